What follows belongs to an exercise in optimizing a design on an open flow for small area, a short achievable clock period and few clock cycles; a production flow would make more cautious choices.
Function was checked by simulation only, so behaviour that the tests miss may differ from the original.
Runs are listed by start time; runs that overlapped did not see each other's results, and the first one shown may already differ from the original design.
The series may have gaps, and a smaller design here may also do less where the tests do not look.
Power and IR drop assume default switching activity.

$ cat constraint.sdc
create_clock -name core_clock -period 8.3 [get_ports {clk}]
set_input_delay 1.6600 -clock core_clock [delete_from_list [all_inputs] [get_ports {clk}]]
set_output_delay 1.6600 -clock core_clock [all_outputs]
set_load 0.01 [all_outputs]
$ cat config.mk
export PLATFORM = sky130hd
export DESIGN_NAME = dense_polynomial_add_multiply
export DESIGN_NICKNAME = dense_polynomial_add_multiply
export VERILOG_FILES = /design/flow/design.v
export SDC_FILE = /design/flow/constraint.sdc
export NUM_CORES = 4
export LEC_CHECK = 0
export CAP_MARGIN = 20
export CORE_MARGIN = 2
export CORE_UTILIZATION = 45
export SLEW_MARGIN = 20
$ cat run.sh
#!/bin/bash
# synth_recipe.tcl (not shown) runs the flow's synth.tcl, then flattens the netlist and writes it again
# the make line also repeats each setting of config.mk as NAME=value (left out here)
make -C /OpenROAD-flow-scripts/flow DESIGN_CONFIG=/design/flow/config.mk WORK_HOME=/design/flow/orfs CLKGATE_MAP_FILE= SYNTH_SCRIPT=/design/flow/synth_recipe.tcl finish
$ cat design.v
`timescale 1ns / 1ps
package dpam_pkg;
  localparam int IDX_W  = 6;
  localparam int COEF_W = 32;
  localparam int DEPTH  = 1 << IDX_W;
  typedef logic [IDX_W-1:0]  idx_t;
  typedef logic [COEF_W-1:0] coef_t;
  typedef logic [2:0]        func_t;
  typedef logic [1:0]        err_t;
  localparam func_t FUNC_CLEAR  = 3'd0;
  localparam func_t FUNC_LOAD_A = 3'd1;
  localparam func_t FUNC_LOAD_B = 3'd2;
  localparam func_t FUNC_ADD    = 3'd3;
  localparam func_t FUNC_MUL    = 3'd4;
  localparam err_t ERR_NONE     = 2'd0;
  localparam err_t ERR_PRODUCT  = 2'd1;
  localparam err_t ERR_EXPONENT = 2'd2;
  typedef struct packed {
    logic vld;
    logic last;
    idx_t k;
  } mac_tag_t;
  typedef struct packed {
    logic vld;
    idx_t k;
  } mac_wr_t;
endpackage
`timescale 1ns / 1ps
module dpam_mac
 (
  input  logic              clk,
  input  logic              rst,
  input  dpam_pkg::mac_tag_t tag,
  input  dpam_pkg::coef_t   a,
  input  dpam_pkg::coef_t   b,
  output dpam_pkg::mac_wr_t wr,
  output dpam_pkg::coef_t   wr_data
);
  dpam_pkg::mac_tag_t s2;
  dpam_pkg::coef_t    prod;
  dpam_pkg::coef_t    acc;
  always_ff @(posedge clk) begin
    if (rst) begin
      s2  <= '0;
      acc <= '0;
    end else begin
      s2 <= tag;
      if (s2.vld) begin
        acc <= s2.last ? '0 : acc + prod;
      end
    end
  end
  always_ff @(posedge clk) begin
    prod <= a * b;
  end
  assign wr.vld  = s2.vld && s2.last;
  assign wr.k    = s2.k;
  assign wr_data = acc + prod;
endmodule
`timescale 1ns / 1ps
module dense_polynomial_add_multiply
 #(
  parameter int MAX_DEGREE = 63
) (
  input  logic                  clk,
  input  logic                  rst,
  input  logic                  cmd_valid,
  output logic                  cmd_ready,
  input  logic [2:0]            cmd_func,
  input  logic [5:0]            cmd_exponent,
  input  logic [31:0]           cmd_coefficient,
  output logic                  result_valid,
  input  logic                  result_ready,
  output logic [5:0]            result_degree_index,
  output logic [31:0]           result_coefficient,
  output logic                  result_is_last,
  output logic [1:0]            result_error_code
);
  typedef enum logic [5:0] {
    S_IDLE  = 6'b000001,
    S_ERR   = 6'b000010,
    S_ISSUE = 6'b000100,
    S_DRAIN = 6'b001000,
    S_RD    = 6'b010000,
    S_WB    = 6'b100000
  } state_t;
  localparam logic [dpam_pkg::IDX_W:0] MAX_D = (dpam_pkg::IDX_W+1)'(MAX_DEGREE);
  state_t           state;
  dpam_pkg::idx_t             first_deg, second_deg, tgt_deg;
  dpam_pkg::idx_t             k, i;
  logic             emit_add;
  dpam_pkg::err_t             err_q;
  logic [dpam_pkg::DEPTH-1:0] first_vld, second_vld;
  dpam_pkg::coef_t first_mem  [dpam_pkg::DEPTH];
  dpam_pkg::coef_t second_mem [dpam_pkg::DEPTH];
  dpam_pkg::coef_t prod_mem   [dpam_pkg::DEPTH];
  dpam_pkg::coef_t    a_q, b_q, p_q;
  logic     a_vq, b_vq;
  dpam_pkg::coef_t    a_val, b_val, emit_val;
  dpam_pkg::idx_t     a_addr, b_addr, ihi, kn, ilo_n, max_deg;
  logic     rd_en, take, out_free, commit, load_ok;
  logic [dpam_pkg::IDX_W:0] prod_deg;
  logic     first_we;
  dpam_pkg::idx_t     first_wa;
  dpam_pkg::coef_t    first_wd;
  dpam_pkg::mac_tag_t s1;
  dpam_pkg::mac_wr_t  mac_wr;
  dpam_pkg::coef_t    mac_data;
  logic     out_vld, out_last;
  dpam_pkg::idx_t     out_idx;
  dpam_pkg::coef_t    out_coef;
  dpam_pkg::err_t     out_err;
  assign take     = cmd_valid && cmd_ready;
  assign cmd_ready = (state == S_IDLE);
  assign out_free = !out_vld || result_ready;
  assign commit   = (state == S_WB) && out_free;
  assign load_ok  = {1'b0, cmd_exponent} <= MAX_D;
  assign prod_deg = {1'b0, first_deg} + {1'b0, second_deg};
  assign max_deg  = (first_deg > second_deg) ? first_deg : second_deg;
  assign ihi   = (k < first_deg) ? k : first_deg;
  assign kn    = k + dpam_pkg::idx_t'(1);
  assign ilo_n = (kn > second_deg) ? kn - second_deg : '0;
  assign rd_en  = (state == S_ISSUE) || (state == S_RD);
  assign a_addr = (state == S_ISSUE) ? i : k;
  assign b_addr = (state == S_ISSUE) ? k - i : k;
  assign a_val    = a_vq ? a_q : '0;
  assign b_val    = b_vq ? b_q : '0;
  assign emit_val = emit_add ? a_val + b_val : p_q;
  always_comb begin
    first_we = 1'b0;
    first_wa = k;
    first_wd = emit_val;
    if (commit) begin
      first_we = 1'b1;
    end else if (take && cmd_func == dpam_pkg::FUNC_LOAD_A && load_ok) begin
      first_we = 1'b1;
      first_wa = cmd_exponent;
      first_wd = cmd_coefficient;
    end
  end
  always_ff @(posedge clk) begin
    if (first_we) first_mem[first_wa] <= first_wd;
    if (take && cmd_func == dpam_pkg::FUNC_LOAD_B && load_ok) begin
      second_mem[cmd_exponent] <= cmd_coefficient;
    end
    if (mac_wr.vld) prod_mem[mac_wr.k] <= mac_data;
    if (rd_en) begin
      a_q  <= first_mem[a_addr];
      b_q  <= second_mem[b_addr];
      p_q  <= prod_mem[k];
      a_vq <= first_vld[a_addr];
      b_vq <= second_vld[b_addr];
    end
  end
  always_ff @(posedge clk) begin
    if (rst) begin
      first_vld  <= '0;
      second_vld <= '0;
    end else if (take && cmd_func == dpam_pkg::FUNC_CLEAR) begin
      first_vld  <= '0;
      second_vld <= '0;
    end else begin
      if (first_we) first_vld[first_wa] <= 1'b1;
      if (take && cmd_func == dpam_pkg::FUNC_LOAD_B && load_ok) second_vld[cmd_exponent] <= 1'b1;
    end
  end
  always_ff @(posedge clk) begin
    if (rst) begin
      s1 <= '0;
    end else begin
      s1.vld  <= (state == S_ISSUE);
      s1.last <= (i == ihi);
      s1.k    <= k;
    end
  end
  dpam_mac u_mac (
    .clk     (clk),
    .rst     (rst),
    .tag     (s1),
    .a       (a_val),
    .b       (b_val),
    .wr      (mac_wr),
    .wr_data (mac_data)
  );
  always_ff @(posedge clk) begin
    if (rst) begin
      state      <= S_IDLE;
      first_deg  <= '0;
      second_deg <= '0;
      tgt_deg    <= '0;
      k          <= '0;
      i          <= '0;
      emit_add   <= 1'b0;
      err_q      <= dpam_pkg::ERR_NONE;
    end else begin
      unique case (state)
        S_IDLE: begin
          if (take) begin
            unique case (cmd_func)
              dpam_pkg::FUNC_CLEAR: begin
                first_deg  <= '0;
                second_deg <= '0;
              end
              dpam_pkg::FUNC_LOAD_A, dpam_pkg::FUNC_LOAD_B: begin
                if (!load_ok) begin
                  err_q <= dpam_pkg::ERR_EXPONENT;
                  state <= S_ERR;
                end else if (cmd_func == dpam_pkg::FUNC_LOAD_A) begin
                  if (cmd_exponent > first_deg) first_deg <= cmd_exponent;
                end else begin
                  if (cmd_exponent > second_deg) second_deg <= cmd_exponent;
                end
              end
              dpam_pkg::FUNC_ADD: begin
                first_deg <= max_deg;
                k         <= '0;
                emit_add  <= 1'b1;
                state     <= S_RD;
              end
              dpam_pkg::FUNC_MUL: begin
                if (prod_deg > MAX_D) begin
                  err_q <= dpam_pkg::ERR_PRODUCT;
                  state <= S_ERR;
                end else begin
                  tgt_deg <= prod_deg[dpam_pkg::IDX_W-1:0];
                  k       <= '0;
                  i       <= '0;
                  state   <= S_ISSUE;
                end
              end
              default: ;
            endcase
          end
        end
        S_ERR: begin
          if (out_free) state <= S_IDLE;
        end
        S_ISSUE: begin
          if (i == ihi) begin
            if (k == tgt_deg) begin
              state <= S_DRAIN;
            end else begin
              k <= kn;
              i <= ilo_n;
            end
          end else begin
            i <= i + dpam_pkg::idx_t'(1);
          end
        end
        S_DRAIN: begin
          if (mac_wr.vld && mac_wr.k == tgt_deg) begin
            first_deg <= tgt_deg;
            k         <= '0;
            emit_add  <= 1'b0;
            state     <= S_RD;
          end
        end
        S_RD: begin
          state <= S_WB;
        end
        S_WB: begin
          if (commit) begin
            if (k == first_deg) begin
              state <= S_IDLE;
            end else begin
              k     <= kn;
              state <= S_RD;
            end
          end
        end
        default: state <= S_IDLE;
      endcase
    end
  end
  always_ff @(posedge clk) begin
    if (rst) begin
      out_vld <= 1'b0;
    end else if (commit || (state == S_ERR && out_free)) begin
      out_vld <= 1'b1;
    end else if (result_ready) begin
      out_vld <= 1'b0;
    end
  end
  always_ff @(posedge clk) begin
    if (commit) begin
      out_idx  <= k;
      out_coef <= emit_val;
      out_last <= (k == first_deg);
      out_err  <= dpam_pkg::ERR_NONE;
    end else if (state == S_ERR && out_free) begin
      out_idx  <= '0;
      out_coef <= '0;
      out_last <= 1'b1;
      out_err  <= err_q;
    end
  end
  assign result_valid        = out_vld;
  assign result_degree_index = out_idx;
  assign result_coefficient  = out_coef;
  assign result_is_last      = out_last;
  assign result_error_code   = out_err;
endmodule
==> summary.txt, run 1 <==
First-pass iteration count of the detailed router - 6
Post-DRT Antenna Nets - 0
Cell repeated most along the worst path - fa_1
Placed cell area - 289400 sq um
Ports - 88
Share of cells above drive strength 1 - 0.1322
Least-Margin Pin Slew - 1164 ps
Global route overflow - 0
Delay-heaviest family, CP - adder cells
Fmax - 124.8 MHz
DRC - 0
Clock Tree Buf Depth - 4
Status - finished clean
Rows - 287
Total die area - 617000 sq um
Post-synth ARST share - 0
Via density - 5.928
Total wire length - 822.0 mm
Synth cell types - 90
Pwr per Cell Area - 234.2 nW/um^2
Crit path buffers/inverters - 5
Max Cap Viol - 0
Inserted Clock Buffers - 678
Worst EP arrival - 8980 ps
Largest family of logic cells by synthesized area - simple AND/OR/NAND/NOR gates
Final Instance Area - 310500 sq um
Final #Nets - 20400
Syn Area/Cell - 14.12 sq um
CP Class - flop to flop
Core Util, Final - 0.5093
Post-synthesis xor/xnor area fraction - 0.005928
Most common cell in the netlist - edfxtp_1
Vias in the first global route - 161600
RSZ-0062 raised after global routing - no
Post-synth EDFFs - 6281
Compound-gate portion of the synthesized area - 0.04232
Post-synthesis simple-gate area fraction - 0.1252
H-tree levels - 6
Final Hold Fails - 0
Slowest cell on crit path - fa_1
IO buf count - 87
Critical path launch point type - flop
DR vias - 168200
Yosys warning total - 2
Initial Utilization - 0.4507
CORE AREA - 609700 sq um
P&R area growth vs syn - 13.00%
Largest cells by area after synthesis - edfxtp_1 69%, nand2_1 6.4%, mux4_2 5.5%
CP Data Required Time - 9270 ps
Syn nets - 20150
Crit-path max cell delay - 580 ps
Largest area contributor in the netlist - edfxtp_1
Adder-Cell Fraction of Synth Area - 0.04069
Hold crit path type - flop to flop
Mapped Area - 274800 sq um
Post-Syn Instances - 19460
Synth cell count leaders - 6281 x edfxtp_1, 4653 x nand2_1, 2077 x nand3_1
Final min period - 8013 ps
Overall routing resource usage - 0.2616
DIE HEIGHT - 785.5 microns
Sink Count - 6531
GPL Wtd Cong - 0.9625
Relative slew margins - 0.2015
Wire length per cell - 28.97 microns
Crit. End Element - flop
Worst vdd ir - 0.0002416 V
Seq cells post-synth - 6531
Mux share of post-synthesis cell area - 0.05645
Synth top area share - 0.6863
Pleak - 104.4 nW
Number of DRC markers in iteration 0 - 19640
First-pass GRT wire length - 1178 mm
Largest net degree at the start of global routing - 133
Clk pin slew, worst setup/hold paths - 60 ps
Final setup violation count - 0
WHS - 440.7 ps
Clock tree root buffer cell - clkbuf_16
Tot Pwr - 72.74 mW
Dpl hpwl - 487.6 mm
Primary FF master, synth - edfxtp_1
Seq/Total Area, Yosys - 0.7045
Pins over their slew limit - 0
Worst-Skew Late Latency - 1110 ps
Hold_buf cts - 0
Die W - 785.5 microns
Final period utilization - 0.9654
TritonCTS clock tree - done
Initial antenna violation count - 41
Layout Skew - 48.99 ps
Crit path max fanout - 28
where the power goes:
group	total, mW	internal [mW]	leakage (nW)	switching, mW
logic	5.84	1.64	35.6	4.19
registers	37.8	37.8	58.6	0.0810
clock network	29.1	16.2	10.2	12.9
total	72.7	55.6	104	17.2
layout by cell type (no fill, tap or decap), types with 23 or more instances in the layout:
cell type,Yosys,routed
a21o_1,48,48
edfxtp_1,6281,6281
o211ai_1,30,30
nor2_4,2,193
o21ai_0,52,48
bufinv_16,0,25
a21oi_4,0,23
a31oi_1,164,161
nand2_1,4653,4644
buf_4,6,630
mux4_2,672,672
a21oi_1,357,329
clkdlybuf4s50_1,0,54
nor2b_1,53,52
buf_2,206,32
buf_12,0,70
fa_1,413,412
nand3_1,2077,2077
mux2i_1,30,26
a311oi_1,653,648
clkinv_2,1,113
nor3_1,34,31
xnor2_1,137,116
o21bai_1,23,23
a22o_1,50,50
and3_1,305,304
inv_1,499,499
and2_1,32,26
clkbuf_16,0,688
xor2_1,44,34
a311o_1,27,27
clkinv_1,22,178
nand2b_1,29,29
ha_1,233,232
clkbuf_1,852,177
dfxtp_1,250,244
a211oi_1,77,66
nor2_1,777,583
state kept, by name, indices dropped and copies added (netlist names), 32 cells and up:
register / count
u_mac.prod: 32
out_coef: 32
first_vld: 64
p_q: 32
first_mem: 2048
u_mac.acc: 32
second_vld: 64
a_q: 32
prod_mem: 2048
second_mem: 2048
b_q: 32
repair_timing:
action                                  4_1_cts  5_1_grt
hold endpoints to repair                      0        0
resized for setup                             1        7
endpoints found under the setup margin        2        6
setup buffers                                 0        2
cells by family after synthesis:
group | after synthesis
simple gates | 8067
flops | 6531
buf+inv | 1746
compound gates | 1578
mux | 708
fa+ha+maj | 646
xor+xnor | 183
layer usage:
layer | part of all wire | global-route usage
met1 | 0.41 | 0.3699
met2 | 0.46 | 0.4107
met3 | 0.084 | 0.04480
met4 | 0.041 | 0.09526
met5 | 0.00014 | 0
metrics by stage:
step,std cells,TNS (ps),setup slack [ps]
2_1_floorplan,19460,0,577.4
5_1_grt,28360,0,48.39
4_1_cts,28350,0,42.64
3_5_place_dp,27110,-214.9,-108.0
6_report,28370,0,287.3
3_3_place_gp,27110,-185.7,-111.1
cell type report:
cell class / instances / area [sq um]
Clock inverter: 367 / 3074
Tap cell: 8092 / 10120
Multi-Input combinational cell: 11180 / 76840
Inverter: 524 / 1982
Clock buffer: 871 / 17960
Sequential cell: 6531 / 193600
Fill cell: 50810 / 299200
Antenna cell: 19 / 47.55
Timing Repair Buffer: 788 / 6874
worst register-to-register path: stages, from the launching register on:
cell and delay, ps:
edfxtp_1 460, buf_12 270, nand2_1 270, nor2_1 260
fa_1 450, inv_1 80, fa_1 450, fa_1 560
fa_1 580, inv_1 60, fa_1 500, inv_1 50
fa_1 540, inv_1 50, fa_1 380, fa_1 470
ha_1 250, nor2_1 180, nand4_1 160, or3b_2 500
nor3_2 290, nor4_1 110, a211o_1 360, o221a_2 300
nand4_1 100, nand2_1 70, xor2_1 140
final timing paths:
| check | end | slack (ps) | cells after the start | from |
|---|---|---|---|---|
| max | u_mac.prod[30] | 290 | 26 | a_vq |
| min | u_mac.s2[1] | 440 | 1 | s1[1] |
| max reg2reg | u_mac.prod[30] | 290 | 26 | a_vq |
| min reg2reg | u_mac.s2[1] | 440 | 1 | s1[1] |
Testbench counts, summed over its fixed seeds: cycles 43,463.
==> run 2: too many edits to list; what changed since run 1 <==
design.v: 302 -> 8615 lines; modules unchanged: 0
  dpam_mac: edited, 31 -> 8302 lines, shown in part
  dense_polynomial_add_multiply: edited, 242 -> 284 lines
==> module dpam_mac, changes in run 2, first 91 of 8325 lines <==
@@ -1,31 +1,8302 @@
 module dpam_mac
  (
-  input  logic              clk,
-  input  logic              rst,
-  input  dpam_pkg::mac_tag_t tag,
-  input  dpam_pkg::coef_t   a,
-  input  dpam_pkg::coef_t   b,
-  output dpam_pkg::mac_wr_t wr,
-  output dpam_pkg::coef_t   wr_data
+  input  logic        clk,
+  input  logic        p_en,      
+  input  logic        acc_en,    
+  input  logic        first,     
+  input  logic [31:0] a0, a1, a2, a3,
+  input  logic [31:0] b0, b1, b2, b3,
+  output logic [31:0] sum
 );
-  dpam_pkg::mac_tag_t s2;
-  dpam_pkg::coef_t    prod;
-  dpam_pkg::coef_t    acc;
+  logic l0_s1;
+  logic l0_c2;
+  logic l0_s3;
+  logic l0_c4;
+  logic l0_s5;
+  logic l0_c6;
+  logic l0_s7;
+  logic l0_c8;
+  logic l0_s9;
+  logic l0_c10;
+  logic l0_s11;
+  logic l0_c12;
+  logic l0_s13;
+  logic l0_c14;
+  logic l0_s15;
+  logic l0_c16;
+  logic l0_s17;
+  logic l0_c18;
+  logic l0_s19;
+  logic l0_c20;
+  logic l0_s21;
+  logic l0_c22;
+  logic l0_s23;
+  logic l0_c24;
+  logic l0_s25;
+  logic l0_c26;
+  logic l0_s27;
+  logic l0_c28;
+  logic l0_s29;
+  logic l0_c30;
+  logic l0_s31;
+  logic l0_c32;
+  logic l0_s33;
+  logic l0_c34;
+  logic l0_s35;
+  logic l0_c36;
+  logic l0_s37;
+  logic l0_c38;
+  logic l0_s39;
+  logic l0_c40;
+  logic l0_s41;
+  logic l0_c42;
+  logic l0_s43;
+  logic l0_c44;
+  logic l0_s45;
+  logic l0_c46;
+  logic l0_s47;
+  logic l0_c48;
+  logic l0_s49;
+  logic l0_c50;
+  logic l0_s51;
+  logic l0_c52;
+  logic l0_s53;
+  logic l0_c54;
+  logic l0_s55;
+  logic l0_c56;
+  logic l0_s57;
+  logic l0_c58;
+  logic l0_s59;
+  logic l0_c60;
+  logic l0_s61;
+  logic l0_c62;
+  logic l0_s63;
+  logic l0_c64;
+  logic l0_s65;
+  logic l0_c66;
+  logic l0_s67;
+  logic l0_c68;
+  logic l0_s69;
+  logic l0_c70;
==> module dense_polynomial_add_multiply as of run 2 <==
module dense_polynomial_add_multiply
 #(
  parameter int MAX_DEGREE = 63
) (
  input  logic                  clk,
  input  logic                  rst,
  input  logic                  cmd_valid,
  output logic                  cmd_ready,
  input  logic [2:0]            cmd_func,
  input  logic [5:0]            cmd_exponent,
  input  logic [31:0]           cmd_coefficient,
  output logic                  result_valid,
  input  logic                  result_ready,
  output logic [5:0]            result_degree_index,
  output logic [31:0]           result_coefficient,
  output logic                  result_is_last,
  output logic [1:0]            result_error_code
);
  logic [63:0][31:0] a_mem, b_mem;
  logic [63:0]       a_vld, b_vld;
  logic [5:0]        da, db, abase;
  logic        e_vld;
  logic [2:0]  e_func;
  logic [5:0]  e_exp;
  logic [31:0] e_coef;
  logic       sq_busy, sq_add, sq_err, sq_first;
  logic [5:0] sq_k, sq_s, sq_hi, sq_tgt, sq_da, sq_db, sq_rbase;
  logic       o_vld, o_first, o_last, o_lastcmd, o_err;    
  logic [5:0] o_k;
  logic       p_vld, p_first, p_last, p_lastcmd, p_err;    
  logic [5:0] p_k;
  logic       w_vld;
  logic [5:0] w_slot;
  logic       wb_kill;
  logic [31:0] o_a [4];
  logic [31:0] o_b [4];
  logic        out_vld, out_last;
  logic [5:0]  out_idx;
  logic [31:0] out_coef;
  logic [1:0]  out_err;
  logic stall, adv;
  assign stall = out_vld && !result_ready;
  assign adv   = !stall;
  logic pipe_busy, e_exec;
  logic x_clr, x_lda, x_ldb, x_add, x_mul;
  logic [6:0] prod_deg;
  assign pipe_busy = o_vld || p_vld || w_vld;
  assign prod_deg  = {1'b0, da} + {1'b0, db};
  always_comb begin
    e_exec = 1'b0;
    if (e_vld) begin
      unique case (e_func)
        dpam_pkg::FUNC_CLEAR:  e_exec = !sq_busy;
        dpam_pkg::FUNC_LOAD_A: e_exec = !sq_busy && (wb_kill || !pipe_busy);
        dpam_pkg::FUNC_LOAD_B: e_exec = !sq_busy;
        dpam_pkg::FUNC_ADD,
        dpam_pkg::FUNC_MUL:    e_exec = !sq_busy && !pipe_busy;
        default:               e_exec = 1'b1;
      endcase
    end
  end
  assign x_clr = e_exec && e_func == dpam_pkg::FUNC_CLEAR;
  assign x_lda = e_exec && e_func == dpam_pkg::FUNC_LOAD_A;
  assign x_ldb = e_exec && e_func == dpam_pkg::FUNC_LOAD_B;
  assign x_add = e_exec && e_func == dpam_pkg::FUNC_ADD;
  assign x_mul = e_exec && e_func == dpam_pkg::FUNC_MUL;
  assign cmd_ready = !e_vld || e_exec;
  always_ff @(posedge clk) begin
    if (rst) begin
      e_vld <= 1'b0;
    end else if (cmd_ready) begin
      e_vld <= cmd_valid;
    end
  end
  always_ff @(posedge clk) begin
    if (cmd_ready && cmd_valid) begin
      e_func <= cmd_func;
      e_exp  <= cmd_exponent;
      e_coef <= cmd_coefficient;
    end
  end
  logic        w_en;
  logic [5:0]  a_wslot;
  logic [31:0] a_wd;
  assign w_en    = w_vld && !wb_kill && !x_clr;
  assign a_wslot = x_lda ? e_exp + abase : w_slot;
  assign a_wd    = x_lda ? e_coef : out_coef;
  always_ff @(posedge clk) begin
    for (int w = 0; w < 64; w++) begin
      if ((x_lda || w_en) && a_wslot == 6'(w)) a_mem[w] <= a_wd;
      if (x_ldb && e_exp == 6'(w))             b_mem[w] <= e_coef;
    end
  end
  always_ff @(posedge clk) begin
    if (rst || x_clr) begin
      a_vld <= '0;
      b_vld <= '0;
    end else begin
      for (int w = 0; w < 64; w++) begin
        if ((x_lda || w_en) && a_wslot == 6'(w)) a_vld[w] <= 1'b1;
        if (x_ldb && e_exp == 6'(w))             b_vld[w] <= 1'b1;
      end
    end
  end
  always_ff @(posedge clk) begin
    if (rst) begin
      da      <= '0;
      db      <= '0;
      abase   <= '0;
      wb_kill <= 1'b0;
    end else begin
      if (x_clr) begin
        da      <= '0;
        db      <= '0;
        wb_kill <= 1'b1;
      end
      if (x_lda && e_exp > da) da <= e_exp;
      if (x_ldb && e_exp > db) db <= e_exp;
      if (x_add) begin
        if (db > da) da <= db;
        wb_kill <= 1'b0;
      end
      if (x_mul) begin
        wb_kill <= 1'b0;
        if (!prod_deg[6]) begin
          da    <= prod_deg[5:0];
          abase <= abase - db;
        end
      end
    end
  end
  logic [5:0] hs;           
  logic       win_last;     
  logic       kdone;        
  logic [5:0] k1, lo1, hi1;
  assign hs       = sq_hi - sq_s;
  assign win_last = sq_add || sq_err || hs < 6'd4;
  assign kdone    = sq_k == sq_tgt;
  assign k1       = sq_k + 6'd1;
  assign lo1      = (k1 > sq_db) ? k1 - sq_db : 6'd0;
  assign hi1      = (k1 < sq_da) ? k1 : sq_da;
  always_ff @(posedge clk) begin
    if (rst) begin
      sq_busy <= 1'b0;
    end else if (x_add || x_mul) begin
      sq_busy <= 1'b1;
    end else if (sq_busy && adv && win_last && kdone) begin
      sq_busy <= 1'b0;
    end
  end
  always_ff @(posedge clk) begin
    if (x_add || x_mul) begin
      sq_add   <= x_add;
      sq_err   <= x_mul && prod_deg[6];
      sq_first <= 1'b1;
      sq_k     <= '0;
      sq_s     <= '0;
      sq_hi    <= '0;
      sq_rbase <= abase;
      if (x_add) begin
        sq_tgt <= (db > da) ? db : da;
        sq_da  <= (db > da) ? db : da;
        sq_db  <= '0;
      end else begin
        sq_tgt <= prod_deg[6] ? 6'd0 : prod_deg[5:0];
        sq_da  <= da;
        sq_db  <= db;
      end
    end else if (sq_busy && adv) begin
      if (win_last) begin
        sq_k     <= k1;
        sq_s     <= lo1;
        sq_hi    <= hi1;
        sq_first <= 1'b1;
      end else begin
        sq_s     <= sq_s + 6'd4;
        sq_first <= 1'b0;
      end
    end
  end
  logic [5:0]  pa, pb;      
  logic [3:0]  lane_ok;
  logic [31:0] ab_d [4];    
  logic        ab_v [4];
  logic [31:0] bb_d [4];    
  logic        bb_v [4];
  logic [31:0] ra [4];      
  logic [31:0] rb [4];
  assign pa = sq_s + sq_rbase;
  assign pb = sq_add ? k1 : sq_k - sq_s;
  always_comb begin
    for (int l = 0; l < 4; l++) begin
      lane_ok[l] = !sq_err && (sq_add ? (l < 2) : (6'(l) <= hs));
    end
  end
  always_comb begin
    for (int b = 0; b < 4; b++) begin
      logic [3:0] ra_row, rb_row;
      ra_row = pa[5:2] + ((2'(b) < pa[1:0]) ? 4'd1 : 4'd0);
      rb_row = pb[5:2] - ((2'(b) > pb[1:0]) ? 4'd1 : 4'd0);
      ab_d[b] = a_mem[{ra_row, 2'(b)}];
      ab_v[b] = a_vld[{ra_row, 2'(b)}];
      bb_d[b] = b_mem[{rb_row, 2'(b)}];
      bb_v[b] = b_vld[{rb_row, 2'(b)}];
    end
  end
  always_comb begin
    for (int l = 0; l < 4; l++) begin
      logic [1:0] ba, bbk;
      ba  = pa[1:0] + 2'(l);
      bbk = pb[1:0] - 2'(l);
      ra[l] = (lane_ok[l] && ab_v[ba])  ? ab_d[ba]  : 32'd0;
      rb[l] = (lane_ok[l] && bb_v[bbk]) ? bb_d[bbk] : 32'd0;
    end
    if (sq_add) begin
      rb[0] = 32'd1;
      ra[1] = 32'd1;
    end
  end
  always_ff @(posedge clk) begin
    if (rst) begin
      o_vld <= 1'b0;
      p_vld <= 1'b0;
      w_vld <= 1'b0;
    end else begin
      if (adv) begin
        o_vld <= sq_busy;
        p_vld <= o_vld;
      end
      w_vld <= adv && p_vld && p_last && !p_err;
    end
  end
  always_ff @(posedge clk) begin
    if (adv) begin
      o_first   <= sq_first;
      o_last    <= win_last;
      o_lastcmd <= win_last && kdone;
      o_err     <= sq_err;
      o_k       <= sq_k;
      for (int l = 0; l < 4; l++) begin
        o_a[l] <= ra[l];
        o_b[l] <= rb[l];
      end
      p_first   <= o_first;
      p_last    <= o_last;
      p_lastcmd <= o_lastcmd;
      p_err     <= o_err;
      p_k       <= o_k;
    end
    w_slot <= p_k + abase;
  end
  logic [31:0] sum;
  dpam_mac u_mac (
    .clk    (clk),
    .p_en   (adv),
    .acc_en (adv && p_vld),
    .first  (p_first),
    .a0     (o_a[0]), .a1 (o_a[1]), .a2 (o_a[2]), .a3 (o_a[3]),
    .b0     (o_b[0]), .b1 (o_b[1]), .b2 (o_b[2]), .b3 (o_b[3]),
    .sum    (sum)
  );
  always_ff @(posedge clk) begin
    if (rst) begin
      out_vld <= 1'b0;
    end else if (adv && p_vld && p_last) begin
      out_vld <= 1'b1;
    end else if (result_ready) begin
      out_vld <= 1'b0;
    end
  end
  always_ff @(posedge clk) begin
    if (adv && p_vld && p_last) begin
      out_idx  <= p_k;
      out_coef <= sum;
      out_last <= p_lastcmd;
      out_err  <= p_err ? dpam_pkg::ERR_PRODUCT : dpam_pkg::ERR_NONE;
    end
  end
  assign result_valid        = out_vld;
  assign result_degree_index = out_idx;
  assign result_coefficient  = out_coef;
  assign result_is_last      = out_last;
  assign result_error_code   = out_err;
endmodule
==> summary.txt, run 2 <==
Pwr per Cell Area - 292.7 nW/um^2
Min-delay src - o_err
Post-Syn Instances - 16270
Global route overflow - 0
GR Util met2 - 0.4238
Initial Utilization - 0.4511
Post-synth ARST share - 0
DRC - 0
Syn Area/Cell - 15.64 sq um
Hold crit path type - flop to flop
Largest area contributor in the netlist - edfxtp_1
IO buf count - 86
Most frequent cells in the layout - 4793 x edfxtp_1, 2023 x and2_1, 1915 x inv_1
Final setup violation count - 0
Total die area - 571600 sq um
DR vias - 146700
Inserted Clock Buffers - 536
Worst EP arrival - 7990 ps
Overall routing resource usage - 0.2913
Die W - 756.1 microns
Place WS - 1143 ps
Fin Setup TNS - 0 ps
Busiest grt layer - met2
Max Cap Viol - 0
Initial antenna violation count - 121
CTS-repair resized insts - 0
Post-synth EDFFs - 4793
Relative slew margins - 0.07300
Layout Skew - 66.17 ps
Synth top area share - 0.5655
Critical path origin - u_mac.q_1_2
Critical path launch point type - flop
Number of DRC markers in iteration 0 - 20280
Crit. End Element - flop
Post-CTS Setup Inserts - 0
Fmax - 139.1 MHz
Worst r2r src - u_mac.q_1_2
Wire length per cell - 33.95 microns
Total wire length - 835.4 mm
Least-Margin Pin Slew - 1391 ps
Via density - 5.962
Synth cell types - 83
Dpl hpwl - 540.8 mm
PnR worst setup slack - 1111 ps
First-pass GRT wire length - 1160 mm
Most common cell in the netlist - edfxtp_1
Largest net degree at the start of global routing - 136
Tot Pwr - 83.25 mW
Pleak - 99.75 nW
Vias in the first global route - 145900
Synth cell count leaders - 4793 x edfxtp_1, 2027 x and2_1, 1919 x inv_1
Fillers - 47170
DIE HEIGHT - 756.1 microns
Share of cells above drive strength 1 - 0.1567
CORE AREA - 564300 sq um
Sink Count - 4971
Largest regs - a_mem x2048, b_mem x2048
First-pass iteration count of the detailed router - 8
Yosys warning total - 18
Clk pin slew, worst setup/hold paths - 60 ps
Met1 GRT Util - 0.4020
Register area - 147500 sq um
Crit path max fanout - 3
Ports - 88
Final period utilization - 0.8662
Syn nets - 18300
TritonCTS clock tree - done
Commonest non-fill, non-tap cell in the layout - edfxtp_1
Seq/Total Area, Yosys - 0.5795
Post-DRT Antenna Nets - 0
Worst-Skew Late Latency - 1100 ps
Rows - 276
Clock Tree Buf Depth - 4
GPL Wtd Cong - 0.9651
Final Hold Fails - 0
Final min period - 7189 ps
Largest cells by area after synthesis - edfxtp_1 57%, fa_1 14%, mux4_2 9.3%
Mapped Area - 254500 sq um
Final #Nets - 18630
Worst vdd ir - 0.0004580 V
Hold_buf cts - 0
P&R area growth vs syn - 11.75%
Seq cells post-synth - 4971
H-tree levels - 6
Primary FF master, synth - edfxtp_1
CP Class - flop to flop
Clock tree root buffer cell - clkbuf_16
RSZ-0062 raised after global routing - no
CP Data Required Time - 9100 ps
Met3 Resource Use GR - 0.08822
Area of the multi-input gates - 97960 sq um
Pins over their slew limit - 0
Status - finished clean
[run 2: cell types whose count changed after synthesis, sizes merged, moves of 652 or more]
cell / before / now
edfxtp: 6281 / 4793
and2: 33 / 2034
nand3: 2077 / 75
a311oi: 653 / 1
inv: 501 / 1920
nand2: 4655 / 977
fa: 413 / 1842
[run 2: worst paths after layout]
kind / slack, ps / end / depth (start not counted)
worst max-delay path: 1110 / out_coef[31] / 21
worst min-delay path: 420 / p_err / 0
worst max register to register: 1110 / out_coef[31] / 21
worst min register to register: 420 / p_err / 0
[run 2: metrics by stage]
stage	instances	util	hold WS, ps	instance area [sq um]
3_3_place_gp	23560	0.4736	400.9	267200
3_5_place_dp	23570	0.4740	406.8	267500
2_1_floorplan	16270	-	400.3	254500
4_1_cts	24520	0.5034	422.5	284100
6_report	24610	0.5041	424.5	284400
5_1_grt	24530	0.5038	425.9	284300
[run 2: critical path, cell delays in order (launching register included)]
cell and delay, ps:
edfxtp_1 310, inv_1 60, fa_1 530, inv_1 60
fa_1 500, fa_1 510, fa_1 520, inv_1 50
fa_1 500, inv_1 70, ha_1 290, a21o_1 170
a21oi_1 220, o21bai_1 120, o311ai_0 780, a21oi_1 570
o21ai_0 400, a21oi_1 200, a31o_2 370, a31o_2 290
a211oi_1 250, xnor2_1 130
[run 2: routing by layer]
layer / vias to the layer above / wire, microns
li1: 58090 / -
met1: 78040 / 324000
met2: 8765 / 363200
met3: 1782 / 100500
met4: 30 / 47420
met5: - / 257
[run 2: area by class of cell]
class / instances / area share
sequential: 4971 / 0.5185
clock buffer: 696 / 0.05063
antenna: 81 / 0.0007126
multi-input combinational: 8516 / 0.3444
tap: 7506 / 0.03302
timing repair buffer: 656 / 0.01964
clock inverter: 260 / 0.007702
inverter: 1921 / 0.02537
[run 2: cell families (layout without fill, tap and decap cells)]
logic type	count (synthesis)	in the layout	synth area share
compound gates	1215	1215	0.03329
xor+xnor	341	341	0.01198
fa+ha+maj	1986	1986	0.1520
buf+inv	2783	3533	0.04210
flops	4971	4971	0.5795
mux	1350	1350	0.1052
other cells	1	82	0.00001473
simple gates	3623	3623	0.07593
[run 2: where the power goes]
part / total (mW) / switching, mW / internal (mW)
logic: 31.9 / 20.4 / 11.5
clock network: 23.0 / 10.1 / 12.9
registers: 28.4 / 0.594 / 27.8
total: 83.2 / 31.1 / 52.1
Testbench counts for the RTL of run 2, summed over its fixed seeds: cycles 14,681.
==> run 3: too many edits to list; what changed since run 2 <==
design.v: 8615 -> 7776 lines; modules unchanged: 0
  dpam_mac: edited, 8302 -> 7401 lines, shown in part
  dense_polynomial_add_multiply: edited, 284 -> 346 lines
==> module dpam_mac as of run 3, first 94 of 7401 lines <==
module dpam_mac
 (
  input  logic        clk,
  input  logic        p_en,      
  input  logic        acc_en,    
  input  logic        first,     
  input  logic [31:0] a0, a1, a2, a3,
  input  logic [31:0] b0, b1, b2, b3,
  output logic [31:0] sum
);
  logic one0_0, two0_0, neg0_0;
  logic pp0_0_1;
  logic pp0_0_2;
  logic pp0_0_3;
  logic pp0_0_4;
  logic pp0_0_5;
  logic pp0_0_6;
  logic pp0_0_7;
  logic pp0_0_8;
  logic pp0_0_9;
  logic pp0_0_10;
  logic pp0_0_11;
  logic pp0_0_12;
  logic pp0_0_13;
  logic pp0_0_14;
  logic pp0_0_15;
  logic pp0_0_16;
  logic pp0_0_17;
  logic pp0_0_18;
  logic pp0_0_19;
  logic pp0_0_20;
  logic pp0_0_21;
  logic pp0_0_22;
  logic pp0_0_23;
  logic pp0_0_24;
  logic pp0_0_25;
  logic pp0_0_26;
  logic pp0_0_27;
  logic pp0_0_28;
  logic pp0_0_29;
  logic pp0_0_30;
  logic pp0_0_31;
  logic pp0_0_32;
  logic one0_1, two0_1, neg0_1;
  logic pp0_1_33;
  logic pp0_1_34;
  logic pp0_1_35;
  logic pp0_1_36;
  logic pp0_1_37;
  logic pp0_1_38;
  logic pp0_1_39;
  logic pp0_1_40;
  logic pp0_1_41;
  logic pp0_1_42;
  logic pp0_1_43;
  logic pp0_1_44;
  logic pp0_1_45;
  logic pp0_1_46;
  logic pp0_1_47;
  logic pp0_1_48;
  logic pp0_1_49;
  logic pp0_1_50;
  logic pp0_1_51;
  logic pp0_1_52;
  logic pp0_1_53;
  logic pp0_1_54;
  logic pp0_1_55;
  logic pp0_1_56;
  logic pp0_1_57;
  logic pp0_1_58;
  logic pp0_1_59;
  logic pp0_1_60;
  logic pp0_1_61;
  logic pp0_1_62;
  logic one0_2, two0_2, neg0_2;
  logic pp0_2_63;
  logic pp0_2_64;
  logic pp0_2_65;
  logic pp0_2_66;
  logic pp0_2_67;
  logic pp0_2_68;
  logic pp0_2_69;
  logic pp0_2_70;
  logic pp0_2_71;
  logic pp0_2_72;
  logic pp0_2_73;
  logic pp0_2_74;
  logic pp0_2_75;
  logic pp0_2_76;
  logic pp0_2_77;
  logic pp0_2_78;
  logic pp0_2_79;
  logic pp0_2_80;
  logic pp0_2_81;
==> module dense_polynomial_add_multiply as of run 3 <==
module dense_polynomial_add_multiply
 #(
  parameter int MAX_DEGREE = 63
) (
  input  logic                  clk,
  input  logic                  rst,
  input  logic                  cmd_valid,
  output logic                  cmd_ready,
  input  logic [2:0]            cmd_func,
  input  logic [5:0]            cmd_exponent,
  input  logic [31:0]           cmd_coefficient,
  output logic                  result_valid,
  input  logic                  result_ready,
  output logic [5:0]            result_degree_index,
  output logic [31:0]           result_coefficient,
  output logic                  result_is_last,
  output logic [1:0]            result_error_code
);
  logic [63:0][31:0] a_mem, b_mem;
  logic [63:0]       a_vld, b_vld;
  logic [5:0]        da, db, abase;
  logic        e_vld;
  logic [2:0]  e_func;
  logic [5:0]  e_exp;
  logic [5:0]  e_slot;      
  logic [31:0] e_coef;
  logic       sq_busy, sq_add, sq_err, sq_first;
  logic [5:0] sq_k, sq_s, sq_hi, sq_tgt, sq_da, sq_db, sq_rbase, sq_pa, sq_pb;
  logic       o_vld, o_first, o_last, o_lastcmd, o_err;    
  logic [5:0] o_k;
  logic       p_vld, p_first, p_last, p_lastcmd, p_err;    
  logic [5:0] p_k;
  logic       s_vld, s_last, s_lastcmd, s_err;             
  logic [5:0] s_k;
  logic       w_vld;
  logic [5:0] w_slot;
  logic       wb_kill;
  logic       clr_pend;     
  logic [31:0] o_a [4];
  logic [31:0] o_b [4];
  logic        out_vld, out_last;
  logic [5:0]  out_idx;
  logic [31:0] out_coef;
  logic [1:0]  out_err;
  logic stall, adv;
  assign stall = out_vld && !result_ready;
  assign adv   = !stall;
  logic pipe_busy, e_exec;
  logic x_clr, x_lda, x_ldb, x_add, x_mul;
  logic x_clr_busy, behind, clr_act, leave, ph_end;
  logic [6:0] prod_deg;
  logic [5:0] abase_nxt;
  assign abase_nxt = (x_mul && !prod_deg[6]) ? abase - db : abase;
  assign pipe_busy = o_vld || p_vld || s_vld || w_vld;
  assign prod_deg  = {1'b0, da} + {1'b0, db};
  always_comb begin
    e_exec = 1'b0;
    if (e_vld) begin
      unique case (e_func)
        dpam_pkg::FUNC_CLEAR:  e_exec = !sq_busy || (!clr_pend && !sq_err);
        dpam_pkg::FUNC_LOAD_A: e_exec = sq_busy ? (clr_pend && behind)
                                                : (wb_kill || !pipe_busy);
        dpam_pkg::FUNC_LOAD_B: e_exec = !sq_busy || (clr_pend && sq_add && behind);
        dpam_pkg::FUNC_ADD,
        dpam_pkg::FUNC_MUL:    e_exec = !sq_busy && !pipe_busy;
        default:               e_exec = 1'b1;
      endcase
    end
  end
  assign x_clr = e_exec && e_func == dpam_pkg::FUNC_CLEAR;
  assign x_clr_busy = x_clr && sq_busy;
  assign x_lda = e_exec && e_func == dpam_pkg::FUNC_LOAD_A;
  assign x_ldb = e_exec && e_func == dpam_pkg::FUNC_LOAD_B;
  assign x_add = e_exec && e_func == dpam_pkg::FUNC_ADD;
  assign x_mul = e_exec && e_func == dpam_pkg::FUNC_MUL;
  assign cmd_ready = !e_vld || e_exec;
  always_ff @(posedge clk) begin
    if (rst) begin
      e_vld <= 1'b0;
    end else if (cmd_ready) begin
      e_vld <= cmd_valid;
    end
  end
  always_ff @(posedge clk) begin
    if (cmd_ready && cmd_valid) begin
      e_func <= cmd_func;
      e_exp  <= cmd_exponent;
      e_coef <= cmd_coefficient;
      e_slot <= cmd_exponent + abase_nxt;
    end
  end
  logic        w_en;
  logic [5:0]  a_wslot;
  logic [31:0] a_wd;
  assign w_en    = w_vld && !wb_kill && !x_clr;
  assign a_wslot = x_lda ? e_slot : w_slot;
  assign a_wd    = x_lda ? e_coef : out_coef;
  always_ff @(posedge clk) begin
    for (int w = 0; w < 64; w++) begin
      if ((x_lda || w_en) && a_wslot == 6'(w)) a_mem[w] <= a_wd;
      if (x_ldb && e_exp == 6'(w))             b_mem[w] <= e_coef;
    end
  end
  logic [5:0]  lv_slot, ahi;
  logic        awrap;
  logic [63:0] a_behind, b_behind;
  assign behind  = e_exp < sq_k;
  assign clr_act = clr_pend || x_clr_busy;
  assign leave   = sq_busy && adv && win_last && !sq_err;
  assign ph_end  = sq_busy && adv && win_last && kdone;
  assign lv_slot = sq_k + abase;
  assign {awrap, ahi} = {1'b0, abase} + {1'b0, sq_k};
  always_comb begin
    for (int w = 0; w < 64; w++) begin
      a_behind[w] = awrap ? (6'(w) >= abase || 6'(w) < ahi)
                          : (6'(w) >= abase && 6'(w) < ahi);
      b_behind[w] = 6'(w) < sq_k;
    end
  end
  always_ff @(posedge clk) begin
    if (rst) begin
      clr_pend <= 1'b0;
    end else if (ph_end) begin
      clr_pend <= 1'b0;
    end else if (x_clr_busy) begin
      clr_pend <= 1'b1;
    end
  end
  always_ff @(posedge clk) begin
    if (rst || (x_clr && !sq_busy)) begin
      a_vld <= '0;
    end else begin
      for (int w = 0; w < 64; w++) begin
        if ((x_lda || w_en) && a_wslot == 6'(w)) begin
          a_vld[w] <= 1'b1;
        end else if ((x_clr_busy && a_behind[w]) ||
                     (clr_act && leave && lv_slot == 6'(w))) begin
          a_vld[w] <= 1'b0;
        end
      end
    end
  end
  always_ff @(posedge clk) begin
    if (rst || (x_clr && !sq_busy) || (clr_act && ph_end && !sq_add)) begin
      b_vld <= '0;
    end else begin
      for (int w = 0; w < 64; w++) begin
        if (x_ldb && e_exp == 6'(w)) begin
          b_vld[w] <= 1'b1;
        end else if (sq_add && ((x_clr_busy && b_behind[w]) ||
                                (clr_act && leave && sq_k == 6'(w)))) begin
          b_vld[w] <= 1'b0;
        end
      end
    end
  end
  always_ff @(posedge clk) begin
    if (rst) begin
      da      <= '0;
      db      <= '0;
      abase   <= '0;
      wb_kill <= 1'b0;
    end else begin
      abase <= abase_nxt;
      if (x_clr) begin
        da      <= '0;
        db      <= '0;
        wb_kill <= 1'b1;
      end
      if (x_lda && e_exp > da) da <= e_exp;
      if (x_ldb && e_exp > db) db <= e_exp;
      if (x_add) begin
        if (db > da) da <= db;
        wb_kill <= 1'b0;
      end
      if (x_mul) begin
        wb_kill <= 1'b0;
        if (!prod_deg[6]) da <= prod_deg[5:0];
      end
    end
  end
  logic [5:0] hs;           
  logic       win_last;     
  logic       kdone;        
  logic [5:0] k1, lo1, hi1;
  assign hs       = sq_hi - sq_s;
  assign win_last = sq_add || sq_err || hs < 6'd4;
  assign kdone    = sq_k == sq_tgt;
  assign k1       = sq_k + 6'd1;
  assign lo1      = (k1 > sq_db) ? k1 - sq_db : 6'd0;
  assign hi1      = (k1 < sq_da) ? k1 : sq_da;
  always_ff @(posedge clk) begin
    if (rst) begin
      sq_busy <= 1'b0;
    end else if (x_add || x_mul) begin
      sq_busy <= 1'b1;
    end else if (sq_busy && adv && win_last && kdone) begin
      sq_busy <= 1'b0;
    end
  end
  always_ff @(posedge clk) begin
    if (x_add || x_mul) begin
      sq_add   <= x_add;
      sq_err   <= x_mul && prod_deg[6];
      sq_first <= 1'b1;
      sq_k     <= '0;
      sq_s     <= '0;
      sq_hi    <= '0;
      sq_rbase <= abase;
      sq_pa    <= abase;
      sq_pb    <= x_add ? 6'd1 : 6'd0;
      if (x_add) begin
        sq_tgt <= (db > da) ? db : da;
        sq_da  <= (db > da) ? db : da;
        sq_db  <= '0;
      end else begin
        sq_tgt <= prod_deg[6] ? 6'd0 : prod_deg[5:0];
        sq_da  <= da;
        sq_db  <= db;
      end
    end else if (sq_busy && adv) begin
      if (win_last) begin
        sq_k     <= k1;
        sq_s     <= lo1;
        sq_hi    <= hi1;
        sq_first <= 1'b1;
        sq_pa    <= lo1 + sq_rbase;
        sq_pb    <= sq_add ? sq_pb + 6'd1 : ((k1 > sq_db) ? sq_db : k1);
      end else begin
        sq_s     <= sq_s + 6'd4;
        sq_pa    <= sq_pa + 6'd4;
        sq_pb    <= sq_pb - 6'd4;
        sq_first <= 1'b0;
      end
    end
  end
  logic [5:0]  pa, pb;      
  logic [3:0]  lane_ok;
  logic [31:0] ab_d [4];    
  logic        ab_v [4];
  logic [31:0] bb_d [4];    
  logic        bb_v [4];
  logic [31:0] ra [4];      
  logic [31:0] rb [4];
  assign pa = sq_pa;
  assign pb = sq_pb;
  always_comb begin
    for (int l = 0; l < 4; l++) begin
      lane_ok[l] = !sq_err && (sq_add ? (l < 2) : (6'(l) <= hs));
    end
  end
  always_comb begin
    for (int b = 0; b < 4; b++) begin
      logic [3:0] ra_row, rb_row;
      ra_row = pa[5:2] + ((2'(b) < pa[1:0]) ? 4'd1 : 4'd0);
      rb_row = pb[5:2] - ((2'(b) > pb[1:0]) ? 4'd1 : 4'd0);
      ab_d[b] = a_mem[{ra_row, 2'(b)}];
      ab_v[b] = a_vld[{ra_row, 2'(b)}];
      bb_d[b] = b_mem[{rb_row, 2'(b)}];
      bb_v[b] = b_vld[{rb_row, 2'(b)}];
    end
  end
  always_comb begin
    for (int l = 0; l < 4; l++) begin
      logic [1:0] ba, bbk;
      ba  = pa[1:0] + 2'(l);
      bbk = pb[1:0] - 2'(l);
      ra[l] = (lane_ok[l] && ab_v[ba])  ? ab_d[ba]  : 32'd0;
      rb[l] = (lane_ok[l] && bb_v[bbk]) ? bb_d[bbk] : 32'd0;
    end
    if (sq_add) begin
      rb[0] = 32'd1;
      ra[1] = 32'd1;
    end
  end
  always_ff @(posedge clk) begin
    if (rst) begin
      o_vld <= 1'b0;
      p_vld <= 1'b0;
      s_vld <= 1'b0;
      w_vld <= 1'b0;
    end else begin
      if (adv) begin
        o_vld <= sq_busy;
        p_vld <= o_vld;
        s_vld <= p_vld;
      end
      w_vld <= adv && s_vld && s_last && !s_err;
    end
  end
  always_ff @(posedge clk) begin
    if (adv) begin
      o_first   <= sq_first;
      o_last    <= win_last;
      o_lastcmd <= win_last && kdone;
      o_err     <= sq_err;
      o_k       <= sq_k;
      for (int l = 0; l < 4; l++) begin
        o_a[l] <= ra[l];
        o_b[l] <= rb[l];
      end
      p_first   <= o_first;
      p_last    <= o_last;
      p_lastcmd <= o_lastcmd;
      p_err     <= o_err;
      p_k       <= o_k;
      s_last    <= p_last;
      s_lastcmd <= p_lastcmd;
      s_err     <= p_err;
      s_k       <= p_k;
    end
    w_slot <= s_k + abase;
  end
  logic [31:0] sum;
  dpam_mac u_mac (
    .clk    (clk),
    .p_en   (adv),
    .acc_en (adv && p_vld),
    .first  (p_first),
    .a0     (o_a[0]), .a1 (o_a[1]), .a2 (o_a[2]), .a3 (o_a[3]),
    .b0     (o_b[0]), .b1 (o_b[1]), .b2 (o_b[2]), .b3 (o_b[3]),
    .sum    (sum)
  );
  always_ff @(posedge clk) begin
    if (rst) begin
      out_vld <= 1'b0;
    end else if (adv && s_vld && s_last) begin
      out_vld <= 1'b1;
    end else if (result_ready) begin
      out_vld <= 1'b0;
    end
  end
  always_ff @(posedge clk) begin
    if (adv && s_vld && s_last) begin
      out_idx  <= s_k;
      out_coef <= sum;
      out_last <= s_lastcmd;
      out_err  <= s_err ? dpam_pkg::ERR_PRODUCT : dpam_pkg::ERR_NONE;
    end
  end
  assign result_valid        = out_vld;
  assign result_degree_index = out_idx;
  assign result_coefficient  = out_coef;
  assign result_is_last      = out_last;
  assign result_error_code   = out_err;
endmodule
--- a/config.mk
+++ b/config.mk
@@ -7,5 +7,6 @@
 export LEC_CHECK = 0
 export CAP_MARGIN = 20
 export CORE_MARGIN = 2
-export CORE_UTILIZATION = 45
+export CORE_UTILIZATION = 55
+export SETUP_SLACK_MARGIN = 3.8
 export SLEW_MARGIN = 20
==> summary.txt, run 3 <==
WHS - 419.9 ps
Seq/Total Area, Yosys - 0.5602
Largest area contributor in the netlist - edfxtp_1
Fin Setup TNS - 0 ps
Place WS - 2222 ps
Sink Count - 5031
Placed cell area - 275100 sq um
CORE AREA - 482400 sq um
R2R cell count - 12
Number of DRC markers in iteration 0 - 30850
Post-synthesis xor/xnor area fraction - 0.01628
Ports - 88
DRC - 0
Clock Tree Buf Depth - 4
Worst EP arrival - 5620 ps
Core Util, Final - 0.6256
Overall routing resource usage - 0.4008
Adder-Cell Fraction of Synth Area - 0.09200
CP Data Required Time - 9150 ps
Worst reg-to-reg setup slack - 3540 ps
Total wire length - 1002 mm
Die W - 700.0 microns
Max Cap Viol - 0
Synth cell count leaders - 4851 x edfxtp_1, 1646 x nand2_1, 1546 x nor2_1
Cells after DPL - 25570
Syn Area/Cell - 13.18 sq um
Post-synth EDFFs - 4851
Final period utilization - 0.5738
Primary FF master, synth - edfxtp_1
Fmax - 210.0 MHz
First-pass iteration count of the detailed router - 12
Final Hold Fails - 0
P&R area growth vs syn - 13.26%
Initial Utilization - 0.5524
Largest family of logic cells by synthesized area - compound AO/OA/AOI/OAI gates
Via density - 6.887
Commonest non-fill, non-tap cell in the layout - edfxtp_1
TritonCTS clock tree - done
Crit. End Element - flop
Post-DRT Antenna Nets - 0
Total die area - 490100 sq um
GPL Wtd Cong - 1.026
Critical path launch point type - flop
Final min period - 4762 ps
Clk pin slew, worst setup/hold paths - 60 ps
First-pass GRT wire length - 1370 mm
Tot Pwr - 76.96 mW
Synth cell types - 96
CP Class - flop to flop
Post-synth ARST share - 0
IO buf count - 86
Global route overflow - 0
Pleak - 99.40 nW
Final #Nets - 21370
Vias in the first global route - 172700
Worst vdd ir - 0.0002385 V
Clock tree root buffer cell - clkbuf_16
Largest net degree at the start of global routing - 153
Wire length per cell - 37.03 microns
Most common cell in the netlist - edfxtp_1
Post-synthesis simple-gate area fraction - 0.06428
DIE HEIGHT - 700.0 microns
Dpl hpwl - 665.8 mm
DR vias - 186400
Largest regs - a_mem x2048, b_mem x2048
H-tree levels - 6
Synth top area share - 0.5467
Fin cells - 27070
Least-Margin Pin Slew - 1294 ps
Share of cells above drive strength 1 - 0.1876
RSZ-0062 raised after global routing - yes
Status - finished clean
Initial antenna violation count - 75
Pins over their slew limit - 0
Layout Skew - 124.3 ps
Rows - 255
Syn nets - 21430
Hold_buf cts - 0
Relative slew margins - 0.1373
Hold path cells - 0
Most frequent cells in the layout - 4851 x edfxtp_1, 1622 x nand2_1, 1453 x nor2_1
Inserted Clock Buffers - 539
Compound-gate portion of the synthesized area - 0.1203
Mux share of post-synthesis cell area - 0.1062
Yosys warning total - 18
Final Instance Area - 301800 sq um
PnR worst setup slack - 3538 ps
Crit path max fanout - 3
Seq cells post-synth - 5031
Final setup violation count - 0
Post-Syn Instances - 20220
Largest cells by area after synthesis - edfxtp_1 55%, mux4_2 9.2%, fa_1 7.5%
Hold crit path type - flop to flop
Mapped Area - 266500 sq um
Pwr per Cell Area - 255.0 nW/um^2
Worst-Skew Late Latency - 1130 ps
## run 3: logic make-up after synthesis
logic type | count (synthesis)
AO/OA/AOI/OAI | 4947
AND/OR/NAND/NOR | 4045
XOR/XNOR | 489
other | 1
flip-flops | 5031
buffers and inverters | 2848
adder cells (fa/ha/maj) | 1406
multiplexers | 1455
## run 3: final cells by class
type	instances	area, sq um
clock inverter	301	3053
fill	36650	180600
sequential	5031	149300
multi-input combinational	12350	109700
antenna	49	122.6
timing repair buffer	1226	13380
inverter	1008	3965
clock buffer	676	14210
tap	6425	8039
timing repair inverter	1	5.005
## run 3: per-layer routing
layer	vias to the layer above	GRT usage	wire (microns)
met4	46	0.2404	76650
met5	-	0	644
met3	2650	0.1236	135600
li1	76340	-	-
met2	12580	0.5687	422400
met1	94810	0.5461	367000
## run 3: what timing repair did
item / in CTS / in global routing
pin swaps: 148 / 136
setup buffers: 297 / 103
cloned: 44 / 25
gates resized for setup: 674 / 413
endpoints found under the setup margin: 6609 / 1219
## run 3: final timing paths
check / startpoint / end
min: o_k[0] / p_k[0]
min reg2reg: o_k[0] / p_k[0]
max: o_b[0][1] / u_mac.q_30_7
max reg2reg: o_b[0][1] / u_mac.q_30_7
## run 3: report_power, final
part / leakage, nW / switching [mW] / internal (mW)
Clock: 8.33 / 10.5 / 13.2
Combinational: 44.2 / 15.4 / 8.49
Sequential: 46.9 / 0.530 / 28.9
## run 3: critical path, stage by stage, from the launching register on
cell and delay, ps:
edfxtp_1 480, buf_12 180, maj3_2 300, o22ai_2 160, a21oi_2 60, fa_2 630, inv_2 70, fa_2 700
fa_2 480, fa_1 510, fa_1 410, inv_1 90, fa_2 420
Testbench counts for the RTL of run 3, summed over its fixed seeds: cycles 13,176.
--- run 4: outline of the changes from run 3 ---
design.v: 7776 -> 8331 lines; modules unchanged: 0
  dpam_mac: edited, 7401 -> 7877 lines, shown in part
  dense_polynomial_add_multiply: edited, 346 -> 425 lines
==> module dpam_mac as of run 4, first 96 of 7877 lines <==
module dpam_mac
 (
  input  logic        clk,
  input  logic        en,        
  input  logic        acc_en,    
  input  logic        first,     
  input  logic [31:0] a0, a1, a2, a3,
  input  logic [47:0] bd0, bd1, bd2, bd3,
  output logic [31:0] sum
);
  logic pp0_0_1;
  logic pp0_0_2;
  logic pp0_0_3;
  logic pp0_0_4;
  logic pp0_0_5;
  logic pp0_0_6;
  logic pp0_0_7;
  logic pp0_0_8;
  logic pp0_0_9;
  logic pp0_0_10;
  logic pp0_0_11;
  logic pp0_0_12;
  logic pp0_0_13;
  logic pp0_0_14;
  logic pp0_0_15;
  logic pp0_0_16;
  logic pp0_0_17;
  logic pp0_0_18;
  logic pp0_0_19;
  logic pp0_0_20;
  logic pp0_0_21;
  logic pp0_0_22;
  logic pp0_0_23;
  logic pp0_0_24;
  logic pp0_0_25;
  logic pp0_0_26;
  logic pp0_0_27;
  logic pp0_0_28;
  logic pp0_0_29;
  logic pp0_0_30;
  logic pp0_0_31;
  logic pp0_0_32;
  logic pp0_1_33;
  logic pp0_1_34;
  logic pp0_1_35;
  logic pp0_1_36;
  logic pp0_1_37;
  logic pp0_1_38;
  logic pp0_1_39;
  logic pp0_1_40;
  logic pp0_1_41;
  logic pp0_1_42;
  logic pp0_1_43;
  logic pp0_1_44;
  logic pp0_1_45;
  logic pp0_1_46;
  logic pp0_1_47;
  logic pp0_1_48;
  logic pp0_1_49;
  logic pp0_1_50;
  logic pp0_1_51;
  logic pp0_1_52;
  logic pp0_1_53;
  logic pp0_1_54;
  logic pp0_1_55;
  logic pp0_1_56;
  logic pp0_1_57;
  logic pp0_1_58;
  logic pp0_1_59;
  logic pp0_1_60;
  logic pp0_1_61;
  logic pp0_1_62;
  logic pp0_2_63;
  logic pp0_2_64;
  logic pp0_2_65;
  logic pp0_2_66;
  logic pp0_2_67;
  logic pp0_2_68;
  logic pp0_2_69;
  logic pp0_2_70;
  logic pp0_2_71;
  logic pp0_2_72;
  logic pp0_2_73;
  logic pp0_2_74;
  logic pp0_2_75;
  logic pp0_2_76;
  logic pp0_2_77;
  logic pp0_2_78;
  logic pp0_2_79;
  logic pp0_2_80;
  logic pp0_2_81;
  logic pp0_2_82;
  logic pp0_2_83;
  logic pp0_2_84;
  logic pp0_2_85;
  logic pp0_2_86;
==> module dense_polynomial_add_multiply as of run 4 <==
module dense_polynomial_add_multiply
 #(
  parameter int MAX_DEGREE = 63
) (
  input  logic                  clk,
  input  logic                  rst,
  input  logic                  cmd_valid,
  output logic                  cmd_ready,
  input  logic [2:0]            cmd_func,
  input  logic [5:0]            cmd_exponent,
  input  logic [31:0]           cmd_coefficient,
  output logic                  result_valid,
  input  logic                  result_ready,
  output logic [5:0]            result_degree_index,
  output logic [31:0]           result_coefficient,
  output logic                  result_is_last,
  output logic [1:0]            result_error_code
);
  logic [63:0][31:0] a_mem, b_mem;
  logic [63:0]       a_vld, b_vld;
  logic [5:0]        da, db, abase;
  logic        e_vld;
  logic [2:0]  e_func;
  logic [5:0]  e_exp;
  logic [5:0]  e_slot;      
  logic [31:0] e_coef;
  logic       sq_busy, sq_add, sq_err, sq_first, sq_wb;
  logic [5:0] sq_k, sq_s, sq_hi, sq_tgt, sq_da, sq_db, sq_rbase, sq_pa, sq_pb;
  logic [5:0] nx_lo, nx_hi, nx_pa, nx_pb;    
  logic [5:0] sq_pk2;       
  logic       d_vld, d_first, d_last, d_lastcmd, d_err, d_add, d_wb;
  logic [5:0] d_k;
  logic [3:0] d_arow [4];
  logic [3:0] d_brow [4];
  logic [1:0] d_arot, d_brot;
  logic [3:0] d_lane;
  logic        o_vld, o_first, o_last, o_lastcmd, o_err, o_wb;
  logic [5:0]  o_k;
  logic [31:0] o_a  [4];
  logic [47:0] o_bd [4];
  logic       p_vld, p_first, p_last, p_lastcmd, p_err, p_wb;    
  logic [5:0] p_k;
  logic       m_vld, m_first, m_last, m_lastcmd, m_err, m_wb;    
  logic [5:0] m_k;
  logic       c_vld, c_last, c_lastcmd, c_err, c_wb;             
  logic [5:0] c_k;
  logic       w_vld;
  logic [5:0] w_slot;
  logic       clr_pend;     
  logic       clr_d;        
  logic [63:0] am_q, bm_q;  
  logic        out_vld, out_last;
  logic [5:0]  out_idx;
  logic [31:0] out_coef;
  logic [1:0]  out_err;
  logic stall, adv;
  assign stall = out_vld && !result_ready;
  assign adv   = !stall;
  logic       phase, wpend, e_exec;
  logic       behind;
  logic       x_clr, x_lda, x_ldb, x_add, x_mul, x_clr_busy;
  logic [5:0] front;
  logic [6:0] prod_deg;
  logic [5:0] abase_nxt, abase_mul;
  assign phase     = sq_busy || d_vld;
  assign front     = d_vld ? d_k : sq_k;
  always_ff @(posedge clk) begin
    behind <= ((cmd_ready && cmd_valid) ? cmd_exponent : e_exp) < front;
  end
  assign wpend     = (d_vld && d_wb) || (o_vld && o_wb) || (p_vld && p_wb) ||
                     (m_vld && m_wb) || (c_vld && c_wb) || w_vld;
  assign prod_deg  = {1'b0, da} + {1'b0, db};
  assign abase_mul = abase - db;
  assign abase_nxt = (x_mul && !prod_deg[6]) ? abase_mul : abase;
  always_comb begin
    e_exec = 1'b0;
    if (e_vld) begin
      unique case (e_func)
        dpam_pkg::FUNC_CLEAR:  e_exec = !phase || (!clr_pend && !sq_err);
        dpam_pkg::FUNC_LOAD_A: e_exec = phase ? (clr_pend && behind) : !wpend;
        dpam_pkg::FUNC_LOAD_B: e_exec = !phase || (clr_pend && sq_add && behind);
        dpam_pkg::FUNC_ADD,
        dpam_pkg::FUNC_MUL:    e_exec = !phase && !wpend;
        default:               e_exec = 1'b1;
      endcase
    end
  end
  assign x_clr      = e_exec && e_func == dpam_pkg::FUNC_CLEAR;
  assign x_lda      = e_exec && e_func == dpam_pkg::FUNC_LOAD_A;
  assign x_ldb      = e_exec && e_func == dpam_pkg::FUNC_LOAD_B;
  assign x_add      = e_exec && e_func == dpam_pkg::FUNC_ADD;
  assign x_mul      = e_exec && e_func == dpam_pkg::FUNC_MUL;
  assign x_clr_busy = x_clr && phase;
  assign cmd_ready = !e_vld || e_exec;
  always_ff @(posedge clk) begin
    if (rst) begin
      e_vld <= 1'b0;
    end else if (cmd_ready) begin
      e_vld <= cmd_valid;
    end
  end
  always_ff @(posedge clk) begin
    if (cmd_ready && cmd_valid) begin
      e_func <= cmd_func;
      e_exp  <= cmd_exponent;
      e_coef <= cmd_coefficient;
      e_slot <= (x_mul && !prod_deg[6]) ? cmd_exponent + abase_mul
                                        : cmd_exponent + abase;
    end
  end
  always_ff @(posedge clk) begin
    if (rst) begin
      da    <= '0;
      db    <= '0;
      abase <= '0;
    end else begin
      abase <= abase_nxt;
      if (x_clr) begin
        da <= '0;
        db <= '0;
      end
      if (x_lda && e_exp > da) da <= e_exp;
      if (x_ldb && e_exp > db) db <= e_exp;
      if (x_add && db > da) da <= db;
      if (x_mul && !prod_deg[6]) da <= prod_deg[5:0];
    end
  end
  logic        w_en, rd_adv, leave, ph_end, clr_act;
  logic [5:0]  a_wslot, lv_slot;
  logic [31:0] a_wd;
  assign w_en    = w_vld && !x_clr;
  assign a_wslot = x_lda ? e_slot : w_slot;
  assign a_wd    = x_lda ? e_coef : out_coef;
  assign rd_adv  = d_vld && adv;
  assign clr_act = clr_pend || x_clr_busy;
  assign leave   = rd_adv && d_last && !d_err && clr_act;
  assign ph_end  = rd_adv && d_lastcmd;
  assign lv_slot = d_k + abase;
  always_ff @(posedge clk) begin
    for (int w = 0; w < 64; w++) begin
      if ((x_lda || w_en) && a_wslot == 6'(w)) a_mem[w] <= a_wd;
      if (x_ldb && e_exp == 6'(w))             b_mem[w] <= e_coef;
    end
  end
  always_ff @(posedge clk) begin
    for (int w = 0; w < 64; w++) begin
      am_q[w] <= 6'(6'(w) - abase) < front;
      bm_q[w] <= 6'(w) < front;
    end
  end
  always_ff @(posedge clk) begin
    if (rst) begin
      clr_pend <= 1'b0;
      clr_d    <= 1'b0;
    end else begin
      clr_d <= x_clr_busy;
      if (ph_end) begin
        clr_pend <= 1'b0;
      end else if (x_clr_busy) begin
        clr_pend <= 1'b1;
      end
    end
  end
  always_ff @(posedge clk) begin
    if (rst || (x_clr && !phase)) begin
      a_vld <= '0;
    end else begin
      for (int w = 0; w < 64; w++) begin
        if ((x_lda || w_en) && a_wslot == 6'(w)) begin
          a_vld[w] <= 1'b1;
        end else if ((clr_d && am_q[w]) || (leave && lv_slot == 6'(w))) begin
          a_vld[w] <= 1'b0;
        end
      end
    end
  end
  always_ff @(posedge clk) begin
    if (rst || (x_clr && !phase) || (clr_act && ph_end && !d_add)) begin
      b_vld <= '0;
    end else begin
      for (int w = 0; w < 64; w++) begin
        if (x_ldb && e_exp == 6'(w)) begin
          b_vld[w] <= 1'b1;
        end else if ((sq_add && clr_d && bm_q[w]) || (d_add && leave && d_k == 6'(w))) begin
          b_vld[w] <= 1'b0;
        end
      end
    end
  end
  logic [5:0] hs;           
  logic       win_last;     
  logic       kdone;        
  logic       issue, gt2;
  logic [5:0] k2, lo2, hi2, pb2;
  assign hs       = sq_hi - sq_s;
  assign win_last = sq_add || sq_err || hs < 6'd4;
  assign kdone    = sq_k == sq_tgt;
  assign issue    = sq_busy && adv;
  assign k2       = sq_k + 6'd2;
  assign gt2      = k2 > sq_db;
  assign lo2      = gt2 ? k2 - sq_db : 6'd0;
  assign hi2      = (k2 < sq_da) ? k2 : sq_da;
  assign pb2      = sq_add ? k2 + 6'd1 : (gt2 ? sq_db : k2);
  always_ff @(posedge clk) begin
    if (rst) begin
      sq_busy <= 1'b0;
    end else if (x_add || x_mul) begin
      sq_busy <= 1'b1;
    end else if (issue && win_last && kdone) begin
      sq_busy <= 1'b0;
    end
  end
  always_ff @(posedge clk) begin
    if (x_add || x_mul) begin
      sq_add   <= x_add;
      sq_err   <= x_mul && prod_deg[6];
      sq_wb    <= !(x_mul && prod_deg[6]);
      sq_first <= 1'b1;
      sq_k     <= '0;
      sq_s     <= '0;
      sq_hi    <= '0;
      sq_rbase <= abase;
      sq_pa    <= abase;
      sq_pk2   <= abase + 6'd2 - (x_add ? 6'd0 : db);
      if (x_add) begin
        sq_tgt <= (db > da) ? db : da;
        sq_da  <= (db > da) ? db : da;
        sq_db  <= '0;
        sq_pb  <= 6'd1;
        nx_lo  <= 6'd1;
        nx_hi  <= 6'd1;
        nx_pa  <= abase + 6'd1;
        nx_pb  <= 6'd2;
      end else begin
        sq_tgt <= prod_deg[6] ? 6'd0 : prod_deg[5:0];
        sq_da  <= da;
        sq_db  <= db;
        sq_pb  <= 6'd0;
        nx_lo  <= (db == 6'd0) ? 6'd1 : 6'd0;
        nx_hi  <= (da == 6'd0) ? 6'd0 : 6'd1;
        nx_pa  <= abase + ((db == 6'd0) ? 6'd1 : 6'd0);
        nx_pb  <= (db == 6'd0) ? 6'd0 : 6'd1;
      end
    end else begin
      if (x_clr) sq_wb <= 1'b0;
      if (issue) begin
        if (win_last) begin
          sq_k     <= sq_k + 6'd1;
          sq_s     <= nx_lo;
          sq_hi    <= nx_hi;
          sq_pa    <= nx_pa;
          sq_pb    <= nx_pb;
          sq_first <= 1'b1;
          nx_lo    <= lo2;
          nx_hi    <= hi2;
          nx_pa    <= gt2 ? sq_pk2 : sq_rbase;
          sq_pk2   <= sq_pk2 + 6'd1;
          nx_pb    <= pb2;
        end else begin
          sq_s     <= sq_s + 6'd4;
          sq_pa    <= sq_pa + 6'd4;
          sq_pb    <= sq_pb - 6'd4;
          sq_first <= 1'b0;
        end
      end
    end
  end
  always_ff @(posedge clk) begin
    if (rst) begin
      d_vld <= 1'b0;
    end else if (adv) begin
      d_vld <= sq_busy;
    end
  end
  always_ff @(posedge clk) begin
    if (adv) begin
      for (int b = 0; b < 4; b++) begin
        d_arow[b] <= sq_pa[5:2] + ((2'(b) < sq_pa[1:0]) ? 4'd1 : 4'd0);
        d_brow[b] <= sq_pb[5:2] - ((2'(b) > sq_pb[1:0]) ? 4'd1 : 4'd0);
      end
      for (int l = 0; l < 4; l++) begin
        d_lane[l] <= !sq_err && (sq_add ? (l < 2) : (6'(l) <= hs));
      end
      d_arot    <= sq_pa[1:0];
      d_brot    <= sq_pb[1:0];
      d_first   <= sq_first;
      d_last    <= win_last;
      d_lastcmd <= win_last && kdone;
      d_err     <= sq_err;
      d_add     <= sq_add;
      d_k       <= sq_k;
    end
  end
  always_ff @(posedge clk) begin
    if (x_clr) begin
      d_wb <= 1'b0;
      o_wb <= 1'b0;
      p_wb <= 1'b0;
      m_wb <= 1'b0;
      c_wb <= 1'b0;
    end else if (adv) begin
      d_wb <= sq_wb;
      o_wb <= d_wb;
      p_wb <= o_wb;
      m_wb <= p_wb;
      c_wb <= m_wb;
    end
  end
  logic [31:0] ab_d [4];    
  logic        ab_v [4];
  logic [31:0] bb_d [4];    
  logic        bb_v [4];
  logic [31:0] ra [4];      
  logic [31:0] rb [4];
  logic [47:0] rbd [4];     
  always_comb begin
    for (int b = 0; b < 4; b++) begin
      ab_d[b] = a_mem[{d_arow[b], 2'(b)}];
      ab_v[b] = a_vld[{d_arow[b], 2'(b)}];
      bb_d[b] = b_mem[{d_brow[b], 2'(b)}];
      bb_v[b] = b_vld[{d_brow[b], 2'(b)}];
    end
  end
  always_comb begin
    for (int l = 0; l < 4; l++) begin
      logic [1:0] ba, bbk;
      ba  = d_arot + 2'(l);
      bbk = d_brot - 2'(l);
      ra[l] = (d_lane[l] && ab_v[ba])  ? ab_d[ba]  : 32'd0;
      rb[l] = (d_lane[l] && bb_v[bbk]) ? bb_d[bbk] : 32'd0;
    end
    if (d_add) begin
      rb[0] = 32'd1;
      ra[1] = 32'd1;
    end
    for (int l = 0; l < 4; l++) begin
      for (int r = 0; r < 16; r++) begin
        logic bm1, b0, b1;
        bm1 = (r == 0) ? 1'b0 : rb[l][2*r-1];
        b0  = rb[l][2*r];
        b1  = rb[l][2*r+1];
        rbd[l][3*r]   = b0 ^ bm1;                                 
        rbd[l][3*r+1] = (b1 & ~b0 & ~bm1) | (~b1 & b0 & bm1);    
        rbd[l][3*r+2] = b1;                                       
      end
    end
  end
  always_ff @(posedge clk) begin
    if (rst) begin
      o_vld <= 1'b0;
      p_vld <= 1'b0;
      m_vld <= 1'b0;
      c_vld <= 1'b0;
      w_vld <= 1'b0;
    end else begin
      if (adv) begin
        o_vld <= d_vld;
        p_vld <= o_vld;
        m_vld <= p_vld;
        c_vld <= m_vld;
      end
      w_vld <= adv && c_vld && c_last && c_wb && !x_clr;
    end
  end
  always_ff @(posedge clk) begin
    if (adv) begin
      o_first   <= d_first;
      o_last    <= d_last;
      o_lastcmd <= d_lastcmd;
      o_err     <= d_err;
      o_k       <= d_k;
      for (int l = 0; l < 4; l++) begin
        o_a[l]  <= ra[l];
        o_bd[l] <= rbd[l];
      end
      p_first   <= o_first;
      p_last    <= o_last;
      p_lastcmd <= o_lastcmd;
      p_err     <= o_err;
      p_k       <= o_k;
      m_first   <= p_first;
      m_last    <= p_last;
      m_lastcmd <= p_lastcmd;
      m_err     <= p_err;
      m_k       <= p_k;
      c_last    <= m_last;
      c_lastcmd <= m_lastcmd;
      c_err     <= m_err;
      c_k       <= m_k;
    end
    w_slot <= c_k + abase;
  end
  logic [31:0] sum;
  dpam_mac u_mac (
    .clk    (clk),
    .en     (adv),
    .acc_en (adv && m_vld),
    .first  (m_first),
    .a0     (o_a[0]),  .a1  (o_a[1]),  .a2  (o_a[2]),  .a3  (o_a[3]),
    .bd0    (o_bd[0]), .bd1 (o_bd[1]), .bd2 (o_bd[2]), .bd3 (o_bd[3]),
    .sum    (sum)
  );
  always_ff @(posedge clk) begin
    if (rst) begin
      out_vld <= 1'b0;
    end else if (adv && c_vld && c_last) begin
      out_vld <= 1'b1;
    end else if (result_ready) begin
      out_vld <= 1'b0;
    end
  end
  always_ff @(posedge clk) begin
    if (adv && c_vld && c_last) begin
      out_idx  <= c_k;
      out_coef <= sum;
      out_last <= c_lastcmd;
      out_err  <= c_err ? dpam_pkg::ERR_PRODUCT : dpam_pkg::ERR_NONE;
    end
  end
  assign result_valid        = out_vld;
  assign result_degree_index = out_idx;
  assign result_coefficient  = out_coef;
  assign result_is_last      = out_last;
  assign result_error_code   = out_err;
endmodule
--- a/config.mk
+++ b/config.mk
@@ -8,5 +8,5 @@
 export CAP_MARGIN = 20
 export CORE_MARGIN = 2
 export CORE_UTILIZATION = 55
-export SETUP_SLACK_MARGIN = 3.8
+export SETUP_SLACK_MARGIN = 4.6
 export SLEW_MARGIN = 20
==> summary.txt, run 4 <==
Final setup violation count - 0
Worst-Skew Late Latency - 1110 ps
Final min period - 3972 ps
Worst EP arrival - 2310 ps
First-pass iteration count of the detailed router - 9
Largest net degree at the start of global routing - 145
R2R cell count - 6
Sink Count - 5688
Yosys warning total - 24
Pleak - 104.3 nW
Crit path buffers/inverters - 1
Wire length per cell - 39.03 microns
Post-synthesis xor/xnor area fraction - 0.04652
P&R area growth vs syn - 11.82%
Primary FF master, synth - edfxtp_1
Fin cells - 23340
Largest regs - a_mem x2048, b_mem x2048, o_bd x192
Crit path max fanout - 2
TritonCTS clock tree - done
Worst reg-to-reg setup slack - 4530 ps
Clock Tree Buf Depth - 4
Clock tree root buffer cell - clkbuf_16
Inserted Clock Buffers - 605
Delay-heaviest family, CP - simple AND/OR/NAND/NOR gates
Final Hold Fails - 0
Core Util, Final - 0.6170
Syn Area/Cell - 16.70 sq um
Global route overflow - 0
Total die area - 493100 sq um
GPL Wtd Cong - 1.007
Post-DRT Antenna Nets - 0
Slowest cell on crit path - edfxtp_1
Share of cells above drive strength 1 - 0.1957
IO buf count - 86
DR vias - 156400
Fmax - 251.8 MHz
Commonest non-fill, non-tap cell in the layout - edfxtp_1
Status - finished clean
CORE AREA - 485900 sq um
Vias in the first global route - 156800
Max Cap Viol - 0
Final period utilization - 0.4785
Most common cell in the netlist - edfxtp_1
Adder-Cell Fraction of Synth Area - 0.08942
Seq cells post-synth - 5688
DIE HEIGHT - 702.2 microns
Overall routing resource usage - 0.3686
Worst vdd ir - 0.0002249 V
Rows - 256
Final #Nets - 17710
RSZ-0062 raised after global routing - yes
Mux share of post-synthesis cell area - 0.1258
Number of DRC markers in iteration 0 - 23060
Fin Setup TNS - 0 ps
First-pass GRT wire length - 1246 mm
DRC - 0
Worst r2r src - o_a[0][16]
Cell breakdown of the critical path - or3_4, nand4_1, o21ai_1, nand3_2, buf_6
Crit-path max cell delay - 420 ps
Pwr per Cell Area - 228.4 nW/um^2
Synth cell count leaders - 5367 x edfxtp_1, 1316 x mux4_2, 1284 x inv_1
Ports - 88
Least-Margin Pin Slew - 1242 ps
Clk pin slew, worst setup/hold paths - 60 ps
Post-synthesis simple-gate area fraction - 0.02500
Die W - 702.2 microns
CP Class - flop to primary output
Hold crit path type - flop to flop
Largest cells by area after synthesis - edfxtp_1 60%, mux4_2 11%, fa_1 7.5%
Critical path launch point type - flop
Synth cell types - 74
Most frequent cells in the layout - 5367 x edfxtp_1, 1316 x mux4_2, 1160 x inv_1
Cells after DPL - 22040
Relative slew margins - 0.1718
Critical path depth - 5
Critical path origin - e_func[1]
Total wire length - 910.8 mm
Layout Skew - 77.52 ps
Compound-gate portion of the synthesized area - 0.05388
CP Data Required Time - 6640 ps
Setup crit end - cmd_ready
Dpl hpwl - 583.4 mm
Crit. End Element - primary output
Post-synth EDFFs - 5367
Syn nets - 17410
Post-synth ARST share - 0
Largest family of logic cells by synthesized area - multiplexers
Seq/Total Area, Yosys - 0.6251
H-tree levels - 6
Synth top area share - 0.6011
Mapped Area - 268100 sq um
Initial antenna violation count - 57
Largest area contributor in the netlist - edfxtp_1
Post-Syn Instances - 16050
Pins over their slew limit - 0
Hold_buf cts - 0
Initial Utilization - 0.5518
Via density - 6.702
Worst reg2reg endpoint - u_mac.q1_27_15
[run 4: cell count changes after synthesis, sizes merged, moves of 281 or more]
cell,previous run,this run
a21oi,1313,320
inv,986,1287
xor2,202,522
edfxtp,4851,5367
xnor2,283,902
nor2,1550,423
a22oi,483,1026
o22ai,286,5
a211oi,579,133
o21ai,1119,217
clkbuf,1384,710
nand2,1646,674
[run 4: cell type report]
type / count / area [sq um]
Clock inverter: 352 / 3557
Inverter: 1288 / 4908
Fill cell: 35200 / 186100
Sequential cell: 5688 / 167600
Timing Repair Buffer: 771 / 7784
Multi-Input combinational cell: 8002 / 91950
Tap cell: 6450 / 8070
Antenna cell: 37 / 92.59
Clock buffer: 748 / 15810
[run 4: kinds of logic after synthesis]
family                     Yosys count
AOI/OAI and AO/OA                 2059
adders and majority gates         1312
and+or+nand+nor                   1503
xor gates and xnor gates          1424
buffers and inverters             2365
muxes                             1701
DFF                               5688
other                                1
[run 4: worst min path at each step]
stage / start / endpoint / slack, ps / cells after the start
floorplan: m_err / c_err / 400 / 0
global placement: u_mac.q1_0_6 / u_mac.q2_0_1 / 410 / 0
detailed placement: p_k[3] / m_k[3] / 410 / 0
CTS: p_k[3] / m_k[3] / 420 / 0
global route: p_k[3] / m_k[3] / 420 / 0
finish: p_k[3] / m_k[3] / 410 / 0
[run 4: worst register-to-register path: stages, from the launching register on]
cell,delay (ps)
edfxtp_1,1020
a22oi_1,260
xor2_1,280
fa_1,490
fa_1,480
inv_1,380
fa_1,550
[run 4: what timing repair did]
item	CTS	global route
cloned	19	9
resized for setup	227	88
pin swaps	6	7
setup buffers	86	50
setup endpoints to repair	5241	2015
[run 4: through the flow]
step	area, sq um	setup slack [ps]	hold slack (ps)	power (mW)
finish	299800	4328	414.7	68.48
global route	299700	4244	415.4	70.38
CTS	298700	4204	415.1	68.56
detailed placement	277200	2627	405.4	42.01
global placement	277000	2734	405.1	41.84
floorplan	268100	2281	400.3	38.32
[run 4: report_power, final]
group	switching [mW]	total [mW]	internal, mW
combinational	5.77	9.25	3.48
clock	11.7	26.7	14.9
sequential	0.590	32.5	32.0
total	18.1	68.5	50.4
[run 4: per-layer routing]
layer  global-route usage  share of wire  vias up  wire length [microns]
met5             0.001765        0.00032        -                    294
met4               0.1903          0.065       10                  58820
met3              0.08773           0.11     2106                 101400
met2               0.5636           0.46    10270                 415500
met1               0.4977           0.37    82790                 334700
li1                     -              -    61210                      -
Testbench counts for the RTL of run 4, summed over its fixed seeds: cycles 13,327.
==> run 5, diff against run 4 <==
--- a/design.v
+++ b/design.v
@@ -7935,21 +7935,21 @@
   logic [5:0] nx_lo, nx_hi, nx_pa, nx_pb;    
   logic [5:0] sq_pk2;       
   logic       d_vld, d_first, d_last, d_lastcmd, d_err, d_add, d_wb;
-  logic [5:0] d_k;
+  logic [5:0] d_k, d_slot;   
   logic [3:0] d_arow [4];
   logic [3:0] d_brow [4];
   logic [1:0] d_arot, d_brot;
   logic [3:0] d_lane;
   logic        o_vld, o_first, o_last, o_lastcmd, o_err, o_wb;
-  logic [5:0]  o_k;
+  logic [5:0]  o_k, o_slot;
   logic [31:0] o_a  [4];
   logic [47:0] o_bd [4];
   logic       p_vld, p_first, p_last, p_lastcmd, p_err, p_wb;    
-  logic [5:0] p_k;
+  logic [5:0] p_k, p_slot;
   logic       m_vld, m_first, m_last, m_lastcmd, m_err, m_wb;    
-  logic [5:0] m_k;
+  logic [5:0] m_k, m_slot;
   logic       c_vld, c_last, c_lastcmd, c_err, c_wb;             
-  logic [5:0] c_k;
+  logic [5:0] c_k, c_slot;
   logic       w_vld;
   logic [5:0] w_slot;
   logic       clr_pend;     
@@ -7962,20 +7962,27 @@
   logic stall, adv;
   assign stall = out_vld && !result_ready;
   assign adv   = !stall;
-  logic       phase, wpend, e_exec;
-  logic       behind;
+  logic       phase, wpend, late_ok, e_exec;
+  logic       behind, behind_b;
+  logic [5:0] bshift;       
+  logic [5:0] bfront;       
+  logic       bfront_ok;    
   logic       x_clr, x_lda, x_ldb, x_add, x_mul, x_clr_busy;
   logic [5:0] front;
   logic [6:0] prod_deg;
   logic [5:0] abase_nxt, abase_mul;
   assign phase     = sq_busy || d_vld;
   assign front     = d_vld ? d_k : sq_k;
+  assign bfront    = front - bshift;
+  assign bfront_ok = front > bshift;
   always_ff @(posedge clk) begin
-    behind <= ((cmd_ready && cmd_valid) ? cmd_exponent : e_exp) < front;
+    behind   <= nxt_exp < front;
+    behind_b <= bfront_ok && nxt_exp < bfront;
   end
   assign wpend     = (d_vld && d_wb) || (o_vld && o_wb) || (p_vld && p_wb) ||
                      (m_vld && m_wb) || (c_vld && c_wb) || w_vld;
   assign prod_deg  = {1'b0, da} + {1'b0, db};
+  assign late_ok   = sq_tgt >= 6'd8;
   assign abase_mul = abase - db;
   assign abase_nxt = (x_mul && !prod_deg[6]) ? abase_mul : abase;
   always_comb begin
@@ -7983,10 +7990,10 @@
     if (e_vld) begin
       unique case (e_func)
         dpam_pkg::FUNC_CLEAR:  e_exec = !phase || (!clr_pend && !sq_err);
-        dpam_pkg::FUNC_LOAD_A: e_exec = phase ? (clr_pend && behind) : !wpend;
-        dpam_pkg::FUNC_LOAD_B: e_exec = !phase || (clr_pend && sq_add && behind);
+        dpam_pkg::FUNC_LOAD_A: e_exec = !wpend && (!phase || (clr_pend && behind));
+        dpam_pkg::FUNC_LOAD_B: e_exec = !phase || (clr_pend && behind_b);
         dpam_pkg::FUNC_ADD,
-        dpam_pkg::FUNC_MUL:    e_exec = !phase && !wpend;
+        dpam_pkg::FUNC_MUL:    e_exec = !phase && (!wpend || late_ok);
         default:               e_exec = 1'b1;
       endcase
     end
@@ -7997,21 +8004,43 @@
   assign x_add      = e_exec && e_func == dpam_pkg::FUNC_ADD;
   assign x_mul      = e_exec && e_func == dpam_pkg::FUNC_MUL;
   assign x_clr_busy = x_clr && phase;
-  assign cmd_ready = !e_vld || e_exec;
+  logic        s_vld;
+  logic [2:0]  s_func;
+  logic [5:0]  s_exp;
+  logic [31:0] s_coef;
+  logic        take, e_free;
+  logic [2:0]  nxt_func;
+  logic [5:0]  nxt_exp;
+  logic [31:0] nxt_coef;
+  assign cmd_ready = !s_vld;
+  assign take      = cmd_valid && !s_vld;
+  assign e_free    = !e_vld || e_exec;
+  assign nxt_func  = e_free ? (s_vld ? s_func : cmd_func)        : e_func;
+  assign nxt_exp   = e_free ? (s_vld ? s_exp  : cmd_exponent)    : e_exp;
+  assign nxt_coef  = s_vld ? s_coef : cmd_coefficient;
   always_ff @(posedge clk) begin
     if (rst) begin
       e_vld <= 1'b0;
-    end else if (cmd_ready) begin
-      e_vld <= cmd_valid;
+      s_vld <= 1'b0;
+    end else if (e_free) begin
+      e_vld <= s_vld || take;
+      s_vld <= 1'b0;
+    end else if (take) begin
+      s_vld <= 1'b1;
     end
   end
   always_ff @(posedge clk) begin
-    if (cmd_ready && cmd_valid) begin
-      e_func <= cmd_func;
-      e_exp  <= cmd_exponent;
-      e_coef <= cmd_coefficient;
-      e_slot <= (x_mul && !prod_deg[6]) ? cmd_exponent + abase_mul
-                                        : cmd_exponent + abase;
+    if (take) begin
+      s_func <= cmd_func;
+      s_exp  <= cmd_exponent;
+      s_coef <= cmd_coefficient;
+    end
+    if (e_free) begin
+      e_func <= nxt_func;
+      e_exp  <= nxt_exp;
+      e_coef <= nxt_coef;
+      if (x_mul && !prod_deg[6]) e_slot <= s_vld ? s_exp + abase_mul : cmd_exponent + abase_mul;
+      else                       e_slot <= s_vld ? s_exp + abase     : cmd_exponent + abase;
     end
   end
   always_ff @(posedge clk) begin
@@ -8032,16 +8061,20 @@
     end
   end
   logic        w_en, rd_adv, leave, ph_end, clr_act;
-  logic [5:0]  a_wslot, lv_slot;
+  logic [5:0]  a_wslot, lv_slot, lv_bslot;
+  logic        lv_bok;
   logic [31:0] a_wd;
-  assign w_en    = w_vld && !x_clr;
+  assign w_en    = w_vld && !kill_w;
   assign a_wslot = x_lda ? e_slot : w_slot;
   assign a_wd    = x_lda ? e_coef : out_coef;
   assign rd_adv  = d_vld && adv;
   assign clr_act = clr_pend || x_clr_busy;
   assign leave   = rd_adv && d_last && !d_err && clr_act;
   assign ph_end  = rd_adv && d_lastcmd;
-  assign lv_slot = d_k + abase;
+  assign lv_slot = d_slot;
+  assign bshift   = sq_add ? 6'd0 : sq_da;
+  assign lv_bok   = d_k >= bshift;
+  assign lv_bslot = d_k - bshift;
   always_ff @(posedge clk) begin
     for (int w = 0; w < 64; w++) begin
       if ((x_lda || w_en) && a_wslot == 6'(w)) a_mem[w] <= a_wd;
@@ -8051,7 +8084,7 @@
   always_ff @(posedge clk) begin
     for (int w = 0; w < 64; w++) begin
       am_q[w] <= 6'(6'(w) - abase) < front;
-      bm_q[w] <= 6'(w) < front;
+      bm_q[w] <= bfront_ok && 6'(w) < bfront;
     end
   end
   always_ff @(posedge clk) begin
@@ -8081,13 +8114,13 @@
     end
   end
   always_ff @(posedge clk) begin
-    if (rst || (x_clr && !phase) || (clr_act && ph_end && !d_add)) begin
+    if (rst || (x_clr && !phase)) begin
       b_vld <= '0;
     end else begin
       for (int w = 0; w < 64; w++) begin
         if (x_ldb && e_exp == 6'(w)) begin
           b_vld[w] <= 1'b1;
-        end else if ((sq_add && clr_d && bm_q[w]) || (d_add && leave && d_k == 6'(w))) begin
+        end else if ((clr_d && bm_q[w]) || (leave && lv_bok && lv_bslot == 6'(w))) begin
           b_vld[w] <= 1'b0;
         end
       end
@@ -8195,22 +8228,43 @@
       d_err     <= sq_err;
       d_add     <= sq_add;
       d_k       <= sq_k;
+      d_slot    <= sq_k + abase;
     end
   end
+  logic cur_ph, d_ph, o_ph, p_ph, m_ph, c_ph, w_ph;
+  logic kill_o, kill_p, kill_m, kill_c, kill_w;
+  assign kill_o = x_clr && (!phase || o_ph == cur_ph);
+  assign kill_p = x_clr && (!phase || p_ph == cur_ph);
+  assign kill_m = x_clr && (!phase || m_ph == cur_ph);
+  assign kill_c = x_clr && (!phase || c_ph == cur_ph);
+  assign kill_w = x_clr && (!phase || w_ph == cur_ph);
   always_ff @(posedge clk) begin
-    if (x_clr) begin
-      d_wb <= 1'b0;
-      o_wb <= 1'b0;
-      p_wb <= 1'b0;
-      m_wb <= 1'b0;
-      c_wb <= 1'b0;
-    end else if (adv) begin
-      d_wb <= sq_wb;
-      o_wb <= d_wb;
-      p_wb <= o_wb;
-      m_wb <= p_wb;
-      c_wb <= m_wb;
+    if (rst) begin
+      cur_ph <= 1'b0;
+    end else if (x_add || x_mul) begin
+      cur_ph <= !cur_ph;
+    end
+  end
+  always_ff @(posedge clk) begin
+    if (adv) begin
+      d_wb <= sq_wb && !x_clr;
+      o_wb <= d_wb && !x_clr;
+      p_wb <= o_wb && !kill_o;
+      m_wb <= p_wb && !kill_p;
+      c_wb <= m_wb && !kill_m;
+      d_ph <= cur_ph;
+      o_ph <= d_ph;
+      p_ph <= o_ph;
+      m_ph <= p_ph;
+      c_ph <= m_ph;
+    end else begin
+      d_wb <= d_wb && !x_clr;
+      o_wb <= o_wb && !kill_o;
+      p_wb <= p_wb && !kill_p;
+      m_wb <= m_wb && !kill_m;
+      c_wb <= c_wb && !kill_c;
     end
+    w_ph <= c_ph;
   end
   logic [31:0] ab_d [4];    
   logic        ab_v [4];
@@ -8265,7 +8319,7 @@
         m_vld <= p_vld;
         c_vld <= m_vld;
       end
-      w_vld <= adv && c_vld && c_last && c_wb && !x_clr;
+      w_vld <= adv && c_vld && c_last && c_wb && !kill_c;
     end
   end
   always_ff @(posedge clk) begin
@@ -8275,6 +8329,7 @@
       o_lastcmd <= d_lastcmd;
       o_err     <= d_err;
       o_k       <= d_k;
+      o_slot    <= d_slot;
       for (int l = 0; l < 4; l++) begin
         o_a[l]  <= ra[l];
         o_bd[l] <= rbd[l];
@@ -8284,17 +8339,20 @@
       p_lastcmd <= o_lastcmd;
       p_err     <= o_err;
       p_k       <= o_k;
+      p_slot    <= o_slot;
       m_first   <= p_first;
       m_last    <= p_last;
       m_lastcmd <= p_lastcmd;
       m_err     <= p_err;
       m_k       <= p_k;
+      m_slot    <= p_slot;
       c_last    <= m_last;
       c_lastcmd <= m_lastcmd;
       c_err     <= m_err;
       c_k       <= m_k;
+      c_slot    <= m_slot;
     end
-    w_slot <= c_k + abase;
+    w_slot <= c_slot;
   end
   logic [31:0] sum;
   dpam_mac u_mac (
--- a/config.mk
+++ b/config.mk
@@ -8,5 +8,5 @@
 export CAP_MARGIN = 20
 export CORE_MARGIN = 2
 export CORE_UTILIZATION = 55
-export SETUP_SLACK_MARGIN = 4.6
+export SETUP_SLACK_MARGIN = 4.7
 export SLEW_MARGIN = 20
==> summary.txt, run 5 <==
P&R area growth vs syn - 13.40%
Cell repeated most along the worst path - a21oi_2
Status - finished clean
Dpl hpwl - 568.0 mm
Final setup violation count - 0
IO buf count - 86
Wire length per cell - 37.31 microns
Vias in the first global route - 156500
Crit path max fanout - 4
Primary FF master, synth - edfxtp_1
First-pass iteration count of the detailed router - 9
CORE AREA - 492900 sq um
Mapped Area - 271900 sq um
Initial Utilization - 0.5515
Overall routing resource usage - 0.3504
Total wire length - 889.8 mm
Total die area - 499900 sq um
GPL Wtd Cong - 0.9585
Synth cell count leaders - 5449 x edfxtp_1, 1309 x mux4_2, 1258 x inv_1
Yosys warning total - 24
Largest cells by area after synthesis - edfxtp_1 60%, mux4_2 11%, fa_1 7.4%
DIE HEIGHT - 707.1 microns
DRC - 0
Post-synth EDFFs - 5449
Final #Nets - 18170
Hold crit path type - flop to flop
Fillers - 35100
Cell breakdown of the critical path - or3b_1, and2_4, a211oi_4, o31ai_4, or2_4, inv_4, and3_4, mux2_4, ha_4, a21o_1, a21oi_2, o21bai_1, a21oi_2, xor2_1, xnor2_1
Post-Syn Instances - 16450
Worst vdd ir - 0.0003132 V
Seq/Total Area, Yosys - 0.6254
Post-DRT Antenna Nets - 0
Ports - 88
Largest area contributor in the netlist - edfxtp_1
Clk pin slew, worst setup/hold paths - 60 ps
Seq cells post-synth - 5768
Clock Tree Buf Depth - 4
DR vias - 156000
PnR worst setup slack - 4518 ps
Pleak - 106.8 nW
TritonCTS clock tree - done
WHS - 339.2 ps
Largest regs - a_mem x2048, b_mem x2048, o_bd x192
Pins over their slew limit - 0
RSZ-0062 raised after global routing - yes
Final period utilization - 0.4557
First-pass GRT wire length - 1218 mm
Rows - 258
Max Cap Viol - 0
Hold_buf cts - 0
Global route overflow - 0
Final Hold Fails - 0
Share of cells above drive strength 1 - 0.2097
Crit-path max cell delay - 410 ps
Fmax - 264.4 MHz
Slowest cell on crit path - edfxtp_1
Layout Skew - 85.40 ps
Largest net degree at the start of global routing - 169
Synth cell types - 90
CP Data Required Time - 9080 ps
Relative slew margins - 0.07052
Number of DRC markers in iteration 0 - 22420
Most frequent cells in the layout - 5449 x edfxtp_1, 1309 x mux4_2, 1171 x inv_1
Sink Count - 5768
Worst-Skew Late Latency - 1110 ps
CP Class - flop to flop
Via density - 6.540
Synth top area share - 0.6019
Post-synth ARST share - 0
Place WS - 3119 ps
Least-Margin Pin Slew - 1394 ps
Critical path launch point type - flop
Syn Area/Cell - 16.53 sq um
Syn nets - 17820
Initial antenna violation count - 49
Fin Setup TNS - 0 ps
H-tree levels - 6
Die W - 707.1 microns
Final min period - 3782 ps
Crit. End Element - flop
Pwr per Cell Area - 282.3 nW/um^2
Inserted Clock Buffers - 611
Clock tree root buffer cell - clkbuf_16
Most common cell in the netlist - edfxtp_1
Worst EP arrival - 4570 ps
Commonest non-fill, non-tap cell in the layout - edfxtp_1
==> run 5: critical path, delay by kind of cell (launching register included) <==
kind	cells	cell delay, ps
compound gates	6	1040
mux	1	330
simple gates	4	1110
xor+xnor	2	320
flops	1	410
buf+inv	1	80
fa+ha+maj	1	210
==> run 5: cell families after synthesis <==
family,Yosys count,synth area share
and+or+nand+nor,1765,0.02885
muxes,1716,0.1245
other,1,0.00001379
buffers and inverters,2359,0.03358
xor gates and xnor gates,1431,0.04610
DFF,5768,0.6254
adders and majority gates,1324,0.08877
AOI/OAI and AO/OA,2084,0.05287
==> run 5: worst paths after layout <==
| check | start | to | slack (ps) | cells after the start |
|---|---|---|---|---|
| max | e_func[0] | e_slot[5] | 4520 | 15 |
| min | c_slot[4] | w_slot[4] | 340 | 0 |
| min reg2reg | c_slot[4] | w_slot[4] | 340 | 0 |
| max reg2reg | e_func[0] | e_slot[5] | 4520 | 15 |
==> run 5: repair_timing <==
action | in CTS | in global routing
gates cloned | 29 | 45
endpoints found under the setup margin | 7522 | 5969
gates resized for setup | 599 | 470
pin swaps | 30 | 46
setup buffers | 90 | 102
==> run 5: power by group <==
| group | switching [mW] | internal [mW] |
|---|---|---|
| clock network | 11.8 | 15.3 |
| registers | 1.34 | 34.4 |
| logic | 14.9 | 9.24 |
==> run 5: layout make-up <==
class                           instances  area (sq um)  area share
Inverter                             1266          5281     0.01713
Multi-Input combinational cell       8326         94570      0.3067
Tap cell                             6500          8133     0.02638
Sequential cell                      5768        170000      0.5516
Antenna cell                           53         132.6   0.0004302
Timing Repair inverter                  5         51.30   0.0001664
Clock inverter                        359          3847     0.01248
Clock buffer                          745         15970     0.05181
Timing Repair Buffer                  827         10270     0.03332
==> run 5: metrics by stage <==
stage	utilization	std cells	power, mW	cell area, sq um
after floorplan	-	16450	50.10	271900
after global placement	0.5698	22420	59.23	280900
after detailed placement	0.5702	22420	59.70	281100
after CTS	0.6177	23650	87.03	304500
after global routing	0.6253	23830	90.53	308200
final	0.6254	23850	87.03	308300
==> run 5: layer usage <==
layer,track usage,wire (microns)
met5,0,56
met2,0.5447,411300
met4,0.1566,47120
met3,0.08059,94990
met1,0.4775,336300
Testbench counts for the RTL of run 5, summed over its fixed seeds: cycles 12,999.
--- run 6: outline of the changes from run 5 ---
design.v: 8389 -> 7710 lines; modules unchanged: 0
  dpam_mac: edited, 7877 -> 7195 lines, shown in part
  dense_polynomial_add_multiply: edited, 483 -> 486 lines
==> module dpam_mac as of run 6, first 96 of 7195 lines <==
module dpam_mac
 (
  input  logic        clk,
  input  logic        en,        
  input  logic        acc_en,    
  input  logic        first,     
  input  logic [31:0] a0, a1, a2, a3,
  input  logic [47:0] bd0, bd1, bd2, bd3,
  output logic [31:0] sum
);
  logic pp0_0_1;
  logic pp0_0_2;
  logic pp0_0_3;
  logic pp0_0_4;
  logic pp0_0_5;
  logic pp0_0_6;
  logic pp0_0_7;
  logic pp0_0_8;
  logic pp0_0_9;
  logic pp0_0_10;
  logic pp0_0_11;
  logic pp0_0_12;
  logic pp0_0_13;
  logic pp0_0_14;
  logic pp0_0_15;
  logic pp0_0_16;
  logic pp0_0_17;
  logic pp0_0_18;
  logic pp0_0_19;
  logic pp0_0_20;
  logic pp0_0_21;
  logic pp0_0_22;
  logic pp0_0_23;
  logic pp0_0_24;
  logic pp0_0_25;
  logic pp0_0_26;
  logic pp0_0_27;
  logic pp0_0_28;
  logic pp0_0_29;
  logic pp0_0_30;
  logic pp0_0_31;
  logic pp0_0_32;
  logic pp0_1_33;
  logic pp0_1_34;
  logic pp0_1_35;
  logic pp0_1_36;
  logic pp0_1_37;
  logic pp0_1_38;
  logic pp0_1_39;
  logic pp0_1_40;
  logic pp0_1_41;
  logic pp0_1_42;
  logic pp0_1_43;
  logic pp0_1_44;
  logic pp0_1_45;
  logic pp0_1_46;
  logic pp0_1_47;
  logic pp0_1_48;
  logic pp0_1_49;
  logic pp0_1_50;
  logic pp0_1_51;
  logic pp0_1_52;
  logic pp0_1_53;
  logic pp0_1_54;
  logic pp0_1_55;
  logic pp0_1_56;
  logic pp0_1_57;
  logic pp0_1_58;
  logic pp0_1_59;
  logic pp0_1_60;
  logic pp0_1_61;
  logic pp0_1_62;
  logic pp0_2_63;
  logic pp0_2_64;
  logic pp0_2_65;
  logic pp0_2_66;
  logic pp0_2_67;
  logic pp0_2_68;
  logic pp0_2_69;
  logic pp0_2_70;
  logic pp0_2_71;
  logic pp0_2_72;
  logic pp0_2_73;
  logic pp0_2_74;
  logic pp0_2_75;
  logic pp0_2_76;
  logic pp0_2_77;
  logic pp0_2_78;
  logic pp0_2_79;
  logic pp0_2_80;
  logic pp0_2_81;
  logic pp0_2_82;
  logic pp0_2_83;
  logic pp0_2_84;
  logic pp0_2_85;
  logic pp0_2_86;
==> module dense_polynomial_add_multiply, changes in run 6 <==
@@ -22,7 +22,6 @@
   logic        e_vld;
   logic [2:0]  e_func;
   logic [5:0]  e_exp;
-  logic [5:0]  e_slot;      
   logic [31:0] e_coef;
   logic       sq_busy, sq_add, sq_err, sq_first, sq_wb;
   logic [5:0] sq_k, sq_s, sq_hi, sq_tgt, sq_da, sq_db, sq_rbase, sq_pa, sq_pb;
@@ -32,8 +31,10 @@
   logic [5:0] d_k, d_slot;   
   logic [3:0] d_arow [4];
   logic [3:0] d_brow [4];
-  logic [1:0] d_arot, d_brot;
+  logic [1:0] d_bsel;       
   logic [3:0] d_lane;
+  logic [3:0] d_one_b;      
+  logic [3:0] d_one_a;      
   logic        o_vld, o_first, o_last, o_lastcmd, o_err, o_wb;
   logic [5:0]  o_k, o_slot;
   logic [31:0] o_a  [4];
@@ -133,8 +134,6 @@
       e_func <= nxt_func;
       e_exp  <= nxt_exp;
       e_coef <= nxt_coef;
-      if (x_mul && !prod_deg[6]) e_slot <= s_vld ? s_exp + abase_mul : cmd_exponent + abase_mul;
-      else                       e_slot <= s_vld ? s_exp + abase     : cmd_exponent + abase;
     end
   end
   always_ff @(posedge clk) begin
@@ -155,11 +154,17 @@
     end
   end
   logic        w_en, rd_adv, leave, ph_end, clr_act;
-  logic [5:0]  a_wslot, lv_slot, lv_bslot;
+  logic [5:0]  e_slot, lv_slot, lv_bslot;
+  logic [63:0] a_we;
   logic        lv_bok;
   logic [31:0] a_wd;
   assign w_en    = w_vld && !kill_w;
-  assign a_wslot = x_lda ? e_slot : w_slot;
+  assign e_slot  = e_exp + abase;
+  always_comb begin
+    for (int w = 0; w < 64; w++) begin
+      a_we[w] = (x_lda && e_slot == 6'(w)) || (w_en && w_slot == 6'(w));
+    end
+  end
   assign a_wd    = x_lda ? e_coef : out_coef;
   assign rd_adv  = d_vld && adv;
   assign clr_act = clr_pend || x_clr_busy;
@@ -171,7 +176,7 @@
   assign lv_bslot = d_k - bshift;
   always_ff @(posedge clk) begin
     for (int w = 0; w < 64; w++) begin
-      if ((x_lda || w_en) && a_wslot == 6'(w)) a_mem[w] <= a_wd;
+      if (a_we[w])                             a_mem[w] <= a_wd;
       if (x_ldb && e_exp == 6'(w))             b_mem[w] <= e_coef;
     end
   end
@@ -199,7 +204,7 @@
       a_vld <= '0;
     end else begin
       for (int w = 0; w < 64; w++) begin
-        if ((x_lda || w_en) && a_wslot == 6'(w)) begin
+        if (a_we[w]) begin
           a_vld[w] <= 1'b1;
         end else if ((clr_d && am_q[w]) || (leave && lv_slot == 6'(w))) begin
           a_vld[w] <= 1'b0;
@@ -312,10 +317,13 @@
         d_brow[b] <= sq_pb[5:2] - ((2'(b) > sq_pb[1:0]) ? 4'd1 : 4'd0);
       end
       for (int l = 0; l < 4; l++) begin
-        d_lane[l] <= !sq_err && (sq_add ? (l < 2) : (6'(l) <= hs));
+        logic [1:0] u;
+        u = 2'(l) - sq_pa[1:0];
+        d_lane[l]  <= !sq_err && (sq_add ? (u < 2'd2) : (6'(u) <= hs));
+        d_one_b[l] <= sq_add && u == 2'd0;
+        d_one_a[l] <= sq_add && u == 2'd1;
       end
-      d_arot    <= sq_pa[1:0];
-      d_brot    <= sq_pb[1:0];
+      d_bsel    <= sq_pb[1:0] + sq_pa[1:0];
       d_first   <= sq_first;
       d_last    <= win_last;
       d_lastcmd <= win_last && kdone;
@@ -377,15 +385,10 @@
   end
   always_comb begin
     for (int l = 0; l < 4; l++) begin
-      logic [1:0] ba, bbk;
-      ba  = d_arot + 2'(l);
-      bbk = d_brot - 2'(l);
-      ra[l] = (d_lane[l] && ab_v[ba])  ? ab_d[ba]  : 32'd0;
-      rb[l] = (d_lane[l] && bb_v[bbk]) ? bb_d[bbk] : 32'd0;
-    end
-    if (d_add) begin
-      rb[0] = 32'd1;
-      ra[1] = 32'd1;
+      logic [1:0] bbk;
+      bbk = d_bsel - 2'(l);
+      ra[l] = d_one_a[l] ? 32'd1 : (d_lane[l] && ab_v[l]) ? ab_d[l] : 32'd0;
+      rb[l] = d_one_b[l] ? 32'd1 : (d_lane[l] && bb_v[bbk]) ? bb_d[bbk] : 32'd0;
     end
     for (int l = 0; l < 4; l++) begin
       for (int r = 0; r < 16; r++) begin
==> summary.txt, run 6 <==
IO buf count - 86
Worst vdd ir - 0.0002303 V
Share of cells above drive strength 1 - 0.2514
Max Cap Viol - 0
Crit. End Element - flop
Rows - 252
Initial antenna violation count - 83
Total die area - 477300 sq um
Mapped Area - 259500 sq um
Layout Skew - 95.19 ps
Overall routing resource usage - 0.3582
Cell breakdown of the critical path - buf_12, buf_12, buf_16, a22oi_2, xor2_1, fa_2, fa_2, inv_2, fa_2, fa_2
Clk pin slew, worst setup/hold paths - 60 ps
Inserted Clock Buffers - 572
Sink Count - 5435
Fmax - 257.7 MHz
Fillers - 33000
Dpl hpwl - 555.1 mm
Number of DRC markers in iteration 0 - 22580
Cell repeated most along the worst path - fa_2
Vias in the first global route - 150500
Seq cells post-synth - 5435
Pleak - 100.9 nW
Pins over their slew limit - 46
Synth top area share - 0.5921
Placed cell area - 268700 sq um
Clock Tree Buf Depth - 4
Syn Area/Cell - 16.81 sq um
Post-DRT Antenna Nets - 0
DRC - 0
Delay-heaviest family, CP - adder cells
Total wire length - 867.8 mm
CORE AREA - 470400 sq um
GPL Wtd Cong - 0.9927
H-tree levels - 6
Tot Pwr - 77.73 mW
Hold crit path type - flop to flop
Violated checks - max-slew violations
First-pass iteration count of the detailed router - 7
Die W - 690.9 microns
Clock tree root buffer cell - clkbuf_16
Synth cell count leaders - 5116 x edfxtp_1, 1301 x mux4_2, 1033 x a22oi_1
Fin cells - 22740
Status - failed layout checks
Least-Margin Pin Slew - 1563 ps
Syn nets - 16790
DR vias - 151100
Slowest cell on crit path - fa_2
Synth cell types - 92
Crit path max fanout - 7
Final setup violation count - 0
Cells after DPL - 21190
Primary FF master, synth - edfxtp_1
Final min period - 3881 ps
Yosys warning total - 24
RSZ-0062 raised after global routing - yes
CP Data Required Time - 9080 ps
Final #Nets - 17370
CP Class - flop to flop
Commonest non-fill, non-tap cell in the layout - edfxtp_1
Largest area contributor in the netlist - edfxtp_1
Final period utilization - 0.4675
Global route overflow - 0
Crit path buffers/inverters - 4
Post-synth EDFFs - 5116
Hold_buf cts - 0
First-pass GRT wire length - 1189 mm
Most common cell in the netlist - edfxtp_1
Largest net degree at the start of global routing - 168
Post-Syn Instances - 15430
Largest cells by area after synthesis - edfxtp_1 59%, mux4_2 11%, fa_1 7.6%
Crit-path max cell delay - 640 ps
Worst EP arrival - 4660 ps
Final Hold Fails - 0
Seq/Total Area, Yosys - 0.6167
Ports - 88
Final Instance Area - 298900 sq um
Pwr per Cell Area - 260.1 nW/um^2
Wire length per cell - 38.16 microns
Most frequent cells in the layout - 5116 x edfxtp_1, 1301 x mux4_2, 927 x xor2_1
P&R area growth vs syn - 15.19%
Largest regs - a_mem x2048, b_mem x2048, o_bd x192
Post-synth ARST share - 0
TritonCTS clock tree - done
Critical path launch point type - flop
Relative slew margins - -0.04228
Fin Setup TNS - 0 ps
Worst-Skew Late Latency - 1110 ps
Via density - 6.643
DIE HEIGHT - 690.9 microns
Initial Utilization - 0.5516
==> run 6: cell type report <==
| type | count | area, sq um | area share |
|---|---|---|---|
| inverter | 987 | 3924 | 0.01313 |
| clock inverter | 313 | 3463 | 0.01159 |
| multi-input combinational | 7974 | 95390 | 0.3192 |
| sequential | 5435 | 160000 | 0.5354 |
| antenna | 42 | 105.1 | 0.0003517 |
| tap | 6223 | 7786 | 0.02605 |
| timing repair buffer | 1040 | 13220 | 0.04422 |
| clock buffer | 725 | 14960 | 0.05005 |
==> run 6: power breakdown <==
group | leakage, nW | internal (mW) | total, mW | switching [mW]
logic | 41.1 | 7.93 | 20.2 | 12.3
clock network | 8.86 | 14.1 | 25.2 | 11.1
registers | 50.9 | 31.7 | 32.4 | 0.655
total | 101 | 53.7 | 77.7 | 24.0
==> run 6: final timing paths <==
check                                start            end  slack, ps  cells after the start
worst max-delay path            o_bd[0][4]  u_mac.q1_17_6       4420                     10
worst min-delay path             c_slot[2]      w_slot[2]        340                      0
worst max register to register  o_bd[0][4]  u_mac.q1_17_6       4420                     10
worst min register to register   c_slot[2]      w_slot[2]        340                      0
==> run 6: repair_timing <==
action	in CTS	in global routing
gates resized for setup	889	622
setup endpoints to repair	6998	5184
cloned	44	23
setup buffers	284	119
pin swaps	201	297
==> run 6: per-layer routing <==
layer	routed length, microns	vias up	share of wire	track usage
met4	39230	20	0.045	0.1309
li1	-	59780	-	-
met5	519	-	0.00060	0
met3	107700	1871	0.12	0.1047
met1	335400	79820	0.39	0.5097
met2	385000	9560	0.44	0.5306
==> run 6: cells by family (layout without fill, tap and decap cells) <==
| logic type | count (synthesis) | after routing | share of synthesized area |
|---|---|---|---|
| flip-flops | 5435 | 5435 | 0.6167 |
| buffers and inverters | 2030 | 3065 | 0.03146 |
| AO/OA/AOI/OAI | 2001 | 2002 | 0.05488 |
| multiplexers | 1633 | 1633 | 0.1277 |
| AND/OR/NAND/NOR | 1590 | 1595 | 0.02903 |
| XOR/XNOR | 1429 | 1429 | 0.04823 |
| adder cells (fa/ha/maj) | 1314 | 1314 | 0.09198 |
| other | 1 | 43 | 0.00001445 |
==> run 6: metrics by stage <==
stage                 util  setup slack (ps)  hold slack, ps
floorplan                -              3964           323.3
global placement    0.5711              2963           331.7
detailed placement  0.5712              3004           331.6
CTS                 0.6265              4450           335.6
global route        0.6352              4404           341.9
finish              0.6353              4419           338.0
Testbench counts for the RTL of run 6, summed over its fixed seeds: cycles 12,999.
==> run 7: too many edits to list; what changed since run 6 <==
design.v: 7710 -> 7932 lines; modules unchanged: 0
  dpam_mac: edited, 7195 -> 7415 lines, shown in part
  dense_polynomial_add_multiply: edited, 486 -> 488 lines
==> module dpam_mac, changes in run 7, first 94 of 3061 lines <==
@@ -2593,501 +2593,501 @@
   logic l2_s2583;
   logic l2_s2584;
   logic l2_s2585;
-  logic l3_s2586;
-  logic l3_c2587;
-  logic l3_s2588;
-  logic l3_c2589;
-  logic l3_s2590;
-  logic l3_c2591;
-  logic l3_s2592;
-  logic l3_c2593;
-  logic l3_s2594;
-  logic l3_c2595;
-  logic l3_s2596;
-  logic l3_c2597;
-  logic l3_s2598;
-  logic l3_c2599;
-  logic l3_s2600;
-  logic l3_c2601;
-  logic l3_s2602;
-  logic l3_c2603;
-  logic l3_s2604;
-  logic l3_c2605;
-  logic l3_s2606;
-  logic l3_c2607;
-  logic l3_s2608;
-  logic l3_c2609;
-  logic l3_s2610;
-  logic l3_c2611;
-  logic l3_s2612;
-  logic l3_c2613;
-  logic l3_s2614;
-  logic l3_c2615;
-  logic l3_s2616;
-  logic l3_c2617;
-  logic l3_s2618;
-  logic l3_c2619;
-  logic l3_s2620;
-  logic l3_c2621;
-  logic l3_s2622;
-  logic l3_c2623;
-  logic l3_s2624;
-  logic l3_c2625;
-  logic l3_s2626;
-  logic l3_c2627;
-  logic l3_s2628;
-  logic l3_c2629;
-  logic l3_s2630;
-  logic l3_c2631;
-  logic l3_s2632;
-  logic l3_c2633;
-  logic l3_s2634;
-  logic l3_c2635;
-  logic l3_s2636;
-  logic l3_c2637;
-  logic l3_s2638;
-  logic l3_c2639;
-  logic l3_s2640;
-  logic l3_c2641;
-  logic l3_s2642;
-  logic l3_c2643;
-  logic l3_s2644;
-  logic l3_c2645;
-  logic l3_s2646;
-  logic l3_c2647;
-  logic l3_s2648;
-  logic l3_c2649;
-  logic l3_s2650;
-  logic l3_c2651;
-  logic l3_s2652;
-  logic l3_c2653;
-  logic l3_s2654;
-  logic l3_c2655;
-  logic l3_s2656;
-  logic l3_c2657;
-  logic l3_s2658;
-  logic l3_c2659;
-  logic l3_s2660;
-  logic l3_c2661;
-  logic l3_s2662;
-  logic l3_c2663;
-  logic l3_s2664;
-  logic l3_c2665;
-  logic l3_s2666;
-  logic l3_c2667;
-  logic l3_s2668;
-  logic l3_c2669;
-  logic l3_s2670;
-  logic l3_c2671;
-  logic l3_s2672;
-  logic l3_c2673;
-  logic l3_s2674;
-  logic l3_c2675;
==> module dense_polynomial_add_multiply, changes in run 7 <==
@@ -18,15 +18,17 @@
 );
   logic [63:0][31:0] a_mem, b_mem;
   logic [63:0]       a_vld, b_vld;
-  logic [5:0]        da, db, abase;
+  logic [5:0]        da, db, abase, bbase;
+  logic [5:0]        bnew;    
   logic        e_vld;
-  logic [2:0]  e_func;
   logic [5:0]  e_exp;
   logic [31:0] e_coef;
   logic       sq_busy, sq_add, sq_err, sq_first, sq_wb;
   logic [5:0] sq_k, sq_s, sq_hi, sq_tgt, sq_da, sq_db, sq_rbase, sq_pa, sq_pb;
   logic [5:0] nx_lo, nx_hi, nx_pa, nx_pb;    
   logic [5:0] sq_pk2;       
+  logic [5:0] sq_kb2;       
+  logic [5:0] sq_dbb;       
   logic       d_vld, d_first, d_last, d_lastcmd, d_err, d_add, d_wb;
   logic [5:0] d_k, d_slot;   
   logic [3:0] d_arow [4];
@@ -58,21 +60,16 @@
   assign stall = out_vld && !result_ready;
   assign adv   = !stall;
   logic       phase, wpend, late_ok, e_exec;
-  logic       behind, behind_b;
-  logic [5:0] bshift;       
-  logic [5:0] bfront;       
-  logic       bfront_ok;    
+  logic       behind;
   logic       x_clr, x_lda, x_ldb, x_add, x_mul, x_clr_busy;
   logic [5:0] front;
   logic [6:0] prod_deg;
   logic [5:0] abase_nxt, abase_mul;
   assign phase     = sq_busy || d_vld;
   assign front     = d_vld ? d_k : sq_k;
-  assign bfront    = front - bshift;
-  assign bfront_ok = front > bshift;
+  assign bnew      = bbase - (sq_add ? 6'd0 : sq_da);
   always_ff @(posedge clk) begin
     behind   <= nxt_exp < front;
-    behind_b <= bfront_ok && nxt_exp < bfront;
   end
   assign wpend     = (d_vld && d_wb) || (o_vld && o_wb) || (p_vld && p_wb) ||
                      (m_vld && m_wb) || (c_vld && c_wb) || w_vld;
@@ -80,24 +77,18 @@
   assign late_ok   = sq_tgt >= 6'd8;
   assign abase_mul = abase - db;
   assign abase_nxt = (x_mul && !prod_deg[6]) ? abase_mul : abase;
-  always_comb begin
-    e_exec = 1'b0;
-    if (e_vld) begin
-      unique case (e_func)
-        dpam_pkg::FUNC_CLEAR:  e_exec = !phase || (!clr_pend && !sq_err);
-        dpam_pkg::FUNC_LOAD_A: e_exec = !wpend && (!phase || (clr_pend && behind));
-        dpam_pkg::FUNC_LOAD_B: e_exec = !phase || (clr_pend && behind_b);
-        dpam_pkg::FUNC_ADD,
-        dpam_pkg::FUNC_MUL:    e_exec = !phase && (!wpend || late_ok);
-        default:               e_exec = 1'b1;
-      endcase
-    end
-  end
-  assign x_clr      = e_exec && e_func == dpam_pkg::FUNC_CLEAR;
-  assign x_lda      = e_exec && e_func == dpam_pkg::FUNC_LOAD_A;
-  assign x_ldb      = e_exec && e_func == dpam_pkg::FUNC_LOAD_B;
-  assign x_add      = e_exec && e_func == dpam_pkg::FUNC_ADD;
-  assign x_mul      = e_exec && e_func == dpam_pkg::FUNC_MUL;
+  logic e_clr, e_lda, e_ldb, e_add, e_mul, e_nop;
+  assign e_exec = e_vld && (
+                  (e_clr && (!phase || (!clr_pend && !sq_err))) ||
+                  (e_lda && !wpend && (!phase || (clr_pend && behind))) ||
+                  (e_ldb && (!phase || (clr_pend && behind))) ||
+                  ((e_add || e_mul) && !phase && (!wpend || late_ok)) ||
+                  e_nop);
+  assign x_clr      = e_exec && e_clr;
+  assign x_lda      = e_exec && e_lda;
+  assign x_ldb      = e_exec && e_ldb;
+  assign x_add      = e_exec && e_add;
+  assign x_mul      = e_exec && e_mul;
   assign x_clr_busy = x_clr && phase;
   logic        s_vld;
   logic [2:0]  s_func;
@@ -110,7 +101,7 @@
   assign cmd_ready = !s_vld;
   assign take      = cmd_valid && !s_vld;
   assign e_free    = !e_vld || e_exec;
-  assign nxt_func  = e_free ? (s_vld ? s_func : cmd_func)        : e_func;
+  assign nxt_func  = s_vld ? s_func : cmd_func;
   assign nxt_exp   = e_free ? (s_vld ? s_exp  : cmd_exponent)    : e_exp;
   assign nxt_coef  = s_vld ? s_coef : cmd_coefficient;
   always_ff @(posedge clk) begin
@@ -131,7 +122,12 @@
       s_coef <= cmd_coefficient;
     end
     if (e_free) begin
-      e_func <= nxt_func;
+      e_clr  <= nxt_func == dpam_pkg::FUNC_CLEAR;
+      e_lda  <= nxt_func == dpam_pkg::FUNC_LOAD_A;
+      e_ldb  <= nxt_func == dpam_pkg::FUNC_LOAD_B;
+      e_add  <= nxt_func == dpam_pkg::FUNC_ADD;
+      e_mul  <= nxt_func == dpam_pkg::FUNC_MUL;
+      e_nop  <= nxt_func > dpam_pkg::FUNC_MUL;
       e_exp  <= nxt_exp;
       e_coef <= nxt_coef;
     end
@@ -141,8 +137,10 @@
       da    <= '0;
       db    <= '0;
       abase <= '0;
+      bbase <= '0;
     end else begin
       abase <= abase_nxt;
+      if (x_clr_busy) bbase <= bnew;
       if (x_clr) begin
         da <= '0;
         db <= '0;
@@ -154,12 +152,12 @@
     end
   end
   logic        w_en, rd_adv, leave, ph_end, clr_act;
-  logic [5:0]  e_slot, lv_slot, lv_bslot;
+  logic [5:0]  e_slot, eb_slot, lv_slot, lv_bslot;
   logic [63:0] a_we;
-  logic        lv_bok;
   logic [31:0] a_wd;
   assign w_en    = w_vld && !kill_w;
   assign e_slot  = e_exp + abase;
+  assign eb_slot = e_exp + bbase;
   always_comb begin
     for (int w = 0; w < 64; w++) begin
       a_we[w] = (x_lda && e_slot == 6'(w)) || (w_en && w_slot == 6'(w));
@@ -171,19 +169,21 @@
   assign leave   = rd_adv && d_last && !d_err && clr_act;
   assign ph_end  = rd_adv && d_lastcmd;
   assign lv_slot = d_slot;
-  assign bshift   = sq_add ? 6'd0 : sq_da;
-  assign lv_bok   = d_k >= bshift;
-  assign lv_bslot = d_k - bshift;
+  assign lv_bslot = d_k + (x_clr_busy ? bnew : bbase);
   always_ff @(posedge clk) begin
     for (int w = 0; w < 64; w++) begin
       if (a_we[w])                             a_mem[w] <= a_wd;
-      if (x_ldb && e_exp == 6'(w))             b_mem[w] <= e_coef;
+      if (x_ldb && eb_slot == 6'(w))           b_mem[w] <= e_coef;
     end
   end
+  logic [5:0] ahi, bhi;
+  logic       awrap, bwrap;
+  assign {awrap, ahi} = {1'b0, abase} + {1'b0, front};
+  assign {bwrap, bhi} = {1'b0, bnew} + {1'b0, front};
   always_ff @(posedge clk) begin
     for (int w = 0; w < 64; w++) begin
-      am_q[w] <= 6'(6'(w) - abase) < front;
-      bm_q[w] <= bfront_ok && 6'(w) < bfront;
+      am_q[w] <= awrap ? (6'(w) >= abase || 6'(w) < ahi) : (6'(w) >= abase && 6'(w) < ahi);
+      bm_q[w] <= bwrap ? (6'(w) >= bnew  || 6'(w) < bhi) : (6'(w) >= bnew  && 6'(w) < bhi);
     end
   end
   always_ff @(posedge clk) begin
@@ -217,9 +217,9 @@
       b_vld <= '0;
     end else begin
       for (int w = 0; w < 64; w++) begin
-        if (x_ldb && e_exp == 6'(w)) begin
+        if (x_ldb && eb_slot == 6'(w)) begin
           b_vld[w] <= 1'b1;
-        end else if ((clr_d && bm_q[w]) || (leave && lv_bok && lv_bslot == 6'(w))) begin
+        end else if ((clr_d && bm_q[w]) || (leave && lv_bslot == 6'(w))) begin
           b_vld[w] <= 1'b0;
         end
       end
@@ -229,7 +229,7 @@
   logic       win_last;     
   logic       kdone;        
   logic       issue, gt2;
-  logic [5:0] k2, lo2, hi2, pb2;
+  logic [5:0] k2, lo2, hi2;
   assign hs       = sq_hi - sq_s;
   assign win_last = sq_add || sq_err || hs < 6'd4;
   assign kdone    = sq_k == sq_tgt;
@@ -238,7 +238,6 @@
   assign gt2      = k2 > sq_db;
   assign lo2      = gt2 ? k2 - sq_db : 6'd0;
   assign hi2      = (k2 < sq_da) ? k2 : sq_da;
-  assign pb2      = sq_add ? k2 + 6'd1 : (gt2 ? sq_db : k2);
   always_ff @(posedge clk) begin
     if (rst) begin
       sq_busy <= 1'b0;
@@ -250,34 +249,36 @@
   end
   always_ff @(posedge clk) begin
     if (x_add || x_mul) begin
-      sq_add   <= x_add;
-      sq_err   <= x_mul && prod_deg[6];
-      sq_wb    <= !(x_mul && prod_deg[6]);
+      sq_add   <= e_add;
+      sq_err   <= !e_add && prod_deg[6];
+      sq_wb    <= e_add || !prod_deg[6];
       sq_first <= 1'b1;
       sq_k     <= '0;
       sq_s     <= '0;
       sq_hi    <= '0;
       sq_rbase <= abase;
       sq_pa    <= abase;
-      sq_pk2   <= abase + 6'd2 - (x_add ? 6'd0 : db);
-      if (x_add) begin
+      sq_pk2   <= abase + 6'd2 - (e_add ? 6'd0 : db);
+      sq_kb2   <= bbase + 6'd2;
+      sq_dbb   <= bbase + (e_add ? 6'd0 : db);
+      if (e_add) begin
         sq_tgt <= (db > da) ? db : da;
         sq_da  <= (db > da) ? db : da;
         sq_db  <= '0;
-        sq_pb  <= 6'd1;
+        sq_pb  <= bbase + 6'd1;
         nx_lo  <= 6'd1;
         nx_hi  <= 6'd1;
         nx_pa  <= abase + 6'd1;
-        nx_pb  <= 6'd2;
+        nx_pb  <= bbase + 6'd2;
       end else begin
         sq_tgt <= prod_deg[6] ? 6'd0 : prod_deg[5:0];
         sq_da  <= da;
         sq_db  <= db;
-        sq_pb  <= 6'd0;
+        sq_pb  <= bbase;
         nx_lo  <= (db == 6'd0) ? 6'd1 : 6'd0;
         nx_hi  <= (da == 6'd0) ? 6'd0 : 6'd1;
         nx_pa  <= abase + ((db == 6'd0) ? 6'd1 : 6'd0);
-        nx_pb  <= (db == 6'd0) ? 6'd0 : 6'd1;
+        nx_pb  <= bbase + ((db == 6'd0) ? 6'd0 : 6'd1);
       end
     end else begin
       if (x_clr) sq_wb <= 1'b0;
@@ -293,7 +294,8 @@
           nx_hi    <= hi2;
           nx_pa    <= gt2 ? sq_pk2 : sq_rbase;
           sq_pk2   <= sq_pk2 + 6'd1;
-          nx_pb    <= pb2;
+          nx_pb    <= sq_add ? sq_kb2 + 6'd1 : (gt2 ? sq_dbb : sq_kb2);
+          sq_kb2   <= sq_kb2 + 6'd1;
         end else begin
           sq_s     <= sq_s + 6'd4;
           sq_pa    <= sq_pa + 6'd4;
==> summary.txt, run 7 <==
Cell repeated most along the worst path - buf_12
DIE HEIGHT - 696.5 microns
PnR worst setup slack - 4405 ps
Commonest non-fill, non-tap cell in the layout - edfxtp_1
Clock tree root buffer cell - clkbuf_16
Mapped Area - 263800 sq um
Least-Margin Pin Slew - 1202 ps
Max Cap Viol - 0
Final setup violation count - 0
Die W - 696.5 microns
Fin cells - 23330
Worst-Skew Late Latency - 1140 ps
Total wire length - 902.3 mm
Crit path max fanout - 8
Worst vdd ir - 0.0002327 V
Slowest cell on crit path - fa_2
Syn nets - 17240
Largest regs - a_mem x2048, b_mem x2048, o_bd x192
Total die area - 485100 sq um
WHS - 345.4 ps
Pwr per Cell Area - 258.5 nW/um^2
Crit. End Element - flop
Global route overflow - 0
Largest cells by area after synthesis - edfxtp_1 60%, mux4_2 11%, fa_1 7.5%
Seq cells post-synth - 5566
Share of cells above drive strength 1 - 0.2150
Yosys warning total - 24
Hold crit path type - flop to flop
Seq/Total Area, Yosys - 0.6214
Synth cell count leaders - 5241 x edfxtp_1, 1287 x mux4_2, 1136 x inv_1
DR vias - 156800
Place WS - 2447 ps
RSZ-0062 raised after global routing - yes
Ports - 88
Clock Tree Buf Depth - 4
Critical path launch point type - flop
Crit-path max cell delay - 440 ps
DRC - 0
CORE AREA - 478000 sq um
Post-DRT Antenna Nets - 0
Post-synth EDFFs - 5241
Initial antenna violation count - 81
CP Data Required Time - 9310 ps
Status - finished clean
Final #Nets - 17650
Inserted Clock Buffers - 591
Largest net degree at the start of global routing - 132
Final period utilization - 0.4693
Number of DRC markers in iteration 0 - 24900
Synth top area share - 0.5967
Crit path buffers/inverters - 5
Via density - 6.720
Post-Syn Instances - 16000
Syn Area/Cell - 16.48 sq um
First-pass iteration count of the detailed router - 9
Wire length per cell - 38.67 microns
Cells after DPL - 21920
Fmax - 256.7 MHz
Pins over their slew limit - 0
First-pass GRT wire length - 1229 mm
Synth cell types - 88
Largest area contributor in the netlist - edfxtp_1
H-tree levels - 6
GPL Wtd Cong - 0.9977
IO buf count - 86
Pleak - 103.8 nW
Cell breakdown of the critical path - buf_12, nor2b_4, ha_4, inv_2, fa_2, xnor2_4, buf_12, o21ai_4, ha_4, a21oi_2, nand2_2, a21o_1, a21o_4, xor2_4, and3_4, nor3_4, buf_6, buf_12, a311oi_1
Dpl hpwl - 577.9 mm
Final min period - 3895 ps
Most frequent cells in the layout - 5241 x edfxtp_1, 1287 x mux4_2, 1087 x a22oi_1
Delay-heaviest family, CP - compound AO/OA/AOI/OAI gates
Sink Count - 5566
Most common cell in the netlist - edfxtp_1
Overall routing resource usage - 0.3666
Rows - 254
Initial Utilization - 0.5518
Clk pin slew, worst setup/hold paths - 60 ps
Vias in the first global route - 155300
CP Class - flop to flop
Relative slew margins - 0.1983
Layout Skew - 126.2 ps
Primary FF master, synth - edfxtp_1
Final Hold Fails - 0
P&R area growth vs syn - 13.78%
Post-synth ARST share - 0
Worst EP arrival - 4910 ps
Fin Setup TNS - 0 ps
TritonCTS clock tree - done
==> run 7: cell types whose count changed in the layout (fill, tap and decap cells not counted), moves of 60 or more <==
cell / before / now
a22oi_1: 834 / 1087
fa_1: 754 / 987
fa_2: 235 / 6
nand2_1: 622 / 809
a22oi_2: 199 / 20
inv_1: 849 / 1000
ha_1: 321 / 193
edfxtp_1: 5116 / 5241
xnor2_1: 443 / 550
buf_12: 205 / 118
nor2_1: 282 / 367
xor2_1: 927 / 850
o211a_1: 62 / 1
o22ai_4: 60 / 0
==> run 7: area by class of cell <==
class                      count  area [sq um]
clock inverter               348          3806
clock buffer                 722         15410
multi-input combinational   8207         93580
inverter                    1145          4806
timing repair inverter         4         45.04
timing repair buffer         897         10420
fill                       34420        177900
tap                         6400          8008
antenna                       43         107.6
sequential                  5566        163900
==> run 7: timing repair <==
item | CTS | global route
cloned | 26 | 34
endpoints found under the setup margin | 7355 | 5727
hold buffers | 0 | 0
pin swaps | 120 | 61
gates resized for setup | 689 | 414
setup buffers | 166 | 73
==> run 7: kinds of logic (layout without fill, tap and decap cells) <==
family | count (synthesis) | count (layout) | synth area share
flops | 5566 | 5566 | 0.6214
buf+inv | 2231 | 3116 | 0.03333
compound gates | 2024 | 2024 | 0.05285
simple gates | 1839 | 1842 | 0.03175
mux | 1624 | 1624 | 0.1248
xor+xnor | 1426 | 1427 | 0.04735
fa+ha+maj | 1289 | 1289 | 0.08853
other cells | 1 | 44 | 0.00001422
==> run 7: final timing paths <==
kind | from | to | slack, ps | depth (start not counted)
worst min-delay path | c_slot[1] | w_slot[1] | 350 | 0
worst max register to register | sq_add | b_vld[16] | 4400 | 19
worst min register to register | c_slot[1] | w_slot[1] | 350 | 0
worst max-delay path | sq_add | b_vld[16] | 4400 | 19
==> run 7: metal layers <==
| metal | GRT usage | vias up | wire length, microns |
|---|---|---|---|
| li1 | - | 61190 | - |
| met1 | 0.5217 | 82290 | 345800 |
| met2 | 0.5365 | 10930 | 394200 |
| met3 | 0.1082 | 2336 | 117800 |
| met4 | 0.1450 | 42 | 44300 |
| met5 | 0.0002971 | - | 248 |
==> run 7: per-stage QoR <==
stage / util / total power [mW] / cell area, sq um
6_report: 0.6279 / 77.56 / 300100
5_1_grt: 0.6277 / 79.98 / 300000
4_1_cts: 0.6210 / 77.08 / 296800
3_5_place_dp: 0.5706 / 50.49 / 272700
3_3_place_gp: 0.5701 / 50.15 / 272500
2_1_floorplan: - / 43.75 / 264100
==> run 7: report_power, final <==
group          total [mW]  leakage (nW)  internal, mW  switching [mW]
Combinational        18.1          42.0          6.94            11.2
Sequential           33.2          52.5          32.4           0.832
Clock                26.3          9.29          14.7            11.6
Total                77.6           104          54.0            23.6
Testbench counts for the RTL of run 7, summed over its fixed seeds: cycles 12,739.
==> run 8, diff against run 7 <==
--- a/design.v
+++ b/design.v
@@ -7475,8 +7475,8 @@
   logic [5:0] sq_dbb;       
   logic       d_vld, d_first, d_last, d_lastcmd, d_err, d_add, d_wb;
   logic [5:0] d_k, d_slot;   
-  logic [3:0] d_arow [4];
-  logic [3:0] d_brow [4];
+  logic [15:0] d_arow [4];   
+  logic [15:0] d_brow [4];
   logic [1:0] d_bsel;       
   logic [3:0] d_lane;
   logic [3:0] d_one_b;      
@@ -7620,14 +7620,22 @@
       if (x_ldb && eb_slot == 6'(w))           b_mem[w] <= e_coef;
     end
   end
-  logic [5:0] ahi, bhi;
-  logic       awrap, bwrap;
+  logic [5:0] ahi, bhi, alo_q, ahi_q, blo_q, bhi_q;
+  logic       awrap, bwrap, awrap_q, bwrap_q;
   assign {awrap, ahi} = {1'b0, abase} + {1'b0, front};
   assign {bwrap, bhi} = {1'b0, bnew} + {1'b0, front};
   always_ff @(posedge clk) begin
+    alo_q   <= abase;
+    ahi_q   <= ahi;
+    awrap_q <= awrap;
+    blo_q   <= bnew;
+    bhi_q   <= bhi;
+    bwrap_q <= bwrap;
+  end
+  always_comb begin
     for (int w = 0; w < 64; w++) begin
-      am_q[w] <= awrap ? (6'(w) >= abase || 6'(w) < ahi) : (6'(w) >= abase && 6'(w) < ahi);
-      bm_q[w] <= bwrap ? (6'(w) >= bnew  || 6'(w) < bhi) : (6'(w) >= bnew  && 6'(w) < bhi);
+      am_q[w] = awrap_q ? (6'(w) >= alo_q || 6'(w) < ahi_q) : (6'(w) >= alo_q && 6'(w) < ahi_q);
+      bm_q[w] = bwrap_q ? (6'(w) >= blo_q || 6'(w) < bhi_q) : (6'(w) >= blo_q && 6'(w) < bhi_q);
     end
   end
   always_ff @(posedge clk) begin
@@ -7759,8 +7767,8 @@
   always_ff @(posedge clk) begin
     if (adv) begin
       for (int b = 0; b < 4; b++) begin
-        d_arow[b] <= sq_pa[5:2] + ((2'(b) < sq_pa[1:0]) ? 4'd1 : 4'd0);
-        d_brow[b] <= sq_pb[5:2] - ((2'(b) > sq_pb[1:0]) ? 4'd1 : 4'd0);
+        d_arow[b] <= 16'(1) << (sq_pa[5:2] + ((2'(b) < sq_pa[1:0]) ? 4'd1 : 4'd0));
+        d_brow[b] <= 16'(1) << (sq_pb[5:2] - ((2'(b) > sq_pb[1:0]) ? 4'd1 : 4'd0));
       end
       for (int l = 0; l < 4; l++) begin
         logic [1:0] u;
@@ -7823,10 +7831,16 @@
   logic [47:0] rbd [4];     
   always_comb begin
     for (int b = 0; b < 4; b++) begin
-      ab_d[b] = a_mem[{d_arow[b], 2'(b)}];
-      ab_v[b] = a_vld[{d_arow[b], 2'(b)}];
-      bb_d[b] = b_mem[{d_brow[b], 2'(b)}];
-      bb_v[b] = b_vld[{d_brow[b], 2'(b)}];
+      ab_d[b] = '0;
+      ab_v[b] = 1'b0;
+      bb_d[b] = '0;
+      bb_v[b] = 1'b0;
+      for (int r = 0; r < 16; r++) begin
+        ab_d[b] = ab_d[b] | (a_mem[4*r+b] & {32{d_arow[b][r]}});
+        ab_v[b] = ab_v[b] | (a_vld[4*r+b] & d_arow[b][r]);
+        bb_d[b] = bb_d[b] | (b_mem[4*r+b] & {32{d_brow[b][r]}});
+        bb_v[b] = bb_v[b] | (b_vld[4*r+b] & d_brow[b][r]);
+      end
     end
   end
   always_comb begin
--- a/config.mk
+++ b/config.mk
@@ -10,3 +10,4 @@
 export CORE_UTILIZATION = 55
 export SETUP_SLACK_MARGIN = 4.7
 export SLEW_MARGIN = 20
+export TNS_END_PERCENT = 5
==> summary.txt, run 8 <==
Status - finished clean
DR vias - 167000
Final Hold Fails - 0
Vias in the first global route - 157900
Seq cells post-synth - 5560
Post-Syn Instances - 17160
Critical path launch point type - flop
Die W - 687.2 microns
Hold_buf cts - 0
Commonest non-fill, non-tap cell in the layout - edfxtp_1
Largest net degree at the start of global routing - 154
Clock tree root buffer cell - clkbuf_16
IO buf count - 86
Synth top area share - 0.6243
Worst EP arrival - 4750 ps
PnR worst setup slack - 4369 ps
RSZ-0062 raised after global routing - yes
TritonCTS clock tree - done
Wire length per cell - 39.64 microns
Mapped Area - 256700 sq um
Final min period - 3931 ps
Pins over their slew limit - 0
CORE AREA - 464200 sq um
Syn nets - 18410
Max Cap Viol - 0
Place WS - 2449 ps
Relative slew margins - 0.1267
Final #Nets - 18560
Synth cell types - 96
Crit path max fanout - 16
Clk pin slew, worst setup/hold paths - 60 ps
Fmax - 254.4 MHz
Crit. End Element - flop
DRC - 0
Sink Count - 5560
Ports - 88
Post-synth EDFFs - 5337
Clock Tree Buf Depth - 4
Largest area contributor in the netlist - edfxtp_1
Post-synth ARST share - 0
Fin Setup TNS - 0 ps
Worst-Skew Late Latency - 1130 ps
Total die area - 472200 sq um
Initial antenna violation count - 90
Hold path cells - 0
Global route overflow - 0
Initial Utilization - 0.5530
Final period utilization - 0.4736
First-pass iteration count of the detailed router - 6
GPL Wtd Cong - 1.016
Dpl hpwl - 605.4 mm
Rows - 250
Most common cell in the netlist - edfxtp_1
CP Class - flop to flop
First-pass GRT wire length - 1299 mm
Layout Skew - 68.99 ps
Post-DRT Antenna Nets - 0
Final setup violation count - 0
H-tree levels - 6
Share of cells above drive strength 1 - 0.1176
Pwr per Cell Area - 238.3 nW/um^2
Overall routing resource usage - 0.3972
Syn Area/Cell - 14.96 sq um
DIE HEIGHT - 687.2 microns
Total wire length - 951.1 mm
Yosys warning total - 24
Worst vdd ir - 0.0003409 V
Number of DRC markers in iteration 0 - 27720
Most frequent cells in the layout - 5337 x edfxtp_1, 1372 x a22oi_1, 1018 x inv_1
Hold crit path type - flop to flop
Inserted Clock Buffers - 585
R2R cell count - 6
Largest cells by area after synthesis - edfxtp_1 62%, fa_1 7.7%, a22oi_1 4.0%
Least-Margin Pin Slew - 1273 ps
Pleak - 99.61 nW
Primary FF master, synth - edfxtp_1
CP Data Required Time - 9120 ps
P&R area growth vs syn - 12.30%
Via density - 6.963
Largest regs - a_mem x2048, b_mem x2048, o_bd x192
Seq/Total Area, Yosys - 0.6417
Synth cell count leaders - 5337 x edfxtp_1, 1374 x a22oi_1, 1053 x inv_1
-- run 8: cell count changes in the layout (fill, tap and decap cells not counted), sizes merged, moves of 126 or more --
cell | previous run | this run
a221oi | 1 | 900
mux4 | 1307 | 9
and3 | 18 | 160
mux2i | 183 | 316
a22oi | 1107 | 1374
a22o | 1 | 892
nand2 | 848 | 499
a31oi | 21 | 147
-- run 8: power breakdown --
| part | switching (mW) | internal, mW |
|---|---|---|
| sequential | 0.577 | 31.3 |
| clock | 11.4 | 14.4 |
| combinational | 7.80 | 3.27 |
| total | 19.7 | 49.0 |
-- run 8: timing repair --
| action | in CTS | in global routing |
|---|---|---|
| hold endpoints to repair | 0 | 0 |
| gates cloned | 3 | 3 |
| pin swaps | 48 | 19 |
| setup buffers | 82 | 37 |
| resized for setup | 255 | 185 |
| setup endpoints to repair | 7145 | 6009 |
-- run 8: routing by layer --
| layer | global-route usage | wire length (microns) |
|---|---|---|
| met1 | 0.5725 | 372400 |
| met2 | 0.5638 | 399300 |
| met3 | 0.1337 | 136000 |
| met4 | 0.1425 | 42650 |
| met5 | 0 | 639 |
-- run 8: path summary, 6_finish.rpt --
check	slack, ps	to	start
worst max register to register	4370	u_mac.q1_18_9	o_bd[1][24]
worst max-delay path	4370	u_mac.q1_18_9	o_bd[1][24]
worst min register to register	340	w_slot[0]	c_slot[0]
worst min-delay path	340	w_slot[0]	c_slot[0]
-- run 8: logic make-up (layout without fill, tap and decap cells) --
| family | after synthesis | in the layout | synth area share |
|---|---|---|---|
| AOI/OAI and AO/OA | 4321 | 4321 | 0.1311 |
| xor gates and xnor gates | 1404 | 1404 | 0.04795 |
| adders and majority gates | 1267 | 1267 | 0.09019 |
| muxes | 427 | 427 | 0.01758 |
| other | 1 | 35 | 0.00001461 |
| and+or+nand+nor | 1864 | 1865 | 0.03700 |
| buffers and inverters | 2312 | 2938 | 0.03455 |
| DFF | 5560 | 5560 | 0.6417 |
-- run 8: per-stage QoR --
step | utilization | hold WS [ps] | power (mW) | std cells | area [sq um]
finish | 0.6211 | 340.2 | 68.70 | 23990 | 288300
global route | 0.6209 | 359.5 | 70.22 | 23970 | 288200
CTS | 0.6181 | 340.4 | 68.10 | 23910 | 286900
detailed placement | 0.5743 | 326.9 | 42.60 | 22760 | 266600
global placement | 0.5743 | 324.9 | 42.51 | 22760 | 266600
floorplan | - | 323.3 | 37.76 | 17160 | 257000
-- run 8: critical path: stages (launching register included) --
cell,delay (ps)
edfxtp_1,1190
a22oi_1,250
xor2_1,240
fa_1,530
inv_1,60
fa_1,500
fa_1,840
-- run 8: cell type report --
| cell class | count | area [sq um] |
|---|---|---|
| clock inverters | 329 | 3141 |
| diodes | 34 | 85.08 |
| well taps | 6174 | 7725 |
| inverters | 1060 | 4128 |
| fillers | 34820 | 175900 |
| repair buffers | 814 | 7183 |
| repair inverters | 1 | 11.26 |
| clock buffers | 734 | 15420 |
| multi-input cells | 9285 | 85840 |
| flip-flops and latches | 5560 | 164800 |
Testbench counts for the RTL of run 8, summed over its fixed seeds: cycles 12,739.
==> run 9, diff against run 8 <==
--- a/design.v
+++ b/design.v
@@ -3057,121 +3057,121 @@
   logic m3_c3019;
   logic m3_s3020;
   logic m3_s3021;
-  logic m4_s3022;
-  logic m4_c3023;
-  logic m4_s3024;
-  logic m4_c3025;
-  logic m4_s3026;
-  logic m4_c3027;
-  logic m4_s3028;
-  logic m4_c3029;
-  logic m4_s3030;
-  logic m4_c3031;
-  logic m4_s3032;
-  logic m4_c3033;
-  logic m4_s3034;
-  logic m4_c3035;
-  logic m4_s3036;
-  logic m4_c3037;
-  logic m4_s3038;
-  logic m4_c3039;
-  logic m4_s3040;
-  logic m4_c3041;
-  logic m4_s3042;
-  logic m4_c3043;
-  logic m4_s3044;
-  logic m4_c3045;
-  logic m4_s3046;
-  logic m4_c3047;
-  logic m4_s3048;
-  logic m4_c3049;
-  logic m4_s3050;
-  logic m4_c3051;
-  logic m4_s3052;
-  logic m4_c3053;
-  logic m4_s3054;
-  logic m4_c3055;
-  logic m4_s3056;
-  logic m4_c3057;
-  logic m4_s3058;
-  logic m4_c3059;
-  logic m4_s3060;
-  logic m4_c3061;
-  logic m4_s3062;
-  logic m4_c3063;
-  logic m4_s3064;
-  logic m4_c3065;
-  logic m4_s3066;
-  logic m4_c3067;
-  logic m4_s3068;
-  logic m4_c3069;
-  logic m4_s3070;
-  logic m4_c3071;
-  logic m4_s3072;
-  logic m4_c3073;
-  logic m4_s3074;
-  logic m4_c3075;
-  logic m4_s3076;
-  logic m4_c3077;
-  logic m4_s3078;
-  logic n0_s3079;
-  logic n0_c3080;
-  logic n0_s3081;
-  logic n0_c3082;
-  logic n0_s3083;
-  logic n0_c3084;
-  logic n0_s3085;
-  logic n0_c3086;
-  logic n0_s3087;
-  logic n0_c3088;
-  logic n0_s3089;
-  logic n0_c3090;
-  logic n0_s3091;
-  logic n0_c3092;
-  logic n0_s3093;
-  logic n0_c3094;
-  logic n0_s3095;
-  logic n0_c3096;
-  logic n0_s3097;
-  logic n0_c3098;
-  logic n0_s3099;
-  logic n0_c3100;
-  logic n0_s3101;
-  logic n0_c3102;
-  logic n0_s3103;
-  logic n0_c3104;
-  logic n0_s3105;
-  logic n0_c3106;
-  logic n0_s3107;
-  logic n0_c3108;
-  logic n0_s3109;
-  logic n0_c3110;
-  logic n0_s3111;
-  logic n0_c3112;
-  logic n0_s3113;
-  logic n0_c3114;
-  logic n0_s3115;
-  logic n0_c3116;
-  logic n0_s3117;
-  logic n0_c3118;
-  logic n0_s3119;
-  logic n0_c3120;
-  logic n0_s3121;
-  logic n0_c3122;
-  logic n0_s3123;
-  logic n0_c3124;
-  logic n0_s3125;
-  logic n0_c3126;
-  logic n0_s3127;
-  logic n0_c3128;
-  logic n0_s3129;
-  logic n0_c3130;
-  logic n0_s3131;
-  logic n0_c3132;
-  logic n0_s3133;
-  logic n0_c3134;
-  logic n0_s3135;
-  logic n0_c3136;
+  logic n0_s3022;
+  logic n0_c3023;
+  logic n0_s3024;
+  logic n0_c3025;
+  logic n0_s3026;
+  logic n0_c3027;
+  logic n0_s3028;
+  logic n0_c3029;
+  logic n0_s3030;
+  logic n0_c3031;
+  logic n0_s3032;
+  logic n0_c3033;
+  logic n0_s3034;
+  logic n0_c3035;
+  logic n0_s3036;
+  logic n0_c3037;
+  logic n0_s3038;
+  logic n0_c3039;
+  logic n0_s3040;
+  logic n0_c3041;
+  logic n0_s3042;
+  logic n0_c3043;
+  logic n0_s3044;
+  logic n0_c3045;
+  logic n0_s3046;
+  logic n0_c3047;
+  logic n0_s3048;
+  logic n0_c3049;
+  logic n0_s3050;
+  logic n0_c3051;
+  logic n0_s3052;
+  logic n0_c3053;
+  logic n0_s3054;
+  logic n0_c3055;
+  logic n0_s3056;
+  logic n0_c3057;
+  logic n0_s3058;
+  logic n0_c3059;
+  logic n0_s3060;
+  logic n0_c3061;
+  logic n0_s3062;
+  logic n0_c3063;
+  logic n0_s3064;
+  logic n0_c3065;
+  logic n0_s3066;
+  logic n0_c3067;
+  logic n0_s3068;
+  logic n0_c3069;
+  logic n0_s3070;
+  logic n0_c3071;
+  logic n0_s3072;
+  logic n0_c3073;
+  logic n0_s3074;
+  logic n0_c3075;
+  logic n0_s3076;
+  logic n0_c3077;
+  logic n0_s3078;
+  logic n0_c3079;
+  logic n0_s3080;
+  logic n0_c3081;
+  logic n0_s3082;
+  logic n0_c3083;
+  logic n0_s3084;
+  logic n0_c3085;
+  logic n0_s3086;
+  logic n0_c3087;
+  logic n0_s3088;
+  logic n0_c3089;
+  logic n0_s3090;
+  logic n0_c3091;
+  logic n0_s3092;
+  logic n0_c3093;
+  logic n0_s3094;
+  logic n0_c3095;
+  logic n0_s3096;
+  logic n0_c3097;
+  logic n0_s3098;
+  logic n0_c3099;
+  logic n0_s3100;
+  logic n0_c3101;
+  logic n0_s3102;
+  logic n0_c3103;
+  logic n0_s3104;
+  logic n0_c3105;
+  logic n0_s3106;
+  logic n0_c3107;
+  logic n0_s3108;
+  logic n0_c3109;
+  logic n0_s3110;
+  logic n0_c3111;
+  logic n0_s3112;
+  logic n0_c3113;
+  logic n0_s3114;
+  logic n0_c3115;
+  logic n0_s3116;
+  logic n0_c3117;
+  logic n0_s3118;
+  logic n0_c3119;
+  logic n0_s3120;
+  logic n0_c3121;
+  logic n0_s3122;
+  logic n0_c3123;
+  logic n0_s3124;
+  logic n0_c3125;
+  logic n0_s3126;
+  logic n0_c3127;
+  logic n0_s3128;
+  logic n0_c3129;
+  logic n0_s3130;
+  logic n0_c3131;
+  logic n0_s3132;
+  logic n0_c3133;
+  logic n0_s3134;
+  logic n0_c3135;
+  logic n0_s3136;
   logic n0_s3137;
   logic n1_s3138;
   logic n1_c3139;
@@ -3644,90 +3644,118 @@
   logic q2_3_0;
   logic q2_3_1;
   logic q2_3_2;
+  logic q2_3_3;
   logic q2_4_0;
   logic q2_4_1;
   logic q2_4_2;
   logic q2_5_0;
   logic q2_5_1;
   logic q2_5_2;
+  logic q2_5_3;
   logic q2_6_0;
   logic q2_6_1;
   logic q2_6_2;
+  logic q2_6_3;
   logic q2_7_0;
   logic q2_7_1;
   logic q2_7_2;
+  logic q2_7_3;
   logic q2_8_0;
   logic q2_8_1;
   logic q2_8_2;
+  logic q2_8_3;
   logic q2_9_0;
   logic q2_9_1;
   logic q2_9_2;
+  logic q2_9_3;
   logic q2_10_0;
   logic q2_10_1;
   logic q2_10_2;
+  logic q2_10_3;
   logic q2_11_0;
   logic q2_11_1;
   logic q2_11_2;
+  logic q2_11_3;
   logic q2_12_0;
   logic q2_12_1;
   logic q2_12_2;
+  logic q2_12_3;
   logic q2_13_0;
   logic q2_13_1;
   logic q2_13_2;
+  logic q2_13_3;
   logic q2_14_0;
   logic q2_14_1;
   logic q2_14_2;
+  logic q2_14_3;
   logic q2_15_0;
   logic q2_15_1;
   logic q2_15_2;
+  logic q2_15_3;
   logic q2_16_0;
   logic q2_16_1;
   logic q2_16_2;
+  logic q2_16_3;
   logic q2_17_0;
   logic q2_17_1;
   logic q2_17_2;
+  logic q2_17_3;
   logic q2_18_0;
   logic q2_18_1;
   logic q2_18_2;
+  logic q2_18_3;
   logic q2_19_0;
   logic q2_19_1;
   logic q2_19_2;
+  logic q2_19_3;
   logic q2_20_0;
   logic q2_20_1;
   logic q2_20_2;
+  logic q2_20_3;
   logic q2_21_0;
   logic q2_21_1;
   logic q2_21_2;
+  logic q2_21_3;
   logic q2_22_0;
   logic q2_22_1;
   logic q2_22_2;
+  logic q2_22_3;
   logic q2_23_0;
   logic q2_23_1;
   logic q2_23_2;
+  logic q2_23_3;
   logic q2_24_0;
   logic q2_24_1;
   logic q2_24_2;
+  logic q2_24_3;
   logic q2_25_0;
   logic q2_25_1;
   logic q2_25_2;
+  logic q2_25_3;
   logic q2_26_0;
   logic q2_26_1;
   logic q2_26_2;
+  logic q2_26_3;
   logic q2_27_0;
   logic q2_27_1;
   logic q2_27_2;
+  logic q2_27_3;
   logic q2_28_0;
   logic q2_28_1;
   logic q2_28_2;
+  logic q2_28_3;
   logic q2_29_0;
   logic q2_29_1;
   logic q2_29_2;
+  logic q2_29_3;
   logic q2_30_0;
   logic q2_30_1;
   logic q2_30_2;
+  logic q2_30_3;
   logic q2_31_0;
   logic q2_31_1;
   logic q2_31_2;
+  logic q2_31_3;
   logic [31:0] acc_s, acc_c, acc_si, acc_ci, nxt_s, nxt_c;
   assign pp0_0_1 = ((bd0[0] & a0[0]) | (bd0[1] & 1'b0)) ^ bd0[2];
   assign pp0_0_2 = ((bd0[0] & a0[1]) | (bd0[1] & a0[0])) ^ bd0[2];
@@ -7090,63 +7118,6 @@
   assign m3_c3019 = (m2_s2911 & m2_s2913) | (m2_s2915 & (m2_s2911 ^ m2_s2913));
   assign m3_s3020 = m2_c2912 ^ m2_c2914 ^ m2_c2916;
   assign m3_s3021 = m2_s2917 ^ m2_s2918 ^ m2_s2919;
-  assign m4_s3022 = q1_3_0 ^ q1_3_1;
-  assign m4_c3023 = q1_3_0 & q1_3_1;
-  assign m4_s3024 = q1_4_0 ^ q1_4_1;
-  assign m4_c3025 = q1_4_0 & q1_4_1;
-  assign m4_s3026 = m3_s2920 ^ q1_5_2 ^ q1_5_3;
-  assign m4_c3027 = (m3_s2920 & q1_5_2) | (q1_5_3 & (m3_s2920 ^ q1_5_2));
-  assign m4_s3028 = m3_c2921 ^ m3_s2922 ^ q1_6_2;
-  assign m4_c3029 = (m3_c2921 & m3_s2922) | (q1_6_2 & (m3_c2921 ^ m3_s2922));
-  assign m4_s3030 = m3_c2923 ^ m3_s2924 ^ m3_s2926;
-  assign m4_c3031 = (m3_c2923 & m3_s2924) | (m3_s2926 & (m3_c2923 ^ m3_s2924));
-  assign m4_s3032 = m3_c2925 ^ m3_c2927 ^ m3_s2928;
-  assign m4_c3033 = (m3_c2925 & m3_c2927) | (m3_s2928 & (m3_c2925 ^ m3_c2927));
-  assign m4_s3034 = m3_c2929 ^ m3_c2931 ^ m3_s2932;
-  assign m4_c3035 = (m3_c2929 & m3_c2931) | (m3_s2932 & (m3_c2929 ^ m3_c2931));
-  assign m4_s3036 = m3_c2933 ^ m3_c2935 ^ m3_s2936;
-  assign m4_c3037 = (m3_c2933 & m3_c2935) | (m3_s2936 & (m3_c2933 ^ m3_c2935));
-  assign m4_s3038 = m3_c2937 ^ m3_c2939 ^ m3_s2940;
-  assign m4_c3039 = (m3_c2937 & m3_c2939) | (m3_s2940 & (m3_c2937 ^ m3_c2939));
-  assign m4_s3040 = m3_c2941 ^ m3_c2943 ^ m3_s2944;
-  assign m4_c3041 = (m3_c2941 & m3_c2943) | (m3_s2944 & (m3_c2941 ^ m3_c2943));
-  assign m4_s3042 = m3_c2945 ^ m3_c2947 ^ m3_s2948;
-  assign m4_c3043 = (m3_c2945 & m3_c2947) | (m3_s2948 & (m3_c2945 ^ m3_c2947));
-  assign m4_s3044 = m3_c2949 ^ m3_c2951 ^ m3_s2952;
-  assign m4_c3045 = (m3_c2949 & m3_c2951) | (m3_s2952 & (m3_c2949 ^ m3_c2951));
-  assign m4_s3046 = m3_c2953 ^ m3_c2955 ^ m3_s2956;
-  assign m4_c3047 = (m3_c2953 & m3_c2955) | (m3_s2956 & (m3_c2953 ^ m3_c2955));
-  assign m4_s3048 = m3_c2957 ^ m3_c2959 ^ m3_s2960;
-  assign m4_c3049 = (m3_c2957 & m3_c2959) | (m3_s2960 & (m3_c2957 ^ m3_c2959));
-  assign m4_s3050 = m3_c2961 ^ m3_c2963 ^ m3_s2964;
-  assign m4_c3051 = (m3_c2961 & m3_c2963) | (m3_s2964 & (m3_c2961 ^ m3_c2963));
-  assign m4_s3052 = m3_c2965 ^ m3_c2967 ^ m3_s2968;
-  assign m4_c3053 = (m3_c2965 & m3_c2967) | (m3_s2968 & (m3_c2965 ^ m3_c2967));
-  assign m4_s3054 = m3_c2969 ^ m3_c2971 ^ m3_s2972;
-  assign m4_c3055 = (m3_c2969 & m3_c2971) | (m3_s2972 & (m3_c2969 ^ m3_c2971));
-  assign m4_s3056 = m3_c2973 ^ m3_c2975 ^ m3_s2976;
-  assign m4_c3057 = (m3_c2973 & m3_c2975) | (m3_s2976 & (m3_c2973 ^ m3_c2975));
-  assign m4_s3058 = m3_c2977 ^ m3_c2979 ^ m3_s2980;
-  assign m4_c3059 = (m3_c2977 & m3_c2979) | (m3_s2980 & (m3_c2977 ^ m3_c2979));
-  assign m4_s3060 = m3_c2981 ^ m3_c2983 ^ m3_s2984;
-  assign m4_c3061 = (m3_c2981 & m3_c2983) | (m3_s2984 & (m3_c2981 ^ m3_c2983));
-  assign m4_s3062 = m3_c2985 ^ m3_c2987 ^ m3_s2988;
-  assign m4_c3063 = (m3_c2985 & m3_c2987) | (m3_s2988 & (m3_c2985 ^ m3_c2987));
-  assign m4_s3064 = m3_c2989 ^ m3_c2991 ^ m3_s2992;
-  assign m4_c3065 = (m3_c2989 & m3_c2991) | (m3_s2992 & (m3_c2989 ^ m3_c2991));
-  assign m4_s3066 = m3_c2993 ^ m3_c2995 ^ m3_s2996;
-  assign m4_c3067 = (m3_c2993 & m3_c2995) | (m3_s2996 & (m3_c2993 ^ m3_c2995));
-  assign m4_s3068 = m3_c2997 ^ m3_c2999 ^ m3_s3000;
-  assign m4_c3069 = (m3_c2997 & m3_c2999) | (m3_s3000 & (m3_c2997 ^ m3_c2999));
-  assign m4_s3070 = m3_c3001 ^ m3_c3003 ^ m3_s3004;
-  assign m4_c3071 = (m3_c3001 & m3_c3003) | (m3_s3004 & (m3_c3001 ^ m3_c3003));
-  assign m4_s3072 = m3_c3005 ^ m3_c3007 ^ m3_s3008;
-  assign m4_c3073 = (m3_c3005 & m3_c3007) | (m3_s3008 & (m3_c3005 ^ m3_c3007));
-  assign m4_s3074 = m3_c3009 ^ m3_c3011 ^ m3_s3012;
-  assign m4_c3075 = (m3_c3009 & m3_c3011) | (m3_s3012 & (m3_c3009 ^ m3_c3011));
-  assign m4_s3076 = m3_c3013 ^ m3_c3015 ^ m3_s3016;
-  assign m4_c3077 = (m3_c3013 & m3_c3015) | (m3_s3016 & (m3_c3013 ^ m3_c3015));
-  assign m4_s3078 = m3_c3017 ^ m3_c3019 ^ m3_s3020;
   always_ff @(posedge clk) begin
     if (en) begin
       q2_0_0 <= q1_0_0;
@@ -7155,219 +7126,304 @@
       q2_2_0 <= q1_2_0;
       q2_2_1 <= q1_2_1;
       q2_2_2 <= q1_2_2;
-      q2_3_0 <= m4_s3022;
-      q2_3_1 <= q1_3_2;
-      q2_3_2 <= q1_3_3;
-      q2_4_0 <= m4_c3023;
-      q2_4_1 <= m4_s3024;
+      q2_3_0 <= q1_3_0;
+      q2_3_1 <= q1_3_1;
+      q2_3_2 <= q1_3_2;
+      q2_3_3 <= q1_3_3;
+      q2_4_0 <= q1_4_0;
+      q2_4_1 <= q1_4_1;
       q2_4_2 <= q1_4_2;
-      q2_5_0 <= m4_c3025;
-      q2_5_1 <= m4_s3026;
-      q2_5_2 <= q1_5_4;
-      q2_6_0 <= m4_c3027;
-      q2_6_1 <= m4_s3028;
-      q2_6_2 <= q1_6_3;
-      q2_7_0 <= m4_c3029;
-      q2_7_1 <= m4_s3030;
-      q2_7_2 <= q1_7_5;
-      q2_8_0 <= m4_c3031;
-      q2_8_1 <= m4_s3032;
-      q2_8_2 <= m3_s2930;
-      q2_9_0 <= m4_c3033;
-      q2_9_1 <= m4_s3034;
-      q2_9_2 <= m3_s2934;
-      q2_10_0 <= m4_c3035;
-      q2_10_1 <= m4_s3036;
-      q2_10_2 <= m3_s2938;
-      q2_11_0 <= m4_c3037;
-      q2_11_1 <= m4_s3038;
-      q2_11_2 <= m3_s2942;
-      q2_12_0 <= m4_c3039;
-      q2_12_1 <= m4_s3040;
-      q2_12_2 <= m3_s2946;
-      q2_13_0 <= m4_c3041;
-      q2_13_1 <= m4_s3042;
-      q2_13_2 <= m3_s2950;
-      q2_14_0 <= m4_c3043;
-      q2_14_1 <= m4_s3044;
-      q2_14_2 <= m3_s2954;
-      q2_15_0 <= m4_c3045;
-      q2_15_1 <= m4_s3046;
-      q2_15_2 <= m3_s2958;
-      q2_16_0 <= m4_c3047;
-      q2_16_1 <= m4_s3048;
-      q2_16_2 <= m3_s2962;
-      q2_17_0 <= m4_c3049;
-      q2_17_1 <= m4_s3050;
-      q2_17_2 <= m3_s2966;
-      q2_18_0 <= m4_c3051;
-      q2_18_1 <= m4_s3052;
-      q2_18_2 <= m3_s2970;
-      q2_19_0 <= m4_c3053;
-      q2_19_1 <= m4_s3054;
-      q2_19_2 <= m3_s2974;
-      q2_20_0 <= m4_c3055;
-      q2_20_1 <= m4_s3056;
-      q2_20_2 <= m3_s2978;
-      q2_21_0 <= m4_c3057;
-      q2_21_1 <= m4_s3058;
-      q2_21_2 <= m3_s2982;
-      q2_22_0 <= m4_c3059;
-      q2_22_1 <= m4_s3060;
-      q2_22_2 <= m3_s2986;
-      q2_23_0 <= m4_c3061;
-      q2_23_1 <= m4_s3062;
-      q2_23_2 <= m3_s2990;
-      q2_24_0 <= m4_c3063;
-      q2_24_1 <= m4_s3064;
-      q2_24_2 <= m3_s2994;
-      q2_25_0 <= m4_c3065;
-      q2_25_1 <= m4_s3066;
-      q2_25_2 <= m3_s2998;
-      q2_26_0 <= m4_c3067;
-      q2_26_1 <= m4_s3068;
-      q2_26_2 <= m3_s3002;
-      q2_27_0 <= m4_c3069;
-      q2_27_1 <= m4_s3070;
-      q2_27_2 <= m3_s3006;
-      q2_28_0 <= m4_c3071;
-      q2_28_1 <= m4_s3072;
-      q2_28_2 <= m3_s3010;
-      q2_29_0 <= m4_c3073;
-      q2_29_1 <= m4_s3074;
-      q2_29_2 <= m3_s3014;
-      q2_30_0 <= m4_c3075;
-      q2_30_1 <= m4_s3076;
-      q2_30_2 <= m3_s3018;
-      q2_31_0 <= m4_c3077;
-      q2_31_1 <= m4_s3078;
-      q2_31_2 <= m3_s3021;
+      q2_5_0 <= m3_s2920;
+      q2_5_1 <= q1_5_2;
+      q2_5_2 <= q1_5_3;
+      q2_5_3 <= q1_5_4;
+      q2_6_0 <= m3_c2921;
+      q2_6_1 <= m3_s2922;
+      q2_6_2 <= q1_6_2;
+      q2_6_3 <= q1_6_3;
+      q2_7_0 <= m3_c2923;
+      q2_7_1 <= m3_s2924;
+      q2_7_2 <= m3_s2926;
+      q2_7_3 <= q1_7_5;
+      q2_8_0 <= m3_c2925;
+      q2_8_1 <= m3_c2927;
+      q2_8_2 <= m3_s2928;
+      q2_8_3 <= m3_s2930;
+      q2_9_0 <= m3_c2929;
+      q2_9_1 <= m3_c2931;
+      q2_9_2 <= m3_s2932;
+      q2_9_3 <= m3_s2934;
+      q2_10_0 <= m3_c2933;
+      q2_10_1 <= m3_c2935;
+      q2_10_2 <= m3_s2936;
+      q2_10_3 <= m3_s2938;
+      q2_11_0 <= m3_c2937;
+      q2_11_1 <= m3_c2939;
+      q2_11_2 <= m3_s2940;
+      q2_11_3 <= m3_s2942;
+      q2_12_0 <= m3_c2941;
+      q2_12_1 <= m3_c2943;
+      q2_12_2 <= m3_s2944;
+      q2_12_3 <= m3_s2946;
+      q2_13_0 <= m3_c2945;
+      q2_13_1 <= m3_c2947;
+      q2_13_2 <= m3_s2948;
+      q2_13_3 <= m3_s2950;
+      q2_14_0 <= m3_c2949;
+      q2_14_1 <= m3_c2951;
+      q2_14_2 <= m3_s2952;
+      q2_14_3 <= m3_s2954;
+      q2_15_0 <= m3_c2953;
+      q2_15_1 <= m3_c2955;
+      q2_15_2 <= m3_s2956;
+      q2_15_3 <= m3_s2958;
+      q2_16_0 <= m3_c2957;
+      q2_16_1 <= m3_c2959;
+      q2_16_2 <= m3_s2960;
+      q2_16_3 <= m3_s2962;
+      q2_17_0 <= m3_c2961;
+      q2_17_1 <= m3_c2963;
+      q2_17_2 <= m3_s2964;
+      q2_17_3 <= m3_s2966;
+      q2_18_0 <= m3_c2965;
+      q2_18_1 <= m3_c2967;
+      q2_18_2 <= m3_s2968;
+      q2_18_3 <= m3_s2970;
+      q2_19_0 <= m3_c2969;
+      q2_19_1 <= m3_c2971;
+      q2_19_2 <= m3_s2972;
+      q2_19_3 <= m3_s2974;
+      q2_20_0 <= m3_c2973;
+      q2_20_1 <= m3_c2975;
+      q2_20_2 <= m3_s2976;
+      q2_20_3 <= m3_s2978;
+      q2_21_0 <= m3_c2977;
+      q2_21_1 <= m3_c2979;
+      q2_21_2 <= m3_s2980;
+      q2_21_3 <= m3_s2982;
+      q2_22_0 <= m3_c2981;
+      q2_22_1 <= m3_c2983;
+      q2_22_2 <= m3_s2984;
+      q2_22_3 <= m3_s2986;
+      q2_23_0 <= m3_c2985;
+      q2_23_1 <= m3_c2987;
+      q2_23_2 <= m3_s2988;
+      q2_23_3 <= m3_s2990;
+      q2_24_0 <= m3_c2989;
+      q2_24_1 <= m3_c2991;
+      q2_24_2 <= m3_s2992;
+      q2_24_3 <= m3_s2994;
+      q2_25_0 <= m3_c2993;
+      q2_25_1 <= m3_c2995;
+      q2_25_2 <= m3_s2996;
+      q2_25_3 <= m3_s2998;
+      q2_26_0 <= m3_c2997;
+      q2_26_1 <= m3_c2999;
+      q2_26_2 <= m3_s3000;
+      q2_26_3 <= m3_s3002;
+      q2_27_0 <= m3_c3001;
+      q2_27_1 <= m3_c3003;
+      q2_27_2 <= m3_s3004;
+      q2_27_3 <= m3_s3006;
+      q2_28_0 <= m3_c3005;
+      q2_28_1 <= m3_c3007;
+      q2_28_2 <= m3_s3008;
+      q2_28_3 <= m3_s3010;
+      q2_29_0 <= m3_c3009;
+      q2_29_1 <= m3_c3011;
+      q2_29_2 <= m3_s3012;
+      q2_29_3 <= m3_s3014;
+      q2_30_0 <= m3_c3013;
+      q2_30_1 <= m3_c3015;
+      q2_30_2 <= m3_s3016;
+      q2_30_3 <= m3_s3018;
+      q2_31_0 <= m3_c3017;
+      q2_31_1 <= m3_c3019;
+      q2_31_2 <= m3_s3020;
+      q2_31_3 <= m3_s3021;
     end
   end
   assign acc_si = first ? 32'd0 : acc_s;
   assign acc_ci = first ? 32'd0 : acc_c;
-  assign n0_s3079 = q2_2_0 ^ q2_2_1;
-  assign n0_c3080 = q2_2_0 & q2_2_1;
-  assign n0_s3081 = q2_3_0 ^ q2_3_1 ^ q2_3_2;
-  assign n0_c3082 = (q2_3_0 & q2_3_1) | (q2_3_2 & (q2_3_0 ^ q2_3_1));
-  assign n0_s3083 = q2_4_0 ^ q2_4_1 ^ q2_4_2;
-  assign n0_c3084 = (q2_4_0 & q2_4_1) | (q2_4_2 & (q2_4_0 ^ q2_4_1));
-  assign n0_s3085 = q2_5_0 ^ q2_5_1 ^ q2_5_2;
-  assign n0_c3086 = (q2_5_0 & q2_5_1) | (q2_5_2 & (q2_5_0 ^ q2_5_1));
-  assign n0_s3087 = q2_6_0 ^ q2_6_1 ^ q2_6_2;
-  assign n0_c3088 = (q2_6_0 & q2_6_1) | (q2_6_2 & (q2_6_0 ^ q2_6_1));
-  assign n0_s3089 = q2_7_0 ^ q2_7_1 ^ q2_7_2;
-  assign n0_c3090 = (q2_7_0 & q2_7_1) | (q2_7_2 & (q2_7_0 ^ q2_7_1));
-  assign n0_s3091 = q2_8_0 ^ q2_8_1 ^ q2_8_2;
-  assign n0_c3092 = (q2_8_0 & q2_8_1) | (q2_8_2 & (q2_8_0 ^ q2_8_1));
-  assign n0_s3093 = q2_9_0 ^ q2_9_1 ^ q2_9_2;
-  assign n0_c3094 = (q2_9_0 & q2_9_1) | (q2_9_2 & (q2_9_0 ^ q2_9_1));
-  assign n0_s3095 = q2_10_0 ^ q2_10_1 ^ q2_10_2;
-  assign n0_c3096 = (q2_10_0 & q2_10_1) | (q2_10_2 & (q2_10_0 ^ q2_10_1));
-  assign n0_s3097 = q2_11_0 ^ q2_11_1 ^ q2_11_2;
-  assign n0_c3098 = (q2_11_0 & q2_11_1) | (q2_11_2 & (q2_11_0 ^ q2_11_1));
-  assign n0_s3099 = q2_12_0 ^ q2_12_1 ^ q2_12_2;
-  assign n0_c3100 = (q2_12_0 & q2_12_1) | (q2_12_2 & (q2_12_0 ^ q2_12_1));
-  assign n0_s3101 = q2_13_0 ^ q2_13_1 ^ q2_13_2;
-  assign n0_c3102 = (q2_13_0 & q2_13_1) | (q2_13_2 & (q2_13_0 ^ q2_13_1));
-  assign n0_s3103 = q2_14_0 ^ q2_14_1 ^ q2_14_2;
-  assign n0_c3104 = (q2_14_0 & q2_14_1) | (q2_14_2 & (q2_14_0 ^ q2_14_1));
-  assign n0_s3105 = q2_15_0 ^ q2_15_1 ^ q2_15_2;
-  assign n0_c3106 = (q2_15_0 & q2_15_1) | (q2_15_2 & (q2_15_0 ^ q2_15_1));
-  assign n0_s3107 = q2_16_0 ^ q2_16_1 ^ q2_16_2;
-  assign n0_c3108 = (q2_16_0 & q2_16_1) | (q2_16_2 & (q2_16_0 ^ q2_16_1));
-  assign n0_s3109 = q2_17_0 ^ q2_17_1 ^ q2_17_2;
-  assign n0_c3110 = (q2_17_0 & q2_17_1) | (q2_17_2 & (q2_17_0 ^ q2_17_1));
-  assign n0_s3111 = q2_18_0 ^ q2_18_1 ^ q2_18_2;
-  assign n0_c3112 = (q2_18_0 & q2_18_1) | (q2_18_2 & (q2_18_0 ^ q2_18_1));
-  assign n0_s3113 = q2_19_0 ^ q2_19_1 ^ q2_19_2;
-  assign n0_c3114 = (q2_19_0 & q2_19_1) | (q2_19_2 & (q2_19_0 ^ q2_19_1));
-  assign n0_s3115 = q2_20_0 ^ q2_20_1 ^ q2_20_2;
-  assign n0_c3116 = (q2_20_0 & q2_20_1) | (q2_20_2 & (q2_20_0 ^ q2_20_1));
-  assign n0_s3117 = q2_21_0 ^ q2_21_1 ^ q2_21_2;
-  assign n0_c3118 = (q2_21_0 & q2_21_1) | (q2_21_2 & (q2_21_0 ^ q2_21_1));
-  assign n0_s3119 = q2_22_0 ^ q2_22_1 ^ q2_22_2;
-  assign n0_c3120 = (q2_22_0 & q2_22_1) | (q2_22_2 & (q2_22_0 ^ q2_22_1));
-  assign n0_s3121 = q2_23_0 ^ q2_23_1 ^ q2_23_2;
-  assign n0_c3122 = (q2_23_0 & q2_23_1) | (q2_23_2 & (q2_23_0 ^ q2_23_1));
-  assign n0_s3123 = q2_24_0 ^ q2_24_1 ^ q2_24_2;
-  assign n0_c3124 = (q2_24_0 & q2_24_1) | (q2_24_2 & (q2_24_0 ^ q2_24_1));
-  assign n0_s3125 = q2_25_0 ^ q2_25_1 ^ q2_25_2;
-  assign n0_c3126 = (q2_25_0 & q2_25_1) | (q2_25_2 & (q2_25_0 ^ q2_25_1));
-  assign n0_s3127 = q2_26_0 ^ q2_26_1 ^ q2_26_2;
-  assign n0_c3128 = (q2_26_0 & q2_26_1) | (q2_26_2 & (q2_26_0 ^ q2_26_1));
-  assign n0_s3129 = q2_27_0 ^ q2_27_1 ^ q2_27_2;
-  assign n0_c3130 = (q2_27_0 & q2_27_1) | (q2_27_2 & (q2_27_0 ^ q2_27_1));
-  assign n0_s3131 = q2_28_0 ^ q2_28_1 ^ q2_28_2;
-  assign n0_c3132 = (q2_28_0 & q2_28_1) | (q2_28_2 & (q2_28_0 ^ q2_28_1));
-  assign n0_s3133 = q2_29_0 ^ q2_29_1 ^ q2_29_2;
-  assign n0_c3134 = (q2_29_0 & q2_29_1) | (q2_29_2 & (q2_29_0 ^ q2_29_1));
-  assign n0_s3135 = q2_30_0 ^ q2_30_1 ^ q2_30_2;
-  assign n0_c3136 = (q2_30_0 & q2_30_1) | (q2_30_2 & (q2_30_0 ^ q2_30_1));
-  assign n0_s3137 = q2_31_0 ^ q2_31_1 ^ q2_31_2;
+  assign n0_s3022 = q2_2_0 ^ q2_2_1;
+  assign n0_c3023 = q2_2_0 & q2_2_1;
+  assign n0_s3024 = q2_3_0 ^ q2_3_1 ^ q2_3_2;
+  assign n0_c3025 = (q2_3_0 & q2_3_1) | (q2_3_2 & (q2_3_0 ^ q2_3_1));
+  assign n0_s3026 = q2_3_3 ^ acc_si[3];
+  assign n0_c3027 = q2_3_3 & acc_si[3];
+  assign n0_s3028 = q2_4_0 ^ q2_4_1 ^ q2_4_2;
+  assign n0_c3029 = (q2_4_0 & q2_4_1) | (q2_4_2 & (q2_4_0 ^ q2_4_1));
+  assign n0_s3030 = acc_si[4] ^ acc_ci[4];
+  assign n0_c3031 = acc_si[4] & acc_ci[4];
+  assign n0_s3032 = q2_5_0 ^ q2_5_1 ^ q2_5_2;
+  assign n0_c3033 = (q2_5_0 & q2_5_1) | (q2_5_2 & (q2_5_0 ^ q2_5_1));
+  assign n0_s3034 = q2_5_3 ^ acc_si[5] ^ acc_ci[5];
+  assign n0_c3035 = (q2_5_3 & acc_si[5]) | (acc_ci[5] & (q2_5_3 ^ acc_si[5]));
+  assign n0_s3036 = q2_6_0 ^ q2_6_1 ^ q2_6_2;
+  assign n0_c3037 = (q2_6_0 & q2_6_1) | (q2_6_2 & (q2_6_0 ^ q2_6_1));
+  assign n0_s3038 = q2_6_3 ^ acc_si[6] ^ acc_ci[6];
+  assign n0_c3039 = (q2_6_3 & acc_si[6]) | (acc_ci[6] & (q2_6_3 ^ acc_si[6]));
+  assign n0_s3040 = q2_7_0 ^ q2_7_1 ^ q2_7_2;
+  assign n0_c3041 = (q2_7_0 & q2_7_1) | (q2_7_2 & (q2_7_0 ^ q2_7_1));
+  assign n0_s3042 = q2_7_3 ^ acc_si[7] ^ acc_ci[7];
+  assign n0_c3043 = (q2_7_3 & acc_si[7]) | (acc_ci[7] & (q2_7_3 ^ acc_si[7]));
+  assign n0_s3044 = q2_8_0 ^ q2_8_1 ^ q2_8_2;
+  assign n0_c3045 = (q2_8_0 & q2_8_1) | (q2_8_2 & (q2_8_0 ^ q2_8_1));
+  assign n0_s3046 = q2_8_3 ^ acc_si[8] ^ acc_ci[8];
+  assign n0_c3047 = (q2_8_3 & acc_si[8]) | (acc_ci[8] & (q2_8_3 ^ acc_si[8]));
+  assign n0_s3048 = q2_9_0 ^ q2_9_1 ^ q2_9_2;
+  assign n0_c3049 = (q2_9_0 & q2_9_1) | (q2_9_2 & (q2_9_0 ^ q2_9_1));
+  assign n0_s3050 = q2_9_3 ^ acc_si[9] ^ acc_ci[9];
+  assign n0_c3051 = (q2_9_3 & acc_si[9]) | (acc_ci[9] & (q2_9_3 ^ acc_si[9]));
+  assign n0_s3052 = q2_10_0 ^ q2_10_1 ^ q2_10_2;
+  assign n0_c3053 = (q2_10_0 & q2_10_1) | (q2_10_2 & (q2_10_0 ^ q2_10_1));
+  assign n0_s3054 = q2_10_3 ^ acc_si[10] ^ acc_ci[10];
+  assign n0_c3055 = (q2_10_3 & acc_si[10]) | (acc_ci[10] & (q2_10_3 ^ acc_si[10]));
+  assign n0_s3056 = q2_11_0 ^ q2_11_1 ^ q2_11_2;
+  assign n0_c3057 = (q2_11_0 & q2_11_1) | (q2_11_2 & (q2_11_0 ^ q2_11_1));
+  assign n0_s3058 = q2_11_3 ^ acc_si[11] ^ acc_ci[11];
+  assign n0_c3059 = (q2_11_3 & acc_si[11]) | (acc_ci[11] & (q2_11_3 ^ acc_si[11]));
+  assign n0_s3060 = q2_12_0 ^ q2_12_1 ^ q2_12_2;
+  assign n0_c3061 = (q2_12_0 & q2_12_1) | (q2_12_2 & (q2_12_0 ^ q2_12_1));
+  assign n0_s3062 = q2_12_3 ^ acc_si[12] ^ acc_ci[12];
+  assign n0_c3063 = (q2_12_3 & acc_si[12]) | (acc_ci[12] & (q2_12_3 ^ acc_si[12]));
+  assign n0_s3064 = q2_13_0 ^ q2_13_1 ^ q2_13_2;
+  assign n0_c3065 = (q2_13_0 & q2_13_1) | (q2_13_2 & (q2_13_0 ^ q2_13_1));
+  assign n0_s3066 = q2_13_3 ^ acc_si[13] ^ acc_ci[13];
+  assign n0_c3067 = (q2_13_3 & acc_si[13]) | (acc_ci[13] & (q2_13_3 ^ acc_si[13]));
+  assign n0_s3068 = q2_14_0 ^ q2_14_1 ^ q2_14_2;
+  assign n0_c3069 = (q2_14_0 & q2_14_1) | (q2_14_2 & (q2_14_0 ^ q2_14_1));
+  assign n0_s3070 = q2_14_3 ^ acc_si[14] ^ acc_ci[14];
+  assign n0_c3071 = (q2_14_3 & acc_si[14]) | (acc_ci[14] & (q2_14_3 ^ acc_si[14]));
+  assign n0_s3072 = q2_15_0 ^ q2_15_1 ^ q2_15_2;
+  assign n0_c3073 = (q2_15_0 & q2_15_1) | (q2_15_2 & (q2_15_0 ^ q2_15_1));
+  assign n0_s3074 = q2_15_3 ^ acc_si[15] ^ acc_ci[15];
+  assign n0_c3075 = (q2_15_3 & acc_si[15]) | (acc_ci[15] & (q2_15_3 ^ acc_si[15]));
+  assign n0_s3076 = q2_16_0 ^ q2_16_1 ^ q2_16_2;
+  assign n0_c3077 = (q2_16_0 & q2_16_1) | (q2_16_2 & (q2_16_0 ^ q2_16_1));
+  assign n0_s3078 = q2_16_3 ^ acc_si[16] ^ acc_ci[16];
+  assign n0_c3079 = (q2_16_3 & acc_si[16]) | (acc_ci[16] & (q2_16_3 ^ acc_si[16]));
+  assign n0_s3080 = q2_17_0 ^ q2_17_1 ^ q2_17_2;
+  assign n0_c3081 = (q2_17_0 & q2_17_1) | (q2_17_2 & (q2_17_0 ^ q2_17_1));
+  assign n0_s3082 = q2_17_3 ^ acc_si[17] ^ acc_ci[17];
+  assign n0_c3083 = (q2_17_3 & acc_si[17]) | (acc_ci[17] & (q2_17_3 ^ acc_si[17]));
+  assign n0_s3084 = q2_18_0 ^ q2_18_1 ^ q2_18_2;
+  assign n0_c3085 = (q2_18_0 & q2_18_1) | (q2_18_2 & (q2_18_0 ^ q2_18_1));
+  assign n0_s3086 = q2_18_3 ^ acc_si[18] ^ acc_ci[18];
+  assign n0_c3087 = (q2_18_3 & acc_si[18]) | (acc_ci[18] & (q2_18_3 ^ acc_si[18]));
+  assign n0_s3088 = q2_19_0 ^ q2_19_1 ^ q2_19_2;
+  assign n0_c3089 = (q2_19_0 & q2_19_1) | (q2_19_2 & (q2_19_0 ^ q2_19_1));
+  assign n0_s3090 = q2_19_3 ^ acc_si[19] ^ acc_ci[19];
+  assign n0_c3091 = (q2_19_3 & acc_si[19]) | (acc_ci[19] & (q2_19_3 ^ acc_si[19]));
+  assign n0_s3092 = q2_20_0 ^ q2_20_1 ^ q2_20_2;
+  assign n0_c3093 = (q2_20_0 & q2_20_1) | (q2_20_2 & (q2_20_0 ^ q2_20_1));
+  assign n0_s3094 = q2_20_3 ^ acc_si[20] ^ acc_ci[20];
+  assign n0_c3095 = (q2_20_3 & acc_si[20]) | (acc_ci[20] & (q2_20_3 ^ acc_si[20]));
+  assign n0_s3096 = q2_21_0 ^ q2_21_1 ^ q2_21_2;
+  assign n0_c3097 = (q2_21_0 & q2_21_1) | (q2_21_2 & (q2_21_0 ^ q2_21_1));
+  assign n0_s3098 = q2_21_3 ^ acc_si[21] ^ acc_ci[21];
+  assign n0_c3099 = (q2_21_3 & acc_si[21]) | (acc_ci[21] & (q2_21_3 ^ acc_si[21]));
+  assign n0_s3100 = q2_22_0 ^ q2_22_1 ^ q2_22_2;
+  assign n0_c3101 = (q2_22_0 & q2_22_1) | (q2_22_2 & (q2_22_0 ^ q2_22_1));
+  assign n0_s3102 = q2_22_3 ^ acc_si[22] ^ acc_ci[22];
+  assign n0_c3103 = (q2_22_3 & acc_si[22]) | (acc_ci[22] & (q2_22_3 ^ acc_si[22]));
+  assign n0_s3104 = q2_23_0 ^ q2_23_1 ^ q2_23_2;
+  assign n0_c3105 = (q2_23_0 & q2_23_1) | (q2_23_2 & (q2_23_0 ^ q2_23_1));
+  assign n0_s3106 = q2_23_3 ^ acc_si[23] ^ acc_ci[23];
+  assign n0_c3107 = (q2_23_3 & acc_si[23]) | (acc_ci[23] & (q2_23_3 ^ acc_si[23]));
+  assign n0_s3108 = q2_24_0 ^ q2_24_1 ^ q2_24_2;
+  assign n0_c3109 = (q2_24_0 & q2_24_1) | (q2_24_2 & (q2_24_0 ^ q2_24_1));
+  assign n0_s3110 = q2_24_3 ^ acc_si[24] ^ acc_ci[24];
+  assign n0_c3111 = (q2_24_3 & acc_si[24]) | (acc_ci[24] & (q2_24_3 ^ acc_si[24]));
+  assign n0_s3112 = q2_25_0 ^ q2_25_1 ^ q2_25_2;
+  assign n0_c3113 = (q2_25_0 & q2_25_1) | (q2_25_2 & (q2_25_0 ^ q2_25_1));
+  assign n0_s3114 = q2_25_3 ^ acc_si[25] ^ acc_ci[25];
+  assign n0_c3115 = (q2_25_3 & acc_si[25]) | (acc_ci[25] & (q2_25_3 ^ acc_si[25]));
+  assign n0_s3116 = q2_26_0 ^ q2_26_1 ^ q2_26_2;
+  assign n0_c3117 = (q2_26_0 & q2_26_1) | (q2_26_2 & (q2_26_0 ^ q2_26_1));
+  assign n0_s3118 = q2_26_3 ^ acc_si[26] ^ acc_ci[26];
+  assign n0_c3119 = (q2_26_3 & acc_si[26]) | (acc_ci[26] & (q2_26_3 ^ acc_si[26]));
+  assign n0_s3120 = q2_27_0 ^ q2_27_1 ^ q2_27_2;
+  assign n0_c3121 = (q2_27_0 & q2_27_1) | (q2_27_2 & (q2_27_0 ^ q2_27_1));
+  assign n0_s3122 = q2_27_3 ^ acc_si[27] ^ acc_ci[27];
+  assign n0_c3123 = (q2_27_3 & acc_si[27]) | (acc_ci[27] & (q2_27_3 ^ acc_si[27]));
+  assign n0_s3124 = q2_28_0 ^ q2_28_1 ^ q2_28_2;
+  assign n0_c3125 = (q2_28_0 & q2_28_1) | (q2_28_2 & (q2_28_0 ^ q2_28_1));
+  assign n0_s3126 = q2_28_3 ^ acc_si[28] ^ acc_ci[28];
+  assign n0_c3127 = (q2_28_3 & acc_si[28]) | (acc_ci[28] & (q2_28_3 ^ acc_si[28]));
+  assign n0_s3128 = q2_29_0 ^ q2_29_1 ^ q2_29_2;
+  assign n0_c3129 = (q2_29_0 & q2_29_1) | (q2_29_2 & (q2_29_0 ^ q2_29_1));
+  assign n0_s3130 = q2_29_3 ^ acc_si[29] ^ acc_ci[29];
+  assign n0_c3131 = (q2_29_3 & acc_si[29]) | (acc_ci[29] & (q2_29_3 ^ acc_si[29]));
+  assign n0_s3132 = q2_30_0 ^ q2_30_1 ^ q2_30_2;
+  assign n0_c3133 = (q2_30_0 & q2_30_1) | (q2_30_2 & (q2_30_0 ^ q2_30_1));
+  assign n0_s3134 = q2_30_3 ^ acc_si[30] ^ acc_ci[30];
+  assign n0_c3135 = (q2_30_3 & acc_si[30]) | (acc_ci[30] & (q2_30_3 ^ acc_si[30]));
+  assign n0_s3136 = q2_31_0 ^ q2_31_1 ^ q2_31_2;
+  assign n0_s3137 = q2_31_3 ^ acc_si[31] ^ acc_ci[31];
   assign n1_s3138 = q2_0_0 ^ q2_0_1;
   assign n1_c3139 = q2_0_0 & q2_0_1;
   assign n1_s3140 = q2_1_0 ^ acc_si[1];
   assign n1_c3141 = q2_1_0 & acc_si[1];
-  assign n1_s3142 = n0_s3079 ^ q2_2_2 ^ acc_si[2];
-  assign n1_c3143 = (n0_s3079 & q2_2_2) | (acc_si[2] & (n0_s3079 ^ q2_2_2));
-  assign n1_s3144 = n0_c3080 ^ n0_s3081 ^ acc_si[3];
-  assign n1_c3145 = (n0_c3080 & n0_s3081) | (acc_si[3] & (n0_c3080 ^ n0_s3081));
-  assign n1_s3146 = n0_c3082 ^ n0_s3083 ^ acc_si[4];
-  assign n1_c3147 = (n0_c3082 & n0_s3083) | (acc_si[4] & (n0_c3082 ^ n0_s3083));
-  assign n1_s3148 = n0_c3084 ^ n0_s3085 ^ acc_si[5];
-  assign n1_c3149 = (n0_c3084 & n0_s3085) | (acc_si[5] & (n0_c3084 ^ n0_s3085));
-  assign n1_s3150 = n0_c3086 ^ n0_s3087 ^ acc_si[6];
-  assign n1_c3151 = (n0_c3086 & n0_s3087) | (acc_si[6] & (n0_c3086 ^ n0_s3087));
-  assign n1_s3152 = n0_c3088 ^ n0_s3089 ^ acc_si[7];
-  assign n1_c3153 = (n0_c3088 & n0_s3089) | (acc_si[7] & (n0_c3088 ^ n0_s3089));
-  assign n1_s3154 = n0_c3090 ^ n0_s3091 ^ acc_si[8];
-  assign n1_c3155 = (n0_c3090 & n0_s3091) | (acc_si[8] & (n0_c3090 ^ n0_s3091));
-  assign n1_s3156 = n0_c3092 ^ n0_s3093 ^ acc_si[9];
-  assign n1_c3157 = (n0_c3092 & n0_s3093) | (acc_si[9] & (n0_c3092 ^ n0_s3093));
-  assign n1_s3158 = n0_c3094 ^ n0_s3095 ^ acc_si[10];
-  assign n1_c3159 = (n0_c3094 & n0_s3095) | (acc_si[10] & (n0_c3094 ^ n0_s3095));
-  assign n1_s3160 = n0_c3096 ^ n0_s3097 ^ acc_si[11];
-  assign n1_c3161 = (n0_c3096 & n0_s3097) | (acc_si[11] & (n0_c3096 ^ n0_s3097));
-  assign n1_s3162 = n0_c3098 ^ n0_s3099 ^ acc_si[12];
-  assign n1_c3163 = (n0_c3098 & n0_s3099) | (acc_si[12] & (n0_c3098 ^ n0_s3099));
-  assign n1_s3164 = n0_c3100 ^ n0_s3101 ^ acc_si[13];
-  assign n1_c3165 = (n0_c3100 & n0_s3101) | (acc_si[13] & (n0_c3100 ^ n0_s3101));
-  assign n1_s3166 = n0_c3102 ^ n0_s3103 ^ acc_si[14];
-  assign n1_c3167 = (n0_c3102 & n0_s3103) | (acc_si[14] & (n0_c3102 ^ n0_s3103));
-  assign n1_s3168 = n0_c3104 ^ n0_s3105 ^ acc_si[15];
-  assign n1_c3169 = (n0_c3104 & n0_s3105) | (acc_si[15] & (n0_c3104 ^ n0_s3105));
-  assign n1_s3170 = n0_c3106 ^ n0_s3107 ^ acc_si[16];
-  assign n1_c3171 = (n0_c3106 & n0_s3107) | (acc_si[16] & (n0_c3106 ^ n0_s3107));
-  assign n1_s3172 = n0_c3108 ^ n0_s3109 ^ acc_si[17];
-  assign n1_c3173 = (n0_c3108 & n0_s3109) | (acc_si[17] & (n0_c3108 ^ n0_s3109));
-  assign n1_s3174 = n0_c3110 ^ n0_s3111 ^ acc_si[18];
-  assign n1_c3175 = (n0_c3110 & n0_s3111) | (acc_si[18] & (n0_c3110 ^ n0_s3111));
-  assign n1_s3176 = n0_c3112 ^ n0_s3113 ^ acc_si[19];
-  assign n1_c3177 = (n0_c3112 & n0_s3113) | (acc_si[19] & (n0_c3112 ^ n0_s3113));
-  assign n1_s3178 = n0_c3114 ^ n0_s3115 ^ acc_si[20];
-  assign n1_c3179 = (n0_c3114 & n0_s3115) | (acc_si[20] & (n0_c3114 ^ n0_s3115));
-  assign n1_s3180 = n0_c3116 ^ n0_s3117 ^ acc_si[21];
-  assign n1_c3181 = (n0_c3116 & n0_s3117) | (acc_si[21] & (n0_c3116 ^ n0_s3117));
-  assign n1_s3182 = n0_c3118 ^ n0_s3119 ^ acc_si[22];
-  assign n1_c3183 = (n0_c3118 & n0_s3119) | (acc_si[22] & (n0_c3118 ^ n0_s3119));
-  assign n1_s3184 = n0_c3120 ^ n0_s3121 ^ acc_si[23];
-  assign n1_c3185 = (n0_c3120 & n0_s3121) | (acc_si[23] & (n0_c3120 ^ n0_s3121));
-  assign n1_s3186 = n0_c3122 ^ n0_s3123 ^ acc_si[24];
-  assign n1_c3187 = (n0_c3122 & n0_s3123) | (acc_si[24] & (n0_c3122 ^ n0_s3123));
-  assign n1_s3188 = n0_c3124 ^ n0_s3125 ^ acc_si[25];
-  assign n1_c3189 = (n0_c3124 & n0_s3125) | (acc_si[25] & (n0_c3124 ^ n0_s3125));
-  assign n1_s3190 = n0_c3126 ^ n0_s3127 ^ acc_si[26];
-  assign n1_c3191 = (n0_c3126 & n0_s3127) | (acc_si[26] & (n0_c3126 ^ n0_s3127));
-  assign n1_s3192 = n0_c3128 ^ n0_s3129 ^ acc_si[27];
-  assign n1_c3193 = (n0_c3128 & n0_s3129) | (acc_si[27] & (n0_c3128 ^ n0_s3129));
-  assign n1_s3194 = n0_c3130 ^ n0_s3131 ^ acc_si[28];
-  assign n1_c3195 = (n0_c3130 & n0_s3131) | (acc_si[28] & (n0_c3130 ^ n0_s3131));
-  assign n1_s3196 = n0_c3132 ^ n0_s3133 ^ acc_si[29];
-  assign n1_c3197 = (n0_c3132 & n0_s3133) | (acc_si[29] & (n0_c3132 ^ n0_s3133));
-  assign n1_s3198 = n0_c3134 ^ n0_s3135 ^ acc_si[30];
-  assign n1_c3199 = (n0_c3134 & n0_s3135) | (acc_si[30] & (n0_c3134 ^ n0_s3135));
-  assign n1_s3200 = n0_c3136 ^ n0_s3137 ^ acc_si[31];
+  assign n1_s3142 = n0_s3022 ^ q2_2_2 ^ acc_si[2];
+  assign n1_c3143 = (n0_s3022 & q2_2_2) | (acc_si[2] & (n0_s3022 ^ q2_2_2));
+  assign n1_s3144 = n0_c3023 ^ n0_s3024 ^ n0_s3026;
+  assign n1_c3145 = (n0_c3023 & n0_s3024) | (n0_s3026 & (n0_c3023 ^ n0_s3024));
+  assign n1_s3146 = n0_c3025 ^ n0_c3027 ^ n0_s3028;
+  assign n1_c3147 = (n0_c3025 & n0_c3027) | (n0_s3028 & (n0_c3025 ^ n0_c3027));
+  assign n1_s3148 = n0_c3029 ^ n0_c3031 ^ n0_s3032;
+  assign n1_c3149 = (n0_c3029 & n0_c3031) | (n0_s3032 & (n0_c3029 ^ n0_c3031));
+  assign n1_s3150 = n0_c3033 ^ n0_c3035 ^ n0_s3036;
+  assign n1_c3151 = (n0_c3033 & n0_c3035) | (n0_s3036 & (n0_c3033 ^ n0_c3035));
+  assign n1_s3152 = n0_c3037 ^ n0_c3039 ^ n0_s3040;
+  assign n1_c3153 = (n0_c3037 & n0_c3039) | (n0_s3040 & (n0_c3037 ^ n0_c3039));
+  assign n1_s3154 = n0_c3041 ^ n0_c3043 ^ n0_s3044;
+  assign n1_c3155 = (n0_c3041 & n0_c3043) | (n0_s3044 & (n0_c3041 ^ n0_c3043));
+  assign n1_s3156 = n0_c3045 ^ n0_c3047 ^ n0_s3048;
+  assign n1_c3157 = (n0_c3045 & n0_c3047) | (n0_s3048 & (n0_c3045 ^ n0_c3047));
+  assign n1_s3158 = n0_c3049 ^ n0_c3051 ^ n0_s3052;
+  assign n1_c3159 = (n0_c3049 & n0_c3051) | (n0_s3052 & (n0_c3049 ^ n0_c3051));
+  assign n1_s3160 = n0_c3053 ^ n0_c3055 ^ n0_s3056;
+  assign n1_c3161 = (n0_c3053 & n0_c3055) | (n0_s3056 & (n0_c3053 ^ n0_c3055));
+  assign n1_s3162 = n0_c3057 ^ n0_c3059 ^ n0_s3060;
+  assign n1_c3163 = (n0_c3057 & n0_c3059) | (n0_s3060 & (n0_c3057 ^ n0_c3059));
+  assign n1_s3164 = n0_c3061 ^ n0_c3063 ^ n0_s3064;
+  assign n1_c3165 = (n0_c3061 & n0_c3063) | (n0_s3064 & (n0_c3061 ^ n0_c3063));
+  assign n1_s3166 = n0_c3065 ^ n0_c3067 ^ n0_s3068;
+  assign n1_c3167 = (n0_c3065 & n0_c3067) | (n0_s3068 & (n0_c3065 ^ n0_c3067));
+  assign n1_s3168 = n0_c3069 ^ n0_c3071 ^ n0_s3072;
+  assign n1_c3169 = (n0_c3069 & n0_c3071) | (n0_s3072 & (n0_c3069 ^ n0_c3071));
+  assign n1_s3170 = n0_c3073 ^ n0_c3075 ^ n0_s3076;
+  assign n1_c3171 = (n0_c3073 & n0_c3075) | (n0_s3076 & (n0_c3073 ^ n0_c3075));
+  assign n1_s3172 = n0_c3077 ^ n0_c3079 ^ n0_s3080;
+  assign n1_c3173 = (n0_c3077 & n0_c3079) | (n0_s3080 & (n0_c3077 ^ n0_c3079));
+  assign n1_s3174 = n0_c3081 ^ n0_c3083 ^ n0_s3084;
+  assign n1_c3175 = (n0_c3081 & n0_c3083) | (n0_s3084 & (n0_c3081 ^ n0_c3083));
+  assign n1_s3176 = n0_c3085 ^ n0_c3087 ^ n0_s3088;
+  assign n1_c3177 = (n0_c3085 & n0_c3087) | (n0_s3088 & (n0_c3085 ^ n0_c3087));
+  assign n1_s3178 = n0_c3089 ^ n0_c3091 ^ n0_s3092;
+  assign n1_c3179 = (n0_c3089 & n0_c3091) | (n0_s3092 & (n0_c3089 ^ n0_c3091));
+  assign n1_s3180 = n0_c3093 ^ n0_c3095 ^ n0_s3096;
+  assign n1_c3181 = (n0_c3093 & n0_c3095) | (n0_s3096 & (n0_c3093 ^ n0_c3095));
+  assign n1_s3182 = n0_c3097 ^ n0_c3099 ^ n0_s3100;
+  assign n1_c3183 = (n0_c3097 & n0_c3099) | (n0_s3100 & (n0_c3097 ^ n0_c3099));
+  assign n1_s3184 = n0_c3101 ^ n0_c3103 ^ n0_s3104;
+  assign n1_c3185 = (n0_c3101 & n0_c3103) | (n0_s3104 & (n0_c3101 ^ n0_c3103));
+  assign n1_s3186 = n0_c3105 ^ n0_c3107 ^ n0_s3108;
+  assign n1_c3187 = (n0_c3105 & n0_c3107) | (n0_s3108 & (n0_c3105 ^ n0_c3107));
+  assign n1_s3188 = n0_c3109 ^ n0_c3111 ^ n0_s3112;
+  assign n1_c3189 = (n0_c3109 & n0_c3111) | (n0_s3112 & (n0_c3109 ^ n0_c3111));
+  assign n1_s3190 = n0_c3113 ^ n0_c3115 ^ n0_s3116;
+  assign n1_c3191 = (n0_c3113 & n0_c3115) | (n0_s3116 & (n0_c3113 ^ n0_c3115));
+  assign n1_s3192 = n0_c3117 ^ n0_c3119 ^ n0_s3120;
+  assign n1_c3193 = (n0_c3117 & n0_c3119) | (n0_s3120 & (n0_c3117 ^ n0_c3119));
+  assign n1_s3194 = n0_c3121 ^ n0_c3123 ^ n0_s3124;
+  assign n1_c3195 = (n0_c3121 & n0_c3123) | (n0_s3124 & (n0_c3121 ^ n0_c3123));
+  assign n1_s3196 = n0_c3125 ^ n0_c3127 ^ n0_s3128;
+  assign n1_c3197 = (n0_c3125 & n0_c3127) | (n0_s3128 & (n0_c3125 ^ n0_c3127));
+  assign n1_s3198 = n0_c3129 ^ n0_c3131 ^ n0_s3132;
+  assign n1_c3199 = (n0_c3129 & n0_c3131) | (n0_s3132 & (n0_c3129 ^ n0_c3131));
+  assign n1_s3200 = n0_c3133 ^ n0_c3135 ^ n0_s3136;
   assign n2_s3201 = n1_s3138 ^ acc_si[0];
   assign n2_c3202 = n1_s3138 & acc_si[0];
   assign n2_s3203 = n1_c3139 ^ n1_s3140 ^ acc_ci[1];
@@ -7376,61 +7432,61 @@
   assign n2_c3206 = (n1_c3141 & n1_s3142) | (acc_ci[2] & (n1_c3141 ^ n1_s3142));
   assign n2_s3207 = n1_c3143 ^ n1_s3144 ^ acc_ci[3];
   assign n2_c3208 = (n1_c3143 & n1_s3144) | (acc_ci[3] & (n1_c3143 ^ n1_s3144));
-  assign n2_s3209 = n1_c3145 ^ n1_s3146 ^ acc_ci[4];
-  assign n2_c3210 = (n1_c3145 & n1_s3146) | (acc_ci[4] & (n1_c3145 ^ n1_s3146));
-  assign n2_s3211 = n1_c3147 ^ n1_s3148 ^ acc_ci[5];
-  assign n2_c3212 = (n1_c3147 & n1_s3148) | (acc_ci[5] & (n1_c3147 ^ n1_s3148));
-  assign n2_s3213 = n1_c3149 ^ n1_s3150 ^ acc_ci[6];
-  assign n2_c3214 = (n1_c3149 & n1_s3150) | (acc_ci[6] & (n1_c3149 ^ n1_s3150));
-  assign n2_s3215 = n1_c3151 ^ n1_s3152 ^ acc_ci[7];
-  assign n2_c3216 = (n1_c3151 & n1_s3152) | (acc_ci[7] & (n1_c3151 ^ n1_s3152));
-  assign n2_s3217 = n1_c3153 ^ n1_s3154 ^ acc_ci[8];
-  assign n2_c3218 = (n1_c3153 & n1_s3154) | (acc_ci[8] & (n1_c3153 ^ n1_s3154));
-  assign n2_s3219 = n1_c3155 ^ n1_s3156 ^ acc_ci[9];
-  assign n2_c3220 = (n1_c3155 & n1_s3156) | (acc_ci[9] & (n1_c3155 ^ n1_s3156));
-  assign n2_s3221 = n1_c3157 ^ n1_s3158 ^ acc_ci[10];
-  assign n2_c3222 = (n1_c3157 & n1_s3158) | (acc_ci[10] & (n1_c3157 ^ n1_s3158));
-  assign n2_s3223 = n1_c3159 ^ n1_s3160 ^ acc_ci[11];
-  assign n2_c3224 = (n1_c3159 & n1_s3160) | (acc_ci[11] & (n1_c3159 ^ n1_s3160));
-  assign n2_s3225 = n1_c3161 ^ n1_s3162 ^ acc_ci[12];
-  assign n2_c3226 = (n1_c3161 & n1_s3162) | (acc_ci[12] & (n1_c3161 ^ n1_s3162));
-  assign n2_s3227 = n1_c3163 ^ n1_s3164 ^ acc_ci[13];
-  assign n2_c3228 = (n1_c3163 & n1_s3164) | (acc_ci[13] & (n1_c3163 ^ n1_s3164));
-  assign n2_s3229 = n1_c3165 ^ n1_s3166 ^ acc_ci[14];
-  assign n2_c3230 = (n1_c3165 & n1_s3166) | (acc_ci[14] & (n1_c3165 ^ n1_s3166));
-  assign n2_s3231 = n1_c3167 ^ n1_s3168 ^ acc_ci[15];
-  assign n2_c3232 = (n1_c3167 & n1_s3168) | (acc_ci[15] & (n1_c3167 ^ n1_s3168));
-  assign n2_s3233 = n1_c3169 ^ n1_s3170 ^ acc_ci[16];
-  assign n2_c3234 = (n1_c3169 & n1_s3170) | (acc_ci[16] & (n1_c3169 ^ n1_s3170));
-  assign n2_s3235 = n1_c3171 ^ n1_s3172 ^ acc_ci[17];
-  assign n2_c3236 = (n1_c3171 & n1_s3172) | (acc_ci[17] & (n1_c3171 ^ n1_s3172));
-  assign n2_s3237 = n1_c3173 ^ n1_s3174 ^ acc_ci[18];
-  assign n2_c3238 = (n1_c3173 & n1_s3174) | (acc_ci[18] & (n1_c3173 ^ n1_s3174));
-  assign n2_s3239 = n1_c3175 ^ n1_s3176 ^ acc_ci[19];
-  assign n2_c3240 = (n1_c3175 & n1_s3176) | (acc_ci[19] & (n1_c3175 ^ n1_s3176));
-  assign n2_s3241 = n1_c3177 ^ n1_s3178 ^ acc_ci[20];
-  assign n2_c3242 = (n1_c3177 & n1_s3178) | (acc_ci[20] & (n1_c3177 ^ n1_s3178));
-  assign n2_s3243 = n1_c3179 ^ n1_s3180 ^ acc_ci[21];
-  assign n2_c3244 = (n1_c3179 & n1_s3180) | (acc_ci[21] & (n1_c3179 ^ n1_s3180));
-  assign n2_s3245 = n1_c3181 ^ n1_s3182 ^ acc_ci[22];
-  assign n2_c3246 = (n1_c3181 & n1_s3182) | (acc_ci[22] & (n1_c3181 ^ n1_s3182));
-  assign n2_s3247 = n1_c3183 ^ n1_s3184 ^ acc_ci[23];
-  assign n2_c3248 = (n1_c3183 & n1_s3184) | (acc_ci[23] & (n1_c3183 ^ n1_s3184));
-  assign n2_s3249 = n1_c3185 ^ n1_s3186 ^ acc_ci[24];
-  assign n2_c3250 = (n1_c3185 & n1_s3186) | (acc_ci[24] & (n1_c3185 ^ n1_s3186));
-  assign n2_s3251 = n1_c3187 ^ n1_s3188 ^ acc_ci[25];
-  assign n2_c3252 = (n1_c3187 & n1_s3188) | (acc_ci[25] & (n1_c3187 ^ n1_s3188));
-  assign n2_s3253 = n1_c3189 ^ n1_s3190 ^ acc_ci[26];
-  assign n2_c3254 = (n1_c3189 & n1_s3190) | (acc_ci[26] & (n1_c3189 ^ n1_s3190));
-  assign n2_s3255 = n1_c3191 ^ n1_s3192 ^ acc_ci[27];
-  assign n2_c3256 = (n1_c3191 & n1_s3192) | (acc_ci[27] & (n1_c3191 ^ n1_s3192));
-  assign n2_s3257 = n1_c3193 ^ n1_s3194 ^ acc_ci[28];
-  assign n2_c3258 = (n1_c3193 & n1_s3194) | (acc_ci[28] & (n1_c3193 ^ n1_s3194));
-  assign n2_s3259 = n1_c3195 ^ n1_s3196 ^ acc_ci[29];
-  assign n2_c3260 = (n1_c3195 & n1_s3196) | (acc_ci[29] & (n1_c3195 ^ n1_s3196));
-  assign n2_s3261 = n1_c3197 ^ n1_s3198 ^ acc_ci[30];
-  assign n2_c3262 = (n1_c3197 & n1_s3198) | (acc_ci[30] & (n1_c3197 ^ n1_s3198));
-  assign n2_s3263 = n1_c3199 ^ n1_s3200 ^ acc_ci[31];
+  assign n2_s3209 = n1_c3145 ^ n1_s3146 ^ n0_s3030;
+  assign n2_c3210 = (n1_c3145 & n1_s3146) | (n0_s3030 & (n1_c3145 ^ n1_s3146));
+  assign n2_s3211 = n1_c3147 ^ n1_s3148 ^ n0_s3034;
+  assign n2_c3212 = (n1_c3147 & n1_s3148) | (n0_s3034 & (n1_c3147 ^ n1_s3148));
+  assign n2_s3213 = n1_c3149 ^ n1_s3150 ^ n0_s3038;
+  assign n2_c3214 = (n1_c3149 & n1_s3150) | (n0_s3038 & (n1_c3149 ^ n1_s3150));
+  assign n2_s3215 = n1_c3151 ^ n1_s3152 ^ n0_s3042;
+  assign n2_c3216 = (n1_c3151 & n1_s3152) | (n0_s3042 & (n1_c3151 ^ n1_s3152));
+  assign n2_s3217 = n1_c3153 ^ n1_s3154 ^ n0_s3046;
+  assign n2_c3218 = (n1_c3153 & n1_s3154) | (n0_s3046 & (n1_c3153 ^ n1_s3154));
+  assign n2_s3219 = n1_c3155 ^ n1_s3156 ^ n0_s3050;
+  assign n2_c3220 = (n1_c3155 & n1_s3156) | (n0_s3050 & (n1_c3155 ^ n1_s3156));
+  assign n2_s3221 = n1_c3157 ^ n1_s3158 ^ n0_s3054;
+  assign n2_c3222 = (n1_c3157 & n1_s3158) | (n0_s3054 & (n1_c3157 ^ n1_s3158));
+  assign n2_s3223 = n1_c3159 ^ n1_s3160 ^ n0_s3058;
+  assign n2_c3224 = (n1_c3159 & n1_s3160) | (n0_s3058 & (n1_c3159 ^ n1_s3160));
+  assign n2_s3225 = n1_c3161 ^ n1_s3162 ^ n0_s3062;
+  assign n2_c3226 = (n1_c3161 & n1_s3162) | (n0_s3062 & (n1_c3161 ^ n1_s3162));
+  assign n2_s3227 = n1_c3163 ^ n1_s3164 ^ n0_s3066;
+  assign n2_c3228 = (n1_c3163 & n1_s3164) | (n0_s3066 & (n1_c3163 ^ n1_s3164));
+  assign n2_s3229 = n1_c3165 ^ n1_s3166 ^ n0_s3070;
+  assign n2_c3230 = (n1_c3165 & n1_s3166) | (n0_s3070 & (n1_c3165 ^ n1_s3166));
+  assign n2_s3231 = n1_c3167 ^ n1_s3168 ^ n0_s3074;
+  assign n2_c3232 = (n1_c3167 & n1_s3168) | (n0_s3074 & (n1_c3167 ^ n1_s3168));
+  assign n2_s3233 = n1_c3169 ^ n1_s3170 ^ n0_s3078;
+  assign n2_c3234 = (n1_c3169 & n1_s3170) | (n0_s3078 & (n1_c3169 ^ n1_s3170));
+  assign n2_s3235 = n1_c3171 ^ n1_s3172 ^ n0_s3082;
+  assign n2_c3236 = (n1_c3171 & n1_s3172) | (n0_s3082 & (n1_c3171 ^ n1_s3172));
+  assign n2_s3237 = n1_c3173 ^ n1_s3174 ^ n0_s3086;
+  assign n2_c3238 = (n1_c3173 & n1_s3174) | (n0_s3086 & (n1_c3173 ^ n1_s3174));
+  assign n2_s3239 = n1_c3175 ^ n1_s3176 ^ n0_s3090;
+  assign n2_c3240 = (n1_c3175 & n1_s3176) | (n0_s3090 & (n1_c3175 ^ n1_s3176));
+  assign n2_s3241 = n1_c3177 ^ n1_s3178 ^ n0_s3094;
+  assign n2_c3242 = (n1_c3177 & n1_s3178) | (n0_s3094 & (n1_c3177 ^ n1_s3178));
+  assign n2_s3243 = n1_c3179 ^ n1_s3180 ^ n0_s3098;
+  assign n2_c3244 = (n1_c3179 & n1_s3180) | (n0_s3098 & (n1_c3179 ^ n1_s3180));
+  assign n2_s3245 = n1_c3181 ^ n1_s3182 ^ n0_s3102;
+  assign n2_c3246 = (n1_c3181 & n1_s3182) | (n0_s3102 & (n1_c3181 ^ n1_s3182));
+  assign n2_s3247 = n1_c3183 ^ n1_s3184 ^ n0_s3106;
+  assign n2_c3248 = (n1_c3183 & n1_s3184) | (n0_s3106 & (n1_c3183 ^ n1_s3184));
+  assign n2_s3249 = n1_c3185 ^ n1_s3186 ^ n0_s3110;
+  assign n2_c3250 = (n1_c3185 & n1_s3186) | (n0_s3110 & (n1_c3185 ^ n1_s3186));
+  assign n2_s3251 = n1_c3187 ^ n1_s3188 ^ n0_s3114;
+  assign n2_c3252 = (n1_c3187 & n1_s3188) | (n0_s3114 & (n1_c3187 ^ n1_s3188));
+  assign n2_s3253 = n1_c3189 ^ n1_s3190 ^ n0_s3118;
+  assign n2_c3254 = (n1_c3189 & n1_s3190) | (n0_s3118 & (n1_c3189 ^ n1_s3190));
+  assign n2_s3255 = n1_c3191 ^ n1_s3192 ^ n0_s3122;
+  assign n2_c3256 = (n1_c3191 & n1_s3192) | (n0_s3122 & (n1_c3191 ^ n1_s3192));
+  assign n2_s3257 = n1_c3193 ^ n1_s3194 ^ n0_s3126;
+  assign n2_c3258 = (n1_c3193 & n1_s3194) | (n0_s3126 & (n1_c3193 ^ n1_s3194));
+  assign n2_s3259 = n1_c3195 ^ n1_s3196 ^ n0_s3130;
+  assign n2_c3260 = (n1_c3195 & n1_s3196) | (n0_s3130 & (n1_c3195 ^ n1_s3196));
+  assign n2_s3261 = n1_c3197 ^ n1_s3198 ^ n0_s3134;
+  assign n2_c3262 = (n1_c3197 & n1_s3198) | (n0_s3134 & (n1_c3197 ^ n1_s3198));
+  assign n2_s3263 = n1_c3199 ^ n1_s3200 ^ n0_s3137;
   assign nxt_s = {n2_c3262, n2_c3260, n2_c3258, n2_c3256, n2_c3254, n2_c3252, n2_c3250, n2_c3248, n2_c3246, n2_c3244, n2_c3242, n2_c3240, n2_c3238, n2_c3236, n2_c3234, n2_c3232, n2_c3230, n2_c3228, n2_c3226, n2_c3224, n2_c3222, n2_c3220, n2_c3218, n2_c3216, n2_c3214, n2_c3212, n2_c3210, n2_c3208, n2_c3206, n2_c3204, n2_c3202, n2_s3201};
   assign nxt_c = {n2_s3263, n2_s3261, n2_s3259, n2_s3257, n2_s3255, n2_s3253, n2_s3251, n2_s3249, n2_s3247, n2_s3245, n2_s3243, n2_s3241, n2_s3239, n2_s3237, n2_s3235, n2_s3233, n2_s3231, n2_s3229, n2_s3227, n2_s3225, n2_s3223, n2_s3221, n2_s3219, n2_s3217, n2_s3215, n2_s3213, n2_s3211, n2_s3209, n2_s3207, n2_s3205, n2_s3203, acc_ci[0]};
   always_ff @(posedge clk) begin
==> summary.txt, run 9 <==
Clock tree root buffer cell - clkbuf_16
DIE HEIGHT - 686.9 microns
Rows - 250
Share of cells above drive strength 1 - 0.1165
Largest net degree at the start of global routing - 161
Hold crit path type - flop to flop
Commonest non-fill, non-tap cell in the layout - edfxtp_1
Inserted Clock Buffers - 585
Crit path max fanout - 32
WHS - 335.5 ps
Total wire length - 960.2 mm
RSZ-0062 raised after global routing - yes
Post-Syn Instances - 17110
Global route overflow - 0
Crit. End Element - flop
Slowest cell on crit path - mux2i_1
Initial antenna violation count - 110
Seq/Total Area, Yosys - 0.6456
R2R cell count - 8
Final period utilization - 0.4735
Cell repeated most along the worst path - mux2i_1
Worst vdd ir - 0.0002859 V
CORE AREA - 463900 sq um
Pwr per Cell Area - 234.8 nW/um^2
Total die area - 471800 sq um
Fin Setup TNS - 0 ps
Critical path depth - 8
TritonCTS clock tree - done
Worst reg-to-reg setup slack - 4370 ps
First-pass iteration count of the detailed router - 6
Cell breakdown of the critical path - buf_4, a22o_1, a221oi_1, nand3_1, nor2_1, mux2i_1, mux2i_1, o21bai_1
Clock Tree Buf Depth - 4
Critical path launch point type - flop
Synth cell count leaders - 5365 x edfxtp_1, 1547 x a22oi_1, 993 x fa_1
Least-Margin Pin Slew - 1293 ps
Seq cells post-synth - 5588
Largest cells by area after synthesis - edfxtp_1 63%, fa_1 7.8%, a22oi_1 4.5%
Largest regs - a_mem x2048, b_mem x2048, o_bd x192
DR vias - 167200
Final Hold Fails - 0
Worst reg2reg endpoint - o_bd[0][0]
WHS Endpoint - w_slot[2]
Delay-heaviest family, CP - multiplexers
Overall routing resource usage - 0.4013
H-tree levels - 6
DRC - 0
CP Data Required Time - 9060 ps
Max Cap Viol - 0
Yosys warning total - 24
Worst EP arrival - 4690 ps
Wire length per cell - 39.93 microns
Via density - 6.956
Dpl hpwl - 601.9 mm
Clk pin slew, worst setup/hold paths - 70 ps
Syn Area/Cell - 14.99 sq um
CP Class - flop to flop
Number of DRC markers in iteration 0 - 27430
Worst r2r src - d_brow[2][10]
Final min period - 3930 ps
Vias in the first global route - 159500
Layout Skew - 138.9 ps
Largest area contributor in the netlist - edfxtp_1
Crit-path max cell delay - 680 ps
GPL Wtd Cong - 0.9964
Primary FF master, synth - edfxtp_1
Post-synth ARST share - 0
Worst-Skew Late Latency - 1150 ps
Final setup violation count - 0
First-pass GRT wire length - 1307 mm
Most common cell in the netlist - edfxtp_1
Mapped Area - 256500 sq um
Min-delay src - c_slot[2]
Die W - 686.9 microns
P&R area growth vs syn - 12.50%
Hold path cells - 0
IO buf count - 86
Pleak - 100.5 nW
Ports - 88
Pins over their slew limit - 0
Synth cell types - 92
Most frequent cells in the layout - 5365 x edfxtp_1, 1546 x a22oi_1, 990 x fa_1
Post-synth EDFFs - 5365
Fmax - 254.4 MHz
Post-DRT Antenna Nets - 0
Syn nets - 18360
Synth top area share - 0.6282
Status - finished clean
Relative slew margins - 0.1338
Final #Nets - 18580
Sink Count - 5588
Crit path buffers/inverters - 1
Initial Utilization - 0.5529
-- run 9: what timing repair did --
item / 4_1_cts / 5_1_grt
setup buffers: 106 / 26
cloned: 14 / 3
setup endpoints to repair: 7006 / 4077
resized for setup: 304 / 121
hold buffers: 0 / 0
pin swaps: 41 / 20
-- run 9: logic make-up (layout without fill, tap and decap cells) --
group           count (synthesis)  in the layout  share of synthesized area
buf+inv                      2169           2864                    0.03216
compound gates               4366           4367                     0.1300
xor+xnor                     1407           1407                    0.04810
mux                           395            395                    0.01633
flops                        5588           5588                     0.6456
simple gates                 1923           1928                    0.03794
other cells                     1             64                 0.00001462
fa+ha+maj                    1257           1257                    0.08988
-- run 9: worst max-delay path by stage --
| stage | end | startpoint | slack, ps |
|---|---|---|---|
| finish | o_bd[0][0] | d_brow[2][10] | 4370 |
| global route | b_vld[37] | e_exp[0] | 4380 |
| CTS | result_coefficient[1] | out_coef[1] | 4270 |
| detailed placement | u_mac.acc_c[12] | result_ready | 2960 |
| global placement | u_mac.acc_s[13] | result_ready | 3010 |
| floorplan | c_err | result_ready | 3460 |
-- run 9: final cells by class --
type                       instances  area, sq um
fill                           34710       175400
sequential                      5588       165600
multi-input combinational       9355        84320
clock buffer                     699        15280
timing repair buffer             848         7807
tap                             6174         7725
clock inverter                   363         3975
inverter                         954         3669
antenna                           63        157.7
-- run 9: through the flow --
stage	utilization	cell area (sq um)	std cells	power [mW]	setup slack (ps)
finish	0.6220	288500	24040	67.74	4370
global route	0.6217	288400	24000	69.26	4385
CTS	0.6199	287600	23950	67.44	4267
detailed placement	0.5730	265800	22770	41.25	2955
global placement	0.5729	265700	22770	41.16	3012
floorplan	-	256500	17110	37.01	3465
-- run 9: metal layers --
metal | vias to the layer above | global-route usage | share of wire
met1 | 86630 | 0.5652 | 0.38
met3 | 2233 | 0.1282 | 0.14
met5 | - | 0.007449 | 0.00029
met4 | 42 | 0.1703 | 0.051
met2 | 12000 | 0.5768 | 0.43
li1 | 66350 | - | -
-- run 9: worst register-to-register path, cell delays in order, from the launching register on --
cell and delay, ps:
edfxtp_1 430, buf_4 300, a22o_1 410, a221oi_1 310, nand3_1 140, nor2_1 670
mux2i_1 450, mux2i_1 690, o21bai_1 200
-- run 9: report_power, final --
part	internal (mW)	leakage [nW]	switching (mW)
clock	15.0	9.31	11.5
combinational	2.74	37.8	6.63
sequential	31.4	53.4	0.486
total	49.1	100	18.7
Testbench counts for the RTL of run 9, summed over its fixed seeds: cycles 12,739.
==> run 10, diff against run 9 <==
--- a/design.v
+++ b/design.v
@@ -7651,7 +7651,7 @@
       if (x_mul && !prod_deg[6]) da <= prod_deg[5:0];
     end
   end
-  logic        w_en, rd_adv, leave, ph_end, clr_act;
+  logic        w_en, rd_adv, leave, ph_end;
   logic [5:0]  e_slot, eb_slot, lv_slot, lv_bslot;
   logic [63:0] a_we;
   logic [31:0] a_wd;
@@ -7665,11 +7665,10 @@
   end
   assign a_wd    = x_lda ? e_coef : out_coef;
   assign rd_adv  = d_vld && adv;
-  assign clr_act = clr_pend || x_clr_busy;
-  assign leave   = rd_adv && d_last && !d_err && clr_act;
+  assign leave   = rd_adv && d_last && !d_err && clr_pend;
   assign ph_end  = rd_adv && d_lastcmd;
   assign lv_slot = d_slot;
-  assign lv_bslot = d_k + (x_clr_busy ? bnew : bbase);
+  assign lv_bslot = d_k + bbase;
   always_ff @(posedge clk) begin
     for (int w = 0; w < 64; w++) begin
       if (a_we[w])                             a_mem[w] <= a_wd;
@@ -7678,8 +7677,10 @@
   end
   logic [5:0] ahi, bhi, alo_q, ahi_q, blo_q, bhi_q;
   logic       awrap, bwrap, awrap_q, bwrap_q;
-  assign {awrap, ahi} = {1'b0, abase} + {1'b0, front};
-  assign {bwrap, bhi} = {1'b0, bnew} + {1'b0, front};
+  logic [6:0] front_nx;
+  assign front_nx = (rd_adv && d_last) ? {1'b0, d_k} + 7'd1 : {1'b0, front};
+  assign {awrap, ahi} = {1'b0, abase} + front_nx;
+  assign {bwrap, bhi} = {1'b0, bnew} + front_nx;
   always_ff @(posedge clk) begin
     alo_q   <= abase;
     ahi_q   <= ahi;
--- a/config.mk
+++ b/config.mk
@@ -7,7 +7,7 @@
 export LEC_CHECK = 0
 export CAP_MARGIN = 20
 export CORE_MARGIN = 2
-export CORE_UTILIZATION = 55
+export CORE_UTILIZATION = 62
 export SETUP_SLACK_MARGIN = 4.7
 export SLEW_MARGIN = 20
 export TNS_END_PERCENT = 5
==> summary.txt, run 10 <==
Syn Area/Cell - 15.08 sq um
Most frequent cells in the layout - 5365 x edfxtp_1, 1464 x a22oi_1, 992 x fa_1
Vias in the first global route - 162900
Post-synth ARST share - 0
TritonCTS clock tree - done
Largest net degree at the start of global routing - 181
Switch share - 0.2718
IO buf count - 86
Synth cell types - 97
Die W - 646.9 microns
Total wire length - 902.8 mm
Max Cap Viol - 0
Final setup violation count - 0
Hold path cells - 0
Core Util, Final - 0.6922
Post-DRT Antenna Nets - 0
Syn nets - 18240
Seq/Total Area, Yosys - 0.6461
First-pass iteration count of the detailed router - 10
Cell-internal power - 48.08 mW
Worst reg2reg endpoint - o_bd[3][3]
Overall routing resource usage - 0.4273
Synth cell count leaders - 5365 x edfxtp_1, 1464 x a22oi_1, 993 x fa_1
R2R cell count - 8
Rows - 236
Worst reg-to-reg setup slack - 4270 ps
Global route overflow - 0
DIE HEIGHT - 646.9 microns
Crit. End Element - flop
DRC - 0
Pins over their slew limit - 0
Yosys warning total - 24
Largest area contributor in the netlist - edfxtp_1
Sink Count - 5588
Clk pin slew, worst setup/hold paths - 60 ps
Wire length per cell - 39.13 microns
Most common cell in the netlist - edfxtp_1
Total die area - 418500 sq um
GPL Wtd Cong - 1.014
Ports - 88
CP Class - flop to flop
Worst EP arrival - 4830 ps
Seq cells post-synth - 5588
H-tree levels - 6
Fin Setup TNS - 0 ps
CP Data Required Time - 9100 ps
Area of the multi-input gates - 84450 sq um
Fillers - 26810
Number of DRC markers in iteration 0 - 29250
Dpl hpwl - 582.5 mm
Fmax - 248.4 MHz
Clock tree root buffer cell - clkbuf_16
Clk pwr share - 0.379
Final min period - 4026 ps
Share of cells above drive strength 1 - 0.1066
Largest regs - a_mem x2048, b_mem x2048, o_bd x192
Least-Margin Pin Slew - 1367 ps
Worst r2r src - d_brow[2][11]
Primary FF master, synth - edfxtp_1
Final Hold Fails - 0
Register share of total power - 0.482
Mapped Area - 256300 sq um
CORE AREA - 412200 sq um
Pleak - 98.51 nW
Post-Syn Instances - 16990
DR vias - 167100
Post-synth EDFFs - 5365
Largest cells by area after synthesis - edfxtp_1 63%, fa_1 7.8%, a22oi_1 4.3%
Psw - 17.94 mW
Layout Skew - 87.17 ps
Comb pwr share - 0.138
Worst vdd ir - 0.0002664 V
Commonest non-fill, non-tap cell in the layout - edfxtp_1
Clock Tree Buf Depth - 4
Via density - 7.243
Initial Utilization - 0.6217
Hold crit path type - flop to flop
Tot Pwr - 66.02 mW
WHS Endpoint - w_slot[5]
Pwr per Cell Area - 231.4 nW/um^2
Status - finished clean
Synth top area share - 0.6287
Final period utilization - 0.4851
First-pass GRT wire length - 1248 mm
Register area - 165600 sq um
RSZ-0062 raised after global routing - yes
WHS - 341.0 ps
Relative slew margins - 0.08232
Min-delay src - c_slot[5]
Crit path max fanout - 27
Critical path launch point type - flop
Worst-Skew Late Latency - 1090 ps
Initial antenna violation count - 102
P&R area growth vs syn - 11.35%
Final #Nets - 18370
Inserted Clock Buffers - 564
## run 10: changes by cell type in the layout (fill, tap and decap cells not counted), sizes merged, moves of 35 or more
cell | previous run | this run
o22ai | 8 | 62
buf | 759 | 689
a21oi | 389 | 321
clkinv | 290 | 228
o21a | 26 | 71
nand3 | 156 | 191
o2111ai | 1 | 61
o211ai | 70 | 30
o21ai | 234 | 281
inv | 952 | 900
a22oi | 1548 | 1464
## run 10: area by class of cell
type | instances | area share
sequential | 5588 | 0.5803
clock inverter | 284 | 0.01101
multi-input combinational | 9292 | 0.2960
antenna | 50 | 0.0004385
timing repair buffer | 781 | 0.02417
timing repair inverter | 1 | 0.00003069
clock buffer | 709 | 0.05214
inverter | 893 | 0.01193
tap | 5474 | 0.02400
## run 10: logic make-up after synthesis
kind of cell,synth area share
AND/OR/NAND/NOR,0.03632
multiplexers,0.01676
other,0.00001463
XOR/XNOR,0.04836
flip-flops,0.6461
AO/OA/AOI/OAI,0.1306
adder cells (fa/ha/maj),0.09011
buffers and inverters,0.03177
## run 10: timing repair
| action | in CTS | in global routing |
|---|---|---|
| gates resized for setup | 158 | 103 |
| endpoints found under the setup margin | 7273 | 5120 |
| hold buffers | 0 | 0 |
| setup buffers | 66 | 31 |
| pin swaps | 11 | 12 |
| gates cloned | 4 | 5 |
## run 10: stage by stage
| stage | instance area [sq um] | cells | worst slack [ps] |
|---|---|---|---|
| 2_1_floorplan | 256300 | 16990 | 3619 |
| 5_1_grt | 285300 | 23040 | 4332 |
| 3_3_place_gp | 265000 | 21920 | 2638 |
| 3_5_place_dp | 265100 | 21920 | 2519 |
| 4_1_cts | 284400 | 22990 | 4426 |
| 6_report | 285300 | 23070 | 4274 |
## run 10: how the worst max path moves through the flow
stage	slack (ps)	cells after the start	to	from
detailed placement	2520	6	u_mac.q1_28_4	result_ready
floorplan	3620	5	c_wb	result_ready
finish	4270	8	o_bd[3][3]	d_brow[2][11]
global route	4330	8	o_bd[0][7]	d_brow[2][11]
global placement	2640	6	u_mac.q1_29_0	result_ready
CTS	4430	10	a_mem[1544]	e_exp[0]
## run 10: power groups by stage
stage / Sequential (mW) / Clock [mW] / Combinational [mW]
after floorplan: 32.3 / 0 / 4.76
after global placement: 32.4 / 0 / 8.37
after detailed placement: 32.4 / 0 / 8.58
after CTS: 31.8 / 25.1 / 8.70
after global routing: 31.9 / 26.2 / 9.47
final: 31.8 / 25.1 / 9.13
## run 10: metal layers
| layer | GRT usage | part of all wire |
|---|---|---|
| met5 | 0.002660 | 0.00050 |
| met4 | 0.1865 | 0.053 |
| met3 | 0.1635 | 0.16 |
| met2 | 0.6223 | 0.43 |
| met1 | 0.5758 | 0.35 |
## run 10: worst max-delay path, stage by stage, from the launching register on
cell	delay, ps
edfxtp_1	640
buf_4	410
a22o_1	260
a221oi_1	240
and4_1	870
mux4_2	410
nor2_1	70
or3_1	380
a21boi_0	410
Testbench counts for the RTL of run 10, summed over its fixed seeds: cycles 12,739.
==> run 11, diff against run 10 <==
--- a/design.v
+++ b/design.v
@@ -7533,7 +7533,7 @@
   logic [5:0] d_k, d_slot;   
   logic [15:0] d_arow [4];   
   logic [15:0] d_brow [4];
-  logic [1:0] d_bsel;       
+  logic [3:0] d_bsel [4];   
   logic [3:0] d_lane;
   logic [3:0] d_one_b;      
   logic [3:0] d_one_a;      
@@ -7596,13 +7596,16 @@
   logic [31:0] s_coef;
   logic        take, e_free;
   logic [2:0]  nxt_func;
-  logic [5:0]  nxt_exp;
+  logic [5:0]  nxt_exp, ld_exp;
+  logic [5:0]  e_sa0, e_sa1, e_sb0, e_sb1;
+  logic        e_sam, e_sbm;
   logic [31:0] nxt_coef;
   assign cmd_ready = !s_vld;
   assign take      = cmd_valid && !s_vld;
   assign e_free    = !e_vld || e_exec;
   assign nxt_func  = s_vld ? s_func : cmd_func;
-  assign nxt_exp   = e_free ? (s_vld ? s_exp  : cmd_exponent)    : e_exp;
+  assign ld_exp    = s_vld ? s_exp : cmd_exponent;
+  assign nxt_exp   = e_free ? ld_exp : e_exp;
   assign nxt_coef  = s_vld ? s_coef : cmd_coefficient;
   always_ff @(posedge clk) begin
     if (rst) begin
@@ -7629,6 +7632,12 @@
       e_mul  <= nxt_func == dpam_pkg::FUNC_MUL;
       e_nop  <= nxt_func > dpam_pkg::FUNC_MUL;
       e_exp  <= nxt_exp;
+      e_sa0  <= ld_exp + abase;
+      e_sa1  <= ld_exp + abase_mul;
+      e_sam  <= x_mul && !prod_deg[6];
+      e_sb0  <= ld_exp + bbase;
+      e_sb1  <= ld_exp + bnew;
+      e_sbm  <= x_clr_busy;
       e_coef <= nxt_coef;
     end
   end
@@ -7656,8 +7665,8 @@
   logic [63:0] a_we;
   logic [31:0] a_wd;
   assign w_en    = w_vld && !kill_w;
-  assign e_slot  = e_exp + abase;
-  assign eb_slot = e_exp + bbase;
+  assign e_slot  = e_sam ? e_sa1 : e_sa0;
+  assign eb_slot = e_sbm ? e_sb1 : e_sb0;
   always_comb begin
     for (int w = 0; w < 64; w++) begin
       a_we[w] = (x_lda && e_slot == 6'(w)) || (w_en && w_slot == 6'(w));
@@ -7834,7 +7843,9 @@
         d_one_b[l] <= sq_add && u == 2'd0;
         d_one_a[l] <= sq_add && u == 2'd1;
       end
-      d_bsel    <= sq_pb[1:0] + sq_pa[1:0];
+      for (int l = 0; l < 4; l++) begin
+        d_bsel[l] <= 4'(1) << 2'(sq_pb[1:0] + sq_pa[1:0] - 2'(l));
+      end
       d_first   <= sq_first;
       d_last    <= win_last;
       d_lastcmd <= win_last && kdone;
@@ -7902,10 +7913,16 @@
   end
   always_comb begin
     for (int l = 0; l < 4; l++) begin
-      logic [1:0] bbk;
-      bbk = d_bsel - 2'(l);
+      logic [31:0] bd;
+      logic        bv;
+      bd = '0;
+      bv = 1'b0;
+      for (int b = 0; b < 4; b++) begin
+        bd = bd | (bb_d[b] & {32{d_bsel[l][b]}});
+        bv = bv | (bb_v[b] & d_bsel[l][b]);
+      end
       ra[l] = d_one_a[l] ? 32'd1 : (d_lane[l] && ab_v[l]) ? ab_d[l] : 32'd0;
-      rb[l] = d_one_b[l] ? 32'd1 : (d_lane[l] && bb_v[bbk]) ? bb_d[bbk] : 32'd0;
+      rb[l] = d_one_b[l] ? 32'd1 : (d_lane[l] && bv) ? bd : 32'd0;
     end
     for (int l = 0; l < 4; l++) begin
       for (int r = 0; r < 16; r++) begin
--- a/config.mk
+++ b/config.mk
@@ -7,7 +7,6 @@
 export LEC_CHECK = 0
 export CAP_MARGIN = 20
 export CORE_MARGIN = 2
-export CORE_UTILIZATION = 62
+export CORE_UTILIZATION = 55
 export SETUP_SLACK_MARGIN = 4.7
 export SLEW_MARGIN = 20
-export TNS_END_PERCENT = 5
==> summary.txt, run 11 <==
Status - finished clean
Synth top area share - 0.6282
Placed cell area - 267500 sq um
IO buf count - 86
Worst vdd ir - 0.0002081 V
Crit path max fanout - 8
GPL Wtd Cong - 0.9900
Clock tree root buffer cell - clkbuf_16
Worst EP arrival - 4560 ps
Dpl hpwl - 597.7 mm
Largest regs - a_mem x2048, b_mem x2048, o_bd x192
Fmax - 264.1 MHz
Max Cap Viol - 0
Clock Tree Buf Depth - 4
Fin Setup TNS - 0 ps
P&R area growth vs syn - 12.09%
Largest net degree at the start of global routing - 150
Layout Skew - 100.2 ps
Most common cell in the netlist - edfxtp_1
DRC - 0
Least-Margin Pin Slew - 1302 ps
Pins over their slew limit - 0
First-pass GRT wire length - 1315 mm
Core Util, Final - 0.6193
Total wire length - 964.5 mm
Seq/Total Area, Yosys - 0.6454
DR vias - 169300
Final #Nets - 18750
Critical path launch point type - flop
Yosys warning total - 26
Worst reg-to-reg setup slack - 4510 ps
Syn Area/Cell - 14.94 sq um
Share of cells above drive strength 1 - 0.1166
Final setup violation count - 0
Ports - 88
Wire length per cell - 39.88 microns
Post-synth ARST share - 0
Clk pin slew, worst setup/hold paths - 60 ps
Seq cells post-synth - 5624
Mapped Area - 258200 sq um
Largest area contributor in the netlist - edfxtp_1
Number of DRC markers in iteration 0 - 27060
DIE HEIGHT - 689.2 microns
Pwr per Cell Area - 234.8 nW/um^2
Syn nets - 18540
Hold crit path type - flop to flop
Crit. End Element - flop
Synth cell types - 90
Overall routing resource usage - 0.4007
Final Instance Area - 289400 sq um
H-tree levels - 6
Initial antenna violation count - 62
Initial Utilization - 0.5525
Global route overflow - 0
Total die area - 474900 sq um
Most frequent cells in the layout - 5401 x edfxtp_1, 1349 x a22oi_1, 993 x fa_1
Post-DRT Antenna Nets - 0
Worst-Skew Late Latency - 1130 ps
Pleak - 99.78 nW
Final min period - 3787 ps
Sink Count - 5624
Synth cell count leaders - 5401 x edfxtp_1, 1349 x a22oi_1, 995 x fa_1
CP Class - flop to flop
First-pass iteration count of the detailed router - 10
Largest cells by area after synthesis - edfxtp_1 63%, fa_1 7.7%, a22oi_1 3.9%
Hold_buf cts - 0
Via density - 6.998
CORE AREA - 467300 sq um
Rows - 251
Vias in the first global route - 162600
Final period utilization - 0.4562
Final Hold Fails - 0
TritonCTS clock tree - done
Relative slew margins - 0.1282
RSZ-0062 raised after global routing - yes
CP Data Required Time - 9070 ps
Post-Syn Instances - 17280
Commonest non-fill, non-tap cell in the layout - edfxtp_1
Die W - 689.2 microns
Primary FF master, synth - edfxtp_1
Inserted Clock Buffers - 586
Post-synth EDFFs - 5401
-- run 11: cell types whose count changed after synthesis, sizes merged, moves of 60 or more --
| cell | change |
|---|---|
| a21oi | +60 |
| a221oi | +181 |
| a22oi | -115 |
| clkbuf | +63 |
| inv | +80 |
| mux2i | -222 |
| nand2 | +184 |
| nand3 | -85 |
| o22ai | +96 |
-- run 11: path summary, 6_finish.rpt --
path | startpoint | to | cells past startpoint
setup / recovery | o_a[3][24] | u_mac.q1_31_13 | 8
hold reg to reg | c_slot[2] | w_slot[2] | 0
hold / removal | c_slot[2] | w_slot[2] | 0
setup reg to reg | o_a[3][24] | u_mac.q1_31_13 | 8
-- run 11: critical path, stage by stage, from the launching register on --
cell and delay, ps:
edfxtp_1 910, a22oi_1 170, xor2_1 220, fa_1 600, inv_1 130, fa_1 590, xnor2_1 240, xnor2_2 450
xnor2_1 110
-- run 11: per-layer routing --
metal,vias up,GRT usage,routed length [microns]
li1,67150,-,-
met1,87520,0.5582,367700
met2,12240,0.5773,411400
met3,2327,0.1389,136200
met4,28,0.1640,49000
met5,-,0.0007143,218
-- run 11: final cells by class --
| type | instances | area [sq um] |
|---|---|---|
| Timing Repair inverter | 1 | 8.758 |
| Inverter | 972 | 3750 |
| Clock inverter | 297 | 2725 |
| Fill cell | 35240 | 177900 |
| Clock buffer | 759 | 15540 |
| Sequential cell | 5624 | 166700 |
| Timing Repair Buffer | 881 | 7750 |
| Antenna cell | 32 | 80.08 |
| Multi-Input combinational cell | 9423 | 85140 |
| Tap cell | 6198 | 7755 |
-- run 11: timing repair --
action	4_1_cts	5_1_grt
setup buffers	131	59
gates cloned	6	4
pin swaps	32	23
resized for setup	251	109
endpoints found under the setup margin	6971	3207
-- run 11: power breakdown --
group / total (mW) / switching, mW / internal [mW] / leakage [nW]
Combinational: 10.4 / 7.27 / 3.16 / 37.1
Clock: 25.3 / 11.4 / 13.9 / 8.85
Sequential: 32.2 / 0.532 / 31.7 / 53.8
-- run 11: through the flow --
step / cells / setup WS [ps] / hold WS, ps / total power, mW
finish: 24190 / 4513 / 339.3 / 67.97
CTS: 24090 / 4645 / 339.2 / 67.47
floorplan: 17280 / 3434 / 323.3 / 37.56
detailed placement: 22900 / 2770 / 326.9 / 42.07
global route: 24160 / 4570 / 347.0 / 69.48
global placement: 22890 / 2843 / 324.4 / 41.96
-- run 11: kinds of logic (layout without fill, tap and decap cells) --
kind of cell               after synthesis  in the layout  synth area share
xor gates and xnor gates              1424           1424           0.04830
other                                    1             33        0.00001452
DFF                                   5624           5624            0.6454
buffers and inverters                 2242           2910           0.03375
adders and majority gates             1272           1272           0.09004
and+or+nand+nor                       1972           1979           0.03761
AOI/OAI and AO/OA                     4610           4610            0.1392
muxes                                  137            137          0.005675
Testbench counts for the RTL of run 11, summed over its fixed seeds: cycles 12,739.
==> run 12, diff against run 11 <==
--- a/config.mk
+++ b/config.mk
@@ -8,5 +8,7 @@
 export CAP_MARGIN = 20
 export CORE_MARGIN = 2
 export CORE_UTILIZATION = 55
+export CTS_CLUSTER_DIAMETER = 120
+export CTS_CLUSTER_SIZE = 22
 export SETUP_SLACK_MARGIN = 4.7
 export SLEW_MARGIN = 20
==> summary.txt, run 12 <==
Vias in the first global route - 159000
Most common cell in the netlist - edfxtp_1
Post-DRT Antenna Nets - 1
CP Data Required Time - 9040 ps
Worst EP arrival - 4530 ps
Max Cap Viol - 0
IO buf count - 86
Initial antenna violation count - 74
RSZ-0062 raised after global routing - yes
Wire length per cell - 40.71 microns
Clk pin slew, worst setup/hold paths - 90 ps
Seq cells post-synth - 5624
Ports - 88
Pins over their slew limit - 0
Sink Count - 5624
Final period utilization - 0.4563
Crit-path max cell delay - 920 ps
Hold crit path type - flop to flop
Largest cells by area after synthesis - edfxtp_1 63%, fa_1 7.7%, a22oi_1 3.9%
Critical path launch point type - flop
Global route overflow - 0
Psw - 17.13 mW
Worst r2r src - o_a[3][24]
Primary FF master, synth - edfxtp_1
DIE HEIGHT - 689.2 microns
Layout Skew - 71.92 ps
Worst vdd ir - 0.0002413 V
PnR worst setup slack - 4512 ps
TritonCTS clock tree - done
P&R area growth vs syn - 8.331%
Min-delay src - c_slot[4]
Final setup violation count - 0
Inserted Clock Buffers - 298
Hold_buf cts - 0
Slowest cell on crit path - edfxtp_1
H-tree levels - 5
Worst reg-to-reg setup slack - 4510 ps
Violated checks - antenna violations
DRC - 0
WHS - 348.2 ps
Yosys warning total - 26
Largest regs - a_mem x2048, b_mem x2048, o_bd x192
Rows - 251
Syn nets - 18540
Syn Area/Cell - 14.94 sq um
Largest area contributor in the netlist - edfxtp_1
Die W - 689.2 microns
Status - failed layout checks
CP Class - flop to flop
Least-Margin Pin Slew - 1385 ps
Worst reg2reg endpoint - u_mac.q1_31_13
Place WS - 2770 ps
Post-synth EDFFs - 5401
Crit. End Element - flop
Crit path max fanout - 8
Final Hold Fails - 0
Register share of total power - 0.547
Area of the multi-input gates - 85250 sq um
DR vias - 166900
Via density - 7.083
Initial Utilization - 0.5525
Comb pwr share - 0.178
Share of cells above drive strength 1 - 0.09502
Relative slew margins - 0.07658
Number of DRC markers in iteration 0 - 27400
Switch share - 0.2918
Fillers - 36070
Clk pwr share - 0.275
Seq/Total Area, Yosys - 0.6454
Register area - 166700 sq um
Fmax - 264.0 MHz
Clock tree root buffer cell - clkbuf_16
R2R cell count - 8
Cell breakdown of the critical path - a22oi_1, xor2_1, fa_1, inv_1, fa_1, xnor2_1, xnor2_2, xnor2_1
Pleak - 94.99 nW
Total die area - 474900 sq um
Crit path buffers/inverters - 1
Hold path cells - 0
Dpl hpwl - 597.7 mm
Overall routing resource usage - 0.3978
CORE AREA - 467300 sq um
Final #Nets - 18460
Post-Syn Instances - 17280
Synth cell count leaders - 5401 x edfxtp_1, 1349 x a22oi_1, 995 x fa_1
Mapped Area - 258200 sq um
Delay-heaviest family, CP - adder cells
Fin Setup TNS - 0 ps
Synth cell types - 90
First-pass GRT wire length - 1303 mm
Pwr per Cell Area - 209.9 nW/um^2
Cell-internal power - 41.58 mW
Final min period - 3788 ps
Synth top area share - 0.6282
Post-synth ARST share - 0
Total wire length - 959.0 mm
Clock Tree Buf Depth - 4
GPL Wtd Cong - 0.9900
First-pass iteration count of the detailed router - 8
Largest net degree at the start of global routing - 150
WHS Endpoint - w_slot[4]
Most frequent cells in the layout - 5401 x edfxtp_1, 1349 x a22oi_1, 993 x fa_1
Worst-Skew Late Latency - 1040 ps
Commonest non-fill, non-tap cell in the layout - edfxtp_1
==> run 12: cell counts after synthesis <==
No cell type changed its count.
==> run 12: cell type report <==
class,count,share of cell area
multi-input cells,9424,0.3048
diodes,48,0.0004294
clock buffers,380,0.02791
repair buffers,873,0.02733
well taps,6198,0.02773
clock inverters,38,0.002447
repair inverters,2,0.00006263
inverters,972,0.01346
flip-flops and latches,5624,0.5958
==> run 12: per-stage QoR <==
stage	power (mW)	cells	util	cell area [sq um]
CTS	58.14	23450	0.5956	278300
finish	58.71	23560	0.5985	279700
global placement	41.96	22890	0.5721	267400
global route	59.97	23520	0.5983	279600
floorplan	37.56	17280	-	258200
detailed placement	42.07	22900	0.5724	267500
==> run 12: how the worst max path moves through the flow <==
| stage | startpoint | to | cells after the start |
|---|---|---|---|
| 6_report | o_a[3][24] | u_mac.q1_31_13 | 8 |
| 5_1_grt | d_vld | b_mem[72] | 12 |
| 4_1_cts | d_brow[1][4] | o_bd[3][37] | 7 |
| 3_5_place_dp | result_ready | u_mac.q1_13_9 | 7 |
| 3_3_place_gp | result_ready | u_mac.q1_13_9 | 7 |
| 2_1_floorplan | result_ready | c_err | 4 |
==> run 12: power by group through the flow <==
stage | Clock, mW | Combinational (mW) | Sequential (mW)
6_report | 16.1 | 10.4 | 32.1
3_5_place_dp | 0 | 9.29 | 32.8
4_1_cts | 16.2 | 9.82 | 32.1
3_3_place_gp | 0 | 9.19 | 32.8
2_1_floorplan | 0 | 4.95 | 32.6
5_1_grt | 17.1 | 10.7 | 32.2
==> run 12: repair_timing <==
action                      CTS  global route
setup endpoints to repair  7149          1954
gates resized for setup     248           130
gates cloned                  8             4
setup buffers               124            58
pin swaps                    35            25
==> run 12: kinds of logic (layout without fill, tap and decap cells) <==
| logic type | count (synthesis) | count (layout) | synth area share |
|---|---|---|---|
| AO/OA/AOI/OAI | 4610 | 4610 | 0.1392 |
| multiplexers | 137 | 137 | 0.005675 |
| other | 1 | 49 | 0.00001452 |
| XOR/XNOR | 1424 | 1424 | 0.04830 |
| AND/OR/NAND/NOR | 1972 | 1980 | 0.03761 |
| buffers and inverters | 2242 | 2265 | 0.03375 |
| adder cells (fa/ha/maj) | 1272 | 1272 | 0.09004 |
| flip-flops | 5624 | 5624 | 0.6454 |
==> run 12: per-layer routing <==
layer	GRT usage	wire length, microns	vias to the layer above
met4	0.1666	50730	38
met5	0.003367	237	-
li1	-	-	66130
met1	0.5559	365100	86680
met2	0.5725	407800	11800
met3	0.1333	135100	2228
==> run 12: worst register-to-register path: cells and delay by family (launching register included) <==
family	cells	cell delay, ps
flops	1	920
fa+ha+maj	2	1200
xor+xnor	4	1060
buf+inv	1	120
compound gates	1	200
==> run 13, diff against run 12 <==
--- a/config.mk
+++ b/config.mk
@@ -8,7 +8,7 @@
 export CAP_MARGIN = 20
 export CORE_MARGIN = 2
 export CORE_UTILIZATION = 55
-export CTS_CLUSTER_DIAMETER = 120
-export CTS_CLUSTER_SIZE = 22
+export CTS_CLUSTER_DIAMETER = 110
+export CTS_CLUSTER_SIZE = 18
 export SETUP_SLACK_MARGIN = 4.7
 export SLEW_MARGIN = 20
==> summary.txt, run 13 <==
Status - finished clean
Synth cell types - 90
Max Cap Viol - 0
Synth top area share - 0.6282
Critical path launch point type - flop
Worst EP arrival - 4450 ps
Hold path cells - 0
Final period utilization - 0.4484
Tot Pwr - 59.86 mW
Post-DRT Antenna Nets - 0
DR vias - 167100
Total wire length - 957.4 mm
Least-Margin Pin Slew - 1354 ps
GPL Wtd Cong - 0.9900
WHS - 344.6 ps
Placed cell area - 267500 sq um
Global route overflow - 0
Vias in the first global route - 159500
Largest regs - a_mem x2048, b_mem x2048, o_bd x192
Mux share of post-synthesis cell area - 0.005675
Via density - 7.079
Layout Skew - 101.8 ps
Wire length per cell - 40.57 microns
P&R area growth vs syn - 8.798%
Worst-Skew Late Latency - 1040 ps
Syn nets - 18540
Worst reg2reg endpoint - o_bd[0][22]
Total die area - 474900 sq um
Final #Nets - 18510
Min-delay src - c_slot[4]
Pwr per Cell Area - 213.1 nW/um^2
Ports - 88
Adder-Cell Fraction of Synth Area - 0.09004
Core Util, Final - 0.6011
Yosys warning total - 26
IO buf count - 86
Compound-gate portion of the synthesized area - 0.1392
Clock tree root buffer cell - clkbuf_16
Post-synthesis xor/xnor area fraction - 0.04830
Die W - 689.2 microns
Most frequent cells in the layout - 5401 x edfxtp_1, 1349 x a22oi_1, 994 x fa_1
Share of cells above drive strength 1 - 0.09710
CP Data Required Time - 9030 ps
Hold_buf cts - 0
WHS Endpoint - w_slot[4]
Largest net degree at the start of global routing - 150
TritonCTS clock tree - done
Mapped Area - 258200 sq um
DIE HEIGHT - 689.2 microns
Pins over their slew limit - 0
Rows - 251
Largest cells by area after synthesis - edfxtp_1 63%, fa_1 7.7%, a22oi_1 3.9%
CORE AREA - 467300 sq um
Worst r2r src - d_brow[1][4]
Primary FF master, synth - edfxtp_1
Crit path max fanout - 33
RSZ-0062 raised after global routing - yes
Worst vdd ir - 0.0002267 V
Sink Count - 5624
Post-synth EDFFs - 5401
H-tree levels - 5
Worst reg-to-reg setup slack - 4580 ps
Dpl hpwl - 597.7 mm
DRC - 0
Synth cell count leaders - 5401 x edfxtp_1, 1349 x a22oi_1, 995 x fa_1
Most common cell in the netlist - edfxtp_1
Critical path origin - d_brow[1][4]
First-pass iteration count of the detailed router - 8
Pleak - 95.61 nW
Fmax - 268.7 MHz
Syn Area/Cell - 14.94 sq um
Seq cells post-synth - 5624
Number of DRC markers in iteration 0 - 28040
Initial antenna violation count - 73
Fin Setup TNS - 0 ps
Largest area contributor in the netlist - edfxtp_1
Commonest non-fill, non-tap cell in the layout - edfxtp_1
Final Hold Fails - 0
Inserted Clock Buffers - 353
Initial Utilization - 0.5525
Post-synth ARST share - 0
Hold crit path type - flop to flop
Seq/Total Area, Yosys - 0.6454
Clock Tree Buf Depth - 4
Largest family of logic cells by synthesized area - compound AO/OA/AOI/OAI gates
Final min period - 3722 ps
Overall routing resource usage - 0.3978
Relative slew margins - 0.09750
Crit. End Element - flop
First-pass GRT wire length - 1305 mm
Final Instance Area - 280900 sq um
Clk pin slew, worst setup/hold paths - 80 ps
R2R cell count - 7
CP Class - flop to flop
Final setup violation count - 0
Post-Syn Instances - 17280
Post-synthesis simple-gate area fraction - 0.03761
-- run 13: cell counts after synthesis --
No cell type changed its count.
-- run 13: timing repair --
action / 4_1_cts / 5_1_grt
endpoints found under the setup margin: 7151 / 3612
cloned: 7 / 3
pin swaps: 29 / 22
endpoints found under the hold margin: 0 / 0
setup buffers: 117 / 61
gates resized for setup: 258 / 116
-- run 13: per-stage QoR --
step / std cells / worst slack (ps)
after floorplan: 17280 / 3434
after global placement: 22890 / 2843
after detailed placement: 22900 / 2770
after CTS: 23490 / 4575
after global routing: 23560 / 4582
final: 23600 / 4578
-- run 13: final cells by class --
| class | instances | area, sq um |
|---|---|---|
| diodes | 46 | 115.1 |
| clock buffers | 432 | 9215 |
| clock inverters | 33 | 534.3 |
| fillers | 35900 | 186400 |
| inverters | 972 | 3775 |
| multi-input cells | 9422 | 85110 |
| flip-flops and latches | 5624 | 166700 |
| well taps | 6198 | 7755 |
| repair buffers | 869 | 7721 |
| repair inverters | 2 | 20.02 |
-- run 13: worst max path at each step --
stage                    end  slack [ps]  cells past startpoint
2_1_floorplan          c_err        3430                      4
3_3_place_gp   u_mac.q1_13_9        2840                      7
3_5_place_dp   u_mac.q1_13_9        2770                      7
4_1_cts           o_bd[0][1]        4570                      9
5_1_grt          o_bd[1][28]        4580                      7
6_report         o_bd[0][22]        4580                      7
-- run 13: kinds of logic after synthesis --
family / Yosys count
AOI/OAI and AO/OA: 4610
xor gates and xnor gates: 1424
adders and majority gates: 1272
buffers and inverters: 2242
DFF: 5624
muxes: 137
other: 1
and+or+nand+nor: 1972
-- run 13: power breakdown --
group	switching [mW]	internal [mW]
logic	7.28	3.14
registers	0.531	31.6
clock network	9.43	7.87
-- run 13: metal layers --
metal | wire length [microns] | track usage | vias to the layer above
li1 | - | - | 66290
met4 | 47920 | 0.1607 | 36
met3 | 133700 | 0.1354 | 2209
met2 | 408700 | 0.5735 | 11690
met5 | 239 | 0.0007143 | -
met1 | 366900 | 0.5564 | 86830
-- run 13: worst max-delay path, stage by stage, from the launching register on --
cell	delay, ps
edfxtp_1	380
buf_4	350
a22o_1	300
a221oi_1	380
nand4_1	810
a221oi_4	910
or3b_1	200
a21oi_1	60
==> run 14, diff against run 13 <==
--- a/config.mk
+++ b/config.mk
@@ -10,5 +10,5 @@
 export CORE_UTILIZATION = 55
 export CTS_CLUSTER_DIAMETER = 110
 export CTS_CLUSTER_SIZE = 18
-export SETUP_SLACK_MARGIN = 4.7
+export SETUP_SLACK_MARGIN = 4.5
 export SLEW_MARGIN = 20
==> summary.txt, run 14 <==
Status - finished clean
Post-DRT Antenna Nets - 0
Delay-heaviest family, CP - adder cells
Largest regs - a_mem x2048, b_mem x2048, o_bd x192
Ports - 88
Worst-Skew Late Latency - 1070 ps
Least-Margin Pin Slew - 1414 ps
Final period utilization - 0.4683
DRC - 0
DIE HEIGHT - 689.2 microns
Post-synthesis xor/xnor area fraction - 0.04830
Tot Pwr - 60.07 mW
Synth cell types - 90
IO buf count - 86
Most common cell in the netlist - edfxtp_1
Fillers - 35700
Largest area contributor in the netlist - edfxtp_1
Dpl hpwl - 603.8 mm
Hold crit path type - flop to flop
Worst reg2reg endpoint - u_mac.q1_27_14
Cells after DPL - 22930
Clock Tree Buf Depth - 4
Worst r2r src - o_bd[0][18]
CP Class - flop to flop
Post-synthesis simple-gate area fraction - 0.03761
Wire length per cell - 41.37 microns
Largest cells by area after synthesis - edfxtp_1 63%, fa_1 7.7%, a22oi_1 3.9%
Yosys warning total - 26
DR vias - 168000
Syn nets - 18540
Rows - 251
Post-synth EDFFs - 5401
Pins over their slew limit - 0
Worst reg-to-reg setup slack - 4410 ps
Syn Area/Cell - 14.94 sq um
Most frequent cells in the layout - 5401 x edfxtp_1, 1349 x a22oi_1, 995 x fa_1
Seq/Total Area, Yosys - 0.6454
Clk pin slew, worst setup/hold paths - 80 ps
Adder-Cell Fraction of Synth Area - 0.09004
Vias in the first global route - 159800
Hold_buf cts - 0
Seq cells post-synth - 5624
Initial antenna violation count - 96
P&R area growth vs syn - 8.451%
Min-delay src - c_slot[1]
PnR worst setup slack - 4413 ps
Post-synth ARST share - 0
Clock tree root buffer cell - clkbuf_16
Commonest non-fill, non-tap cell in the layout - edfxtp_1
RSZ-0062 raised after global routing - yes
Crit. End Element - flop
Crit path max fanout - 20
Relative slew margins - 0.05759
Share of cells above drive strength 1 - 0.09165
Largest family of logic cells by synthesized area - compound AO/OA/AOI/OAI gates
WHS - 322.9 ps
Fin Setup TNS - 0 ps
Post-Syn Instances - 17280
Overall routing resource usage - 0.4059
Place WS - 2282 ps
Mux share of post-synthesis cell area - 0.005675
Critical path launch point type - flop
WHS Endpoint - w_slot[1]
Via density - 7.117
Primary FF master, synth - edfxtp_1
Core Util, Final - 0.5992
Crit-path max cell delay - 1170 ps
Largest net degree at the start of global routing - 158
Crit path buffers/inverters - 1
Worst EP arrival - 4620 ps
Pwr per Cell Area - 214.5 nW/um^2
Synth top area share - 0.6282
First-pass GRT wire length - 1324 mm
Synth cell count leaders - 5401 x edfxtp_1, 1349 x a22oi_1, 995 x fa_1
Inserted Clock Buffers - 360
R2R cell count - 6
Total wire length - 976.2 mm
CP Data Required Time - 9030 ps
Die W - 689.2 microns
Pleak - 95.23 nW
Final min period - 3887 ps
Mapped Area - 258200 sq um
Final setup violation count - 0
H-tree levels - 5
Placed cell area - 267700 sq um
Cell repeated most along the worst path - fa_1
Hold path cells - 0
Slowest cell on crit path - edfxtp_1
TritonCTS clock tree - done
CORE AREA - 467300 sq um
Cell breakdown of the critical path - a22oi_1, xor2_1, fa_1, fa_1, inv_1, fa_1
Final Instance Area - 280000 sq um
Total die area - 474900 sq um
Final Hold Fails - 0
Max Cap Viol - 0
Global route overflow - 0
Fin cells - 23600
Fmax - 257.3 MHz
Compound-gate portion of the synthesized area - 0.1392
Worst vdd ir - 0.0002294 V
Initial Utilization - 0.5525
First-pass iteration count of the detailed router - 9
Number of DRC markers in iteration 0 - 27410
Final #Nets - 18460
GPL Wtd Cong - 1.004
Sink Count - 5624
Layout Skew - 104.6 ps
## run 14: cell counts after synthesis
No cell type changed its count.
## run 14: worst max path at each step
| stage | slack [ps] | start | cells after the start | end |
|---|---|---|---|---|
| 6_report | 4410 | o_bd[0][18] | 6 | u_mac.q1_27_14 |
| 5_1_grt | 4460 | d_brow[1][4] | 7 | o_bd[1][37] |
| 4_1_cts | 4430 | d_vld | 10 | nx_hi[0] |
| 3_5_place_dp | 2280 | result_ready | 9 | a_vld[51] |
| 3_3_place_gp | 2280 | result_ready | 10 | a_vld[62] |
| 2_1_floorplan | 3430 | result_ready | 4 | c_err |
## run 14: cells by family after synthesis
family / after synthesis
XOR/XNOR: 1424
flip-flops: 5624
buffers and inverters: 2242
multiplexers: 137
adder cells (fa/ha/maj): 1272
other: 1
AO/OA/AOI/OAI: 4610
AND/OR/NAND/NOR: 1972
## run 14: report_power, final
group / total, mW / internal, mW / switching [mW]
clock network: 17.9 / 8.17 / 9.71
registers: 32.1 / 31.6 / 0.514
logic: 10.1 / 2.88 / 7.19
total: 60.1 / 42.7 / 17.4
## run 14: worst reg2reg max path: cells and delay by family, from the launching register on
kind | cells | cell delay, ps
buffers and inverters | 1 | 140
xor gates and xnor gates | 1 | 230
adders and majority gates | 3 | 1890
AOI/OAI and AO/OA | 1 | 200
DFF | 1 | 1170
## run 14: timing repair
action	in CTS	in global routing
cloned	7	2
setup buffers	70	19
resized for setup	134	52
endpoints found under the setup margin	7068	2885
pin swaps	26	13
## run 14: area by class of cell
cell class / instances / area, sq um / area share
Multi-Input combinational cell: 9419 / 84550 / 0.3019
Clock buffer: 460 / 9448 / 0.03374
Timing Repair Buffer: 815 / 6780 / 0.02421
Clock inverter: 46 / 879.6 / 0.003141
Antenna cell: 62 / 155.1 / 0.0005541
Sequential cell: 5624 / 166700 / 0.5952
Tap cell: 6198 / 7755 / 0.02770
Inverter: 972 / 3766 / 0.01345
Timing Repair inverter: 2 / 17.52 / 0.00006256
## run 14: metal layers
metal  up-vias  share of wire  global-route usage
met3      2396           0.14              0.1473
met4        55          0.054              0.1767
li1      66200              -                   -
met2     12450           0.42              0.5750
met1     86850           0.38              0.5629
met5         -         0.0013             0.02806
==> run 15, diff against run 14 <==
--- a/config.mk
+++ b/config.mk
@@ -10,5 +10,5 @@
 export CORE_UTILIZATION = 55
 export CTS_CLUSTER_DIAMETER = 110
 export CTS_CLUSTER_SIZE = 18
-export SETUP_SLACK_MARGIN = 4.5
+export SETUP_SLACK_MARGIN = 4.9
 export SLEW_MARGIN = 20
==> summary.txt, run 15 <==
Total die area - 474900 sq um
DRC - 0
Wire length per cell - 40.37 microns
Fin Setup TNS - 0 ps
Hold_buf cts - 0
RSZ-0062 raised after global routing - yes
Rows - 251
Ports - 88
GPL Wtd Cong - 0.9964
Initial Utilization - 0.5525
CP Class - flop to flop
Largest net degree at the start of global routing - 184
Commonest non-fill, non-tap cell in the layout - edfxtp_1
Synth cell count leaders - 5401 x edfxtp_1, 1349 x a22oi_1, 995 x fa_1
Dpl hpwl - 606.6 mm
Largest area contributor in the netlist - edfxtp_1
GR Util met2 - 0.5772
Met3 Resource Use GR - 0.1340
Least-Margin Pin Slew - 1257 ps
WHS - 344.7 ps
Area of the multi-input gates - 85410 sq um
Largest regs - a_mem x2048, b_mem x2048, o_bd x192
Worst EP arrival - 4230 ps
Final #Nets - 18640
Busiest grt layer - met2
Total wire length - 957.7 mm
Inserted Clock Buffers - 355
Crit. End Element - flop
Fillers - 35730
Final setup violation count - 0
Number of DRC markers in iteration 0 - 27000
Synth top area share - 0.6282
Share of cells above drive strength 1 - 0.1075
Initial antenna violation count - 68
Met1 GRT Util - 0.5586
Post-synth EDFFs - 5401
Final period utilization - 0.4187
TritonCTS clock tree - done
Clk pin slew, worst setup/hold paths - 80 ps
Fmax - 287.7 MHz
CP Data Required Time - 9050 ps
Vias in the first global route - 158700
Crit path max fanout - 27
Clock Tree Buf Depth - 4
Clock tree root buffer cell - clkbuf_16
Synth cell types - 90
Max Cap Viol - 0
First-pass GRT wire length - 1306 mm
Post-synth ARST share - 0
Syn Area/Cell - 14.94 sq um
Most frequent cells in the layout - 5401 x edfxtp_1, 1348 x a22oi_1, 983 x fa_1
Final Hold Fails - 0
First-pass iteration count of the detailed router - 9
P&R area growth vs syn - 9.644%
Overall routing resource usage - 0.3978
Worst reg-to-reg setup slack - 4820 ps
Pwr per Cell Area - 213.2 nW/um^2
Via density - 7.033
Register area - 166700 sq um
Critical path launch point type - flop
Seq cells post-synth - 5624
Worst vdd ir - 0.0002433 V
Status - finished clean
CORE AREA - 467300 sq um
Yosys warning total - 26
Relative slew margins - 0.1579
Final min period - 3475 ps
Global route overflow - 0
Hold crit path type - flop to flop
Pins over their slew limit - 0
DIE HEIGHT - 689.2 microns
Worst-Skew Late Latency - 1070 ps
Layout Skew - 117.9 ps
Primary FF master, synth - edfxtp_1
Most common cell in the netlist - edfxtp_1
Pleak - 96.57 nW
DR vias - 166900
Sink Count - 5624
Die W - 689.2 microns
H-tree levels - 5
IO buf count - 86
Post-Syn Instances - 17280
Seq/Total Area, Yosys - 0.6454
Post-DRT Antenna Nets - 0
Largest cells by area after synthesis - edfxtp_1 63%, fa_1 7.7%, a22oi_1 3.9%
Syn nets - 18540
Mapped Area - 258200 sq um
[run 15: kinds of logic after synthesis]
group / Yosys count / synth area share
buf+inv: 2242 / 0.03375
xor+xnor: 1424 / 0.04830
flops: 5624 / 0.6454
compound gates: 4610 / 0.1392
other cells: 1 / 0.00001452
simple gates: 1972 / 0.03761
mux: 137 / 0.005675
fa+ha+maj: 1272 / 0.09004
[run 15: worst max-delay path, stage by stage (launching register included)]
cell      delay [ps]
edfxtp_1         360
buf_4            450
a22oi_1          160
xor2_1           190
fa_1             560
inv_1             50
fa_1             550
fa_1             820
[run 15: timing repair]
action	in CTS	in global routing
cloned	4	7
gates resized for setup	477	196
endpoints found under the setup margin	7455	4439
setup buffers	215	84
pin swaps	52	26
[run 15: stage by stage]
stage | power (mW) | worst slack (ps) | cells | area, sq um | utilization
floorplan | 37.56 | 3434 | 17280 | 258200 | -
global placement | 42.00 | 2852 | 22900 | 267400 | 0.5722
detailed placement | 42.09 | 2868 | 22910 | 267500 | 0.5724
CTS | 59.82 | 4765 | 23600 | 281300 | 0.6019
global route | 61.71 | 4820 | 23700 | 283000 | 0.6057
finish | 60.35 | 4825 | 23720 | 283100 | 0.6058
[run 15: final timing paths]
| kind | end | from | cells past startpoint |
|---|---|---|---|
| worst max-delay path | u_mac.q1_18_9 | o_a[0][5] | 7 |
| worst min-delay path | w_slot[3] | c_slot[3] | 0 |
| worst max register to register | u_mac.q1_18_9 | o_a[0][5] | 7 |
| worst min register to register | w_slot[3] | c_slot[3] | 0 |
[run 15: layer usage]
metal | wire (microns) | up-vias | share of wire
met5 | 460 | - | 0.00048
met1 | 366900 | 86810 | 0.38
li1 | - | 66530 | -
met2 | 412400 | 11570 | 0.43
met4 | 43130 | 28 | 0.045
met3 | 134800 | 1924 | 0.14
[run 15: where the power goes]
group | switching [mW] | total [mW] | leakage (nW) | internal (mW)
clock | 9.60 | 17.6 | 4.79 | 7.96
sequential | 0.513 | 32.1 | 53.8 | 31.6
combinational | 7.37 | 10.7 | 38.0 | 3.30
[run 15: layout make-up]
class | instances | share of cell area
Multi-Input combinational cell | 9424 | 0.3017
Antenna cell | 29 | 0.0002563
Timing Repair inverter | 2 | 0.00007956
Clock buffer | 435 | 0.03267
Sequential cell | 5624 | 0.5887
Clock inverter | 42 | 0.002378
Tap cell | 6198 | 0.02739
Timing Repair Buffer | 998 | 0.03328
Inverter | 972 | 0.01350

[afterwards: timing with drivers on the ports]
The results above use ideal ports. As a check the final layouts listed here were re-extracted and re-timed, cells and wires unchanged. Step 1 assumes that a clkbuf_16 drives the clock port and a buf_2 every other input. Step 2 times the ports against the registers' clock, not the clock port: input delays grow and output delays shrink by t, the midpoint of the rising clock arrivals with the driver on. Slacks: no drivers / after step 1 / after step 2; pairs: no drivers / after step 1.
run | shift t [ns] | setup WS [ns] | hold WS [ns] | worst setup path after step 2
run 1 | 1.215 | 0.287 / 0.287 / 0.287 | 0.441 / 0.441 / 0.441 | register to register
run 2 | 1.212 | 1.111 / 1.111 / 1.111 | 0.424 / 0.424 / 0.424 | register to register
run 3 | 1.194 | 3.538 / 3.499 / 3.039 | 0.420 / 0.420 / 0.420 | input to register
run 4 | 1.201 | 4.328 / 4.208 / 3.571 | 0.415 / 0.415 / 0.415 | input to register
run 5 | 1.185 | 4.518 / 4.518 / 3.573 | 0.339 / 0.339 / 0.339 | input to register
run 6 | 1.192 | 4.419 / 4.419 / 3.616 | 0.338 / 0.338 / 0.338 | input to register
run 7 | 1.194 | 4.405 / 4.405 / 3.530 | 0.345 / 0.345 / 0.345 | input to register
run 8 | 1.221 | 4.369 / 4.323 / 3.453 | 0.340 / 0.340 / 0.340 | input to register
run 9 | 1.226 | 4.370 / 4.283 / 3.453 | 0.335 / 0.335 / 0.335 | input to register
run 10 | 1.165 | 4.274 / 4.274 / 3.657 | 0.341 / 0.341 / 0.341 | input to register
run 11 | 1.203 | 4.513 / 4.513 / 3.616 | 0.339 / 0.339 / 0.339 | input to register
run 12 | 1.124 | 4.512 / 4.512 / 3.732 | 0.348 / 0.348 / 0.348 | input to register
run 13 | 1.129 | 4.578 / 4.578 / 3.760 | 0.345 / 0.345 / 0.345 | input to register
run 14 | 1.145 | 4.413 / 4.408 / 3.524 | 0.323 / 0.323 / 0.323 | input to register
run 15 | 1.131 | 4.825 / 4.709 / 3.890 | 0.345 / 0.345 / 0.345 | input to register
For run 5, which loses most, drivers alone change the setup slack by 0.000 ns; drivers and shift together by -0.945 ns.
